This is an optimization exercise on Yosys and OpenROAD, whose aim is small area, a short achievable clock period and few clock cycles per item, not a production implementation.
RTL that was checked went through simulation tests only; none was proved equivalent to the original.
Order is by start time. A run may have started before the one above it ended, and the first run may already hold edits.
Not every run is shown, and edits may drop behaviour that the tests do not exercise.
For runs 2 and 5, only the layout was checked, not whether the RTL still works.

--- constraint.sdc ---
create_clock -name core_clock -period 11.0 [get_ports {clk}]
set_input_delay 2.2000 -clock core_clock [delete_from_list [all_inputs] [get_ports {clk}]]
set_output_delay 2.2000 -clock core_clock [all_outputs]
set_load 0.01 [all_outputs]
--- config.mk ---
export PLATFORM = sky130hd
export DESIGN_NAME = ser_top
export DESIGN_NICKNAME = ser_top
export VERILOG_FILES = /design/flow/design.v
export SDC_FILE = /design/flow/constraint.sdc
export NUM_CORES = 4
export LEC_CHECK = 0
export CAP_MARGIN = 20
export CORE_MARGIN = 2
export CORE_UTILIZATION = 40
export SLEW_MARGIN = 20
--- design.v ---
package ser_pkg;
    typedef struct packed {
        logic [29-1:0] field_id;
        logic [5-1:0]     field_type;
        logic                       nested;
    } table_entry_t;
    typedef struct packed {
        logic                       valid;
        logic                       write;
        logic [64-1:0]     addr;
        logic [10-1:0][7:0] data;
        logic [10-1:0]      lane_en;
    } mem_req_t;
    typedef struct packed {
        logic        valid;
        logic [63:0] data;
    } mem_rsp_t;
    typedef struct packed {
        logic [31:0] hi;
        logic [31:0] lo;
    } value_halves_t;
    typedef union packed {
        logic [63:0]   full;
        value_halves_t half;
    } value_word_u;
    typedef struct packed {
        logic                   start;
        logic [63:0]            value;
        logic [64-1:0] end_addr;
    } write_cmd_t;
    function automatic logic [3:0] varint_length(input logic [63:0] value);
        logic [3:0] len;
        len = 4'd1;
        for (int i = 1; i < 10; i++)
        begin
            if ((value >> (7 * i)) != 64'd0)
                len = 4'(i + 1);
        end
        varint_length = len;
    endfunction
endpackage
`timescale 1ns/1ns
module mem_arbiter
(
    input  ser_pkg::mem_req_t read_req,
    input  ser_pkg::mem_req_t value_req,
    input  ser_pkg::mem_req_t key_req,
    output logic     read_grant,
    output logic     value_grant,
    output logic     key_grant,
    output ser_pkg::mem_req_t mem_req
);
    always_comb
    begin
        read_grant = read_req.valid;
        value_grant = value_req.valid && !read_req.valid;
        key_grant = key_req.valid && !read_req.valid && !value_req.valid;
        if (read_grant)
            mem_req = read_req;
        else if (value_grant)
            mem_req = value_req;
        else
            mem_req = key_req;
    end
endmodule
`timescale 1ns/1ns
module varint_writer
(
    input  logic       clk,
    input  logic       reset,
    input  ser_pkg::write_cmd_t cmd,
    input  logic       grant,
    output ser_pkg::mem_req_t   req,
    output logic       written
);
    logic [69:0] padded;
    logic [3:0]  len;
    ser_pkg::mem_req_t    next_req;
    always_comb
    begin
        padded = {6'd0, cmd.value};
        len = ser_pkg::varint_length(cmd.value);
        next_req = '0;
        next_req.valid = 1'b1;
        next_req.write = 1'b1;
        next_req.addr = cmd.end_addr - 64'(len) + 64'(1);
        for (int i = 0; i < 10; i++)
        begin
            next_req.data[i] = {(i + 1 < int'(len)), padded[7 * i +: 7]};
            next_req.lane_en[i] = (i < int'(len));
        end
    end
    always_ff @(posedge clk)
    begin
        if (reset)
        begin
            req <= '0;
            written <= 1'b0;
        end
        else
        begin
            written <= 1'b0;
            if (req.valid && grant)
            begin
                req.valid <= 1'b0;
                written <= 1'b1;
            end
            if (cmd.start)
                req <= next_req;
        end
    end
endmodule
`timescale 1ns/1ns
module nest_stack (
    input  logic                       clk,
    input  logic                       reset,
    input  logic                       push,
    input  logic                       pop,
    input  logic [29-1:0] push_field_id,
    input  logic [64-1:0]     push_write_point,
    output logic [29-1:0] top_field_id,
    output logic [64-1:0]     top_write_point,
    output logic                       nonempty
);
    localparam int PTR_W = $clog2(16);
    logic [29-1:0] id_mem [16];
    logic [64-1:0]     wp_mem [16];
    logic [PTR_W:0]             count;
    logic [PTR_W-1:0]           top_idx;
    assign top_idx = count[PTR_W-1:0] - PTR_W'(1);
    assign top_field_id = id_mem[top_idx];
    assign top_write_point = wp_mem[top_idx];
    assign nonempty = (count != '0);
    always_ff @(posedge clk)
    begin
        if (push)
        begin
            id_mem[count[PTR_W-1:0]] <= push_field_id;
            wp_mem[count[PTR_W-1:0]] <= push_write_point;
        end
    end
    always_ff @(posedge clk)
    begin
        if (reset)
            count <= '0;
        else if (push)
            count <= count + 1'b1;
        else if (pop && nonempty)
            count <= count - 1'b1;
    end
endmodule
`timescale 1ns/1ns
module ser_control
(
    input  logic                       clk,
    input  logic                       reset,
    input  logic                       en,
    input  logic                       entry_valid,
    input  ser_pkg::table_entry_t               entry,
    input  logic [64-1:0]     addr,
    input  ser_pkg::mem_rsp_t                   mem_rsp,
    input  logic                       read_grant,
    output ser_pkg::mem_req_t                   read_req,
    output ser_pkg::write_cmd_t                 value_cmd,
    output ser_pkg::write_cmd_t                 key_cmd,
    input  logic                       value_written,
    input  logic                       key_written,
    output logic                       push,
    output logic                       pop,
    input  logic [29-1:0] top_field_id,
    input  logic [64-1:0]     top_write_point,
    input  logic                       stack_nonempty,
    output logic                       ready,
    output logic                       done,
    output logic [64-1:0]     write_point
);
    typedef enum logic [1:0] {IDLE, LOAD, WRITE, FINISH} state_t;
    state_t                 state;
    ser_pkg::table_entry_t           entry_q;
    logic [64-1:0] addr_q;
    logic                   rd_valid;
    logic                   value_seen;
    logic                   key_seen;
    logic                   accept;
    logic                   open_entry;
    logic                   close_entry;
    logic                   issue;
    ser_pkg::value_word_u            word;
    logic [63:0]            decoded;
    logic [63:0]            issue_value;
    logic [63:0]            issue_key;
    logic [3:0]             value_len;
    logic [3:0]             key_len;
    assign accept = (state == IDLE) && en && entry_valid;
    assign open_entry = entry.nested;
    assign close_entry = !entry.nested && (entry.field_id == '0);
    assign push = accept && open_entry;
    assign pop = accept && close_entry;
    assign ready = (state == IDLE);
    assign done = (state == FINISH);
    always_comb
    begin
        read_req = '0;
        read_req.valid = rd_valid;
        read_req.addr = addr_q;
        read_req.lane_en = 10'(8'hFF);
    end
    always_comb
    begin
        word.full = mem_rsp.data;
        case (entry_q.field_type)
            5'd5:
                decoded = {{32{word.half.lo[31]}}, word.half.lo};
            5'd13:
                decoded = {32'd0, word.half.lo};
            5'd17:
                decoded = {32'd0, {word.half.lo[30:0], 1'b0} ^ {32{word.half.lo[31]}}};
            5'd18:
                decoded = {word.full[62:0], 1'b0} ^ {64{word.full[63]}};
            default:
                decoded = word.full;
        endcase
        issue = 1'b0;
        issue_value = decoded;
        issue_key = {32'd0, entry_q.field_id, 3'd0};
        if (accept && close_entry)
        begin
            issue = 1'b1;
            issue_value = top_write_point - write_point;
            issue_key = {32'd0, top_field_id, 3'd2};
        end
        else if (state == LOAD && mem_rsp.valid)
            issue = 1'b1;
        value_len = ser_pkg::varint_length(issue_value);
        key_len = ser_pkg::varint_length(issue_key);
    end
    always_ff @(posedge clk)
    begin
        if (accept)
        begin
            entry_q <= entry;
            addr_q <= addr;
        end
    end
    always_ff @(posedge clk)
    begin
        if (reset)
        begin
            state <= IDLE;
            write_point <= 64'h300;
            rd_valid <= 1'b0;
            value_cmd <= '0;
            key_cmd <= '0;
            value_seen <= 1'b0;
            key_seen <= 1'b0;
        end
        else
        begin
            value_cmd.start <= issue;
            key_cmd.start <= issue;
            if (read_grant)
                rd_valid <= 1'b0;
            if (issue)
            begin
                value_cmd.value <= issue_value;
                value_cmd.end_addr <= write_point - 64'(1);
                key_cmd.value <= issue_key;
                key_cmd.end_addr <= write_point - 64'(1) - 64'(value_len);
                write_point <= write_point - 64'(value_len) - 64'(key_len);
                value_seen <= 1'b0;
                key_seen <= 1'b0;
            end
            case (state)
                IDLE:
                begin
                    if (accept)
                    begin
                        if (open_entry)
                            state <= FINISH;
                        else if (close_entry)
                            state <= WRITE;
                        else
                        begin
                            state <= LOAD;
                            rd_valid <= 1'b1;
                        end
                    end
                end
                LOAD:
                begin
                    if (mem_rsp.valid)
                        state <= WRITE;
                end
                WRITE:
                begin
                    if (value_written)
                        value_seen <= 1'b1;
                    if (key_written)
                        key_seen <= 1'b1;
                    if ((value_seen || value_written) && (key_seen || key_written))
                        state <= FINISH;
                end
                default:
                    state <= IDLE;
            endcase
        end
    end
endmodule
`timescale 1ns/1ns
module ser_aggregate
(
    input  logic                   clk,
    input  logic                   reset,
    input  logic                   en,
    input  logic                   entry_valid,
    input  ser_pkg::table_entry_t           entry,
    input  logic [64-1:0] addr,
    input  ser_pkg::mem_rsp_t               mem_rsp,
    output ser_pkg::mem_req_t               mem_req,
    output logic                   ready,
    output logic                   done,
    output logic [64-1:0] write_point
);
    ser_pkg::mem_req_t                   read_req;
    ser_pkg::mem_req_t                   value_req;
    ser_pkg::mem_req_t                   key_req;
    logic                       read_grant;
    logic                       value_grant;
    logic                       key_grant;
    ser_pkg::write_cmd_t                 value_cmd;
    ser_pkg::write_cmd_t                 key_cmd;
    logic                       value_written;
    logic                       key_written;
    logic                       push;
    logic                       pop;
    logic [29-1:0] top_field_id;
    logic [64-1:0]     top_write_point;
    logic                       stack_nonempty;
    ser_control control (
        .clk             (clk),
        .reset           (reset),
        .en              (en),
        .entry_valid     (entry_valid),
        .entry           (entry),
        .addr            (addr),
        .mem_rsp         (mem_rsp),
        .read_grant      (read_grant),
        .read_req        (read_req),
        .value_cmd       (value_cmd),
        .key_cmd         (key_cmd),
        .value_written   (value_written),
        .key_written     (key_written),
        .push            (push),
        .pop             (pop),
        .top_field_id    (top_field_id),
        .top_write_point (top_write_point),
        .stack_nonempty  (stack_nonempty),
        .ready           (ready),
        .done            (done),
        .write_point     (write_point)
    );
    nest_stack stack (
        .clk              (clk),
        .reset            (reset),
        .push             (push),
        .pop              (pop),
        .push_field_id    (entry.field_id),
        .push_write_point (write_point),
        .top_field_id     (top_field_id),
        .top_write_point  (top_write_point),
        .nonempty         (stack_nonempty)
    );
    varint_writer value_writer (
        .clk     (clk),
        .reset   (reset),
        .cmd     (value_cmd),
        .grant   (value_grant),
        .req     (value_req),
        .written (value_written)
    );
    varint_writer key_writer (
        .clk     (clk),
        .reset   (reset),
        .cmd     (key_cmd),
        .grant   (key_grant),
        .req     (key_req),
        .written (key_written)
    );
    mem_arbiter arbiter (
        .read_req    (read_req),
        .value_req   (value_req),
        .key_req     (key_req),
        .read_grant  (read_grant),
        .value_grant (value_grant),
        .key_grant   (key_grant),
        .mem_req     (mem_req)
    );
endmodule
`timescale 1ns/1ns
module ser_top
(
    input  logic                       clk,
    input  logic                       reset,
    input  logic                       en,
    input  logic                       entry_valid,
    input  logic [29-1:0] entry_field_id,
    input  logic [5-1:0]     entry_type,
    input  logic                       entry_nested,
    input  logic [64-1:0]     addr,
    input  logic                       mem_rsp_valid,
    input  logic [63:0]                mem_rsp_data,
    output logic                       mem_req_valid,
    output logic                       mem_req_write,
    output logic [64-1:0]     mem_req_addr,
    output logic [8*10-1:0]    mem_req_data,
    output logic [10-1:0]      mem_req_lane_en,
    output logic                       ready,
    output logic                       done,
    output logic [64-1:0]     write_point
);
    ser_pkg::table_entry_t entry;
    ser_pkg::mem_rsp_t     mem_rsp;
    ser_pkg::mem_req_t     mem_req;
    assign entry.field_id = entry_field_id;
    assign entry.field_type = entry_type;
    assign entry.nested = entry_nested;
    assign mem_rsp.valid = mem_rsp_valid;
    assign mem_rsp.data = mem_rsp_data;
    assign mem_req_valid = mem_req.valid;
    assign mem_req_write = mem_req.write;
    assign mem_req_addr = mem_req.addr;
    assign mem_req_data = mem_req.data;
    assign mem_req_lane_en = mem_req.lane_en;
    ser_aggregate core (
        .clk         (clk),
        .reset       (reset),
        .en          (en),
        .entry_valid (entry_valid),
        .entry       (entry),
        .addr        (addr),
        .mem_rsp     (mem_rsp),
        .mem_req     (mem_req),
        .ready       (ready),
        .done        (done),
        .write_point (write_point)
    );
endmodule
--- run.sh ---
#!/bin/bash
# synth_recipe.tcl (not shown) runs the flow's synth.tcl, then flattens the netlist and writes it again
# the make line also repeats each setting of config.mk as NAME=value (left out here)
make -C /OpenROAD-flow-scripts/flow DESIGN_CONFIG=/design/flow/config.mk WORK_HOME=/design/flow/orfs CLKGATE_MAP_FILE= SYNTH_SCRIPT=/design/flow/synth_recipe.tcl finish
==> results by group, run 1 <==
Status
  – Status: timing/DRC/antenna clean

Final layout
  – Share of cells above drive strength 1: 13.3%
  – Commonest non-fill, non-tap cells in the layout: 1586 x edfxtp_1, 678 x nor2_1, 538 x dfxtp_1, 517 x nand2_1, 434 x a21oi_1
  – Area Overhead vs Synth: 16.8%
  – Commonest non-fill, non-tap cell in the layout: edfxtp_1
  – Fin nets: 8421
  – Filler cells: 21400
  – Finished Layout Cells: around 11000

Worst setup path
  – Worst-path maximum fanout: 50
  – CP max-delay cell: a2111oi_0
  – CP Data Arrival Time: ~11000 ps
  – Critical Path Sink Type: register
  – Worst path max stage delay: ~700 ps
  – Kind of critical path: reg -> reg
  – Worst setup SP type: register
  – Worst EP required: 11710 ps

Yosys
  – Primary FF master, synth: edfxtp_1
  – Post-synth cell types: 92
  – Register bit count reported by yosys: 2128
  – Syn Std Cell Area: 98000 µm²
  – Cells after synthesis: 7572
  – Top cell type's share of synthesized area: 48.6%
  – Synth area leaders: edfxtp_1 49%, dfxtp_1 11%, mux4_2 8.5%, mux2i_1 3.8%, ha_1 2.8%
  – Sequential fraction of the synthesis area: between 50% and 60%
  – Leading area contributor after synthesis: edfxtp_1
  – Ys async rst share: 0%
  – Avg Inst Size Synth: 12.9 µm²
  – Yosys warnings: 4
  – Post-synth EDFFs: around 1600

Placement
  – GPL Wtd Cong: roughly 1
  – Placed cell count: around 11000
  – Detailed placement HPWL: ~200000 µm
  – # port buffers: 383

Flow run
  – Max-cap violations: 0

STA
  – Worst Clk Skew: 117 ps
  – Worst-margin pin slew: 1130 ps
  – Final Hold Fails: 0
  – Fmax: 96.8 MHz
  – RSZ-0062 raised after global routing: false
  – Post-route clock period utilization: roughly 94%
  – Max-slew violations: 0
  – Final min period: approximately 10000 ps
  – TNS Setup: 0 ps
  – Final setup viols: 0
  – Max-slew headroom: about a quarter

Floorplanning
  – Chip width: ~500 µm
  – Initial Utilization: 40.3%
  – Rows: 181
  – I/O pin total: 390
  – Core footprint: 243000 µm²
  – Die Y: 499 µm
  – DIE AREA: ~250000 µm²

Clocking
  – Clock Latency Late Sink: 960 ps
  – CTS Buf Count: 225
  – CTS tree: built
  – Number of H-tree levels: 4
  – Root buf cell: clkbuf_16
  – CTS clk-pin slew, worst paths: 60 ps
  – Post-CTS Hold Buffers: 0
  – Clock Sinks: 2128
  – Max Buffers Root-to-Sink: 3
  – Setup Buffers After CTS: 0
  – CTS resizes: 0

Detailed routing
  – Iter 0 DRT Violations: 6771
  – Routed wire length: 303000 µm
  – Met2 wire length: between 100000 and 150000 µm
  – Met3 WL: ~21000 µm
  – Pre-antenna DRT Iters: 6
  – Vias: 65600
  – Met1 Wirelength: 135000 µm
  – Top Metal Used: met5
  – DRC Markers: 0
  – Antenna viol nets, final: 0
  – Vias per std cell: 5.74
  – Drt wl/cell: 26.5 µm

Global routing
  – Gr usage total: 23.8%
  – Vias in the first global route: 63400
  – Largest net degree at the start of global routing: 194
  – First-pass GRT wire length: 438000 µm
  – Initial antenna violation count: 11
  – Grt ovf: 0

Min path
  – Hold Crit Class: reg -> reg
-- per-layer routing --
layer / track usage (%) / vias up
li1: - / 29600
met1: 33.7 / 33200
met2: 36.8 / 2369
met3: 4.10 / 466
met4: 8.34 / 2
met5: 0 / -
-- worst paths after layout --
| check | slack [ps] | depth (start not counted) | to | from |
|---|---|---|---|---|
| max | 670 | 37 | core.control.write_point[55]$_SDFFE_PP0P_ | core.stack.count[0]$_SDFFE_PP0P_ |
| min | 450 | 2 | core.key_writer.req[152]$_SDFFE_PP0P_ | core.key_writer.req[152]$_SDFFE_PP0P_ |
| max reg2reg | 670 | 37 | core.control.write_point[55]$_SDFFE_PP0P_ | core.stack.count[0]$_SDFFE_PP0P_ |
| min reg2reg | 450 | 2 | core.key_writer.req[152]$_SDFFE_PP0P_ | core.key_writer.req[152]$_SDFFE_PP0P_ |
-- flip-flops by register name, indices dropped and copies added (netlist names), 5 cells and up --
signal,count
core.value_writer.req,140
core.key_writer.req,103
core.control.key_cmd,94
core.stack.wp_mem,1024
core.control.addr_q,64
core.stack.id_mem,464
core.control.write_point,64
core.control.value_cmd,129
core.stack.count,5
core.control.entry_q,34
-- cells by family (layout without fill, tap and decap cells) --
family	count (synthesis)	after routing	share of synthesized area, %
flip-flops	2128	2128	59.7
AND/OR/NAND/NOR	1969	1969	9.54
AO/OA/AOI/OAI	1446	1446	9.55
multiplexers	752	752	12.4
buffers and inverters	707	1350	2.77
XOR/XNOR	341	341	3.05
adder cells (fa/ha/maj)	228	228	2.97
other	1	15	0.00383
-- cell usage after synthesis, drive strengths merged, types with 114 or more instances --
cell type,count
mux2i,371
inv,270
dfxtp,542
a21oi,436
nand2,519
nor2,687
xnor2,227
nor2b,123
mux4,372
ha,220
edfxtp,1586
clkbuf,327
xor2,114
a21o,126
o21ai,253
a211oi,275
-- metrics by stage --
| stage | area [µm²] | hold WS [ps] | setup WS (ps) | utilization, % |
|---|---|---|---|---|
| finish | 114000 | 450 | 673 | 47.0 |
| floorplan | 98100 | 417 | -3680 | - |
| global placement | 107000 | 436 | 701 | 43.8 |
| CTS | 114000 | 455 | 675 | 47.0 |
| global route | 114000 | 476 | 5.59 | 47.0 |
| detailed placement | 107000 | 441 | 675 | 43.8 |
-- worst max-delay path, delay by kind of cell (launching register included) --
kind            cells  cell delay [ps]
xor+xnor            3              670
fa+ha+maj           4             1320
compound gates     16             3860
buf+inv             5             1770
flops               1              580
simple gates        9             1790
-- cell type report --
class                      instances  area (µm²)  area share, %
sequential                      2128       58500           51.1
multi-input combinational       4742       37100           32.4
timing repair buffer             658        6120           5.34
clock buffer                     283        6080           5.31
tap                             3202        4010           3.50
clock inverter                   139        1670           1.46
inverter                         270        1020          0.888
antenna                            9        22.5         0.0197
Testbench counts, summed over its fixed seeds: cycles 17,344, entries 2,048.
Power of run 1 is not shown: the default activity estimate is doubtful for this run.
==> run 2: changes to the inputs <==
==> design.v (replaced) <==
package ser_pkg;
    typedef struct packed {
        logic [29-1:0] field_id;
        logic [5-1:0]     field_type;
        logic                       nested;
    } table_entry_t;
    typedef struct packed {
        logic                       valid;
        logic                       write;
        logic [64-1:0]     addr;
        logic [10-1:0][7:0] data;
        logic [10-1:0]      lane_en;
    } mem_req_t;
    typedef struct packed {
        logic        valid;
        logic [63:0] data;
    } mem_rsp_t;
    typedef struct packed {
        logic [31:0] hi;
        logic [31:0] lo;
    } value_halves_t;
    typedef union packed {
        logic [63:0]   full;
        value_halves_t half;
    } value_word_u;
    typedef struct packed {
        logic                   start;
        logic [63:0]            value;
        logic [64-1:0] end_addr;
    } write_cmd_t;
    function automatic logic [3:0] varint_length(input logic [63:0] value);
        logic [3:0] len;
        len = 4'd1;
        for (int i = 1; i < 10; i++)
        begin
            if ((value >> (7 * i)) != 64'd0)
                len = 4'(i + 1);
        end
        varint_length = len;
    endfunction
endpackage
`timescale 1ns/1ns
module nest_stack (
    input  logic                       clk,
    input  logic                       reset,
    input  logic                       push,
    input  logic                       pop,
    input  logic [29-1:0] push_field_id,
    input  logic [64-1:0]     push_write_point,
    output logic [29-1:0] top_field_id,
    output logic [64-1:0]     top_write_point
);
    localparam int PTR_W = $clog2(16);
    logic [29-1:0] id_mem [16];
    logic [64-1:0]     wp_mem [16];
    logic [PTR_W-1:0]           count;
    logic [PTR_W-1:0]           top_idx;
    assign top_idx = count - PTR_W'(1);
    assign top_field_id = id_mem[top_idx];
    assign top_write_point = wp_mem[top_idx];
    always_ff @(posedge clk)
    begin
        if (push)
        begin
            id_mem[count] <= push_field_id;
            wp_mem[count] <= push_write_point;
        end
    end
    always_ff @(posedge clk)
    begin
        if (reset)
            count <= '0;
        else if (push)
            count <= count + 1'b1;
        else if (pop)
            count <= count - 1'b1;
    end
endmodule
`timescale 1ns/1ns
module ser_top
(
    input  logic                       clk,
    input  logic                       reset,
    input  logic                       en,
    input  logic                       entry_valid,
    input  logic [29-1:0] entry_field_id,
    input  logic [5-1:0]     entry_type,
    input  logic                       entry_nested,
    input  logic [64-1:0]     addr,
    input  logic                       mem_rsp_valid,
    input  logic [63:0]                mem_rsp_data,
    output logic                       mem_req_valid,
    output logic                       mem_req_write,
    output logic [64-1:0]     mem_req_addr,
    output logic [8*10-1:0]    mem_req_data,
    output logic [10-1:0]      mem_req_lane_en,
    output logic                       ready,
    output logic                       done,
    output logic [64-1:0]     write_point
);
    localparam int NQ = 4;                  
    localparam int ND = 3;                  
    localparam int QP = $clog2(NQ);
    localparam int DP = $clog2(ND);
    localparam int C_I32 = 0;
    localparam int C_U32 = 1;
    localparam int C_S32 = 2;
    localparam int C_S64 = 3;
    logic                       ready_q;
    logic                       accept;
    logic                       in_close;
    logic                       in_scalar;
    logic [3:0]                 in_cls;
    logic [4:0]                 in_kl;           
    assign ready = ready_q;
    assign accept = ready_q && en && entry_valid;
    assign in_close = !entry_nested && (entry_field_id == '0);
    assign in_scalar = !entry_nested && (entry_field_id != '0);
    always_comb
    begin
        in_cls = '0;
        in_cls[C_I32] = (entry_type == 5'd5);
        in_cls[C_U32] = (entry_type == 5'd13);
        in_cls[C_S32] = (entry_type == 5'd17);
        in_cls[C_S64] = (entry_type == 5'd18);
    end
    function automatic logic [4:0] key_len_oh(input logic [28:0] id);
        logic [4:0] oh;
        if (id[28:25] != '0)      oh = 5'b10000;
        else if (id[24:18] != '0) oh = 5'b01000;
        else if (id[17:11] != '0) oh = 5'b00100;
        else if (id[10:4] != '0)  oh = 5'b00010;
        else                      oh = 5'b00001;
        key_len_oh = oh;
    endfunction
    assign in_kl = key_len_oh(entry_field_id);
    logic                   a_rd;
    logic [64-1:0] a_addr;
    always_ff @(posedge clk)
    begin
        a_addr <= addr;
        a_rd <= !reset && accept && in_scalar;
    end
    logic                       q_nest  [NQ];
    logic                       q_close [NQ];
    logic [29-1:0] q_id    [NQ];
    logic [3:0]                 q_cls   [NQ];
    logic [4:0]                 q_kl    [NQ];
    logic [QP-1:0]              q_head;
    logic [QP-1:0]              q_tail;
    logic [QP:0]                q_cnt;
    logic                       q_pop;
    always_ff @(posedge clk)
    begin
        for (int i = 0; i < NQ; i++)
        begin
            if (q_tail == QP'(i) && q_cnt != (QP+1)'(NQ))
            begin
                q_nest[i] <= entry_nested;
                q_close[i] <= in_close;
                q_id[i] <= entry_field_id;
                q_cls[i] <= in_cls;
                q_kl[i] <= in_kl;
            end
        end
    end
    function automatic logic [QP-1:0] q_next(input logic [QP-1:0] p);
        q_next = (p == QP'(NQ - 1)) ? '0 : p + 1'b1;
    endfunction
    logic [63:0]   r_data [ND];
    logic [DP-1:0] r_head;
    logic [DP-1:0] r_tail;
    logic [DP:0]   r_cnt;
    logic [DP:0]   s_cnt;           
    logic          r_pop;
    always_ff @(posedge clk)
    begin
        for (int i = 0; i < ND; i++)
        begin
            if (r_tail == DP'(i) && r_cnt != (DP+1)'(ND))
                r_data[i] <= mem_rsp_data;
        end
    end
    function automatic logic [DP-1:0] r_next(input logic [DP-1:0] p);
        r_next = (p == DP'(ND - 1)) ? '0 : p + 1'b1;
    endfunction
    logic                       push;
    logic                       pop;
    logic [29-1:0] top_id;
    logic [64-1:0]     top_wp;
    logic [64-1:0]     wp;
    assign write_point = wp;
    logic                       h_nest;
    logic                       h_close;
    logic [29-1:0] h_id;
    logic [3:0]                 h_cls;
    logic [4:0]                 h_kl;
    logic [63:0]                h_word;
    logic                       h_valid;
    logic                       r_avail;
    assign h_nest = q_nest[q_head];
    assign h_close = q_close[q_head];
    assign h_id = q_id[q_head];
    assign h_cls = q_cls[q_head];
    assign h_kl = q_kl[q_head];
    assign h_word = r_data[r_head];
    assign h_valid = (q_cnt != '0);
    assign r_avail = (r_cnt != '0);
    nest_stack stack (
        .clk              (clk),
        .reset            (reset),
        .push             (push),
        .pop              (pop),
        .push_field_id    (h_id),
        .push_write_point (wp),
        .top_field_id     (top_id),
        .top_write_point  (top_wp)
    );
    logic [63:0] cl_val;
    logic [4:0]  cl_kl;
    logic        cl_ok;
    logic        p_ph;              
    always_ff @(posedge clk)
    begin
        if (!(p_ph && h_close))
        begin
            cl_val <= top_wp - wp;
            cl_kl <= key_len_oh(top_id);
        end
    end
    logic                   w_v;
    logic                   w_wr;
    logic                   w_fin;
    logic [64-1:0] w_addr;
    logic [79:0]            w_data;
    logic [9:0]             w_lanes;
    logic                   w_issue;
    logic                   w_room;
    assign w_issue = w_v && !(a_rd && w_wr);
    assign w_room = !w_v || w_issue;
    logic [63:0]   v;
    logic [31:0]   key;
    logic [4:0]    kl;
    logic [9:0]    vnz;             
    logic [4:0]    knz;
    logic [3:0]    vlen;
    logic [3:0]    klen;
    logic [3:0]    tl;
    logic [7:0]    vb [10];
    logic [7:0]    kb [5];
    logic [7:0]    sb [15];
    logic [4:0]    lo_diff;
    logic [64-1:0] wp_new;
    always_comb
    begin
        if (h_close)
            v = cl_val;
        else if (h_cls[C_I32])
            v = {{32{h_word[31]}}, h_word[31:0]};
        else if (h_cls[C_U32])
            v = {32'd0, h_word[31:0]};
        else if (h_cls[C_S32])
            v = {32'd0, {h_word[30:0], 1'b0} ^ {32{h_word[31]}}};
        else if (h_cls[C_S64])
            v = {h_word[62:0], 1'b0} ^ {64{h_word[63]}};
        else
            v = h_word;
        key = h_close ? {top_id, 3'd2} : {h_id, 3'd0};
        kl = h_close ? cl_kl : h_kl;
        vnz[0] = 1'b1;
        for (int i = 1; i < 10; i++)
            vnz[i] = ((v >> (7*i)) != '0);
        knz[0] = 1'b1;
        for (int i = 1; i < 5; i++)
            knz[i] = ((key >> (7*i)) != '0);
        for (int i = 0; i < 9; i++)
            vb[i] = {vnz[i+1], v[7*i +: 7]};
        vb[9] = {7'd0, v[63]};
        for (int i = 0; i < 4; i++)
            kb[i] = {knz[i+1], key[7*i +: 7]};
        kb[4] = {4'd0, key[31:28]};
        vlen = 4'd0;
        for (int i = 0; i < 10; i++)
            vlen = vlen + 4'(vnz[i]);
        klen = 4'd0;
        for (int i = 0; i < 5; i++)
            if (kl[i])
                klen = 4'(i + 1);
        tl = vlen + klen;
        for (int j = 0; j < 15; j++)
        begin
            sb[j] = '0;
            for (int k = 0; k < 5; k++)
            begin
                if (kl[k])
                begin
                    if (j <= k)
                        sb[j] = kb[j];
                    else if (j - k - 1 < 10)
                        sb[j] = vb[j - k - 1];
                end
            end
        end
        lo_diff = {1'b0, wp[3:0]} - {1'b0, tl};
        wp_new = {lo_diff[4] ? wp[63:4] - 60'd1 : wp[63:4], lo_diff[3:0]};
    end
    logic p_go;                     
    logic p_first;                  
    always_comb
    begin
        p_go = 1'b0;
        if (h_valid && w_room)
        begin
            if (h_nest)
                p_go = 1'b1;
            else if (h_close)
                p_go = p_ph || cl_ok;
            else
                p_go = r_avail;
        end
        p_first = p_go && !p_ph;
        push = p_go && h_nest;
        pop = p_first && h_close;
        q_pop = p_go && (h_nest || p_ph || tl <= 4'd10);
        r_pop = q_pop && !h_nest && !h_close;
    end
    always_ff @(posedge clk)
    begin
        if (reset)
        begin
            ready_q <= 1'b1;
            q_head <= '0;
            q_tail <= '0;
            q_cnt <= '0;
            r_head <= '0;
            r_tail <= '0;
            r_cnt <= '0;
            s_cnt <= '0;
            wp <= 64'h300;
            cl_ok <= 1'b0;
            p_ph <= 1'b0;
            w_v <= 1'b0;
        end
        else
        begin
            if (accept)
                q_tail <= q_next(q_tail);
            if (q_pop)
                q_head <= q_next(q_head);
            q_cnt <= q_cnt + (QP+1)'(accept) - (QP+1)'(q_pop);
            if (mem_rsp_valid)
                r_tail <= r_next(r_tail);
            if (r_pop)
                r_head <= r_next(r_head);
            r_cnt <= r_cnt + (DP+1)'(mem_rsp_valid) - (DP+1)'(r_pop);
            s_cnt <= s_cnt + (DP+1)'(accept && in_scalar) - (DP+1)'(r_pop);
            ready_q <= ((q_cnt + (QP+1)'(accept) - (QP+1)'(q_pop)) < (QP+1)'(NQ)) &&
                       ((s_cnt + (DP+1)'(accept && in_scalar) - (DP+1)'(r_pop)) < (DP+1)'(ND));
            cl_ok <= !p_first;
            if (w_issue)
                w_v <= 1'b0;
            if (p_go)
            begin
                w_v <= 1'b1;
                if (h_nest)
                begin
                    w_wr <= 1'b0;
                    w_fin <= 1'b1;
                end
                else if (!p_ph)
                begin
                    w_wr <= 1'b1;
                    w_fin <= (tl <= 4'd10);
                    w_addr <= wp_new;
                    for (int j = 0; j < 10; j++)
                    begin
                        w_data[8*j +: 8] <= sb[j];
                        w_lanes[j] <= (4'(j) < tl);
                    end
                    wp <= wp_new;
                    p_ph <= (tl > 4'd10);
                end
                else
                begin
                    w_wr <= 1'b1;
                    w_fin <= 1'b1;
                    w_addr <= wp + 64'd10;
                    for (int j = 0; j < 10; j++)
                    begin
                        w_data[8*j +: 8] <= (j < 5) ? sb[j + 10] : 8'd0;
                        w_lanes[j] <= (5'(j + 10) < {1'b0, tl});
                    end
                    p_ph <= 1'b0;
                end
            end
        end
    end
    assign done = w_v && w_fin && w_issue;
    assign mem_req_valid = a_rd || (w_v && w_wr);
    assign mem_req_write = !a_rd;
    assign mem_req_addr = a_rd ? a_addr : w_addr;
    assign mem_req_data = w_data;
    assign mem_req_lane_en = w_lanes;
endmodule
==> run 2 against run 1 <==
Still clean on timing, DRC and antenna. Cell count is 17% lower. Hold slack better by 71 ps. Register-to-register slack got worse by 170 ps. Sequential share of layout area rose by 8.1 points. Worst setup slack worse by 170 ps. Synthesized cell count shrank 26%. Die area fell by 4.4%. Clock skew decreased by 11 ps. Global-route usage up 0.52 points.
==> results by group, run 2 <==
Status
  – Status: timing/DRC/antenna clean

STA
  – Fmax: between 90 and 100 MHz
  – Final setup viols: 0
  – Final min period: 10500 ps
  – Max-slew headroom: 16.3%
  – Max-slew violations: 0
  – TNS Setup: 0 ps
  – Post-route clock period utilization: 95.4%
  – RSZ-0062 raised after global routing: false
  – Final Hold Fails: 0
  – Worst-margin pin slew: 1250 ps
  – Worst Clk Skew: roughly 110 ps

Floorplanning
  – Rows: 177
  – DIE AREA: between 200000 and 250000 µm²
  – Chip width: ~500 µm
  – Core footprint: 233000 µm²
  – I/O pin total: 390
  – Die Y: 488 µm
  – Initial Utilization: 40.2%

Clocking
  – Setup Buffers After CTS: 0
  – CTS Buf Count: 226
  – Max Buffers Root-to-Sink: 3
  – Clock Latency Late Sink: 920 ps
  – Number of H-tree levels: 4
  – Clock Sinks: between 2000 and 2500
  – CTS clk-pin slew, worst paths: approximately 60 ps
  – Post-CTS Hold Buffers: 0
  – CTS tree: built
  – CTS resizes: 0
  – Root buf cell: clkbuf_16

Final layout
  – Area Overhead vs Synth: 17.5%
  – Commonest non-fill, non-tap cell in the layout: edfxtp_1
  – Commonest non-fill, non-tap cells in the layout: 2065 x edfxtp_1, 458 x mux4_2, 388 x clkdlybuf4s50_1, 305 x a21oi_1, 302 x nor2_1
  – Share of cells above drive strength 1: 19.2%
  – Filler cells: 19700
  – Flip-flop count of the largest register after layout: just over 1000
  – Fin nets: 6403

Detailed routing
  – Antenna viol nets, final: 0
  – Pre-antenna DRT Iters: 6
  – Drt wl/cell: 31.1 µm
  – Vias: between 50000 and 60000
  – Iter 0 DRT Violations: 7181
  – Routed wire length: 294000 µm
  – Vias per std cell: 5.98
  – DRC Markers: 0

Worst setup path
  – R2R setup slack: 500 ps
  – CP Data Arrival Time: 11130 ps
  – CP max-delay cell: a222oi_1
  – Worst reg-to-reg path cell count: 34
  – CP endpoint: w_addr[61]$_DFFE_PP_
  – CP Launch Point: q_head[0]$_SDFFE_PP0P_
  – Worst EP required: 11630 ps
  – Kind of critical path: reg -> reg
  – Reg2reg start: q_head[0]$_SDFFE_PP0P_
  – Worst-path maximum fanout: 17
  – Worst setup SP type: register
  – Worst R2R End: w_addr[61]$_DFFE_PP_
  – Worst path max stage delay: 750 ps
  – Critical Path Sink Type: register

Placement
  – Detailed placement HPWL: 185000 µm
  – GPL Wtd Cong: 0.967
  – # port buffers: 389

Yosys
  – Synth area leaders: edfxtp_1 66%, mux4_2 11%, dfxtp_1 3.3%, xnor2_1 1.9%, a21oi_1 1.7%
  – Sequential fraction of the synthesis area: between 60% and 70%
  – Top cell type's share of synthesized area: around two thirds
  – Primary FF master, synth: edfxtp_1
  – Leading area contributor after synthesis: edfxtp_1
  – Avg Inst Size Synth: 16.7 µm²
  – Register bit count reported by yosys: 2219
  – Yosys warnings: 11
  – Most numerous cell in the Yosys netlist: edfxtp_1
  – Syn Std Cell Area: 93700 µm²
  – Ys async rst share: 0%
  – Cells after synthesis: between 5000 and 6000
  – Top post-synthesis cells by count: 2065 x edfxtp_1, 458 x mux4_2, 316 x a21oi_1
  – Post-synth cell types: 100
  – Post-synth EDFFs: around 2100

Min path
  – Hold Crit Class: reg -> reg

Global routing
  – First-pass GRT wire length: a little over 400000 µm
  – Initial antenna violation count: 17
  – Largest net degree at the start of global routing: 116
  – Vias in the first global route: 54800
  – Gr usage total: approximately a quarter
  – Grt ovf: 0

Flow run
  – Max-cap violations: 0
## run 2: cell types whose count changed in the layout (fill, tap and decap cells not counted), sizes merged, moves of 75 or more
| cell | before | now |
|---|---|---|
| a211oi | 275 | 48 |
| ha | 220 | 98 |
| mux4 | 372 | 458 |
| a21oi | 436 | 317 |
| nor2b | 123 | 25 |
| edfxtp | 1586 | 2065 |
| inv | 274 | 162 |
| o21ai | 253 | 178 |
| nor2 | 687 | 315 |
| mux2i | 371 | 60 |
| dfxtp | 542 | 154 |
| nand2 | 519 | 232 |
## run 2: area by class of cell
class | count | area, µm² | share of cell area, %
Sequential cell | 2219 | 65100 | 59.1
Multi-Input combinational cell | 2906 | 27000 | 24.5
Clock buffer | 277 | 5970 | 5.42
Timing Repair Buffer | 621 | 5840 | 5.31
Tap cell | 3132 | 3920 | 3.56
Clock inverter | 146 | 1670 | 1.52
Inverter | 152 | 571 | 0.518
Antenna cell | 6 | 15.0 | 0.0136
## run 2: worst min path at each step
stage	endpoint	slack, ps	from	cells past startpoint
finish	stack.wp_mem[1][58]$_DFFE_PP_	520	wp[58]$_SDFFE_PP0P_	0
global route	stack.wp_mem[1][58]$_DFFE_PP_	540	wp[58]$_SDFFE_PP0P_	0
CTS	stack.wp_mem[1][58]$_DFFE_PP_	530	wp[58]$_SDFFE_PP0P_	0
detailed placement	stack.wp_mem[1][50]$_DFFE_PP_	530	wp[50]$_SDFFE_PP0P_	0
global placement	r_head[1]$_SDFFE_PP0P_	530	r_head[1]$_SDFFE_PP0P_	2
floorplan	w_v$_SDFFE_PP0P_	480	w_v$_SDFFE_PP0P_	2
## run 2: per-layer routing
metal	GRT usage, %	part of all wire (%)
met5	0	0.0065
met3	5.04	8.8
met2	36.8	45
met4	9.66	4.2
met1	34.3	42
## run 2: per-stage QoR
stage               cells  instance area [µm²]  util, %  hold WS (ps)  setup slack [ps]
floorplan            5608                93700        -           482              1310
global placement     9025               102000     44.0           528               839
detailed placement   9026               102000     44.0           533               719
CTS                  9449               110000     47.3           530               630
global route         9455               110000     47.3           542              8.99
finish               9459               110000     47.3           521               505
## run 2: critical path: cells and delay by family (launching register included)
kind	cells	cell delay, ps
AND/OR/NAND/NOR	10	3320
adder cells (fa/ha/maj)	7	2700
AO/OA/AOI/OAI	7	2660
buffers and inverters	7	660
flip-flops	1	410
multiplexers	1	240
XOR/XNOR	2	220
## run 2: kinds of logic (layout without fill, tap and decap cells)
kind of cell             Yosys count  count (layout)  synth area share (%)
flip-flops                      2219            2219                  69.5
AO/OA/AOI/OAI                   1039            1039                  7.36
AND/OR/NAND/NOR                  919             919                  4.68
multiplexers                     598             598                  12.6
buffers and inverters            483            1196                  2.06
XOR/XNOR                         241             241                  2.25
adder cells (fa/ha/maj)          109             109                  1.54
other                              0               6                     0
Power of run 2 is not shown: the default activity estimate is doubtful for this run.
==> run 3: changes to the inputs <==
--- a/design.v
+++ b/design.v
@@ -51,18 +51,37 @@
     output logic [64-1:0]     top_write_point
 );
-    localparam int PTR_W = $clog2(16);
-    logic [29-1:0] id_mem [16];
-    logic [64-1:0]     wp_mem [16];
-    logic [PTR_W-1:0]           count;
-    logic [PTR_W-1:0]           top_idx;
-    assign top_idx = count - PTR_W'(1);
-    assign top_field_id = id_mem[top_idx];
-    assign top_write_point = wp_mem[top_idx];
+    localparam int ROWS = 16 - 1;
+    logic [29-1:0] id_mem [ROWS];
+    logic [64-1:0]     wp_mem [ROWS];
+    logic [3:0]                 n_below;
+    logic [3:0]                 below_idx;     
+    logic                       nonempty;
+    logic                       nonempty_below;
+    assign nonempty_below = (n_below != '0);
+    always_ff @(posedge clk)
+    begin
+        if (push && nonempty)
+        begin
+            for (int i = 0; i < ROWS; i++)
+            begin
+                if (n_below == 4'(i))
+                begin
+                    id_mem[i] <= top_field_id;
+                    wp_mem[i] <= top_write_point;
+                end
+            end
+        end
+    end
     always_ff @(posedge clk)
     begin
         if (push)
         begin
-            id_mem[count] <= push_field_id;
-            wp_mem[count] <= push_write_point;
+            top_field_id <= push_field_id;
+            top_write_point <= push_write_point;
+        end
+        else if (pop && nonempty_below)
+        begin
+            top_field_id <= id_mem[below_idx];
+            top_write_point <= wp_mem[below_idx];
         end
     end
@@ -70,9 +89,27 @@
     begin
         if (reset)
-            count <= '0;
+        begin
+            n_below <= '0;
+            below_idx <= 4'hF;
+            nonempty <= 1'b0;
+        end
         else if (push)
-            count <= count + 1'b1;
+        begin
+            nonempty <= 1'b1;
+            if (nonempty)
+            begin
+                n_below <= n_below + 1'b1;
+                below_idx <= below_idx + 1'b1;
+            end
+        end
         else if (pop)
-            count <= count - 1'b1;
+        begin
+            nonempty <= (n_below != '0);
+            if (n_below != '0)
+            begin
+                n_below <= n_below - 1'b1;
+                below_idx <= below_idx - 1'b1;
+            end
+        end
     end
 endmodule
@@ -145,5 +182,4 @@
     logic                       q_close [NQ];
     logic [29-1:0] q_id    [NQ];
-    logic [3:0]                 q_cls   [NQ];
     logic [4:0]                 q_kl    [NQ];
     logic [QP-1:0]              q_head;
@@ -160,5 +196,4 @@
                 q_close[i] <= in_close;
                 q_id[i] <= entry_field_id;
-                q_cls[i] <= in_cls;
                 q_kl[i] <= in_kl;
             end
@@ -169,32 +204,50 @@
     endfunction
     logic [63:0]   r_data [ND];
+    logic [3:0]    r_cls  [ND];
     logic [DP-1:0] r_head;
     logic [DP-1:0] r_tail;
+    logic [DP-1:0] s_tail;
     logic [DP:0]   r_cnt;
     logic [DP:0]   s_cnt;           
     logic          r_pop;
+    function automatic logic [63:0] decode(input logic [3:0] cls, input logic [63:0] w);
+        if (cls[C_I32])
+            decode = {{32{w[31]}}, w[31:0]};
+        else if (cls[C_U32])
+            decode = {32'd0, w[31:0]};
+        else if (cls[C_S32])
+            decode = {32'd0, {w[30:0], 1'b0} ^ {32{w[31]}}};
+        else if (cls[C_S64])
+            decode = {w[62:0], 1'b0} ^ {64{w[63]}};
+        else
+            decode = w;
+    endfunction
+    function automatic logic [DP-1:0] r_next(input logic [DP-1:0] p);
+        r_next = (p == DP'(ND - 1)) ? '0 : p + 1'b1;
+    endfunction
     always_ff @(posedge clk)
     begin
         for (int i = 0; i < ND; i++)
         begin
+            if (s_tail == DP'(i) && s_cnt != (DP+1)'(ND))
+                r_cls[i] <= in_cls;
             if (r_tail == DP'(i) && r_cnt != (DP+1)'(ND))
-                r_data[i] <= mem_rsp_data;
+                r_data[i] <= decode(r_cls[i], mem_rsp_data);
         end
     end
-    function automatic logic [DP-1:0] r_next(input logic [DP-1:0] p);
-        r_next = (p == DP'(ND - 1)) ? '0 : p + 1'b1;
-    endfunction
     logic                       push;
     logic                       pop;
     logic [29-1:0] top_id;
     logic [64-1:0]     top_wp;
+    logic [59:0]                wp_hi;
+    logic [59:0]                wp_hi_m1;       
+    logic [3:0]                 wp_lo;
     logic [64-1:0]     wp;
+    assign wp = {wp_hi, wp_lo};
     assign write_point = wp;
     logic                       h_nest;
     logic                       h_close;
     logic [29-1:0] h_id;
-    logic [3:0]                 h_cls;
     logic [4:0]                 h_kl;
-    logic [63:0]                h_word;
     logic                       h_valid;
     logic                       r_avail;
@@ -202,9 +255,20 @@
     assign h_close = q_close[q_head];
     assign h_id = q_id[q_head];
-    assign h_cls = q_cls[q_head];
     assign h_kl = q_kl[q_head];
-    assign h_word = r_data[r_head];
     assign h_valid = (q_cnt != '0);
     assign r_avail = (r_cnt != '0);
+    logic                       p1_v;
+    logic                       p1_nest;
+    logic                       p1_close;
+    logic [29-1:0] p1_id;
+    logic [4:0]                 p1_kl;
+    logic [63:0]                p1_val;
+    logic [9:1]                 p1_vnz;         
+    logic [63:0]                h_val;
+    logic                       p1_load;
+    logic                       p1_free;
+    logic                       p2_go;
+    logic                       p2_done;
+    logic                       p_ph;           
     nest_stack stack (
         .clk              (clk),
@@ -212,19 +276,25 @@
         .push             (push),
         .pop              (pop),
-        .push_field_id    (h_id),
+        .push_field_id    (p1_id),
         .push_write_point (wp),
         .top_field_id     (top_id),
         .top_write_point  (top_wp)
     );
-    logic [63:0] cl_val;
-    logic [4:0]  cl_kl;
-    logic        cl_ok;
-    logic        p_ph;              
+    assign p1_free = !p1_v || p2_done;
+    assign p1_load = h_valid && (h_nest ? p1_free : h_close ? !p1_v : (p1_free && r_avail));
+    assign q_pop = p1_load;
+    assign r_pop = p1_load && !h_nest && !h_close;
+    assign h_val = h_close ? (top_wp - wp) : r_data[r_head];
     always_ff @(posedge clk)
     begin
-        if (!(p_ph && h_close))
+        if (p1_load)
         begin
-            cl_val <= top_wp - wp;
-            cl_kl <= key_len_oh(top_id);
+            p1_nest <= h_nest;
+            p1_close <= h_close;
+            p1_id <= h_close ? top_id : h_id;
+            p1_kl <= h_close ? key_len_oh(top_id) : h_kl;
+            p1_val <= h_val;
+            for (int i = 1; i < 10; i++)
+                p1_vnz[i] <= ((h_val >> (7*i)) != '0);
         end
     end
@@ -244,31 +314,21 @@
     logic [9:0]    vnz;             
     logic [4:0]    knz;
-    logic [3:0]    vlen;
-    logic [3:0]    klen;
-    logic [3:0]    tl;
     logic [7:0]    vb [10];
     logic [7:0]    kb [5];
     logic [7:0]    sb [15];
+    logic [9:0]    lanes1;
+    logic [4:0]    lanes2;
+    logic          big;             
+    logic [3:0]    klen;
+    logic [5:0]    lo_d;
+    logic [5:0]    lo_m [11];
     logic [4:0]    lo_diff;
     logic [64-1:0] wp_new;
     always_comb
     begin
-        if (h_close)
-            v = cl_val;
-        else if (h_cls[C_I32])
-            v = {{32{h_word[31]}}, h_word[31:0]};
-        else if (h_cls[C_U32])
-            v = {32'd0, h_word[31:0]};
-        else if (h_cls[C_S32])
-            v = {32'd0, {h_word[30:0], 1'b0} ^ {32{h_word[31]}}};
-        else if (h_cls[C_S64])
-            v = {h_word[62:0], 1'b0} ^ {64{h_word[63]}};
-        else
-            v = h_word;
-        key = h_close ? {top_id, 3'd2} : {h_id, 3'd0};
-        kl = h_close ? cl_kl : h_kl;
-        vnz[0] = 1'b1;
-        for (int i = 1; i < 10; i++)
-            vnz[i] = ((v >> (7*i)) != '0);
+        v = p1_val;
+        key = {p1_id, p1_close ? 3'd2 : 3'd0};
+        kl = p1_kl;
+        vnz = {p1_vnz, 1'b1};
         knz[0] = 1'b1;
         for (int i = 1; i < 5; i++)
@@ -280,12 +340,4 @@
             kb[i] = {knz[i+1], key[7*i +: 7]};
         kb[4] = {4'd0, key[31:28]};
-        vlen = 4'd0;
-        for (int i = 0; i < 10; i++)
-            vlen = vlen + 4'(vnz[i]);
-        klen = 4'd0;
-        for (int i = 0; i < 5; i++)
-            if (kl[i])
-                klen = 4'(i + 1);
-        tl = vlen + klen;
         for (int j = 0; j < 15; j++)
         begin
@@ -302,27 +354,35 @@
             end
         end
-        lo_diff = {1'b0, wp[3:0]} - {1'b0, tl};
-        wp_new = {lo_diff[4] ? wp[63:4] - 60'd1 : wp[63:4], lo_diff[3:0]};
-    end
-    logic p_go;                     
-    logic p_first;                  
-    always_comb
-    begin
-        p_go = 1'b0;
-        if (h_valid && w_room)
+        lanes1 = '0;
+        lanes2 = '0;
+        big = 1'b0;
+        for (int k = 0; k < 5; k++)
         begin
-            if (h_nest)
-                p_go = 1'b1;
-            else if (h_close)
-                p_go = p_ph || cl_ok;
-            else
-                p_go = r_avail;
+            if (kl[k])
+            begin
+                for (int j = 0; j < 10; j++)
+                    lanes1[j] = (j <= k) ? 1'b1 : vnz[j - k - 1];
+                for (int j = 0; j < 5; j++)
+                    lanes2[j] = (j + 10 - k - 1 < 10) ? vnz[j + 10 - k - 1] : 1'b0;
+                big = vnz[9 - k];
+            end
         end
-        p_first = p_go && !p_ph;
-        push = p_go && h_nest;
-        pop = p_first && h_close;
-        q_pop = p_go && (h_nest || p_ph || tl <= 4'd10);
-        r_pop = q_pop && !h_nest && !h_close;
+        klen = {1'b0, kl[4], kl[2] || kl[3], kl[1] || kl[3]} + 4'd1;
+        lo_d = {2'b0, wp_lo} - {2'b0, klen};
+        lo_diff = '0;
+        for (int n = 1; n <= 10; n++)
+        begin
+            lo_m[n] = lo_d - 6'(n);
+            if (vnz[n-1] && (n == 10 || !vnz[n % 10]))
+                lo_diff = lo_diff | {lo_m[n][5], lo_m[n][3:0]};
+        end
+        wp_new = {lo_diff[4] ? wp_hi_m1 : wp_hi, lo_diff[3:0]};
     end
+    logic p_first;                  
+    assign p2_go = p1_v && w_room;
+    assign p_first = p2_go && !p_ph;
+    assign p2_done = p2_go && (p1_nest || p_ph || !big);
+    assign push = p2_go && p1_nest;
+    assign pop = p_first && p1_close;
     always_ff @(posedge clk)
     begin
@@ -335,8 +395,11 @@
             r_head <= '0;
             r_tail <= '0;
+            s_tail <= '0;
             r_cnt <= '0;
             s_cnt <= '0;
-            wp <= 64'h300;
-            cl_ok <= 1'b0;
+            wp_hi <= 60'(64'h300 >> 4);
+            wp_hi_m1 <= 60'(64'h300 >> 4) - 60'd1;
+            wp_lo <= 4'(64'h300);
+            p1_v <= 1'b0;
             p_ph <= 1'b0;
             w_v <= 1'b0;
@@ -349,4 +412,6 @@
                 q_head <= q_next(q_head);
             q_cnt <= q_cnt + (QP+1)'(accept) - (QP+1)'(q_pop);
+            if (accept && in_scalar)
+                s_tail <= r_next(s_tail);
             if (mem_rsp_valid)
                 r_tail <= r_next(r_tail);
@@ -357,41 +422,45 @@
             ready_q <= ((q_cnt + (QP+1)'(accept) - (QP+1)'(q_pop)) < (QP+1)'(NQ)) &&
                        ((s_cnt + (DP+1)'(accept && in_scalar) - (DP+1)'(r_pop)) < (DP+1)'(ND));
-            cl_ok <= !p_first;
-            if (w_issue)
-                w_v <= 1'b0;
-            if (p_go)
+            if (p1_load)
+                p1_v <= 1'b1;
+            else if (p2_done)
+                p1_v <= 1'b0;
+            if (p_first && !p1_nest)
             begin
-                w_v <= 1'b1;
-                if (h_nest)
-                begin
-                    w_wr <= 1'b0;
-                    w_fin <= 1'b1;
-                end
-                else if (!p_ph)
+                wp_lo <= lo_diff[3:0];
+                if (lo_diff[4])
                 begin
-                    w_wr <= 1'b1;
-                    w_fin <= (tl <= 4'd10);
-                    w_addr <= wp_new;
-                    for (int j = 0; j < 10; j++)
-                    begin
-                        w_data[8*j +: 8] <= sb[j];
-                        w_lanes[j] <= (4'(j) < tl);
-                    end
-                    wp <= wp_new;
-                    p_ph <= (tl > 4'd10);
-                end
-                else
-                begin
-                    w_wr <= 1'b1;
-                    w_fin <= 1'b1;
-                    w_addr <= wp + 64'd10;
-                    for (int j = 0; j < 10; j++)
-                    begin
-                        w_data[8*j +: 8] <= (j < 5) ? sb[j + 10] : 8'd0;
-                        w_lanes[j] <= (5'(j + 10) < {1'b0, tl});
-                    end
-                    p_ph <= 1'b0;
+                    wp_hi <= wp_hi_m1;
+                    wp_hi_m1 <= wp_hi_m1 - 60'd1;
                 end
             end
+            if (p2_go)
+                p_ph <= p_first && !p1_nest && big;
+            if (w_issue)
+                w_v <= 1'b0;
+            if (p2_go)
+                w_v <= 1'b1;
+        end
+    end
+    always_ff @(posedge clk)
+    begin
+        if (p2_go)
+        begin
+            w_wr <= !p1_nest;
+            w_fin <= p1_nest || p_ph || !big;
+            if (!p_ph)
+            begin
+                w_addr <= wp_new;
+                for (int j = 0; j < 10; j++)
+                    w_data[8*j +: 8] <= sb[j];
+                w_lanes <= lanes1;
+            end
+            else
+            begin
+                w_addr <= wp + 64'd10;
+                for (int j = 0; j < 10; j++)
+                    w_data[8*j +: 8] <= (j < 5) ? sb[j + 10] : 8'd0;
+                w_lanes <= {5'd0, lanes2};
+            end
         end
     end
==> run 3 against run 2 <==
Cell count grew 18%. Clock-buffer cell count rose by 30. Die area is 5.5% higher. Critical path depth fell by 21. Critical path type unchanged. Still clean. Core utilization shrank 1.2 points. Highest routed layer unchanged.
==> results by group, run 3 <==
Status
  – Status: timing/DRC/antenna clean

Yosys
  – Cells after synthesis: 7562
  – Post-synth cell types: 82
  – Yosys warnings: 14
  – Leading area contributor after synthesis: edfxtp_1
  – Register bit count reported by yosys: between 2000 and 2500
  – Ys async rst share: 0%
  – Primary FF master, synth: edfxtp_1
  – Top cell type's share of synthesized area: 63.7%
  – Post-synth EDFFs: 2096
  – Synth area leaders: edfxtp_1 64%, dfxtp_1 4.5%, a221oi_1 3.6%, a21oi_1 2.6%, o21ai_0 2.4%
  – Sequential fraction of the synthesis area: 68.1%
  – Syn Std Cell Area: around 99000 µm²
  – Top post-synthesis cells by count: 2096 x edfxtp_1, 584 x nor2_1, 561 x nand2_1
  – Most numerous cell in the Yosys netlist: edfxtp_1
  – Avg Inst Size Synth: between 10 and 15 µm²

Clocking
  – Number of H-tree levels: 4
  – Max Buffers Root-to-Sink: 3
  – CTS clk-pin slew, worst paths: 60 ps
  – CTS resizes: 0
  – CTS Buf Count: 231
  – Clock Sinks: 2317
  – Root buf cell: clkbuf_16
  – Post-CTS Hold Buffers: 0
  – Clock Latency Late Sink: 900 ps
  – Setup Buffers After CTS: 0
  – CTS tree: built

Final layout
  – Commonest non-fill, non-tap cells in the layout: 2096 x edfxtp_1, 579 x nor2_1, 557 x nand2_1, 518 x a21oi_1, 482 x o21ai_0
  – Area Overhead vs Synth: 14.7%
  – Share of cells above drive strength 1: ~8%
  – Final Util: 46.1%
  – Flip-flop count of the largest register after layout: 960
  – Filler cells: approximately 22000
  – Commonest non-fill, non-tap cell in the layout: edfxtp_1
  – Fin nets: 8015

Flow run
  – Max-cap violations: 0

Detailed routing
  – DRC Markers: 0
  – Drt wl/cell: 31.8 µm
  – Routed wire length: 356000 µm
  – Antenna viol nets, final: 0
  – Vias per std cell: 6.24
  – Iter 0 DRT Violations: between 9000 and 10000
  – Vias: around 70000
  – Pre-antenna DRT Iters: 8

Floorplanning
  – Core footprint: approximately 250000 µm²
  – Rows: 182
  – DIE AREA: 251000 µm²
  – Die Y: 501 µm
  – Initial Utilization: 40.2%
  – I/O pin total: 390
  – Chip width: 501 µm

STA
  – RSZ-0062 raised after global routing: false
  – Final Hold Fails: 0
  – Max-slew violations: 0
  – Worst-margin pin slew: 1350 ps
  – Final setup viols: 0
  – Max-slew headroom: 9.83%
  – Fmax: 150 MHz
  – Final min period: about 6700 ps
  – Worst Clk Skew: between 80 and 90 ps
  – TNS Setup: 0 ps
  – Post-route clock period utilization: 60.5%

Min path
  – Hold Crit Class: reg -> reg

Placement
  – # port buffers: 389
  – GPL Wtd Cong: between 1 and 1.5
  – Detailed placement HPWL: 226000 µm

Global routing
  – First-pass GRT wire length: ~500000 µm
  – Grt ovf: 0
  – Initial antenna violation count: 18
  – Largest net degree at the start of global routing: 97
  – Gr usage total: roughly 27%
  – Vias in the first global route: ~66000

Worst setup path
  – Worst-path maximum fanout: 64
  – Worst EP required: between 10000 and 15000 ps
  – CP Data Arrival Time: 7210 ps
  – Critical Path Sink Type: register
  – Worst setup SP type: register
  – Kind of critical path: reg -> reg
[run 3: changes by cell type after synthesis, moves of 225 or more]
cell      previous run  this run
mux4_2             458         0
a22o_1              33       258
o21ai_0            170       484
clkbuf_1           198       442
nand2_1            230       561
nor2_1             315       584
a221oi_1            69       404
[run 3: cells by family (layout without fill, tap and decap cells)]
logic type / Yosys count / count (layout) / share of synthesized area (%)
XOR/XNOR: 254 / 254 / 2.25
buffers and inverters: 686 / 1068 / 2.63
multiplexers: 131 / 131 / 1.41
adder cells (fa/ha/maj): 107 / 107 / 1.39
AO/OA/AOI/OAI: 2326 / 2326 / 16.1
AND/OR/NAND/NOR: 1741 / 1741 / 8.09
flip-flops: 2317 / 2317 / 68.1
other: 0 / 13 / 0
[run 3: metal layers]
metal  share of wire [%]  global-route usage, %
met2                  46                   43.2
met3                 9.1                   5.56
met1                  41                   37.5
met4                 4.1                   10.5
met5               0.023                      0
[run 3: final cells by class]
type,instances,area [µm²],area share (%)
diodes,13,32.5,0.0287
clock buffers,307,6300,5.56
clock inverters,130,1190,1.05
inverters,121,460,0.406
multi-input cells,4559,29200,25.7
flip-flops and latches,2317,67400,59.4
well taps,3220,4030,3.55
repair buffers,510,4850,4.27
[run 3: final timing paths]
path                                                start                endpoint  slack, ps  depth (start not counted)
worst max register to register     q_head[0]$_SDFFE_PP0P_     p1_vnz[1]$_DFFE_PP_       4350                         13
worst min-delay path            wp_hi_m1[19]$_SDFFE_PP0P_  wp_hi[19]$_SDFFE_PP0P_        500                          2
worst max-delay path               q_head[0]$_SDFFE_PP0P_     p1_vnz[1]$_DFFE_PP_       4350                         13
worst min register to register  wp_hi_m1[19]$_SDFFE_PP0P_  wp_hi[19]$_SDFFE_PP0P_        500                          2
[run 3: critical path: stages (launching register included)]
cell	delay (ps)
dfxtp_1	400
inv_1	80
ha_1	310
inv_2	750
a21o_4	540
clkinv_2	750
buf_4	600
and2_1	260
mux2i_1	390
or3b_2	500
a2111oi_2	510
nand4_1	160
nor4_1	820
nand3_1	160
[run 3: per-stage QoR]
stage / instances / hold slack (ps) / worst slack [ps] / cell area (µm²)
6_report: 11200 / 497 / 4350 / 113000
3_3_place_gp: 10700 / 479 / 4640 / 106000
3_5_place_dp: 10700 / 481 / 4540 / 106000
4_1_cts: 11200 / 492 / 4510 / 113000
2_1_floorplan: 7562 / 449 / 1510 / 98900
5_1_grt: 11200 / 532 / 4060 / 113000
Testbench counts for the RTL of run 3, summed over its fixed seeds: cycles 4,561, entries 2,048.
Power of run 3 is not shown: the default activity estimate is doubtful for this run.
==> run 4: changes to the inputs <==
--- a/design.v
+++ b/design.v
@@ -173,37 +173,34 @@
     assign in_kl = key_len_oh(entry_field_id);
     logic                   a_rd;
-    logic [64-1:0] a_addr;
+    logic                   a_rd_n;
+    assign a_rd_n = accept && in_scalar;
     always_ff @(posedge clk)
     begin
-        a_addr <= addr;
-        a_rd <= !reset && accept && in_scalar;
+        a_rd <= !reset && a_rd_n;
     end
-    logic                       q_nest  [NQ];
-    logic                       q_close [NQ];
-    logic [29-1:0] q_id    [NQ];
-    logic [4:0]                 q_kl    [NQ];
-    logic [QP-1:0]              q_head;
-    logic [QP-1:0]              q_tail;
+    localparam int QW = 2 + 29 + 5;
+    logic [QW-1:0]              q_row [NQ];
+    logic [QW-1:0]              q_in;
     logic [QP:0]                q_cnt;
     logic                       q_pop;
+    assign q_in = {entry_nested, in_close, entry_field_id, in_kl};
     always_ff @(posedge clk)
     begin
         for (int i = 0; i < NQ; i++)
         begin
-            if (q_tail == QP'(i) && q_cnt != (QP+1)'(NQ))
+            if (q_pop)
             begin
-                q_nest[i] <= entry_nested;
-                q_close[i] <= in_close;
-                q_id[i] <= entry_field_id;
-                q_kl[i] <= in_kl;
+                if (q_cnt == (QP+1)'(i + 1))
+                    q_row[i] <= q_in;
+                else if (i + 1 < NQ)
+                    q_row[i] <= q_row[(i + 1) % NQ];
             end
+            else if (q_cnt == (QP+1)'(i))
+                q_row[i] <= q_in;
         end
     end
-    function automatic logic [QP-1:0] q_next(input logic [QP-1:0] p);
-        q_next = (p == QP'(NQ - 1)) ? '0 : p + 1'b1;
-    endfunction
-    logic [63:0]   r_data [ND];
+    logic [63:0]   r_data [ND];     
+    logic [63:0]   r_in;
     logic [3:0]    r_cls  [ND];
-    logic [DP-1:0] r_head;
     logic [DP-1:0] r_tail;
     logic [DP-1:0] s_tail;
@@ -232,8 +229,16 @@
             if (s_tail == DP'(i) && s_cnt != (DP+1)'(ND))
                 r_cls[i] <= in_cls;
-            if (r_tail == DP'(i) && r_cnt != (DP+1)'(ND))
-                r_data[i] <= decode(r_cls[i], mem_rsp_data);
+            if (r_pop)
+            begin
+                if (r_cnt == (DP+1)'(i + 1))
+                    r_data[i] <= r_in;
+                else if (i + 1 < ND)
+                    r_data[i] <= r_data[(i + 1) % ND];
+            end
+            else if (r_cnt == (DP+1)'(i))
+                r_data[i] <= r_in;
         end
     end
+    assign r_in = decode(r_cls[r_tail], mem_rsp_data);
     logic                       push;
     logic                       pop;
@@ -252,8 +257,5 @@
     logic                       h_valid;
     logic                       r_avail;
-    assign h_nest = q_nest[q_head];
-    assign h_close = q_close[q_head];
-    assign h_id = q_id[q_head];
-    assign h_kl = q_kl[q_head];
+    assign {h_nest, h_close, h_id, h_kl} = q_row[0];
     assign h_valid = (q_cnt != '0);
     assign r_avail = (r_cnt != '0);
@@ -265,4 +267,8 @@
     logic [63:0]                p1_val;
     logic [9:1]                 p1_vnz;         
+    logic [14:0]                p1_tlt;         
+    logic [4:0]                 h_kl2;
+    logic [9:0]                 h_vnz;
+    logic [14:0]                h_tlt;
     logic [63:0]                h_val;
     logic                       p1_load;
@@ -285,5 +291,17 @@
     assign q_pop = p1_load;
     assign r_pop = p1_load && !h_nest && !h_close;
-    assign h_val = h_close ? (top_wp - wp) : r_data[r_head];
+    assign h_val = h_close ? (top_wp - wp) : r_data[0];
+    assign h_kl2 = h_close ? key_len_oh(top_id) : h_kl;
+    always_comb
+    begin
+        h_vnz[0] = 1'b1;
+        for (int i = 1; i < 10; i++)
+            h_vnz[i] = ((h_val >> (7*i)) != '0);
+        h_tlt = '0;
+        for (int k = 0; k < 5; k++)
+            if (h_kl2[k])
+                for (int j = 0; j < 15; j++)
+                    h_tlt[j] = (j <= k) ? 1'b1 : (j - k - 1 < 10) ? h_vnz[(j - k - 1) % 10] : 1'b0;
+    end
     always_ff @(posedge clk)
     begin
@@ -293,8 +311,8 @@
             p1_close <= h_close;
             p1_id <= h_close ? top_id : h_id;
-            p1_kl <= h_close ? key_len_oh(top_id) : h_kl;
+            p1_kl <= h_kl2;
             p1_val <= h_val;
-            for (int i = 1; i < 10; i++)
-                p1_vnz[i] <= ((h_val >> (7*i)) != '0);
+            p1_vnz <= h_vnz[9:1];
+            p1_tlt <= h_tlt;
         end
     end
@@ -320,7 +338,4 @@
     logic [4:0]    lanes2;
     logic          big;             
-    logic [3:0]    klen;
-    logic [5:0]    lo_d;
-    logic [5:0]    lo_m [11];
     logic [4:0]    lo_diff;
     logic [64-1:0] wp_new;
@@ -354,27 +369,11 @@
             end
         end
-        lanes1 = '0;
-        lanes2 = '0;
-        big = 1'b0;
-        for (int k = 0; k < 5; k++)
-        begin
-            if (kl[k])
-            begin
-                for (int j = 0; j < 10; j++)
-                    lanes1[j] = (j <= k) ? 1'b1 : vnz[j - k - 1];
-                for (int j = 0; j < 5; j++)
-                    lanes2[j] = (j + 10 - k - 1 < 10) ? vnz[j + 10 - k - 1] : 1'b0;
-                big = vnz[9 - k];
-            end
-        end
-        klen = {1'b0, kl[4], kl[2] || kl[3], kl[1] || kl[3]} + 4'd1;
-        lo_d = {2'b0, wp_lo} - {2'b0, klen};
+        lanes1 = p1_tlt[9:0];
+        lanes2 = p1_tlt[14:10];
+        big = p1_tlt[10];
         lo_diff = '0;
-        for (int n = 1; n <= 10; n++)
-        begin
-            lo_m[n] = lo_d - 6'(n);
-            if (vnz[n-1] && (n == 10 || !vnz[n % 10]))
-                lo_diff = lo_diff | {lo_m[n][5], lo_m[n][3:0]};
-        end
+        for (int t = 2; t < 16; t++)
+            if (p1_tlt[t - 1] && (t == 15 || !p1_tlt[t % 15]))
+                lo_diff = lo_diff | ({1'b0, wp_lo} - 5'(t));
         wp_new = {lo_diff[4] ? wp_hi_m1 : wp_hi, lo_diff[3:0]};
     end
@@ -390,8 +389,5 @@
         begin
             ready_q <= 1'b1;
-            q_head <= '0;
-            q_tail <= '0;
             q_cnt <= '0;
-            r_head <= '0;
             r_tail <= '0;
             s_tail <= '0;
@@ -407,8 +403,4 @@
         else
         begin
-            if (accept)
-                q_tail <= q_next(q_tail);
-            if (q_pop)
-                q_head <= q_next(q_head);
             q_cnt <= q_cnt + (QP+1)'(accept) - (QP+1)'(q_pop);
             if (accept && in_scalar)
@@ -416,10 +408,10 @@
             if (mem_rsp_valid)
                 r_tail <= r_next(r_tail);
-            if (r_pop)
-                r_head <= r_next(r_head);
             r_cnt <= r_cnt + (DP+1)'(mem_rsp_valid) - (DP+1)'(r_pop);
             s_cnt <= s_cnt + (DP+1)'(accept && in_scalar) - (DP+1)'(r_pop);
-            ready_q <= ((q_cnt + (QP+1)'(accept) - (QP+1)'(q_pop)) < (QP+1)'(NQ)) &&
-                       ((s_cnt + (DP+1)'(accept && in_scalar) - (DP+1)'(r_pop)) < (DP+1)'(ND));
+            ready_q <= !(((q_cnt == (QP+1)'(NQ)) && (accept || !q_pop)) ||
+                         ((q_cnt == (QP+1)'(NQ - 1)) && accept && !q_pop)) &&
+                       !(((s_cnt == (DP+1)'(ND)) && (a_rd_n || !r_pop)) ||
+                         ((s_cnt == (DP+1)'(ND - 1)) && a_rd_n && !r_pop));
             if (p1_load)
                 p1_v <= 1'b1;
@@ -465,8 +457,44 @@
         end
     end
-    assign done = w_v && w_fin && w_issue;
-    assign mem_req_valid = a_rd || (w_v && w_wr);
-    assign mem_req_write = !a_rd;
-    assign mem_req_addr = a_rd ? a_addr : w_addr;
+    logic                   w_v_n;
+    logic                   w_wr_n;
+    logic                   w_fin_n;
+    logic [64-1:0] w_addr_n;
+    logic                   o_valid;
+    logic                   o_write;
+    logic                   o_done;
+    logic [64-1:0] o_addr;
+    always_comb
+    begin
+        w_v_n = p2_go || (w_v && !w_issue);
+        w_wr_n = w_wr;
+        w_fin_n = w_fin;
+        w_addr_n = w_addr;
+        if (p2_go)
+        begin
+            w_wr_n = !p1_nest;
+            w_fin_n = p1_nest || p_ph || !big;
+            w_addr_n = p_ph ? wp + 64'd10 : wp_new;
+        end
+    end
+    always_ff @(posedge clk)
+    begin
+        o_addr <= a_rd_n ? addr : w_addr_n;
+        o_write <= !a_rd_n;
+        if (reset)
+        begin
+            o_valid <= 1'b0;
+            o_done <= 1'b0;
+        end
+        else
+        begin
+            o_valid <= a_rd_n || (w_v_n && w_wr_n);
+            o_done <= w_v_n && w_fin_n && !(a_rd_n && w_wr_n);
+        end
+    end
+    assign done = o_done;
+    assign mem_req_valid = o_valid;
+    assign mem_req_write = o_write;
+    assign mem_req_addr = o_addr;
     assign mem_req_data = w_data;
     assign mem_req_lane_en = w_lanes;
==> run 4 against run 3 <==
Via count grew 2.9%. Maximum frequency increased by 7.5%. Area after synthesis up 0.27%. Non-clock buffer count unchanged. Critical path type unchanged.
==> results by group, run 4 <==
Global routing
  – Most Crowded Layer GR: met2
  – Met3 Use GR: 4.84%
  – GRT met2 Usage: 42.8%
  – Vias in the first global route: roughly 68000
  – Largest net degree at the start of global routing: 94
  – Gr usage total: 26.9%
  – First-pass GRT wire length: 493000 µm
  – Met1 usage: 36.6%
  – Grt ovf: 0
  – Initial antenna violation count: 18

Placement
  – GPL Wtd Cong: 1.01
  – Placed cell count: between 10000 and 15000
  – # port buffers: roughly 400
  – Detailed placement HPWL: roughly 220000 µm
  – Worst slack at placement: between 5000 and 6000 ps

STA
  – TNS Setup: 0 ps
  – Final setup viols: 0
  – Fmax: roughly 160 MHz
  – Max-slew headroom: around an eighth
  – Final Hold Fails: 0
  – Post-route clock period utilization: 56.2%
  – Worst Clk Skew: 80.4 ps
  – Worst-margin pin slew: 1270 ps
  – RSZ-0062 raised after global routing: false
  – Final min period: 6190 ps
  – PnR worst setup slack: 4810 ps
  – Max-slew violations: 0

Final layout
  – Multi-input gate area: 31000 µm²
  – FF+latch area: 65800 µm²
  – Area Overhead vs Synth: 14.7%
  – Fin nets: 8573
  – Commonest non-fill, non-tap cells in the layout: 1912 x edfxtp_1, 962 x nor2_1, 700 x nand2_1, 693 x a21oi_1, 419 x dfxtp_1
  – Share of cells above drive strength 1: 7.98%
  – Filler cells: 21900
  – Flip-flop count of the largest register after layout: 960
  – Finished Layout Cells: 11800
  – Commonest non-fill, non-tap cell in the layout: edfxtp_1
  – Final Util: a little under half

Detailed routing
  – Antenna viol nets, final: 0
  – Drt wl/cell: between 20 and 30 µm
  – Vias: 71800
  – Pre-antenna DRT Iters: 9
  – DRC Markers: 0
  – Vias per std cell: 6.08
  – Iter 0 DRT Violations: 9806
  – Routed wire length: 349000 µm

Worst setup path
  – Reg2reg start: stack.top_write_point[0]$_DFFE_PP_
  – CP Data Arrival Time: a little under 7000 ps
  – Worst setup SP type: register
  – Critical Path Sink Type: register
  – Kind of critical path: reg -> reg
  – Worst-path maximum fanout: 16
  – CP Launch Point: stack.top_write_point[0]$_DFFE_PP_
  – CP max-delay cell: a2111oi_0
  – Worst R2R End: p1_tlt[3]$_SDFFCE_PP1P_
  – Worst reg-to-reg path cell count: 15
  – Cell Chain, Critical Path: inv_1 -> ha_1 -> fa_1 -> nand2b_1 -> a21oi_1 -> o21a_1 -> o21ai_1 -> a2111oi_0 -> o21ai_0 -> a22oi_1 -> a31oi_1 -> nor4_4 -> nand3_4 -> or2_4 -> a221o_1
  – Worst path buffer plus inverter count: 1
  – Delay-heaviest family, CP: compound AO/OA/AOI/OAI gates
  – Worst EP required: 11590 ps
  – Worst path max stage delay: 1130 ps
  – R2R setup slack: around 4800 ps

Floorplanning
  – Core footprint: 246000 µm²
  – DIE AREA: approximately 250000 µm²
  – Rows: 182
  – I/O pin total: 390
  – Die Y: 502 µm
  – Initial Utilization: between 40% and 50%
  – Chip width: approximately 500 µm

Yosys
  – Leading area contributor after synthesis: edfxtp_1
  – Top cell type's share of synthesized area: 57.9%
  – Most numerous cell in the Yosys netlist: edfxtp_1
  – Avg Inst Size Synth: approximately 12 µm²
  – Syn Std Cell Area: around 100000 µm²
  – Primary FF master, synth: edfxtp_1
  – Register bit count reported by yosys: ~2300
  – Yosys warnings: 10
  – Synth area leaders: edfxtp_1 58%, dfxtp_1 8.5%, nor2_1 3.7%, a21oi_1 3.5%, a221oi_1 3.2%
  – Post-synth EDFFs: 1912
  – Cells after synthesis: 8110
  – Ys async rst share: 0%
  – Sequential fraction of the synthesis area: approximately 66%
  – Post-synth cell types: 97
  – Top post-synthesis cells by count: 1912 x edfxtp_1, 968 x nor2_1, 707 x nand2_1

Clocking
  – CTS resizes: 0
  – Post-CTS Hold Buffers: 0
  – Clock Sinks: 2332
  – Root buf cell: clkbuf_16
  – Setup Buffers After CTS: 0
  – Number of H-tree levels: 4
  – CTS clk-pin slew, worst paths: approximately 60 ps
  – Clock Latency Late Sink: 910 ps
  – Max Buffers Root-to-Sink: 3
  – CTS Buf Count: 225
  – CTS tree: built

Min path
  – Worst Hold Path EP: w_addr[32]$_DFF_P_
  – Hold Path Origin: w_addr[32]$_DFF_P_
  – Hold Path Stages: 2
  – Hold Crit Class: reg -> reg

Status
  – Status: timing/DRC/antenna clean

Flow run
  – Max-cap violations: 0
run 4: kinds of logic after synthesis:
family	after synthesis	synth area share [%]
buffers and inverters	673	2.66
xor gates and xnor gates	185	1.63
AOI/OAI and AO/OA	2317	15.6
muxes	212	2.28
adders and majority gates	99	1.28
DFF	2332	66.4
and+or+nand+nor	2292	10.2
run 4: tightest hold or removal path: stages (launching register included):
cell and delay, ps:
dfxtp_1 310, nand2_1 40, nand2_1 60
run 4: how the worst max path moves through the flow:
stage / end / cells after the start
global placement: p1_tlt[3]$_SDFFCE_PP1P_ / 15
CTS: p1_tlt[3]$_SDFFCE_PP1P_ / 15
finish: p1_tlt[3]$_SDFFCE_PP1P_ / 15
global route: p1_tlt[3]$_SDFFCE_PP1P_ / 15
floorplan: stack.top_field_id[0]$_DFFE_PP_ / 7
detailed placement: p1_tlt[3]$_SDFFCE_PP1P_ / 15
run 4: through the flow:
step                cell area [µm²]  hold slack, ps
floorplan                     99200             407
global placement             106000             422
detailed placement           106000             425
CTS                          114000             440
global route                 114000             475
finish                       114000             436
run 4: area by class of cell:
cell class                      count  share of cell area, %
Sequential cell                  2332                   57.9
Multi-Input combinational cell   5105                   27.2
Clock buffer                      283                   5.24
Timing Repair Buffer              510                   4.22
Tap cell                         3312                   3.65
Clock inverter                    138                   1.30
Inverter                          132                  0.441
Antenna cell                        5                 0.0110
run 4: layer usage:
layer  routed length (µm)  vias to the layer above
met5                   54                        -
met4                14600                        4
met3                31400                      553
met2               161000                     3863
met1               142000                    36100
li1                     -                    31300
Testbench counts for the RTL of run 4, summed over its fixed seeds: cycles 4,561, entries 2,048.
Power of run 4 is not shown: the default activity estimate is doubtful for this run.
==> run 5: changes to the inputs <==
--- a/design.v
+++ b/design.v
@@ -137,5 +137,5 @@
 );
     localparam int NQ = 4;                  
-    localparam int ND = 3;                  
+    localparam int ND = 4;                  
     localparam int QP = $clog2(NQ);
     localparam int DP = $clog2(ND);
==> flow/run.sh (new file) <==
#!/bin/bash
# Standard layout, with the timing repair asked to leave more setup slack than
# the clock period needs (the clock period and constraints are unchanged).
set -o pipefail
bash standard.sh SETUP_SLACK_MARGIN=6.5 finish > flow_make.log 2>&1
==> standard.sh (new file) <==
#!/bin/bash
# synth_recipe.tcl (not shown) runs the flow's synth.tcl, then flattens the netlist and writes it again
# the make line also repeats each setting of config.mk as NAME=value (left out here)
make -C /OpenROAD-flow-scripts/flow DESIGN_CONFIG=/design/flow/config.mk WORK_HOME=/design/flow/orfs CLKGATE_MAP_FILE= SYNTH_SCRIPT=/design/flow/synth_recipe.tcl "${@:-finish}"
removed: run.sh
==> run 5 against run 4 <==
Still clean on timing, DRC and antenna. Core utilization rose by 0.99 points. Via count grew 4.1%. Sequential cell count increased by 68. Global-route usage is 0.22 points lower. Maximum frequency is 35% higher.
==> results by group, run 5 <==
Status
  – Status: timing/DRC/antenna clean

Floorplanning
  – Initial Utilization: between 40% and 50%
  – Die Y: 508 µm
  – Core footprint: 253000 µm²
  – Rows: 185
  – DIE AREA: 258000 µm²
  – I/O pin total: 390
  – Chip width: roughly 510 µm

Placement
  – Detailed placement HPWL: about 220000 µm
  – Placed cell count: 11800
  – Placement-stage cell area: around 110000 µm²
  – # port buffers: 389
  – GPL Wtd Cong: 1.00

Worst setup path
  – Worst EP required: 11640 ps
  – Worst reg-to-reg path cell count: 15
  – Reg2reg start: wp_hi[5]$_SDFFE_PP1P_
  – Kind of critical path: reg -> reg
  – Worst R2R End: p1_tlt[5]$_SDFFCE_PP1P_
  – CP Data Arrival Time: 5230 ps
  – R2R setup slack: 6410 ps
  – Worst path max stage delay: 570 ps
  – Worst path buffer plus inverter count: 2
  – Delay-heaviest family, CP: simple AND/OR/NAND/NOR gates
  – Worst setup SP type: register
  – CP max-delay cell: or4_4
  – Critical Path Sink Type: register
  – Worst-path maximum fanout: 5
  – Cell Chain, Critical Path: clkinvlp_4 -> ha_4 -> buf_6 -> nand2_4 -> o21ai_4 -> a211oi_4 -> o21ai_4 -> xor2_4 -> mux2_4 -> or4_4 -> or4_4 -> or4_4 -> nor2_4 -> o221ai_2 -> a31o_1
  – CP dominant cell by count: or4_4

Yosys
  – Main combinational cell family by area after synthesis: compound AO/OA/AOI/OAI gates
  – Top cell type's share of synthesized area: 56.6%
  – Avg Inst Size Synth: 12.0 µm²
  – Leading area contributor after synthesis: edfxtp_1
  – Sequential fraction of the synthesis area: 66.1%
  – Post-synthesis xor/xnor area fraction: roughly 1.6%
  – Post-synthesis compound-gate area fraction: 16.1%
  – Post-synth cell types: between 90 and 100
  – Top post-synthesis cells by count: 1916 x edfxtp_1, 963 x nor2_1, 877 x nand2_1
  – Post-synth EDFFs: between 1500 and 2000
  – Yosys warnings: 10
  – Synth area leaders: edfxtp_1 57%, dfxtp_1 9.5%, a21oi_1 3.7%, nor2_1 3.6%, nand2_1 3.2%
  – Most numerous cell in the Yosys netlist: edfxtp_1
  – Primary FF master, synth: edfxtp_1
  – Fraction of the mapped netlist area in simple logic gates: 10.6%
  – Post-synthesis adder-cell area fraction: 1.30%
  – Ys async rst share: 0%
  – Syn Std Cell Area: 102000 µm²
  – Cells after synthesis: 8501
  – Register bit count reported by yosys: between 2000 and 2500
  – Multiplexer share of the synthesized area: 1.56%

STA
  – Final setup viols: 0
  – Final min period: 4590 ps
  – Final hold slack: between 400 and 500 ps
  – Fmax: 218 MHz
  – Max-slew violations: 0
  – Max-slew headroom: 18.3%
  – Worst Clk Skew: 60.5 ps
  – RSZ-0062 raised after global routing: true
  – Worst-margin pin slew: 1220 ps
  – Post-route clock period utilization: 41.7%
  – TNS Setup: 0 ps
  – Final Hold Fails: 0

Min path
  – Hold Path Stages: 2
  – Hold Path Origin: w_addr[36]$_DFF_P_
  – Hold Crit Class: reg -> reg
  – Worst Hold Path EP: w_addr[36]$_DFF_P_

Clocking
  – CTS tree: built
  – Number of H-tree levels: 4
  – Clock Sinks: 2400
  – Max Buffers Root-to-Sink: 3
  – Root buf cell: clkbuf_16
  – Clock Latency Late Sink: 930 ps
  – Post-CTS Hold Buffers: 0
  – CTS clk-pin slew, worst paths: ~60 ps
  – CTS Buf Count: between 200 and 250

Final layout
  – Area Overhead vs Synth: 17.6%
  – Commonest non-fill, non-tap cell in the layout: edfxtp_1
  – Finished Layout Cells: 12400
  – Commonest non-fill, non-tap cells in the layout: 1916 x edfxtp_1, 945 x nor2_1, 859 x nand2_1, 714 x a21oi_1, 432 x dfxtp_1
  – Design area: roughly 120000 µm²
  – Share of cells above drive strength 1: 12.8%
  – Flip-flop count of the largest register after layout: 960
  – Fin nets: a little over 9000

Detailed routing
  – Routed wire length: 356000 µm
  – Pre-antenna DRT Iters: 8
  – Antenna viol nets, final: 0
  – Vias per std cell: 6.02
  – DRC Markers: 0
  – Vias: roughly 75000
  – Drt wl/cell: around 29 µm
  – Iter 0 DRT Violations: 8609

Global routing
  – First-pass GRT wire length: 506000 µm
  – Gr usage total: 26.7%
  – Initial antenna violation count: 16
  – Vias in the first global route: 69800
  – Largest net degree at the start of global routing: around 120
  – Grt ovf: 0

Flow run
  – Max-cap violations: 0
run 5: kinds of logic after synthesis:
logic type | Yosys count
multiplexers | 145
AND/OR/NAND/NOR | 2457
flip-flops | 2400
adder cells (fa/ha/maj) | 103
buffers and inverters | 712
AO/OA/AOI/OAI | 2499
XOR/XNOR | 185
run 5: cell type report:
cell class                      count  area, µm²
Fill cell                       22400     134000
Sequential cell                  2400      67300
Multi-Input combinational cell   5389      33700
Clock buffer                      308       6310
Timing Repair Buffer              681       6230
Tap cell                         3366       4210
Clock inverter                    124       1160
Inverter                          137        607
Antenna cell                       10       25.0
run 5: routing by layer:
metal  vias to the layer above  GRT usage [%]  routed length, µm
met5                         -              0                 49
met4                         8           9.32              13200
met3                       609           5.21              32100
met2                      3619           42.5             165000
met1                     37600           36.3             145000
li1                      32900              -                  -
run 5: worst max path at each step:
| stage | to | from | slack (ps) | cells after the start |
|---|---|---|---|---|
| floorplan | p1_tlt[5]$_SDFFCE_PP1P_ | stack.top_write_point[0]$_DFFE_PP_ | 6510 | 15 |
| global placement | s_cnt[2]$_SDFF_PP0_ | p_ph$_SDFFE_PP0P_ | 5000 | 16 |
| detailed placement | s_cnt[2]$_SDFF_PP0_ | p_ph$_SDFFE_PP0P_ | 4930 | 16 |
| CTS | s_cnt[2]$_SDFF_PP0_ | entry_field_id[25] | 6480 | 13 |
| global route | p1_tlt[5]$_SDFFCE_PP1P_ | wp_hi[7]$_SDFFE_PP0P_ | 6320 | 17 |
| finish | p1_tlt[5]$_SDFFCE_PP1P_ | wp_hi[5]$_SDFFE_PP1P_ | 6410 | 15 |
run 5: tightest hold or removal path, cell delays in order, from the launching register on:
cell and delay (ps):
dfxtp_1 300, nand2_1 60, nand2_1 60
run 5: metrics by stage:
step / worst slack [ps] / utilization, %
floorplan: 6510 / -
global placement: 5000 / 42.9
detailed placement: 4930 / 42.9
CTS: 6480 / 46.8
global route: 6320 / 47.2
finish: 6410 / 47.2
run 5: what timing repair did:
action	in CTS	in global routing
cloned	0	1
setup buffers	124	44
pin swaps	52	53
gates resized for setup	362	125
endpoints found under the setup margin	489	202
Power of run 5 is not shown: the default activity estimate is doubtful for this run.
==> run 6: changes to the inputs <==
--- a/design.v
+++ b/design.v
@@ -137,5 +137,5 @@
 );
     localparam int NQ = 4;                  
-    localparam int ND = 4;                  
+    localparam int ND = 3;                  
     localparam int QP = $clog2(NQ);
     localparam int DP = $clog2(ND);
@@ -182,7 +182,23 @@
     logic [QW-1:0]              q_row [NQ];
     logic [QW-1:0]              q_in;
-    logic [QP:0]                q_cnt;
+    logic [NQ-1:0]              q_th;           
     logic                       q_pop;
     assign q_in = {entry_nested, in_close, entry_field_id, in_kl};
+    function automatic logic [NQ-1:0] th_step(input logic [NQ-1:0] th, input logic up, input logic dn);
+        if (up && !dn)
+            th_step = {th[NQ-2:0], 1'b1};
+        else if (dn && !up)
+            th_step = {1'b0, th[NQ-1:1]};
+        else
+            th_step = th;
+    endfunction
+    function automatic logic [ND-1:0] th_step_d(input logic [ND-1:0] th, input logic up, input logic dn);
+        if (up && !dn)
+            th_step_d = {th[ND-2:0], 1'b1};
+        else if (dn && !up)
+            th_step_d = {1'b0, th[ND-1:1]};
+        else
+            th_step_d = th;
+    endfunction
     always_ff @(posedge clk)
     begin
@@ -191,10 +207,10 @@
             if (q_pop)
             begin
-                if (q_cnt == (QP+1)'(i + 1))
+                if (q_th[i] && (i + 1 == NQ || !q_th[(i + 1) % NQ]))
                     q_row[i] <= q_in;
                 else if (i + 1 < NQ)
                     q_row[i] <= q_row[(i + 1) % NQ];
             end
-            else if (q_cnt == (QP+1)'(i))
+            else if ((i == 0 || q_th[(i + NQ - 1) % NQ]) && !q_th[i])
                 q_row[i] <= q_in;
         end
@@ -205,6 +221,6 @@
     logic [DP-1:0] r_tail;
     logic [DP-1:0] s_tail;
-    logic [DP:0]   r_cnt;
-    logic [DP:0]   s_cnt;           
+    logic [ND-1:0] r_th;            
+    logic [ND-1:0] s_th;            
     logic          r_pop;
     function automatic logic [63:0] decode(input logic [3:0] cls, input logic [63:0] w);
@@ -227,14 +243,14 @@
         for (int i = 0; i < ND; i++)
         begin
-            if (s_tail == DP'(i) && s_cnt != (DP+1)'(ND))
+            if (s_tail == DP'(i) && !s_th[ND-1])
                 r_cls[i] <= in_cls;
             if (r_pop)
             begin
-                if (r_cnt == (DP+1)'(i + 1))
+                if (r_th[i] && (i + 1 == ND || !r_th[(i + 1) % ND]))
                     r_data[i] <= r_in;
                 else if (i + 1 < ND)
                     r_data[i] <= r_data[(i + 1) % ND];
             end
-            else if (r_cnt == (DP+1)'(i))
+            else if ((i == 0 || r_th[(i + ND - 1) % ND]) && !r_th[i])
                 r_data[i] <= r_in;
         end
@@ -247,8 +263,16 @@
     logic [59:0]                wp_hi;
     logic [59:0]                wp_hi_m1;       
+    logic [59:0]                wp_hi_m2;       
+    logic                       pb;             
+    logic [59:0]                hi_t;           
+    logic [59:0]                hi_tm1;         
     logic [3:0]                 wp_lo;
     logic [64-1:0]     wp;
-    assign wp = {wp_hi, wp_lo};
-    assign write_point = wp;
+    logic [64-1:0]     wp_out;
+    assign wp_hi_m2 = wp_hi_m1 - 60'd1;
+    assign hi_t = pb ? wp_hi_m1 : wp_hi;
+    assign hi_tm1 = pb ? wp_hi_m2 : wp_hi_m1;
+    assign wp = {hi_t, wp_lo};
+    assign write_point = wp_out;
     logic                       h_nest;
     logic                       h_close;
@@ -258,6 +282,6 @@
     logic                       r_avail;
     assign {h_nest, h_close, h_id, h_kl} = q_row[0];
-    assign h_valid = (q_cnt != '0);
-    assign r_avail = (r_cnt != '0);
+    assign h_valid = q_th[0];
+    assign r_avail = r_th[0];
     logic                       p1_v;
     logic                       p1_nest;
@@ -273,4 +297,6 @@
     logic [63:0]                h_val;
     logic                       p1_load;
+    logic [63:0]                cl_val;
+    logic                       cl_ok;
     logic                       p1_free;
     logic                       p2_go;
@@ -288,8 +314,16 @@
     );
     assign p1_free = !p1_v || p2_done;
-    assign p1_load = h_valid && (h_nest ? p1_free : h_close ? !p1_v : (p1_free && r_avail));
+    assign p1_load = h_valid && (h_nest ? p1_free : h_close ? (!p1_v && cl_ok) : (p1_free && r_avail));
     assign q_pop = p1_load;
     assign r_pop = p1_load && !h_nest && !h_close;
-    assign h_val = h_close ? (top_wp - wp) : r_data[0];
+    assign h_val = h_close ? cl_val : r_data[0];
+    always_ff @(posedge clk)
+    begin
+        cl_val <= top_wp - wp;
+        if (reset)
+            cl_ok <= 1'b0;
+        else
+            cl_ok <= !p_first;
+    end
     assign h_kl2 = h_close ? key_len_oh(top_id) : h_kl;
     always_comb
@@ -376,5 +410,5 @@
             if (p1_tlt[t - 1] && (t == 15 || !p1_tlt[t % 15]))
                 lo_diff = lo_diff | ({1'b0, wp_lo} - 5'(t));
-        wp_new = {lo_diff[4] ? wp_hi_m1 : wp_hi, lo_diff[3:0]};
+        wp_new = {lo_diff[4] ? hi_tm1 : hi_t, lo_diff[3:0]};
     end
     logic p_first;                  
@@ -389,12 +423,14 @@
         begin
             ready_q <= 1'b1;
-            q_cnt <= '0;
+            q_th <= '0;
             r_tail <= '0;
             s_tail <= '0;
-            r_cnt <= '0;
-            s_cnt <= '0;
+            r_th <= '0;
+            s_th <= '0;
             wp_hi <= 60'(64'h300 >> 4);
             wp_hi_m1 <= 60'(64'h300 >> 4) - 60'd1;
+            pb <= 1'b0;
             wp_lo <= 4'(64'h300);
+            wp_out <= 64'h300;
             p1_v <= 1'b0;
             p_ph <= 1'b0;
@@ -403,28 +439,25 @@
         else
         begin
-            q_cnt <= q_cnt + (QP+1)'(accept) - (QP+1)'(q_pop);
+            q_th <= th_step(q_th, accept, q_pop);
             if (accept && in_scalar)
                 s_tail <= r_next(s_tail);
             if (mem_rsp_valid)
                 r_tail <= r_next(r_tail);
-            r_cnt <= r_cnt + (DP+1)'(mem_rsp_valid) - (DP+1)'(r_pop);
-            s_cnt <= s_cnt + (DP+1)'(accept && in_scalar) - (DP+1)'(r_pop);
-            ready_q <= !(((q_cnt == (QP+1)'(NQ)) && (accept || !q_pop)) ||
-                         ((q_cnt == (QP+1)'(NQ - 1)) && accept && !q_pop)) &&
-                       !(((s_cnt == (DP+1)'(ND)) && (a_rd_n || !r_pop)) ||
-                         ((s_cnt == (DP+1)'(ND - 1)) && a_rd_n && !r_pop));
+            r_th <= th_step_d(r_th, mem_rsp_valid, r_pop);
+            s_th <= th_step_d(s_th, a_rd_n, r_pop);
+            ready_q <= !((q_th[NQ-1] && (accept || !q_pop)) ||
+                         (q_th[NQ-2] && !q_th[NQ-1] && accept && !q_pop)) &&
+                       !((s_th[ND-1] && (a_rd_n || !r_pop)) ||
+                         (s_th[ND-2] && !s_th[ND-1] && a_rd_n && !r_pop));
             if (p1_load)
                 p1_v <= 1'b1;
             else if (p2_done)
                 p1_v <= 1'b0;
+            wp_hi <= hi_t;
+            wp_hi_m1 <= hi_tm1;
+            pb <= p_first && !p1_nest && lo_diff[4];
             if (p_first && !p1_nest)
-            begin
                 wp_lo <= lo_diff[3:0];
-                if (lo_diff[4])
-                begin
-                    wp_hi <= wp_hi_m1;
-                    wp_hi_m1 <= wp_hi_m1 - 60'd1;
-                end
-            end
+            wp_out <= (p_first && !p1_nest) ? wp_new : wp;
             if (p2_go)
                 p_ph <= p_first && !p1_nest && big;
==> run 6 against run 5 <==
Clock-buffer cell count increased by 7. Clock skew is 15 ps higher. Cell count decreased by 4.5%. First-iteration DRC count up 6.6%. Routed wire length down 0.82%. Hold slack about the same. Critical endpoint is now s_th[1]$_SDFFE_PP0P_. Cell area down 1.4%. Still clean. Sequential share of layout area rose by 1.8 points.
==> results by group, run 6 <==
Final layout
  – Area Overhead vs Synth: 16.1%
  – Final Util: between 40% and 50%
  – Share of cells above drive strength 1: a little over a tenth
  – Commonest non-fill, non-tap cells in the layout: 1912 x edfxtp_1, 885 x nor2_1, 632 x a21oi_1, 546 x dfxtp_1, 527 x nand2_1
  – Fin nets: 8555
  – Commonest non-fill, non-tap cell in the layout: edfxtp_1
  – Flip-flop count of the largest register after layout: 960

Floorplanning
  – I/O pin total: 390
  – Core footprint: 252000 µm²
  – Die Y: 508 µm
  – Rows: 184
  – Initial Utilization: ~40%
  – Chip width: 508 µm
  – DIE AREA: about 260000 µm²

Yosys
  – Top cell type's share of synthesized area: 56.5%
  – Cells after synthesis: 8016
  – Top post-synthesis cells by count: 1912 x edfxtp_1, 889 x nor2_1, 635 x a21oi_1
  – Sequential fraction of the synthesis area: 67.4%
  – Leading area contributor after synthesis: edfxtp_1
  – Most numerous cell in the Yosys netlist: edfxtp_1
  – Yosys warnings: 10
  – Post-synth EDFFs: 1912
  – Ys async rst share: 0%
  – Avg Inst Size Synth: 12.7 µm²
  – Syn Std Cell Area: 102000 µm²
  – Post-synth cell types: 90
  – Synth area leaders: edfxtp_1 57%, dfxtp_1 11%, nor2_1 3.3%, a21oi_1 3.1%, a22oi_1 3.1%
  – Register bit count reported by yosys: 2463
  – Primary FF master, synth: edfxtp_1

Flow run
  – Max-cap violations: 0

Worst setup path
  – Cell Chain, Critical Path: clkdlybuf4s50_1 -> nor4_4 -> inv_1 -> nor3_4 -> buf_4 -> nand4_1 -> buf_4 -> nand2_4 -> buf_16 -> inv_8 -> ha_1 -> mux2i_1 -> nor2_1 -> a21oi_1 -> nor2_1
  – Worst reg-to-reg path cell count: 13
  – Worst setup SP type: input pin
  – Worst path max stage delay: about 530 ps
  – Worst-path maximum fanout: 18
  – Worst EP required: 11780 ps
  – Critical Path Sink Type: register
  – CP Data Arrival Time: 5170 ps
  – Kind of critical path: in -> reg
  – CP max-delay cell: clkdlybuf4s50_1

Detailed routing
  – Antenna viol nets, final: 0
  – Vias per std cell: around 6.0
  – DRC Markers: 0
  – Iter 0 DRT Violations: around 9000
  – Pre-antenna DRT Iters: 6
  – Drt wl/cell: 29.7 µm
  – Vias: 71400
  – Routed wire length: 353000 µm

Clocking
  – Number of H-tree levels: 4
  – Post-CTS Hold Buffers: 0
  – CTS Buf Count: 240
  – Clock Latency Late Sink: ~940 ps
  – CTS tree: built
  – Max Buffers Root-to-Sink: 3
  – CTS clk-pin slew, worst paths: 60 ps
  – Root buf cell: clkbuf_16
  – Clock Sinks: about 2500

Global routing
  – Largest net degree at the start of global routing: 109
  – Initial antenna violation count: 14
  – First-pass GRT wire length: just under 500000 µm
  – Grt ovf: 0
  – Gr usage total: roughly a quarter
  – Vias in the first global route: roughly 67000

STA
  – Max-slew headroom: 18.0%
  – Worst-margin pin slew: 1200 ps
  – Max-slew violations: 0
  – Final setup viols: 0
  – Post-route clock period utilization: 39.9%
  – Fmax: 228 MHz
  – Worst Clk Skew: 75.1 ps
  – Final Hold Fails: 0
  – RSZ-0062 raised after global routing: true
  – Final min period: 4390 ps
  – TNS Setup: 0 ps

Min path
  – Hold Path Stages: 2
  – Hold Crit Class: reg -> reg

Placement
  – Detailed placement HPWL: ~220000 µm
  – GPL Wtd Cong: roughly 0.96
  – # port buffers: 389

Status
  – Status: timing/DRC/antenna clean
run 6: cell types whose count changed after synthesis, moves of 74 or more:
| cell | delta |
|---|---|
| nor2_1 | -74 |
| nand2_1 | -337 |
| a21oi_1 | -111 |
| o21ai_0 | -166 |
| a22oi_1 | +150 |
| mux2_2 | +76 |
run 6: repair_timing:
item,4_1_cts,5_1_grt
setup buffers,11,6
gates cloned,3,2
pin swaps,5,3
setup endpoints to repair,257,296
gates resized for setup,43,33
run 6: worst paths after layout:
| path | start | end | slack [ps] |
|---|---|---|---|
| max | entry_field_id[25] | s_th[1]$_SDFFE_PP0P_ | 6610 |
| min | w_addr[51]$_DFF_P_ | w_addr[51]$_DFF_P_ | 450 |
| max reg2reg | q_row[0][34]$_DFFE_PP_ | p1_tlt[4]$_SDFFCE_PP1P_ | 6630 |
| min reg2reg | w_addr[51]$_DFF_P_ | w_addr[51]$_DFF_P_ | 450 |
run 6: worst max-delay path: cells and delay by family:
kind	cells	cell delay, ps
buf+inv	6	1370
simple gates	6	1030
fa+ha+maj	1	250
mux	1	160
compound gates	1	120
run 6: layout make-up:
class,instances,area (µm²)
clock inverter,137,1390
clock buffer,315,6590
inverter,68,282
multi-input combinational,4942,31300
sequential,2463,68500
tap,3348,4190
fill,22300,134000
antenna,11,27.5
timing repair buffer,577,5620
run 6: per-layer routing:
layer	part of all wire, %	up-vias	GRT usage [%]	wire [µm]
li1	-	31200	-	-
met1	42	36000	37.4	147000
met2	45	3742	40.8	159000
met3	9.1	497	4.64	32300
met4	4.2	2	10.5	14700
met5	0.0051	-	0	18
run 6: kinds of logic after synthesis:
| logic type | count (synthesis) | synth area share [%] |
|---|---|---|
| simple gates | 2074 | 9.26 |
| fa+ha+maj | 95 | 1.18 |
| compound gates | 2285 | 15.1 |
| buf+inv | 611 | 2.31 |
| xor+xnor | 214 | 1.85 |
| flops | 2463 | 67.4 |
| mux | 274 | 2.93 |
run 6: per-stage QoR:
| stage | setup slack, ps | hold slack, ps | instances | cell area, µm² |
|---|---|---|---|---|
| floorplan | 6530 | 407 | 8016 | 102000 |
| global placement | 2950 | 427 | 11400 | 109000 |
| detailed placement | 2980 | 432 | 11400 | 109000 |
| CTS | 6310 | 447 | 11800 | 118000 |
| global route | 6430 | 481 | 11900 | 118000 |
| finish | 6610 | 447 | 11900 | 118000 |
Testbench counts for the RTL of run 6, summed over its fixed seeds: cycles 4,678, entries 2,048.
Power of run 6 is not shown: the default activity estimate is doubtful for this run.
==> run 7: changes to the inputs <==
--- a/design.v
+++ b/design.v
@@ -297,6 +297,4 @@
     logic [63:0]                h_val;
     logic                       p1_load;
-    logic [63:0]                cl_val;
-    logic                       cl_ok;
     logic                       p1_free;
     logic                       p2_go;
@@ -314,16 +312,8 @@
     );
     assign p1_free = !p1_v || p2_done;
-    assign p1_load = h_valid && (h_nest ? p1_free : h_close ? (!p1_v && cl_ok) : (p1_free && r_avail));
+    assign p1_load = h_valid && (h_nest ? p1_free : h_close ? !p1_v : (p1_free && r_avail));
     assign q_pop = p1_load;
     assign r_pop = p1_load && !h_nest && !h_close;
-    assign h_val = h_close ? cl_val : r_data[0];
-    always_ff @(posedge clk)
-    begin
-        cl_val <= top_wp - wp;
-        if (reset)
-            cl_ok <= 1'b0;
-        else
-            cl_ok <= !p_first;
-    end
+    assign h_val = h_close ? (top_wp - wp) : r_data[0];
     assign h_kl2 = h_close ? key_len_oh(top_id) : h_kl;
     always_comb
--- a/config.mk
+++ b/config.mk
@@ -8,4 +8,4 @@
 export CAP_MARGIN = 20
 export CORE_MARGIN = 2
-export CORE_UTILIZATION = 40
+export CORE_UTILIZATION = 55
 export SLEW_MARGIN = 20
==> run 7 against run 6 <==
Highest routed layer unchanged. Sequential share of layout area shrank 0.99 points. Register-to-register slack lost 640 ps. Largest cell class unchanged. Routed wire length grew 1.6%. Via count grew 3.3%. Global-route usage grew 11 points. Clock skew shrank 24 ps. Still clean. Hold slack gained 13 ps. Die area shrank 28%. Clock-buffer cell count shrank 15. Critical endpoint is now p1_tlt[6]$_DFFE_PP_. Sequential cell count shrank 65.
==> results by group, run 7 <==
Yosys
  – Syn Std Cell Area: 101000 µm²
  – Ys async rst share: 0%
  – Top cell type's share of synthesized area: 57.0%
  – Primary FF master, synth: edfxtp_1
  – Yosys warnings: 10
  – Leading area contributor after synthesis: edfxtp_1
  – Top post-synthesis cells by count: 1912 x edfxtp_1, 885 x nor2_1, 712 x nand2_1
  – Cells after synthesis: between 8000 and 9000
  – Sequential fraction of the synthesis area: approximately two thirds
  – Post-synth EDFFs: 1912
  – Avg Inst Size Synth: 12.4 µm²
  – Post-synth cell types: 112
  – Register bit count reported by yosys: 2398
  – Most numerous cell in the Yosys netlist: edfxtp_1
  – Synth area leaders: edfxtp_1 57%, dfxtp_1 9.7%, nor2_1 3.3%, a21oi_1 3.2%, a22oi_1 3.1%

Floorplanning
  – DIE AREA: about 190000 µm²
  – Core footprint: 182000 µm²
  – I/O pin total: 390
  – Initial Utilization: 55.2%
  – Rows: roughly 160
  – Chip width: ~430 µm
  – Die Y: 432 µm

Global routing
  – Initial antenna violation count: 35
  – Grt ovf: 0
  – Largest net degree at the start of global routing: around 130
  – Vias in the first global route: 69100
  – Gr usage total: 37.6%
  – First-pass GRT wire length: 503000 µm

Clocking
  – CTS clk-pin slew, worst paths: 60 ps
  – Clock Sinks: 2398
  – Post-CTS Hold Buffers: 0
  – CTS tree: built
  – CTS Buf Count: 235
  – Max Buffers Root-to-Sink: 3
  – Root buf cell: clkbuf_16
  – Number of H-tree levels: 4
  – Clock Latency Late Sink: approximately 900 ps

Worst setup path
  – Worst path max stage delay: 440 ps
  – CP Data Arrival Time: 5620 ps
  – Worst EP required: 11610 ps
  – Worst R2R End: p1_tlt[6]$_DFFE_PP_
  – CP max-delay cell: a311oi_2
  – Critical Path Sink Type: register
  – Reg2reg start: pb$_SDFF_PP0_
  – R2R setup slack: between 5000 and 6000 ps
  – Worst setup SP type: register
  – Worst-path maximum fanout: 11
  – Cell Chain, Critical Path: buf_12 -> buf_16 -> mux2i_4 -> ha_4 -> nand4_1 -> nor2_1 -> o211ai_1 -> a311oi_2 -> o211ai_2 -> a21boi_1 -> o211ai_1 -> a221oi_2 -> nand3_2 -> nor3_4 -> buf_4 -> buf_6 -> nor2_1 -> a2111o_1
  – Worst path buffer plus inverter count: 4
  – Kind of critical path: reg -> reg
  – Delay-heaviest family, CP: compound AO/OA/AOI/OAI gates
  – Worst reg-to-reg path cell count: 18

Placement
  – Placed cell count: roughly 11000
  – GPL Wtd Cong: slightly above 1
  – Detailed placement HPWL: 227000 µm
  – # port buffers: 389

Detailed routing
  – Pre-antenna DRT Iters: 6
  – Drt wl/cell: 32.4 µm
  – Vias per std cell: about 6.7
  – DRC Markers: 0
  – Routed wire length: approximately 360000 µm
  – Vias: 73800
  – Iter 0 DRT Violations: between 10000 and 15000
  – Antenna viol nets, final: 0

Final layout
  – Share of cells above drive strength 1: 12.5%
  – Flip-flop count of the largest register after layout: 960
  – Final Util: ~64%
  – Fin nets: 8749
  – Finished Layout Cells: 11100
  – Commonest non-fill, non-tap cells in the layout: 1912 x edfxtp_1, 874 x nor2_1, 698 x nand2_1, 601 x a21oi_1, 480 x dfxtp_1
  – Area Overhead vs Synth: 16.7%
  – Commonest non-fill, non-tap cell in the layout: edfxtp_1

Flow run
  – Max-cap violations: 0

STA
  – Final setup viols: 0
  – TNS Setup: 0 ps
  – Final min period: ~5000 ps
  – Max-slew headroom: between 10% and 20%
  – Final Hold Fails: 0
  – Worst Clk Skew: 51.5 ps
  – Fmax: 199 MHz
  – Post-route clock period utilization: between 40% and 50%
  – Max-slew violations: 0
  – Final hold slack: 461 ps
  – Worst-margin pin slew: about 1200 ps
  – RSZ-0062 raised after global routing: true

Status
  – Status: timing/DRC/antenna clean

Min path
  – Hold Crit Class: reg -> reg
  – Worst Hold Path EP: w_addr[59]$_DFF_P_
  – Hold Path Origin: w_addr[59]$_DFF_P_
  – Hold Path Stages: 2
-- run 7: cell types whose count changed in the layout (fill, tap and decap cells not counted), moves of 27 or more --
cell and delta:
buf_4 +73, mux2i_4 +31, ha_1 -46, a21o_1 -36, dfxtp_1 -66, o211ai_1 -27
nand2_1 +171, mux2_2 -55, a21oi_2 +31, o21a_1 -50, o21ai_0 +88, ha_4 +36
a21oi_1 -31
-- run 7: cells by family (layout without fill, tap and decap cells) --
kind of cell | Yosys count | count (layout) | share of synthesized area (%)
muxes | 259 | 259 | 2.73
buffers and inverters | 608 | 1161 | 2.36
and+or+nand+nor | 2225 | 2227 | 9.90
xor gates and xnor gates | 201 | 201 | 1.75
DFF | 2398 | 2398 | 66.6
other | 0 | 8 | 0
AOI/OAI and AO/OA | 2338 | 2338 | 15.4
adders and majority gates | 95 | 95 | 1.19
-- run 7: per-layer routing --
metal	track usage [%]	up-vias	routed length, µm
met3	8.13	670	41100
li1	-	31800	-
met4	14.2	8	14700
met1	53.2	37000	143000
met2	57.2	4395	160000
met5	0	-	52
-- run 7: per-stage QoR --
step           setup WS (ps)  area (µm²)
6_report                5990      118000
3_3_place_gp            4420      107000
3_5_place_dp            4430      107000
4_1_cts                 6020      117000
5_1_grt                 5850      118000
2_1_floorplan           6080      101000
-- run 7: layout make-up --
class / instances / area [µm²]
clock buffer: 300 / 6290
fill: 13700 / 64900
antenna: 8 / 20.0
tap: 2385 / 2980
sequential: 2398 / 67200
inverter: 66 / 273
timing repair buffer: 665 / 6370
clock inverter: 130 / 1280
multi-input combinational: 5120 / 33300
-- run 7: worst max path at each step --
stage | end | slack [ps] | from | cells after the start
after global placement | p1_tlt[6]$_DFFE_PP_ | 4420 | pb$_SDFF_PP0_ | 18
after CTS | p1_tlt[6]$_DFFE_PP_ | 6020 | pb$_SDFF_PP0_ | 19
after global routing | p1_tlt[6]$_DFFE_PP_ | 5850 | pb$_SDFF_PP0_ | 18
after detailed placement | p1_tlt[6]$_DFFE_PP_ | 4430 | pb$_SDFF_PP0_ | 18
after floorplan | p1_tlt[6]$_DFFE_PP_ | 6080 | pb$_SDFF_PP0_ | 25
final | p1_tlt[6]$_DFFE_PP_ | 5990 | pb$_SDFF_PP0_ | 18
-- run 7: worst register-to-register path, delay by kind of cell, from the launching register on --
family | cells | cell delay (ps)
buf+inv | 4 | 660
mux | 1 | 290
simple gates | 5 | 1000
compound gates | 7 | 2130
fa+ha+maj | 1 | 250
flops | 1 | 420
-- run 7: repair_timing --
item / CTS / global route
setup buffers: 73 / 35
pin swaps: 59 / 38
endpoints found under the setup margin: 553 / 203
resized for setup: 264 / 57
cloned: 4 / 2
endpoints found under the hold margin: 0 / 0
Testbench counts for the RTL of run 7, summed over its fixed seeds: cycles 4,561, entries 2,048.
Power of run 7 is not shown: the default activity estimate is doubtful for this run.
==> run 8: changes to the inputs <==
--- a/design.v
+++ b/design.v
@@ -297,4 +297,6 @@
     logic [63:0]                h_val;
     logic                       p1_load;
+    logic [63:0]                cl_val;
+    logic                       cl_ok;
     logic                       p1_free;
     logic                       p2_go;
@@ -312,8 +314,16 @@
     );
     assign p1_free = !p1_v || p2_done;
-    assign p1_load = h_valid && (h_nest ? p1_free : h_close ? !p1_v : (p1_free && r_avail));
+    assign p1_load = h_valid && (h_nest ? p1_free : h_close ? (!p1_v && cl_ok) : (p1_free && r_avail));
     assign q_pop = p1_load;
     assign r_pop = p1_load && !h_nest && !h_close;
-    assign h_val = h_close ? (top_wp - wp) : r_data[0];
+    assign h_val = h_close ? cl_val : r_data[0];
+    always_ff @(posedge clk)
+    begin
+        cl_val <= top_wp - wp;
+        if (reset)
+            cl_ok <= 1'b0;
+        else
+            cl_ok <= !p_first;
+    end
     assign h_kl2 = h_close ? key_len_oh(top_id) : h_kl;
     always_comb
==> flow/run.sh (replaced) <==
#!/bin/bash
# Standard layout, with the timing repair asked to leave more setup slack than
# the clock period needs (the clock period and constraints are unchanged).
set -o pipefail
bash standard.sh SETUP_SLACK_MARGIN=7.5 finish > flow_make.log 2>&1
--- a/config.mk
+++ b/config.mk
@@ -8,4 +8,4 @@
 export CAP_MARGIN = 20
 export CORE_MARGIN = 2
-export CORE_UTILIZATION = 55
+export CORE_UTILIZATION = 40
 export SLEW_MARGIN = 20
==> run 8 against run 7 <==
Synthesized cell count is 1.3% lower. Via count is 0.77% lower. Die area is 38% higher. First-iteration DRC count is 7.6% lower. Non-clock buffer count is 110 higher. Clock-buffer cell count is 10 higher. Routed wire length is 1.7% higher. Clock skew is 6.8 ps lower. Global-route usage is 10 points lower. Cell count is 9.1% higher. Worst setup slack better by 1200 ps. Critical path type is now reg -> out. Highest routed layer unchanged.
==> results by group, run 8 <==
Status
  – Status: timing/DRC/antenna clean

Yosys
  – Yosys warnings: 10
  – Post-synthesis adder-cell area fraction: 1.18%
  – Most numerous cell in the Yosys netlist: edfxtp_1
  – Multiplexer share of the synthesized area: 2.93%
  – Fraction of the mapped netlist area in simple logic gates: about 9.3%
  – Syn Std Cell Area: 102000 µm²
  – Main combinational cell family by area after synthesis: compound AO/OA/AOI/OAI gates
  – Post-synthesis compound-gate area fraction: 15.1%
  – Post-synth cell types: 90
  – Sequential fraction of the synthesis area: 67.4%
  – Cells after synthesis: 8016
  – Synth area leaders: edfxtp_1 57%, dfxtp_1 11%, nor2_1 3.3%, a21oi_1 3.1%, a22oi_1 3.1%
  – Top cell type's share of synthesized area: 56.5%
  – Leading area contributor after synthesis: edfxtp_1
  – Ys async rst share: 0%
  – Avg Inst Size Synth: approximately 13 µm²
  – Top post-synthesis cells by count: 1912 x edfxtp_1, 889 x nor2_1, 635 x a21oi_1
  – Primary FF master, synth: edfxtp_1
  – Post-synth EDFFs: 1912
  – Post-synthesis xor/xnor area fraction: ~1.8%
  – Register bit count reported by yosys: roughly 2500

Placement
  – GPL Wtd Cong: 0.974
  – # port buffers: 389
  – Detailed placement HPWL: around 220000 µm

Detailed routing
  – Routed wire length: between 300000 and 400000 µm
  – Pre-antenna DRT Iters: 6
  – Antenna viol nets, final: 0
  – DRC Markers: 0
  – Drt wl/cell: 30.2 µm
  – Vias: about 73000
  – Vias per std cell: 6.06
  – Iter 0 DRT Violations: ~9700

STA
  – Worst Clk Skew: 44.7 ps
  – TNS Setup: 0 ps
  – Worst-margin pin slew: 1320 ps
  – Final min period: 3780 ps
  – Max-slew headroom: 11.4%
  – Fmax: 265 MHz
  – Post-route clock period utilization: 34.3%
  – Max-slew violations: 0
  – Final Hold Fails: 0
  – RSZ-0062 raised after global routing: true
  – Final setup viols: 0

Worst setup path
  – Worst EP required: 8800 ps
  – Worst path max stage delay: 500 ps
  – CP Data Arrival Time: 1580 ps
  – CP max-delay cell: edfxtp_1
  – Worst-path maximum fanout: 2
  – Cell Chain, Critical Path: buf_2
  – Critical Path Sink Type: output pin
  – Kind of critical path: reg -> out
  – Worst path buffer plus inverter count: 1
  – Delay-heaviest family, CP: flip-flops
  – Worst setup SP type: register

Final layout
  – FF+latch area: 68600 µm²
  – Share of cells above drive strength 1: 20.1%
  – Flip-flop count of the largest register after layout: 960
  – Multi-input gate area: 33700 µm²
  – Filler cells: 22000
  – Area Overhead vs Synth: 20.2%
  – Fin nets: slightly below 9000
  – Commonest non-fill, non-tap cell in the layout: edfxtp_1
  – Commonest non-fill, non-tap cells in the layout: 1912 x edfxtp_1, 870 x nor2_1, 577 x a21oi_1, 520 x nand2_1, 424 x dfxtp_1

Flow run
  – Max-cap violations: 0

Clocking
  – Max Buffers Root-to-Sink: 3
  – CTS tree: built
  – CTS Buf Count: about 240
  – Root buf cell: clkbuf_16
  – Post-CTS Hold Buffers: 0
  – Number of H-tree levels: 4
  – Clock Sinks: 2463
  – CTS clk-pin slew, worst paths: 70 ps
  – Clock Latency Late Sink: 910 ps

Floorplanning
  – DIE AREA: 258000 µm²
  – Rows: between 150 and 200
  – Die Y: between 500 and 600 µm
  – Chip width: 508 µm
  – Core footprint: 252000 µm²
  – I/O pin total: 390
  – Initial Utilization: 40.3%

Global routing
  – Largest net degree at the start of global routing: approximately 110
  – Grt ovf: 0
  – Vias in the first global route: around 69000
  – First-pass GRT wire length: 511000 µm
  – Initial antenna violation count: 22
  – Gr usage total: a little over a quarter

Min path
  – Hold Crit Class: reg -> reg
-- run 8: cell count changes after synthesis, sizes merged, moves of 20 or more --
| cell | change |
|---|---|
| a21o | +36 |
| o211ai | +25 |
| mux2i | -39 |
| buf | -35 |
| o21a | +50 |
| a211oi | -20 |
| nand2 | -173 |
| clkbuf | +36 |
| dfxtp | +65 |
| o21ai | -110 |
| mux2 | +54 |
-- run 8: tightest hold or removal path, cell delays in order, from the launching register on --
cell and delay, ps:
dfxtp_1 300, nand2_1 40, o21ai_1 70
-- run 8: through the flow --
| step | instance area (µm²) | hold slack (ps) | std cells | setup WS [ps] | utilization, % |
|---|---|---|---|---|---|
| after global routing | 122000 | 477 | 12100 | 7140 | 48.4 |
| after CTS | 120000 | 462 | 12000 | 7160 | 47.7 |
| final | 122000 | 462 | 12100 | 7220 | 48.5 |
| after detailed placement | 110000 | 446 | 11400 | 5170 | 43.5 |
| after global placement | 110000 | 439 | 11400 | 5140 | 43.5 |
| after floorplan | 102000 | 407 | 8016 | 6990 | - |
-- run 8: repair_timing --
item                                    in CTS  in global routing
gates cloned                                31                  4
endpoints found under the setup margin    1302               1001
setup buffers                              125                 83
pin swaps                                   82                103
endpoints found under the hold margin        0                  0
gates resized for setup                   1521                324
-- run 8: final cells by class --
cell class / instances / area share [%]
sequential: 2463 / 56.2
antenna: 15 / 0.0308
timing repair buffer: 775 / 6.12
clock buffer: 310 / 5.25
tap: 3348 / 3.43
clock inverter: 140 / 1.07
multi-input combinational: 4961 / 27.6
inverter: 68 / 0.272
-- run 8: path summary, 6_finish.rpt --
kind	from	to	slack, ps	cells after the start
worst max-delay path	w_lanes[3]$_DFFE_PP_	mem_req_lane_en[3]	7220	1
worst min-delay path	w_addr[57]$_DFF_P_	w_addr[57]$_DFF_P_	460	2
worst max register to register	pb$_SDFF_PP0_	o_addr[62]$_DFF_P_	7250	13
worst min register to register	w_addr[57]$_DFF_P_	w_addr[57]$_DFF_P_	460	2
-- run 8: logic make-up after synthesis --
group                    Yosys count
AO/OA/AOI/OAI                   2285
XOR/XNOR                         214
adder cells (fa/ha/maj)           95
buffers and inverters            611
flip-flops                      2463
multiplexers                     274
AND/OR/NAND/NOR                 2074
-- run 8: routing by layer --
metal | GRT usage [%] | part of all wire [%]
met2 | 42.5 | 45
met3 | 5.22 | 9.6
met1 | 37.5 | 40
met5 | 0 | 0.018
met4 | 11.1 | 4.6
Testbench counts for the RTL of run 8, summed over its fixed seeds: cycles 4,678, entries 2,048.
Power of run 8 is not shown: the default activity estimate is doubtful for this run.
==> run 9: changes to the inputs <==
--- a/config.mk
+++ b/config.mk
@@ -8,4 +8,4 @@
 export CAP_MARGIN = 20
 export CORE_MARGIN = 2
-export CORE_UTILIZATION = 40
+export CORE_UTILIZATION = 60
 export SLEW_MARGIN = 20
==> run 9 against run 8 <==
Still clean on timing, DRC and antenna. Core utilization is 24 points higher. Worst setup slack improved by 7.6 ps. Hold slack got worse by 19 ps. Routed wire length down 3.6%. Clock skew is 3.2 ps lower. Cell count fell by 9.5%. Maximum frequency grew 0.20%. Register-to-register slack lost 20 ps. Sequential share of layout area is 0.46 points higher. Die area is 33% lower. Cell area fell by 0.84%. Via count is 1.7% higher. Critical path type is now reg -> reg. Critical endpoint is now cl_val[56]$_DFF_P_. Highest routed layer unchanged.
==> results by group, run 9 <==
Status
  – Status: timing/DRC/antenna clean

Worst setup path
  – Cell Chain, Critical Path: buf_12 -> buf_16 -> mux2i_1 -> buf_4 -> buf_12 -> ha_4 -> a21o_1 -> a21oi_2 -> a21o_1 -> nand4_1 -> a41oi_2 -> o21ai_2 -> a31o_2 -> a221o_1 -> and3_4 -> nor4_4
  – Kind of critical path: reg -> reg
  – Worst setup SP type: register
  – Critical Path Sink Type: register
  – Worst-path maximum fanout: 7
  – CP Data Arrival Time: 4550 ps
  – CP max-delay cell: dfxtp_4
  – Worst path buffer plus inverter count: 4
  – Delay-heaviest family, CP: compound AO/OA/AOI/OAI gates
  – Worst path max stage delay: 460 ps
  – Worst EP required: 11780 ps

STA
  – Max-slew headroom: around 22%
  – Max-slew violations: 0
  – Final Hold Fails: 0
  – Worst-margin pin slew: roughly 1200 ps
  – PnR worst setup slack: 7230 ps
  – Fmax: approximately 270 MHz
  – TNS Setup: 0 ps
  – RSZ-0062 raised after global routing: true
  – Post-route clock period utilization: 34.3%
  – Final setup viols: 0
  – Final min period: 3770 ps
  – Worst Clk Skew: ~41 ps

Clocking
  – CTS Buf Count: 237
  – Root buf cell: clkbuf_16
  – Max Buffers Root-to-Sink: 3
  – Number of H-tree levels: 4
  – CTS clk-pin slew, worst paths: ~60 ps
  – Clock Latency Late Sink: between 900 and 1000 ps
  – Post-CTS Hold Buffers: 0
  – Clock Sinks: 2463
  – CTS tree: built

Yosys
  – Post-synthesis xor/xnor area fraction: 1.85%
  – Synth area leaders: edfxtp_1 57%, dfxtp_1 11%, nor2_1 3.3%, a21oi_1 3.1%, a22oi_1 3.1%
  – Top cell type's share of synthesized area: between 50% and 60%
  – Cells after synthesis: 8016
  – Syn Std Cell Area: just over 100000 µm²
  – Post-synth EDFFs: 1912
  – Top post-synthesis cells by count: 1912 x edfxtp_1, 889 x nor2_1, 635 x a21oi_1
  – Ys async rst share: 0%
  – Most numerous cell in the Yosys netlist: edfxtp_1
  – Main combinational cell family by area after synthesis: compound AO/OA/AOI/OAI gates
  – Post-synthesis compound-gate area fraction: 15.1%
  – Primary FF master, synth: edfxtp_1
  – Leading area contributor after synthesis: edfxtp_1
  – Avg Inst Size Synth: 12.7 µm²
  – Sequential fraction of the synthesis area: ~67%
  – Register bit count reported by yosys: 2463
  – Fraction of the mapped netlist area in simple logic gates: 9.26%
  – Post-synth cell types: 90
  – Post-synthesis adder-cell area fraction: under 10%
  – Multiplexer share of the synthesized area: under 10%
  – Yosys warnings: 10

Final layout
  – Filler cells: about 11000
  – Final Util: 72.2%
  – FF+latch area: 68600 µm²
  – Fin nets: 8786
  – Design area: 121000 µm²
  – Area Overhead vs Synth: 19.2%
  – Commonest non-fill, non-tap cells in the layout: 1912 x edfxtp_1, 872 x nor2_1, 583 x a21oi_1, 522 x nand2_1, 445 x dfxtp_1
  – Multi-input gate area: ~34000 µm²
  – Commonest non-fill, non-tap cell in the layout: edfxtp_1
  – Share of cells above drive strength 1: 20.0%
  – Flip-flop count of the largest register after layout: 960

Placement
  – GPL Wtd Cong: 0.983
  – Placement-stage cell area: 108000 µm²
  – Detailed placement HPWL: 207000 µm
  – Worst slack at placement: about 5100 ps
  – # port buffers: 389

Detailed routing
  – Iter 0 DRT Violations: 11500
  – Pre-antenna DRT Iters: 9
  – Routed wire length: 352000 µm
  – Antenna viol nets, final: 0
  – Vias per std cell: 6.81
  – Vias: 74500
  – Drt wl/cell: 32.2 µm
  – DRC Markers: 0

Min path
  – Hold Crit Class: reg -> reg

Floorplanning
  – Initial Utilization: approximately three fifths
  – I/O pin total: 390
  – DIE AREA: 173000 µm²
  – Core footprint: 168000 µm²
  – Chip width: 415 µm
  – Rows: 150
  – Die Y: about 420 µm

Global routing
  – First-pass GRT wire length: 492000 µm
  – Vias in the first global route: 69800
  – Largest net degree at the start of global routing: 113
  – Gr usage total: 39.2%
  – Met3 Use GR: 9.53%
  – Met1 usage: between 50% and 60%
  – Most Crowded Layer GR: met2
  – Initial antenna violation count: 15
  – GRT met2 Usage: 59.3%
  – Grt ovf: 0

Flow run
  – Max-cap violations: 0
-- run 9: worst min-delay path, cell delays in order (launching register included) --
cell	delay [ps]
dfxtp_1	310
nand2_1	40
nand2_1	60
-- run 9: cell type report --
class,count,share of cell area (%)
sequential,2463,56.7
antenna,2,0.00414
clock buffer,305,5.27
clock inverter,143,1.18
timing repair buffer,790,6.29
inverter,68,0.279
multi-input combinational,4963,28.0
tap,2204,2.28
-- run 9: final timing paths --
kind         slack, ps  cells past startpoint              start                  to
max               7230                     16      pb$_SDFF_PP0_  cl_val[56]$_DFF_P_
min                440                      2  w_addr[1]$_DFF_P_   w_addr[1]$_DFF_P_
max reg2reg       7230                     16      pb$_SDFF_PP0_  cl_val[56]$_DFF_P_
min reg2reg        440                      2  w_addr[1]$_DFF_P_   w_addr[1]$_DFF_P_
-- run 9: routing by layer --
layer / routed length, µm / part of all wire [%]
met1: 133000 / 38
met4: 18200 / 5.2
met5: 52 / 0.015
met3: 44900 / 13
met2: 156000 / 44
-- run 9: metrics by stage --
step           cells  hold slack [ps]
2_1_floorplan   8016              407
3_3_place_gp   10200              428
3_5_place_dp   10200              429
4_1_cts        10800              443
5_1_grt        10900              472
6_report       10900              444
-- run 9: what timing repair did --
action	CTS	global route
gates resized for setup	1465	323
endpoints found under the setup margin	1780	957
gates cloned	31	14
setup buffers	113	117
pin swaps	60	98
-- run 9: kinds of logic after synthesis --
kind of cell / count (synthesis)
buf+inv: 611
fa+ha+maj: 95
xor+xnor: 214
mux: 274
simple gates: 2074
compound gates: 2285
flops: 2463
Power of run 9 is not shown: the default activity estimate is doubtful for this run.
==> run 10: changes to the inputs <==
--- a/config.mk
+++ b/config.mk
@@ -9,3 +9,5 @@
 export CORE_MARGIN = 2
 export CORE_UTILIZATION = 60
+export CTS_CLUSTER_DIAMETER = 100
+export CTS_CLUSTER_SIZE = 22
 export SLEW_MARGIN = 20
==> run 10 against run 9 <==
Cell area down 4.2%. Cell count down 2.9%. Maximum frequency down 0.52%. Still clean. Routed wire length down 1.8%. Worst setup slack worse by 20 ps. Highest routed layer unchanged.
==> results by group, run 10 <==
Clocking
  – CTS tree: built
  – Clock Latency Late Sink: 850 ps
  – Number of H-tree levels: 4
  – Max Buffers Root-to-Sink: 3
  – Clock Sinks: between 2000 and 2500
  – CTS clk-pin slew, worst paths: 90 ps
  – CTS Buf Count: 130
  – Root buf cell: clkbuf_16

Worst setup path
  – Kind of critical path: reg -> reg
  – Reg2reg start: pb$_SDFF_PP0_
  – CP max-delay cell: or4_4
  – Worst path max stage delay: about 590 ps
  – Worst-path maximum fanout: 7
  – Critical Path Sink Type: register
  – Worst setup SP type: register
  – R2R setup slack: roughly 7200 ps
  – Cell Chain, Critical Path: buf_12 -> buf_16 -> buf_12 -> buf_12 -> mux2i_4 -> a211oi_4 -> nand3b_4 -> or4b_4 -> or4_4 -> or3_1 -> nand3_1 -> a31oi_1 -> mux2_4
  – Worst R2R End: o_addr[60]$_DFF_P_
  – CP dominant cell by count: buf_12
  – Worst reg-to-reg path cell count: 13
  – Worst EP required: 11700 ps
  – CP Data Arrival Time: 4490 ps

Detailed routing
  – Vias: 73000
  – DRC Markers: 0
  – Routed wire length: 345000 µm
  – Pre-antenna DRT Iters: 6
  – Drt wl/cell: 32.5 µm
  – Iter 0 DRT Violations: 11600
  – Vias per std cell: between 6 and 7
  – Antenna viol nets, final: 0

Floorplanning
  – I/O pin total: 390
  – Chip width: 415 µm
  – Rows: 150
  – DIE AREA: ~170000 µm²
  – Initial Utilization: 60.6%
  – Die Y: 415 µm
  – Core footprint: 168000 µm²

Final layout
  – Fin nets: 8620
  – Share of cells above drive strength 1: 17.2%
  – Area Overhead vs Synth: 14.2%
  – FF+latch area: 68600 µm²
  – Multi-input gate area: 33700 µm²
  – Flip-flop count of the largest register after layout: 960
  – Commonest non-fill, non-tap cells in the layout: 1912 x edfxtp_1, 870 x nor2_1, 583 x a21oi_1, 523 x nand2_1, 457 x dfxtp_1
  – Commonest non-fill, non-tap cell in the layout: edfxtp_1
  – Filler cells: 11800

Yosys
  – Most numerous cell in the Yosys netlist: edfxtp_1
  – Syn Std Cell Area: around 100000 µm²
  – Post-synth EDFFs: roughly 1900
  – Top cell type's share of synthesized area: 56.5%
  – Cells after synthesis: around 8000
  – Top post-synthesis cells by count: 1912 x edfxtp_1, 889 x nor2_1, 635 x a21oi_1
  – Yosys warnings: 10
  – Avg Inst Size Synth: 12.7 µm²
  – Sequential fraction of the synthesis area: 67.4%
  – Ys async rst share: 0%
  – Post-synth cell types: 90
  – Leading area contributor after synthesis: edfxtp_1
  – Synth area leaders: edfxtp_1 57%, dfxtp_1 11%, nor2_1 3.3%, a21oi_1 3.1%, a22oi_1 3.1%
  – Primary FF master, synth: edfxtp_1
  – Register bit count reported by yosys: 2463

STA
  – TNS Setup: 0 ps
  – Final Hold Fails: 0
  – Final min period: 3790 ps
  – Post-route clock period utilization: 34.4%
  – Worst-margin pin slew: between 1000 and 1500 ps
  – Final setup viols: 0
  – Max-slew headroom: 20.0%
  – RSZ-0062 raised after global routing: true
  – Fmax: 264 MHz
  – Worst Clk Skew: 48.2 ps
  – Max-slew violations: 0

Min path
  – Hold Path Origin: w_addr[1]$_DFF_P_
  – Hold Path Stages: 2
  – Worst Hold Path EP: w_addr[1]$_DFF_P_
  – Hold Crit Class: reg -> reg

Global routing
  – Vias in the first global route: ~70000
  – Grt ovf: 0
  – Largest net degree at the start of global routing: between 100 and 150
  – First-pass GRT wire length: 484000 µm
  – Gr usage total: 38.6%
  – Initial antenna violation count: 23

Placement
  – Detailed placement HPWL: 207000 µm
  – # port buffers: 389
  – GPL Wtd Cong: roughly 0.98

Flow run
  – Max-cap violations: 0

Status
  – Status: timing/DRC/antenna clean
[run 10: cell type report]
| type | count | share of cell area [%] |
|---|---|---|
| Antenna cell | 4 | 0.00863 |
| Clock buffer | 173 | 2.98 |
| Clock inverter | 15 | 0.156 |
| Inverter | 68 | 0.292 |
| Multi-Input combinational cell | 4966 | 29.1 |
| Sequential cell | 2463 | 59.1 |
| Tap cell | 2204 | 2.38 |
| Timing Repair Buffer | 728 | 5.98 |
[run 10: what timing repair did]
action	in CTS	in global routing
endpoints found under the hold margin	0	0
setup buffers	111	64
hold buffers	0	0
resized for setup	1435	277
gates cloned	29	12
pin swaps	73	61
endpoints found under the setup margin	1796	1100
[run 10: cell families after synthesis]
| logic type | synth area share (%) |
|---|---|
| AOI/OAI and AO/OA | 15.1 |
| muxes | 2.93 |
| DFF | 67.4 |
| xor gates and xnor gates | 1.85 |
| and+or+nand+nor | 9.26 |
| adders and majority gates | 1.18 |
| buffers and inverters | 2.31 |
[run 10: worst max-delay path by stage]
stage                                  start                       endpoint  cells after the start
after floorplan                pb$_SDFF_PP0_             cl_val[60]$_DFF_P_                     21
after global placement     entry_field_id[8]             o_addr[13]$_DFF_P_                      6
after detailed placement  entry_field_id[28]              o_addr[1]$_DFF_P_                      8
after CTS                       w_wr$_DFF_P_  stack.wp_mem[1][26]$_DFFE_PP_                      8
after global routing           pb$_SDFF_PP0_             cl_val[56]$_DFF_P_                     15
final                          pb$_SDFF_PP0_             o_addr[60]$_DFF_P_                     13
[run 10: through the flow]
step | instances | hold slack, ps | cell area, µm² | util (%) | setup slack, ps
final | 10600 | 457 | 116000 | 69.2 | 7210
after global routing | 10600 | 485 | 116000 | 69.2 | 7110
after CTS | 10500 | 450 | 114000 | 68.1 | 7260
after detailed placement | 10200 | 429 | 108000 | 64.5 | 5070
after global placement | 10200 | 428 | 108000 | 64.5 | 5030
after floorplan | 8016 | 407 | 102000 | - | 6990
[run 10: critical path, delay by kind of cell (launching register included)]
kind	cells	cell delay (ps)
buffers and inverters	4	580
muxes	2	500
and+or+nand+nor	5	1740
AOI/OAI and AO/OA	2	430
DFF	1	400
[run 10: routing by layer]
metal	track usage (%)	up-vias	share of wire, %
met3	8.66	697	12
met5	0	-	0.028
met2	58.8	4825	45
li1	-	31200	-
met1	54.1	36300	38
met4	15.7	14	4.8
Power of run 10 is not shown: the default activity estimate is doubtful for this run.
==> run 11: changes to the inputs <==
--- a/design.v
+++ b/design.v
@@ -262,17 +262,12 @@
     logic [64-1:0]     top_wp;
     logic [59:0]                wp_hi;
-    logic [59:0]                wp_hi_m1;       
-    logic [59:0]                wp_hi_m2;       
+    logic [59:0]                hm1_q;
     logic                       pb;             
-    logic [59:0]                hi_t;           
-    logic [59:0]                hi_tm1;         
+    logic [59:0]                hi_m1;          
     logic [3:0]                 wp_lo;
     logic [64-1:0]     wp;
-    logic [64-1:0]     wp_out;
-    assign wp_hi_m2 = wp_hi_m1 - 60'd1;
-    assign hi_t = pb ? wp_hi_m1 : wp_hi;
-    assign hi_tm1 = pb ? wp_hi_m2 : wp_hi_m1;
-    assign wp = {hi_t, wp_lo};
-    assign write_point = wp_out;
+    assign hi_m1 = pb ? hm1_q - 60'd1 : hm1_q;
+    assign wp = {wp_hi, wp_lo};
+    assign write_point = wp;
     logic                       h_nest;
     logic                       h_close;
@@ -354,5 +349,5 @@
     logic                   w_wr;
     logic                   w_fin;
-    logic [64-1:0] w_addr;
+    logic                   w_sec;          
     logic [79:0]            w_data;
     logic [9:0]             w_lanes;
@@ -410,5 +405,5 @@
             if (p1_tlt[t - 1] && (t == 15 || !p1_tlt[t % 15]))
                 lo_diff = lo_diff | ({1'b0, wp_lo} - 5'(t));
-        wp_new = {lo_diff[4] ? hi_tm1 : hi_t, lo_diff[3:0]};
+        wp_new = {lo_diff[4] ? hi_m1 : wp_hi, lo_diff[3:0]};
     end
     logic p_first;                  
@@ -429,8 +424,7 @@
             s_th <= '0;
             wp_hi <= 60'(64'h300 >> 4);
-            wp_hi_m1 <= 60'(64'h300 >> 4) - 60'd1;
+            hm1_q <= 60'(64'h300 >> 4) - 60'd1;
             pb <= 1'b0;
             wp_lo <= 4'(64'h300);
-            wp_out <= 64'h300;
             p1_v <= 1'b0;
             p_ph <= 1'b0;
@@ -454,10 +448,10 @@
             else if (p2_done)
                 p1_v <= 1'b0;
-            wp_hi <= hi_t;
-            wp_hi_m1 <= hi_tm1;
+            hm1_q <= hi_m1;
             pb <= p_first && !p1_nest && lo_diff[4];
+            if (p_first && !p1_nest && lo_diff[4])
+                wp_hi <= hi_m1;
             if (p_first && !p1_nest)
                 wp_lo <= lo_diff[3:0];
-            wp_out <= (p_first && !p1_nest) ? wp_new : wp;
             if (p2_go)
                 p_ph <= p_first && !p1_nest && big;
@@ -474,7 +468,7 @@
             w_wr <= !p1_nest;
             w_fin <= p1_nest || p_ph || !big;
+            w_sec <= p_ph;
             if (!p_ph)
             begin
-                w_addr <= wp_new;
                 for (int j = 0; j < 10; j++)
                     w_data[8*j +: 8] <= sb[j];
@@ -483,5 +477,4 @@
             else
             begin
-                w_addr <= wp + 64'd10;
                 for (int j = 0; j < 10; j++)
                     w_data[8*j +: 8] <= (j < 5) ? sb[j + 10] : 8'd0;
@@ -503,5 +496,5 @@
         w_wr_n = w_wr;
         w_fin_n = w_fin;
-        w_addr_n = w_addr;
+        w_addr_n = w_sec ? wp + 64'd10 : wp;
         if (p2_go)
         begin
--- a/config.mk
+++ b/config.mk
@@ -8,6 +8,4 @@
 export CAP_MARGIN = 20
 export CORE_MARGIN = 2
-export CORE_UTILIZATION = 60
-export CTS_CLUSTER_DIAMETER = 100
-export CTS_CLUSTER_SIZE = 22
+export CORE_UTILIZATION = 40
 export SLEW_MARGIN = 20
==> run 11 against run 10 <==
Hold slack better by 7.7 ps. Critical endpoint is now p1_tlt[3]$_SDFFCE_PP1P_. Maximum frequency down 1.1%. Critical path depth shrank 3. Still clean. Area after synthesis down 4.5%. Sequential cell count down 127. Routed wire length increased by 0.81%. Non-clock buffer count fell by 15. Highest routed layer unchanged. Worst setup slack worse by 41 ps. First-iteration DRC count down 18%. Global-route usage fell by 11 points. Cell count up 8.2%. Register-to-register slack lost 40 ps.
==> results by group, run 11 <==
Status
  – Status: timing/DRC/antenna clean

Final layout
  – Fin nets: 8365
  – Commonest non-fill, non-tap cell in the layout: edfxtp_1
  – Share of cells above drive strength 1: approximately 17%
  – Flip-flop count of the largest register after layout: 960
  – Commonest non-fill, non-tap cells in the layout: 1913 x edfxtp_1, 898 x nor2_1, 696 x a21oi_1, 467 x nand2_1, 366 x a221oi_1
  – Area Overhead vs Synth: 18.7%

STA
  – Worst Clk Skew: 43.9 ps
  – Max-slew violations: 0
  – Final min period: ~3800 ps
  – Post-route clock period utilization: 34.8%
  – Final Hold Fails: 0
  – Final setup viols: 0
  – RSZ-0062 raised after global routing: true
  – Worst-margin pin slew: ~1300 ps
  – Fmax: 261 MHz
  – TNS Setup: 0 ps
  – Max-slew headroom: between 10% and 20%

Worst setup path
  – CP dominant cell by count: nand3b_4
  – CP max-delay cell: or4b_4
  – Cell Chain, Critical Path: buf_12 -> mux2_4 -> nand2b_4 -> a2111o_2 -> a221o_2 -> or3_4 -> or4b_4 -> nand3b_4 -> nand3b_4 -> a221o_1
  – Kind of critical path: reg -> reg
  – Worst setup SP type: register
  – Critical Path Sink Type: register
  – Worst EP required: 11620 ps
  – Worst-path maximum fanout: 8
  – Worst path max stage delay: 540 ps
  – CP Data Arrival Time: 4440 ps

Detailed routing
  – Iter 0 DRT Violations: 9478
  – Antenna viol nets, final: 0
  – Routed wire length: 348000 µm
  – Vias: 70700
  – Pre-antenna DRT Iters: 9
  – DRC Markers: 0
  – Vias per std cell: 6.16
  – Drt wl/cell: 30.3 µm

Yosys
  – Ys async rst share: 0%
  – Top cell type's share of synthesized area: 59.2%
  – Leading area contributor after synthesis: edfxtp_1
  – Cells after synthesis: 7674
  – Most numerous cell in the Yosys netlist: edfxtp_1
  – Post-synth cell types: just under 80
  – Primary FF master, synth: edfxtp_1
  – Avg Inst Size Synth: around 13 µm²
  – Post-synth EDFFs: 1913
  – Syn Std Cell Area: between 90000 and 100000 µm²
  – Register bit count reported by yosys: 2336
  – Synth area leaders: edfxtp_1 59%, dfxtp_1 8.7%, a21oi_1 3.7%, nor2_1 3.5%, a221oi_1 3.4%
  – Sequential fraction of the synthesis area: 68.0%
  – Yosys warnings: 10
  – Top post-synthesis cells by count: 1913 x edfxtp_1, 913 x nor2_1, 713 x a21oi_1

Clocking
  – Root buf cell: clkbuf_16
  – CTS Buf Count: around 230
  – Post-CTS Hold Buffers: 0
  – CTS clk-pin slew, worst paths: ~60 ps
  – Max Buffers Root-to-Sink: 3
  – Clock Latency Late Sink: 880 ps
  – Number of H-tree levels: 4
  – CTS tree: built
  – Clock Sinks: 2336

Placement
  – Detailed placement HPWL: 206000 µm
  – # port buffers: 389
  – GPL Wtd Cong: 0.945

Floorplanning
  – I/O pin total: 390
  – DIE AREA: 246000 µm²
  – Chip width: 496 µm
  – Initial Utilization: 40.3%
  – Die Y: 496 µm
  – Core footprint: 241000 µm²
  – Rows: 180

Global routing
  – Initial antenna violation count: 20
  – Largest net degree at the start of global routing: 91
  – First-pass GRT wire length: 484000 µm
  – Gr usage total: 27.2%
  – Grt ovf: 0
  – Vias in the first global route: 65600

Flow run
  – Max-cap violations: 0

Min path
  – Hold Crit Class: reg -> reg
[run 11: changes by cell type in the layout (fill, tap and decap cells not counted), moves of 56 or more]
cell,before,now
a21oi_1,583,696
a221oi_1,217,366
a22o_1,132,257
a22oi_1,414,151
clkbuf_16,136,237
dfxtp_1,457,297
nand2_1,523,467
nor2b_1,87,29
[run 11: final timing paths]
| check | startpoint | to | slack, ps | cells past startpoint |
|---|---|---|---|---|
| max | q_row[0][34]$_DFFE_PP_ | p1_tlt[3]$_SDFFCE_PP1P_ | 7170 | 10 |
| max reg2reg | q_row[0][34]$_DFFE_PP_ | p1_tlt[3]$_SDFFCE_PP1P_ | 7170 | 10 |
| min reg2reg | w_fin$_DFF_P_ | w_fin$_DFF_P_ | 460 | 1 |
| min | w_fin$_DFF_P_ | w_fin$_DFF_P_ | 460 | 1 |
[run 11: cell families after synthesis]
group | after synthesis | synth area share, %
AOI/OAI and AO/OA | 2338 | 16.2
xor gates and xnor gates | 162 | 1.46
adders and majority gates | 95 | 1.23
buffers and inverters | 657 | 2.57
DFF | 2336 | 68.0
muxes | 151 | 1.72
and+or+nand+nor | 1935 | 8.79
[run 11: through the flow]
stage | setup slack, ps | std cells | util (%) | cell area [µm²] | hold WS, ps
detailed placement | 5140 | 10800 | 43.2 | 104000 | 451
global placement | 5160 | 10800 | 43.2 | 104000 | 460
CTS | 7140 | 11400 | 47.3 | 114000 | 466
floorplan | 7010 | 7674 | - | 97400 | 406
global route | 7100 | 11500 | 47.8 | 115000 | 487
finish | 7170 | 11500 | 47.8 | 115000 | 465
[run 11: layer usage]
| layer | share of wire, % | GRT usage [%] | vias to the layer above | wire, µm |
|---|---|---|---|---|
| li1 | - | - | 30400 | - |
| met1 | 40 | 38.1 | 35600 | 141000 |
| met2 | 45 | 41.6 | 4092 | 155000 |
| met3 | 10 | 5.18 | 600 | 36400 |
| met4 | 4.4 | 11.0 | 14 | 15400 |
| met5 | 0.025 | 0 | - | 87 |
[run 11: cell type report]
type                            instances  area, µm²
Fill cell                           21000     126000
Sequential cell                      2336      66200
Multi-Input combinational cell       4701      30100
Timing Repair Buffer                  713       6790
Clock buffer                          294       6200
Tap cell                             3185       3990
Clock inverter                        127       1180
Inverter                              125        558
Antenna cell                            8       20.0
[run 11: timing repair]
action,in CTS,in global routing
gates resized for setup,1473,187
pin swaps,32,49
setup buffers,142,53
hold endpoints to repair,0,0
cloned,21,11
endpoints found under the setup margin,1911,1182
[run 11: critical path: cells and delay by family, from the launching register on]
kind	cells	cell delay [ps]
and+or+nand+nor	5	1470
AOI/OAI and AO/OA	3	1170
muxes	1	300
DFF	1	450
buffers and inverters	1	180
Testbench counts for the RTL of run 11, summed over its fixed seeds: cycles 4,678, entries 2,048.
Power of run 11 is not shown: the default activity estimate is doubtful for this run.
==> run 12: changes to the inputs <==
--- a/config.mk
+++ b/config.mk
@@ -8,4 +8,6 @@
 export CAP_MARGIN = 20
 export CORE_MARGIN = 2
-export CORE_UTILIZATION = 40
+export CORE_UTILIZATION = 60
+export CTS_CLUSTER_DIAMETER = 100
+export CTS_CLUSTER_SIZE = 22
 export SLEW_MARGIN = 20
==> run 12 against run 11 <==
Cell area decreased by 4.8%. Sequential share of layout area increased by 2.9 points. Register-to-register slack about the same. Synthesized cell count unchanged. Routed wire length decreased by 3.4%. Worst setup slack improved by 6.2 ps. Die area decreased by 33%. Global-route usage increased by 12 points. Non-clock buffer count increased by 10. Still clean on timing, DRC and antenna.
==> results by group, run 12 <==
Placement
  – Detailed placement HPWL: 198000 µm
  – Placed cell count: between 9000 and 10000
  – Placement-stage cell area: 103000 µm²
  – GPL Wtd Cong: 1.01
  – # port buffers: 389

Yosys
  – Post-synthesis adder-cell area fraction: 1.23%
  – Register bit count reported by yosys: 2336
  – Leading area contributor after synthesis: edfxtp_1
  – Post-synthesis compound-gate area fraction: 16.2%
  – Post-synthesis xor/xnor area fraction: under 10%
  – Yosys warnings: 10
  – Post-synth EDFFs: 1913
  – Cells after synthesis: 7674
  – Top post-synthesis cells by count: 1913 x edfxtp_1, 913 x nor2_1, 713 x a21oi_1
  – Post-synth cell types: 79
  – Syn Std Cell Area: between 90000 and 100000 µm²
  – Avg Inst Size Synth: 12.6 µm²
  – Most numerous cell in the Yosys netlist: edfxtp_1
  – Top cell type's share of synthesized area: between 50% and 60%
  – Ys async rst share: 0%
  – Fraction of the mapped netlist area in simple logic gates: approximately 8.8%
  – Multiplexer share of the synthesized area: 1.72%
  – Synth area leaders: edfxtp_1 59%, dfxtp_1 8.7%, a21oi_1 3.7%, nor2_1 3.5%, a221oi_1 3.4%
  – Sequential fraction of the synthesis area: 68.0%
  – Main combinational cell family by area after synthesis: compound AO/OA/AOI/OAI gates
  – Primary FF master, synth: edfxtp_1

STA
  – Final hold slack: 502 ps
  – TNS Setup: 0 ps
  – Max-slew violations: 0
  – Final min period: 3820 ps
  – Final Hold Fails: 0
  – Post-route clock period utilization: roughly a third
  – Fmax: 262 MHz
  – Max-slew headroom: 20.6%
  – RSZ-0062 raised after global routing: true
  – Final setup viols: 0
  – Worst Clk Skew: 71.7 ps
  – Worst-margin pin slew: 1190 ps

Detailed routing
  – Pre-antenna DRT Iters: 9
  – Iter 0 DRT Violations: ~12000
  – Vias per std cell: between 6 and 7
  – DRC Markers: 0
  – Antenna viol nets, final: 0
  – Drt wl/cell: 32.8 µm
  – Vias: roughly 71000
  – Routed wire length: 336000 µm

Floorplanning
  – Initial Utilization: roughly 60%
  – Chip width: a little over 400 µm
  – I/O pin total: 390
  – Rows: between 100 and 150
  – Die Y: 406 µm
  – DIE AREA: 165000 µm²
  – Core footprint: 161000 µm²

Flow run
  – Max-cap violations: 0

Worst setup path
  – CP Data Arrival Time: 4340 ps
  – Worst path buffer plus inverter count: 1
  – Worst setup SP type: register
  – Delay-heaviest family, CP: simple AND/OR/NAND/NOR gates
  – Critical Path Sink Type: register
  – Cell Chain, Critical Path: buf_12 -> mux2_4 -> nand2b_4 -> a2111o_1 -> a221o_1 -> or3_4 -> or4b_4 -> nand3b_4 -> nand3b_4 -> a221o_1
  – Worst path max stage delay: about 520 ps
  – Kind of critical path: reg -> reg
  – CP max-delay cell: or4b_4
  – Worst EP required: 11520 ps
  – Worst-path maximum fanout: 6

Clocking
  – Clock Latency Late Sink: about 830 ps
  – Clock Sinks: 2336
  – CTS tree: built
  – Number of H-tree levels: 3
  – Max Buffers Root-to-Sink: 3
  – CTS Buf Count: 116
  – Root buf cell: clkbuf_16
  – Post-CTS Hold Buffers: 0
  – CTS clk-pin slew, worst paths: 100 ps

Final layout
  – Filler cells: 11600
  – Fin nets: 8277
  – Commonest non-fill, non-tap cells in the layout: 1913 x edfxtp_1, 897 x nor2_1, 698 x a21oi_1, 461 x nand2_1, 367 x a221oi_1
  – Commonest non-fill, non-tap cell in the layout: edfxtp_1
  – Finished Layout Cells: approximately 10000
  – Share of cells above drive strength 1: 14.8%
  – Design area: 110000 µm²
  – Flip-flop count of the largest register after layout: 960
  – Area Overhead vs Synth: 13.0%

Min path
  – Hold Crit Class: reg -> reg

Status
  – Status: timing/DRC/antenna clean

Global routing
  – Grt ovf: 0
  – First-pass GRT wire length: ~470000 µm
  – Largest net degree at the start of global routing: 101
  – Initial antenna violation count: 15
  – Gr usage total: 39.5%
  – Vias in the first global route: 65000
run 12: changes by cell type in the layout (fill, tap and decap cells not counted), moves of 14 or more:
cell        change
buf_6          -48
clkbuf_8       -14
clkinv_1       -34
clkbuf_1       +29
dfxtp_2        -35
dfxtp_1        +33
clkinv_2       -41
clkbuf_16     -115
clkinvlp_4     -17
buf_2          +63
bufinv_16      -18
run 12: final timing paths:
kind                                from                 endpoint  slack (ps)  depth (start not counted)
hold / removal      q_row[2][12]$_DFF_P_     q_row[1][12]$_DFF_P_         500                          2
setup / recovery  q_row[0][34]$_DFFE_PP_  p1_tlt[3]$_SDFFCE_PP1P_        7180                         10
hold reg to reg     q_row[2][12]$_DFF_P_     q_row[1][12]$_DFF_P_         500                          2
setup reg to reg  q_row[0][34]$_DFFE_PP_  p1_tlt[3]$_SDFFCE_PP1P_        7180                         10
run 12: kinds of logic after synthesis:
family | Yosys count
buffers and inverters | 657
adders and majority gates | 95
AOI/OAI and AO/OA | 2338
xor gates and xnor gates | 162
and+or+nand+nor | 1935
DFF | 2336
muxes | 151
run 12: cell type report:
cell class	instances	area [µm²]	share of cell area [%]
Antenna cell	5	12.5	0.0114
Clock buffer	193	3230	2.95
Clock inverter	8	208	0.190
Inverter	125	556	0.507
Multi-Input combinational cell	4710	30100	27.5
Sequential cell	2336	66200	60.4
Tap cell	2160	2700	2.47
Timing Repair Buffer	723	6500	5.94
Timing Repair inverter	2	13.8	0.0126
run 12: per-stage QoR:
step	utilization, %	setup slack [ps]
floorplan	-	7010
global placement	64.0	4820
detailed placement	64.0	4820
CTS	67.3	7120
global route	68.2	7130
finish	68.2	7180
run 12: worst register-to-register path, cell delays in order, from the launching register on:
cell and delay (ps):
edfxtp_1 510, buf_12 190, mux2_4 310, nand2b_4 140, a2111o_1 440, a221o_1 310, or3_4 350, or4b_4 520
nand3b_4 180, nand3b_4 240, a221o_1 380
run 12: per-layer routing:
metal / share of wire (%) / track usage (%) / vias up
met2: 43 / 58.4 / 5047
met1: 38 / 56.7 / 35500
li1: - / - / 30100
met3: 13 / 9.21 / 652
met4: 4.9 / 15.7 / 2
met5: 0.0039 / 0 / -
run 12: timing repair:
item	4_1_cts	5_1_grt
cloned	28	12
setup buffers	146	77
resized for setup	1402	213
setup endpoints to repair	1785	1055
pin swaps	32	41
Power of run 12 is not shown: the default activity estimate is doubtful for this run.
==> run 13: changes to the inputs <==
==> flow/run.sh (replaced) <==
#!/bin/bash
# Standard layout, with the timing repair asked to leave more setup slack than
# the clock period needs (the clock period and constraints are unchanged).
set -o pipefail
bash standard.sh SETUP_SLACK_MARGIN=7.2 finish > flow_make.log 2>&1
==> run 13 against run 12 <==
Cell area shrank 1.7%. Critical path depth shrank 4. Maximum frequency grew 0.26%. Register-to-register slack is essentially flat. Sequential cell count is the same. Area after synthesis is the same. Core utilization shrank 1.2 points. Worst setup slack gained 10 ps. Hold slack lost 24 ps. Via count shrank 3.0%. Still clean on timing, DRC and antenna.
==> results by group, run 13 <==
Status
  – Status: timing/DRC/antenna clean

Floorplanning
  – Die Y: 406 µm
  – Initial Utilization: 60.4%
  – Chip width: between 400 and 500 µm
  – Rows: 147
  – I/O pin total: 390
  – DIE AREA: 165000 µm²
  – Core footprint: 161000 µm²

Global routing
  – Gr usage total: 37.8%
  – Grt ovf: 0
  – Largest net degree at the start of global routing: 139
  – First-pass GRT wire length: 449000 µm
  – Vias in the first global route: roughly 63000
  – Initial antenna violation count: 27

STA
  – Max-slew headroom: 19.6%
  – Worst Clk Skew: 64.6 ps
  – Fmax: around 260 MHz
  – Final Hold Fails: 0
  – TNS Setup: 0 ps
  – RSZ-0062 raised after global routing: true
  – Final setup viols: 0
  – Worst-margin pin slew: between 1000 and 1500 ps
  – PnR worst setup slack: 7190 ps
  – Post-route clock period utilization: 34.7%
  – Max-slew violations: 0
  – Final min period: 3810 ps

Final layout
  – Flip-flop count of the largest register after layout: 960
  – FF+latch area: 66100 µm²
  – Fin nets: 8113
  – Multi-input gate area: 29400 µm²
  – Commonest non-fill, non-tap cells in the layout: 1913 x edfxtp_1, 900 x nor2_1, 704 x a21oi_1, 466 x nand2_1, 369 x a221oi_1
  – Filler cells: 11900
  – Design area: 108000 µm²
  – Share of cells above drive strength 1: 8.84%
  – Commonest non-fill, non-tap cell in the layout: edfxtp_1
  – Area Overhead vs Synth: 11.0%

Yosys
  – Most numerous cell in the Yosys netlist: edfxtp_1
  – Sequential fraction of the synthesis area: ~68%
  – Ys async rst share: 0%
  – Register bit count reported by yosys: 2336
  – Top cell type's share of synthesized area: 59.2%
  – Post-synth cell types: 79
  – Leading area contributor after synthesis: edfxtp_1
  – Yosys warnings: 10
  – Avg Inst Size Synth: between 10 and 15 µm²
  – Cells after synthesis: about 7700
  – Primary FF master, synth: edfxtp_1
  – Synth area leaders: edfxtp_1 59%, dfxtp_1 8.7%, a21oi_1 3.7%, nor2_1 3.5%, a221oi_1 3.4%
  – Post-synth EDFFs: 1913
  – Top post-synthesis cells by count: 1913 x edfxtp_1, 913 x nor2_1, 713 x a21oi_1
  – Syn Std Cell Area: a little under 100000 µm²

Clocking
  – CTS tree: built
  – Clock Sinks: 2336
  – Max Buffers Root-to-Sink: 3
  – CTS Buf Count: 116
  – Clock Latency Late Sink: 800 ps
  – CTS clk-pin slew, worst paths: ~100 ps
  – Number of H-tree levels: 3
  – Post-CTS Hold Buffers: 0
  – Root buf cell: clkbuf_16

Placement
  – Placement-stage cell area: between 100000 and 150000 µm²
  – Detailed placement HPWL: about 190000 µm
  – Worst slack at placement: around 4800 ps
  – GPL Wtd Cong: 1.00
  – # port buffers: between 300 and 400

Worst setup path
  – Worst setup SP type: register
  – Kind of critical path: reg -> reg
  – Worst EP required: 11370 ps
  – Cell Chain, Critical Path: nand3_4 -> and3_4 -> nand2_1 -> nor3_2 -> and2_4 -> buf_4
  – Worst reg-to-reg path cell count: 6
  – Reg2reg start: a_rd$_DFF_P_
  – R2R setup slack: ~7200 ps
  – Worst R2R End: stack.wp_mem[0][25]$_DFFE_PP_
  – Worst path buffer plus inverter count: 1
  – Worst-path maximum fanout: 39
  – CP Data Arrival Time: 4180 ps
  – Worst path max stage delay: 770 ps
  – CP max-delay cell: buf_4
  – Critical Path Sink Type: register
  – Delay-heaviest family, CP: simple AND/OR/NAND/NOR gates

Min path
  – Worst Hold Path EP: w_fin$_DFF_P_
  – Hold Crit Class: reg -> reg
  – Hold Path Stages: 1
  – Hold Path Origin: w_fin$_DFF_P_

Detailed routing
  – Drt wl/cell: 31.8 µm
  – Routed wire length: 321000 µm
  – DRC Markers: 0
  – Antenna viol nets, final: 0
  – Pre-antenna DRT Iters: 6
  – Vias per std cell: 6.85
  – Vias: 69100
  – Iter 0 DRT Violations: between 10000 and 15000

Flow run
  – Max-cap violations: 0
-- run 13: logic make-up after synthesis --
group                    Yosys count  share of synthesized area (%)
AO/OA/AOI/OAI                   2338                           16.2
adder cells (fa/ha/maj)           95                           1.23
XOR/XNOR                         162                           1.46
buffers and inverters            657                           2.57
multiplexers                     151                           1.72
AND/OR/NAND/NOR                 1935                           8.79
flip-flops                      2336                           68.0
-- run 13: final cells by class --
type	instances	share of cell area [%]
antenna	5	0.0116
clock buffer	180	2.94
clock inverter	6	0.108
inverter	125	0.486
multi-input combinational	4697	27.4
sequential	2336	61.4
tap	2160	2.51
timing repair buffer	574	5.22
-- run 13: what timing repair did --
| item | in CTS | in global routing |
|---|---|---|
| gates cloned | 11 | 12 |
| pin swaps | 14 | 22 |
| gates resized for setup | 449 | 97 |
| setup buffers | 48 | 33 |
| endpoints found under the setup margin | 1525 | 828 |
-- run 13: layer usage --
| layer | GRT usage, % | part of all wire [%] | vias to the layer above |
|---|---|---|---|
| met1 | 54.1 | 39 | 34300 |
| li1 | - | - | 29800 |
| met5 | 0 | 0.040 | - |
| met4 | 14.7 | 4.6 | 20 |
| met2 | 56.6 | 44 | 4461 |
| met3 | 8.39 | 12 | 587 |
-- run 13: through the flow --
| step | hold WS, ps | cells | util [%] |
|---|---|---|---|
| finish | 478 | 10100 | 67.1 |
| floorplan | 406 | 7674 | - |
| global route | 477 | 10100 | 67.0 |
| global placement | 450 | 9787 | 63.9 |
| CTS | 470 | 10000 | 66.6 |
| detailed placement | 450 | 9788 | 63.9 |
-- run 13: worst max-delay path by stage --
stage                             startpoint                            end  cells after the start
after detailed placement  entry_field_id[21]             o_addr[50]$_DFF_P_                      9
after global placement     entry_field_id[0]             o_addr[54]$_DFF_P_                      7
final                           a_rd$_DFF_P_  stack.wp_mem[0][25]$_DFFE_PP_                      6
after CTS                       w_wr$_DFF_P_  stack.wp_mem[2][25]$_DFFE_PP_                      6
after floorplan           entry_field_id[28]             ready_q$_SDFF_PP1_                     11
after global routing            w_wr$_DFF_P_  stack.wp_mem[0][25]$_DFFE_PP_                      6
Power of run 13 is not shown: the default activity estimate is doubtful for this run.
==> run 14: changes to the inputs <==
--- a/design.v
+++ b/design.v
@@ -137,5 +137,5 @@
 );
     localparam int NQ = 4;                  
-    localparam int ND = 3;                  
+    localparam int ND = 4;                  
     localparam int QP = $clog2(NQ);
     localparam int DP = $clog2(ND);
==> flow/run.sh (replaced) <==
#!/bin/bash
# Standard layout, with the timing repair asked to leave more setup slack than
# the clock period needs (the clock period and constraints are unchanged).
set -o pipefail
bash standard.sh SETUP_SLACK_MARGIN=7.5 finish > flow_make.log 2>&1
==> run 14 against run 13 <==
Via count up 5.7%. Worst setup slack improved by 120 ps. Largest cell class unchanged. Routed wire length grew 5.2%. Still clean. Critical endpoint is now mem_req_lane_en[4]. Register-to-register slack improved by 300 ps. Global-route usage grew 0.76 points. Clock-buffer cell count grew 35. First-iteration DRC count rose by 12%. Hold slack improved by 20 ps. Cell count increased by 5.6%.
==> results by group, run 14 <==
Status
  – Status: timing/DRC/antenna clean

STA
  – Worst-margin pin slew: between 1000 and 1500 ps
  – Post-route clock period utilization: about a third
  – Max-slew violations: 0
  – Fmax: 271 MHz
  – PnR worst setup slack: 7310 ps
  – Max-slew headroom: 18.4%
  – TNS Setup: 0 ps
  – RSZ-0062 raised after global routing: true
  – Final Hold Fails: 0
  – Final setup viols: 0
  – Worst Clk Skew: 39.7 ps
  – Final min period: 3690 ps

Yosys
  – Ys async rst share: 0%
  – Top post-synthesis cells by count: 1917 x edfxtp_1, 1010 x nor2_1, 809 x a21oi_1
  – Main combinational cell family by area after synthesis: compound AO/OA/AOI/OAI gates
  – Sequential fraction of the synthesis area: 67.7%
  – Multiplexer share of the synthesized area: 1.66%
  – Post-synthesis xor/xnor area fraction: 1.44%
  – Most numerous cell in the Yosys netlist: edfxtp_1
  – Post-synth cell types: 79
  – Syn Std Cell Area: around 99000 µm²
  – Leading area contributor after synthesis: edfxtp_1
  – Post-synth EDFFs: 1917
  – Top cell type's share of synthesized area: between 50% and 60%
  – Cells after synthesis: 8023
  – Avg Inst Size Synth: 12.4 µm²
  – Synth area leaders: edfxtp_1 58%, dfxtp_1 9.8%, a21oi_1 4.1%, nor2_1 3.8%, a221oi_1 3.3%
  – Primary FF master, synth: edfxtp_1
  – Yosys warnings: 10
  – Fraction of the mapped netlist area in simple logic gates: 9.08%
  – Post-synthesis adder-cell area fraction: 1.25%
  – Post-synthesis compound-gate area fraction: 16.3%
  – Register bit count reported by yosys: roughly 2400

Worst setup path
  – CP Data Arrival Time: 1490 ps
  – Reg2reg start: stack.below_idx[2]$_SDFFE_PP1P_
  – Kind of critical path: reg -> out
  – Worst path max stage delay: 520 ps
  – Worst reg-to-reg path cell count: 8
  – Worst setup SP type: register
  – Worst EP required: 8800 ps
  – Worst path buffer plus inverter count: 1
  – Cell Chain, Critical Path: buf_2
  – Worst R2R End: stack.top_write_point[3]$_DFFE_PP_
  – CP Launch Point: w_lanes[4]$_DFFE_PP_
  – CP endpoint: mem_req_lane_en[4]
  – R2R setup slack: 7490 ps
  – CP max-delay cell: edfxtp_1
  – Delay-heaviest family, CP: flip-flops
  – Critical Path Sink Type: output pin
  – WP depth: 1
  – Worst-path maximum fanout: 1

Floorplanning
  – Rows: 149
  – Initial Utilization: about 60%
  – Core footprint: 165000 µm²
  – Chip width: 411 µm
  – DIE AREA: approximately 170000 µm²
  – Die Y: approximately 410 µm
  – I/O pin total: 390

Final layout
  – Commonest non-fill, non-tap cell in the layout: edfxtp_1
  – Design area: 112000 µm²
  – Flip-flop count of the largest register after layout: 960
  – Share of cells above drive strength 1: around 15%
  – Commonest non-fill, non-tap cells in the layout: 1917 x edfxtp_1, 995 x nor2_1, 797 x a21oi_1, 522 x nand2_1, 397 x dfxtp_1
  – Fin nets: about 8600
  – Final Util: 68.1%
  – Filler cells: 12000
  – Area Overhead vs Synth: 12.9%

Flow run
  – Max-cap violations: 0

Clocking
  – Max Buffers Root-to-Sink: 3
  – Post-CTS Hold Buffers: 0
  – CTS Buf Count: 119
  – CTS clk-pin slew, worst paths: 100 ps
  – Clock Latency Late Sink: 790 ps
  – Root buf cell: clkbuf_16
  – Number of H-tree levels: 3
  – CTS tree: built
  – Clock Sinks: 2406

Global routing
  – Grt ovf: 0
  – Vias in the first global route: 66800
  – First-pass GRT wire length: 473000 µm
  – Largest net degree at the start of global routing: approximately 120
  – Initial antenna violation count: 16
  – Gr usage total: approximately two fifths

Detailed routing
  – Antenna viol nets, final: 0
  – Drt wl/cell: about 32 µm
  – Routed wire length: 338000 µm
  – DRC Markers: 0
  – Iter 0 DRT Violations: around 12000
  – Vias: 73100
  – Vias per std cell: roughly 6.9
  – Pre-antenna DRT Iters: 6

Placement
  – Worst slack at placement: 4700 ps
  – Detailed placement HPWL: 198000 µm
  – # port buffers: 389
  – GPL Wtd Cong: 0.953
  – Placement-stage cell area: 105000 µm²

Min path
  – Hold Path Origin: q_row[2][7]$_DFF_P_
  – Hold Crit Class: reg -> reg
[run 14: cell count changes in the layout (fill, tap and decap cells not counted), moves of 31 or more]
cell,before,now
dlygate4sd2_1,214,10
buf_2,0,151
buf_4,135,276
buf_6,13,122
nor2_1,900,995
a21oi_1,704,797
o21ai_0,283,353
o21a_1,84,15
nand2_1,466,522
dfxtp_1,353,397
dfxtp_4,29,67
o211ai_1,77,40
clkbuf_1,63,94
[run 14: worst register-to-register path, cell delays in order (launching register included)]
cell      delay, ps
dfxtp_1         570
nor2b_2         410
and2_4          670
buf_4           800
a22o_1          240
a221oi_1         60
nand4_1         170
a21oi_1         120
a21oi_1         300
[run 14: logic make-up after synthesis]
| logic type | count (synthesis) |
|---|---|
| compound gates | 2456 |
| mux | 148 |
| simple gates | 2076 |
| buf+inv | 674 |
| flops | 2406 |
| fa+ha+maj | 99 |
| xor+xnor | 164 |
[run 14: area by class of cell]
class | instances | area, µm² | share of cell area (%)
multi-input cells | 4973 | 31400 | 28.0
clock buffers | 215 | 3380 | 3.01
inverters | 121 | 546 | 0.486
repair buffers | 737 | 6490 | 5.78
diodes | 4 | 10.0 | 0.00891
clock inverters | 4 | 57.6 | 0.0513
flip-flops and latches | 2406 | 67600 | 60.2
well taps | 2189 | 2740 | 2.44
[run 14: worst min path at each step]
stage / endpoint / slack (ps) / cells past startpoint
2_1_floorplan: w_sec$_DFFE_PP_ / 410 / 0
3_3_place_gp: w_fin$_DFF_P_ / 450 / 1
3_5_place_dp: w_fin$_DFF_P_ / 470 / 1
4_1_cts: w_fin$_DFF_P_ / 490 / 1
5_1_grt: q_row[1][19]$_DFF_P_ / 530 / 2
6_report: q_row[1][7]$_DFF_P_ / 500 / 2
[run 14: metrics by stage]
stage	hold slack (ps)	std cells
floorplan	406	8023
global placement	449	10200
detailed placement	468	10200
CTS	488	10600
global route	526	10600
finish	498	10600
[run 14: metal layers]
metal	wire, µm	part of all wire (%)	up-vias	global-route usage [%]
met1	128000	38	36300	54.0
met3	40800	12	654	7.57
met4	15400	4.6	16	15.2
li1	-	-	31300	-
met2	154000	46	4828	59.7
met5	133	0.039	-	0
[run 14: repair_timing]
action	CTS	global route
setup buffers	146	83
endpoints found under the setup margin	2031	807
gates resized for setup	1458	171
pin swaps	49	62
cloned	29	10
Testbench counts for the RTL of run 14, summed over its fixed seeds: cycles 4,593, entries 2,048.
Power of run 14 is not shown: the default activity estimate is doubtful for this run.
==> run 15: changes to the inputs <==
==> flow/run.sh (replaced) <==
#!/bin/bash
# Standard layout, with the timing repair asked to leave more setup slack than
# the clock period needs (the clock period and constraints are unchanged).
set -o pipefail
bash standard.sh SETUP_SLACK_MARGIN=7.2 finish > flow_make.log 2>&1
==> run 15 against run 14 <==
Critical endpoint is now stack.top_write_point[3]$_DFFE_PP_. Critical path depth up 7. Non-clock buffer count down 156. First-iteration DRC count down 12%. Global-route usage down 1.5 points. Routed wire length down 5.2%. Still clean on timing, DRC and antenna. Cell count down 1.6%. Hold slack worse by 36 ps. Die area unchanged.
==> results by group, run 15 <==
Final layout
  – Commonest non-fill, non-tap cell in the layout: edfxtp_1
  – Filler cells: 12200
  – Multi-input gate area: 30500 µm²
  – Commonest non-fill, non-tap cells in the layout: 1917 x edfxtp_1, 998 x nor2_1, 802 x a21oi_1, 524 x nand2_1, 430 x dfxtp_1
  – Fin nets: 8451
  – Share of cells above drive strength 1: 8.83%
  – Flip-flop count of the largest register after layout: 960
  – Area Overhead vs Synth: 10.8%
  – FF+latch area: 67500 µm²

STA
  – TNS Setup: 0 ps
  – Post-route clock period utilization: 34.9%
  – Worst-margin pin slew: 1160 ps
  – Max-slew violations: 0
  – Final min period: 3840 ps
  – Max-slew headroom: 22.6%
  – Worst Clk Skew: 58.3 ps
  – Final Hold Fails: 0
  – Final setup viols: 0
  – Fmax: 260 MHz
  – RSZ-0062 raised after global routing: true

Yosys
  – Cells after synthesis: approximately 8000
  – Top post-synthesis cells by count: 1917 x edfxtp_1, 1010 x nor2_1, 809 x a21oi_1
  – Post-synth EDFFs: approximately 1900
  – Most numerous cell in the Yosys netlist: edfxtp_1
  – Ys async rst share: 0%
  – Primary FF master, synth: edfxtp_1
  – Sequential fraction of the synthesis area: 67.7%
  – Yosys warnings: 10
  – Syn Std Cell Area: 99500 µm²
  – Avg Inst Size Synth: 12.4 µm²
  – Post-synth cell types: 79
  – Synth area leaders: edfxtp_1 58%, dfxtp_1 9.8%, a21oi_1 4.1%, nor2_1 3.8%, a221oi_1 3.3%
  – Register bit count reported by yosys: approximately 2400
  – Top cell type's share of synthesized area: a little under 60%
  – Leading area contributor after synthesis: edfxtp_1

Floorplanning
  – Initial Utilization: roughly 60%
  – DIE AREA: 169000 µm²
  – Die Y: approximately 410 µm
  – I/O pin total: 390
  – Chip width: 411 µm
  – Core footprint: roughly 160000 µm²
  – Rows: 149

Worst setup path
  – Reg2reg start: stack.below_idx[3]$_SDFFE_PP1P_
  – Worst path max stage delay: 960 ps
  – Cell Chain, Critical Path: nor2b_1 -> and2_4 -> buf_4 -> a22o_1 -> a221oi_1 -> nand4_1 -> a21oi_1 -> a21oi_1
  – Worst EP required: roughly 12000 ps
  – Worst R2R End: stack.top_write_point[3]$_DFFE_PP_
  – CP max-delay cell: and2_4
  – Worst-path maximum fanout: slightly above 50
  – Worst setup SP type: register
  – R2R setup slack: slightly above 7000 ps
  – Critical Path Sink Type: register
  – CP Data Arrival Time: 4510 ps
  – Kind of critical path: reg -> reg
  – Worst reg-to-reg path cell count: 8
  – CP dominant cell by count: a21oi_1

Detailed routing
  – Drt wl/cell: 30.6 µm
  – Routed wire length: 320000 µm
  – Antenna viol nets, final: 0
  – DRC Markers: 0
  – Met3 WL: 35600 µm
  – Iter 0 DRT Violations: just over 10000
  – Met2 wire length: between 100000 and 150000 µm
  – Pre-antenna DRT Iters: 6
  – Vias: 70700
  – Met1 Wirelength: 125000 µm
  – Vias per std cell: around 6.7
  – Top Metal Used: met5

Clocking
  – CTS clk-pin slew, worst paths: 90 ps
  – Post-CTS Hold Buffers: 0
  – Root buf cell: clkbuf_16
  – Clock Sinks: 2406
  – Clock Latency Late Sink: roughly 820 ps
  – CTS tree: built
  – Max Buffers Root-to-Sink: 3
  – CTS Buf Count: ~120
  – Number of H-tree levels: 3

Min path
  – Hold Crit Class: reg -> reg
  – Hold Path Stages: 0
  – Hold Path Origin: stack.top_write_point[19]$_DFFE_PP_
  – Worst Hold Path EP: stack.wp_mem[10][19]$_DFFE_PP_

Global routing
  – Gr usage total: 37.0%
  – First-pass GRT wire length: around 460000 µm
  – Largest net degree at the start of global routing: 116
  – Initial antenna violation count: 13
  – Grt ovf: 0
  – Vias in the first global route: 64700

Placement
  – GPL Wtd Cong: roughly 0.96
  – Detailed placement HPWL: 193000 µm
  – # port buffers: 389

Status
  – Status: timing/DRC/antenna clean

Flow run
  – Max-cap violations: 0
## run 15: cell count changes in the layout (fill, tap and decap cells not counted), moves of 12 or more
cell / before / now
dlygate4sd2_1: 10 / 204
buf_2: 151 / 9
buf_4: 276 / 154
buf_6: 122 / 16
dfxtp_4: 67 / 27
dfxtp_1: 397 / 430
o21ai_0: 353 / 366
clkdlybuf4s50_1: 135 / 147
o21ai_1: 16 / 4
## run 15: metal layers
| metal | vias up | GRT usage [%] |
|---|---|---|
| li1 | 30900 | - |
| met3 | 563 | 7.15 |
| met1 | 35000 | 52.4 |
| met2 | 4272 | 57.0 |
| met5 | - | 0 |
| met4 | 8 | 14.3 |
## run 15: worst max-delay path, delay by kind of cell, from the launching register on
family          cells  cell delay, ps
simple gates        3            1800
buf+inv             1             800
compound gates      4             570
flops               1             490
## run 15: final cells by class
type                            count  share of cell area, %
Antenna cell                        2                0.00454
Clock buffer                      217                   3.05
Clock inverter                      6                 0.0931
Inverter                          121                  0.462
Multi-Input combinational cell   4954                   27.7
Sequential cell                  2406                   61.2
Tap cell                         2189                   2.49
Timing Repair Buffer              581                   4.96
Timing Repair inverter              1                0.00454
## run 15: kinds of logic (layout without fill, tap and decap cells)
kind of cell | count (synthesis) | in the layout | share of synthesized area (%)
AOI/OAI and AO/OA | 2456 | 2457 | 16.3
DFF | 2406 | 2406 | 67.7
and+or+nand+nor | 2076 | 2086 | 9.08
buffers and inverters | 674 | 926 | 2.57
xor gates and xnor gates | 164 | 164 | 1.44
muxes | 148 | 148 | 1.66
adders and majority gates | 99 | 99 | 1.25
other | 0 | 2 | 0
## run 15: worst max path at each step
stage	from	endpoint	slack (ps)	cells past startpoint
floorplan	entry_field_id[28]	s_th[1]$_SDFFE_PP0P_	6900	12
global placement	entry_field_id[21]	o_addr[61]$_DFF_P_	4980	10
detailed placement	entry_field_id[28]	o_addr[47]$_DFF_P_	4860	10
CTS	p1_nest$_DFFE_PP_	stack.wp_mem[1][33]$_DFFE_PP_	7190	5
global route	stack.below_idx[3]$_SDFFE_PP1P_	stack.top_write_point[3]$_DFFE_PP_	7060	8
finish	stack.below_idx[3]$_SDFFE_PP1P_	stack.top_write_point[3]$_DFFE_PP_	7160	8
## run 15: repair_timing
action,4_1_cts,5_1_grt
gates cloned,15,3
gates resized for setup,483,92
setup buffers,40,37
setup endpoints to repair,1267,863
pin swaps,20,16
## run 15: per-stage QoR
stage	hold WS, ps	utilization [%]	std cells	cell area [µm²]	setup WS (ps)
after floorplan	406	-	8023	99600	6900
after global placement	452	63.8	10200	105000	4980
after detailed placement	447	63.8	10200	105000	4860
after CTS	469	66.4	10400	109000	7190
after global routing	464	66.9	10500	110000	7060
final	462	66.9	10500	110000	7160
Power of run 15 is not shown: the default activity estimate is doubtful for this run.

## separate check: timing with driven ports
How much do the figures lean on ideal ports? The routed layouts below were timed once more, with nothing changed but the port constraints. Step 1 (the two cells are an assumption about what drives the block):
set clk [get_ports {clk}]
set_driving_cell -lib_cell sky130_fd_sc_hd__clkbuf_16 $clk
set_driving_cell -lib_cell sky130_fd_sc_hd__buf_2 [delete_from_list [all_inputs] $clk]
Step 2, shift: input delay + t, output delay - t, t = (earliest + latest rising clock arrival at the registers) / 2. This alone moves slack from input paths to output paths. Three values: no drivers, after step 1, after step 2; two values: the first two.
run | t (ns) | setup WS [ns] | worst hold slack (ns)
run 1 | 0.999 | 0.673 / 0.674 / 0.529 | 0.450 / 0.450 / 0.450
run 2 | 0.962 | 0.505 / 0.505 / 0.505 | 0.521 / 0.521 / 0.521
run 3 | 0.962 | 4.349 / 4.349 / 4.349 | 0.497 / 0.497 / 0.497
run 4 | 0.971 | 4.815 / 4.815 / 4.815 | 0.436 / 0.436 / 0.436
run 5 | 0.996 | 6.412 / 6.412 / 5.610 | 0.447 / 0.447 / 0.447
run 6 | 0.999 | 6.611 / 6.629 / 5.688 | 0.447 / 0.447 / 0.447
run 7 | 0.964 | 5.986 / 5.986 / 5.747 | 0.461 / 0.461 / 0.461
run 8 | 0.986 | 7.224 / 7.121 / 6.594 | 0.462 / 0.462 / 0.462
run 9 | 0.981 | 7.232 / 7.168 / 6.531 | 0.444 / 0.444 / 0.444
run 10 | 0.909 | 7.212 / 7.212 / 6.575 | 0.457 / 0.457 / 0.457
run 11 | 0.962 | 7.171 / 7.171 / 6.632 | 0.465 / 0.465 / 0.465
run 12 | 0.886 | 7.177 / 7.177 / 6.681 | 0.502 / 0.502 / 0.502
run 13 | 0.857 | 7.187 / 7.100 / 6.501 | 0.478 / 0.478 / 0.478
run 14 | 0.860 | 7.308 / 7.222 / 6.568 | 0.498 / 0.498 / 0.498
run 15 | 0.878 | 7.161 / 7.116 / 6.474 | 0.462 / 0.462 / 0.462
After both steps every run listed still meets setup and hold. The setup slack of run 6, which loses most, moves by +0.018 ns with the drivers and by -0.923 ns with both steps.
